Background: an optimization exercise with open tools, aiming at small area, a short achievable clock period and few clock cycles per item. Do not read the settings as production practice. Function was checked by simulation only, so behaviour that the tests miss may differ from the original. The runs stand in the order in which they began. Some may have run side by side, so a run need not build on the results above it, and the first need not be the original design. Not every run is shown, and edits may drop behaviour that the tests do not exercise. The flow treats the clock pin as an ideal source, which a real chip does not have.

## config.mk

```make
export PLATFORM = sky130hd
export DESIGN_NAME = mem_responder
export DESIGN_NICKNAME = mem_responder
export VERILOG_FILES = /design/flow/design.v
export SDC_FILE = /design/flow/constraint.sdc
export NUM_CORES = 4
export LEC_CHECK = 0
export CAP_MARGIN = 20
export CORE_MARGIN = 2
export CORE_UTILIZATION = 40
export SLEW_MARGIN = 20
```

## constraint.sdc

```tcl
create_clock -name core_clock -period 5.0 [get_ports {clk}]
set_input_delay 1.0000 -clock core_clock [delete_from_list [all_inputs] [get_ports {clk}]]
set_output_delay 1.0000 -clock core_clock [all_outputs]
set_load 0.01 [all_outputs]
```

## design.v

```verilog
`default_nettype none
module mem_responder #(
  parameter int DEPTH   = 64,
  parameter int LATENCY = 2
) (
  input  logic             clk,
  input  logic             rst,
  input  logic             req_valid,
  output logic             req_ready,
  input  logic             req_we,
  input  logic [31:0]      req_addr,
  input  logic [31:0]      req_wdata,
  output logic             resp_valid,
  input  logic             resp_ready,
  output logic [31:0]      resp_rdata,
  output logic             resp_err,
  output logic             busy
);
  localparam int AW = $clog2(DEPTH);
  typedef enum logic [1:0] {
    S_IDLE = 2'd0,
    S_WAIT = 2'd1,
    S_RESP = 2'd2
  } state_t;
  state_t      r_state;
  state_t      w_next_state;
  logic [3:0]  r_cnt;
  logic        r_we;
  logic [31:0] r_addr;
  logic [31:0] r_wdata;
  logic        r_req_ready;
  logic        r_resp_valid;
  logic        r_resp_err;
  logic        r_busy;
  logic [31:0] r_resp_rdata;
  logic [31:0] r_mem [DEPTH];
  logic          w_accept;
  logic          w_commit;
  logic          w_cur_we;
  logic [31:0]   w_cur_addr;
  logic [31:0]   w_cur_wdata;
  logic [AW-1:0] w_idx;
  logic          w_err;
  assign w_accept = req_valid & r_req_ready;
  assign w_cur_we    = (r_state == S_IDLE) ? req_we    : r_we;
  assign w_cur_addr  = (r_state == S_IDLE) ? req_addr  : r_addr;
  assign w_cur_wdata = (r_state == S_IDLE) ? req_wdata : r_wdata;
  assign w_idx       = w_cur_addr[AW+1:2];
  logic w_unused_upper;
  assign w_unused_upper = ^w_cur_addr[31:AW+2];
  assign w_err          = (w_cur_addr[1:0] != 2'b00);
  always_comb begin
    w_next_state = r_state;
    unique case (r_state)
      S_IDLE: begin
        if (w_accept) begin
          if (LATENCY == 0) w_next_state = S_RESP;
          else              w_next_state = S_WAIT;
        end
      end
      S_WAIT: if (r_cnt == 4'd1) w_next_state = S_RESP;
      S_RESP: if (resp_ready) w_next_state = S_IDLE;
      default: w_next_state = S_IDLE;
    endcase
  end
  assign w_commit = (w_next_state == S_RESP) && (r_state != S_RESP);
  always_ff @(posedge clk) begin
    if (rst) begin
      r_state      <= S_IDLE;
      r_cnt        <= 4'd0;
      r_we         <= 1'b0;
      r_addr       <= 32'd0;
      r_wdata      <= 32'd0;
      r_req_ready  <= 1'b0;
      r_resp_valid <= 1'b0;
      r_resp_err   <= 1'b0;
      r_resp_rdata <= 32'd0;
      r_busy       <= 1'b0;
    end else begin
      r_state      <= w_next_state;
      r_req_ready  <= (w_next_state == S_IDLE);
      r_resp_valid <= (w_next_state == S_RESP);
      r_busy       <= (w_next_state != S_IDLE);
      if (w_accept) begin
        r_we    <= req_we;
        r_addr  <= req_addr;
        r_wdata <= req_wdata;
        r_cnt   <= 4'(LATENCY);
      end else if (r_state == S_WAIT) begin
        r_cnt <= r_cnt - 4'd1;
      end
      if (w_commit) begin
        r_resp_err   <= w_err;
        r_resp_rdata <= (!w_cur_we && !w_err) ? r_mem[w_idx] : 32'd0;
      end else if (w_next_state != S_RESP) begin
        r_resp_err   <= 1'b0;
        r_resp_rdata <= 32'd0;
      end
    end
  end
  always_ff @(posedge clk) begin
    if (!rst && w_commit && w_cur_we && !w_err) begin
      r_mem[w_idx] <= w_cur_wdata;
    end
  end
  assign req_ready  = r_req_ready;
  assign resp_valid = r_resp_valid;
  assign resp_rdata = r_resp_rdata;
  assign resp_err   = r_resp_err;
  assign busy       = r_busy;
endmodule
`default_nettype wire
```

## run.sh

```bash
#!/bin/bash
# synth_recipe.tcl (not shown) runs the flow's synth.tcl, then flattens the netlist and writes it again
# the make line also repeats each setting of config.mk as NAME=value (left out here)
make -C /OpenROAD-flow-scripts/flow DESIGN_CONFIG=/design/flow/config.mk WORK_HOME=/design/flow/orfs CLKGATE_MAP_FILE= SYNTH_SCRIPT=/design/flow/synth_recipe.tcl finish
```

==> summary.md, run 1 <==
For the final-layout fill cell count, the log shows 16,900. For the pin with the worst max-slew slack, the measured transition is 1200 ps. The peak per-stage delay on the critical path works out to 770 ps. The largest fanout on the critical path came out at 29. For the CTS H-tree depth, the log shows 4.

Counting distinct cell types in the post-synthesis netlist gives 77. From synthesis to final layout, the design area changed by 17.2%. Together, buffers and inverters on the worst path number 4.

For the iteration count of the initial detailed-routing pass, the log shows 8. Most common cell after layout, fill and taps aside: sky130_fd_sc_hd__edfxtp_1. For this design, the sink count on the clock tree is 2,131. In this run the number of cells on the critical path is 11. The kind of cell with the highest combined delay along the critical path is buffers and inverters.

Subtracting the final worst setup slack from the clock period gives 4020 ps. Dominant combinational cell family by area after synthesis: compound AO/OA/AOI/OAI gates. Counting instances, the worst hold path has a depth of 2.

Type of the worst setup path: input pin to flop. The largest individual stage delay along the critical path comes from the cell sky130_fd_sc_hd__clkdlybuf4s50_1. In this run the vertical extent of the chip is 449 um.

The setup slack of the critical path after layout was 980 ps. The number of warnings printed during yosys synthesis came out at 1. STA classifies the critical path startpoint as an input pin. The aggregate global-route resource usage is 27.6%, and the share of synthesized flip-flops with an asynchronous set or reset is 0%. TritonCTS built the clock tree. Final-report max-slew violation count: 0. After detailed routing, the number of remaining DRC violations is 0. For the clock insertion delay at the later pin of the skew report, the log shows 880 ps. The synthesized netlist devotes 9.74% of its cell area to compound gates. Data arrives at the worst endpoint at 4800 ps. The tightest min-delay check is of the flop to flop type. The number of vias per cell after detailed routing is 6.27.

The via count of the first global-routing pass came out at 49,300. The critical path goes through clkdlybuf4s50_1, nor2b_1, a22oi_4, buf_12, buf_4, o22ai_1, nor3_1, o21ai_0, a2111oi_0, buf_4, a22o_1. The number of buffers inserted by post-CTS setup repair was 0; the number of antenna violations at the first check in global routing was 7. In this run the horizontal extent of the chip is 449 um.

The number of nets handed over by synthesis was 5,284. During placement, the flow inserted port buffers numbering 80. The max-capacitance violation count came out at 0. The worst setup path is captured at a flop. Pin placement for this block handled 105 I/O pins.

The number of hold violations in the final report is 0, and the placeable core area is 0.197 mm2. The maximum number of pins on one net before global-route repair was 65. Global routing finished with a remaining overflow of 0. The cell repeated most along the worst path was sky130_fd_sc_hd__buf_4. The flow ran to the end and the layout has no timing, DRC or antenna violations. The number of hold buffers added after CTS was 0. Among all flip-flop cells after synthesis, the most frequent one is sky130_fd_sc_hd__edfxtp_1.

The floorplan has 163 rows. The number of cells traversed by the worst register-to-register path works out to 11. After the first detailed-routing iteration, the DRC count stood at 8,840.

Counting flops and latches in the post-synthesis netlist gives 2,131. The average footprint of a synthesized cell is 15.2 um2, and the fraction of synthesized area in multiplexers is 0.604%. The tools report the clock root buffer as sky130_fd_sc_hd__clkbuf_16. Setup violations remaining at the end of the flow were counted as 0. After detailed routing, the average wire length per cell comes to 34.2 um. The logs give 0.881 for the final RePlAce weighted congestion and 0.249 GHz for the fmax. The tools report the detailed placement HPWL as 164 mm. The first global-routing pass estimated 392 mm of wire.

Synthesis produced a netlist whose cell count is 5,213. The required time reported for the critical path endpoint is 5780 ps, and the area of the die is 0.202 mm2. OpenSTA, run right after detailed placement, puts the worst setup slack at 183 ps. The clock transition time at the flip-flop clock pins of the worst setup and hold paths works out to 60 ps.

The sequential share of the synthesized area is 79.6%, and the total wire length is 286 mm. Summing the areas of all fa, ha and maj instances in the mapped netlist gives 0.0316% of the synthesized area. After synthesis the cells add up to 0.0793 mm2. In the final design database the tool counted 5,611 nets. Summing the areas of all xor and xnor instances in the mapped netlist gives 0.0331% of the synthesized area. Setup total negative slack: 0 ps. Once the floorplan was initialized, standard cells occupied 40.2% of the core.

The detail route stage leaves a number of antenna-violating nets equal to 0. The overall via count from detail_route was 52,400. The post-cts repair resize count came out at 0. The clock passes through at most 3 buffers. Counting flops with a built-in enable in the synthesized netlist gives 2,048. The number of buffers inserted during clock tree synthesis is 200.

Headroom to the max-slew limit came out at 20.0%. The share of layout cells above drive strength 1 is 14.0%, and the synthesized-area fraction occupied by and/or/nand/nor cells is 8.00%. Setup repair after global routing left no endpoint under its margin. The library cells used most frequently in the layout, excluding fill and tap cells, are sky130_fd_sc_hd__edfxtp_1, sky130_fd_sc_hd__nand2_1, sky130_fd_sc_hd__o22ai_1. Between clock sinks in the finished design, the worst skew comes to 50.6 ps. Of the available clock period, the critical path in the final layout requires 80.4%.
[synth_stat cells, drive strengths merged, types with 76 or more instances]
cell type	n	area (um2)
nor3	110	567
buf	228	1170
a31oi	142	888
nor4	76	488
clkbuf	94	353
edfxtp	2048	61500
nor2	278	1060
o22ai	546	3420
nand2	839	3160
nand3	143	716
a21oi	286	1440
dfxtp	83	1660
[worst register-to-register path, cell delays in order (launching register included)]
cell and delay, ps:
sky130_fd_sc_hd__dfxtp_1 310, sky130_fd_sc_hd__buf_4 210, sky130_fd_sc_hd__nor2_4 360, sky130_fd_sc_hd__buf_4 470, sky130_fd_sc_hd__nand2_1 120, sky130_fd_sc_hd__nand2_1 200
sky130_fd_sc_hd__nand2_2 610, sky130_fd_sc_hd__buf_4 460, sky130_fd_sc_hd__o21ai_0 610, sky130_fd_sc_hd__nor4_1 100, sky130_fd_sc_hd__buf_4 180, sky130_fd_sc_hd__a22o_1 190
[kinds of logic after synthesis]
group,after synthesis
mux,47
compound gates,1204
fa+ha+maj,2
xor+xnor,3
flops,2131
buf+inv,328
simple gates,1498
[final timing paths]
check	start	to	slack (ps)
worst max-delay path	req_addr[3]	r_resp_rdata[24]	980
worst min-delay path	r_addr[0]	r_addr[0]	450
worst max register to register	r_state[1]	r_resp_rdata[18]	1060
worst min register to register	r_addr[0]	r_addr[0]	450
[sequential cells by signal, indices dropped and copies added (netlist names)]
signal	cells
r_resp_err	1
r_we	1
r_wdata	32
r_busy	1
r_state	2
r_req_ready	1
r_addr	8
r_cnt	4
r_resp_valid	1
r_mem	2048
r_resp_rdata	32
[per-layer routing]
metal | global-route usage [%] | vias to the layer above | part of all wire, %
li1 | - | 21100 | -
met5 | 0 | - | 0.020
met3 | 6.23 | 828 | 12
met4 | 13.4 | 8 | 5.9
met2 | 43.1 | 3907 | 45
met1 | 36.5 | 26600 | 36
[cell type report]
type,instances,area (um2),share of cell area (%)
multi-input cells,2754,15300,16.5
diodes,6,15.0,0.0162
clock buffers,274,5520,5.94
repair buffers,447,4600,4.95
clock inverters,104,957,1.03
well taps,2640,3300,3.56
inverters,6,22.5,0.0242
flip-flops and latches,2131,63200,68.0
[metrics by stage]
| step | hold slack, ps | area [um2] | utilization (%) | std cells |
|---|---|---|---|---|
| after floorplan | 431 | 79300 | - | 5213 |
| after global placement | 442 | 86400 | 43.8 | 7977 |
| after detailed placement | 448 | 86400 | 43.8 | 7978 |
| after CTS | 457 | 92900 | 47.1 | 8356 |
| after global routing | 473 | 92900 | 47.1 | 8357 |
| final | 452 | 92900 | 47.1 | 8362 |
Testbench counts, summed over its fixed seeds: cycles 8,192, items 2,048.
Power of run 1 is not shown: the default activity estimate is doubtful for this run.
==> run 2: changes to the inputs <==
==> design.v (replaced) <==
`default_nettype none
module mem_responder #(
  parameter int DEPTH   = 64,
  parameter int LATENCY = 2
) (
  input  logic             clk,
  input  logic             rst,
  input  logic             req_valid,
  output logic             req_ready,
  input  logic             req_we,
  input  logic [31:0]      req_addr,
  input  logic [31:0]      req_wdata,
  output logic             resp_valid,
  input  logic             resp_ready,
  output logic [31:0]      resp_rdata,
  output logic             resp_err,
  output logic             busy
);
  localparam int AW = $clog2(DEPTH);
  logic [31:0]   r_mem [DEPTH];
  logic          a_v;
  logic          a_st;       
  logic          a_ld;       
  logic          a_err;
  logic [AW-1:0] a_idx;
  logic [31:0]   a_wd;
  logic          b_v;
  logic          s_ld;
  logic          s_err;
  logic [AW-1:0] s_idx;
  logic          o_v;
  logic          o_err;
  logic [31:0]   o_rd;
  logic          r_rdy;
  logic          r_busy;
  logic          w_acc;
  logic          w_ofree;
  logic          w_oload;
  logic          w_aexec;
  logic          w_av_n;
  logic          w_bv_n;
  logic          w_ov_n;
  logic          w_in_err;
  logic          w_in_ld;
  logic          w_in_st;
  logic [AW-1:0] w_in_idx;
  logic          w_unused;
  assign w_acc    = req_valid & r_rdy;
  assign w_ofree  = ~o_v | resp_ready;
  assign w_oload  = w_ofree & (b_v | a_v);
  assign w_aexec  = a_v & ~b_v;
  assign w_av_n   = w_acc | (a_v & b_v);
  assign w_bv_n   = (b_v | a_v) & ~w_ofree;
  assign w_ov_n   = w_oload | (o_v & ~resp_ready);
  assign w_in_err = (req_addr[1:0] != 2'b00);
  assign w_in_ld  = ~req_we & ~w_in_err;
  assign w_in_st  = req_we & ~w_in_err;
  assign w_in_idx = req_addr[AW+1:2];
  assign w_unused = ^{req_addr[31:AW+2], LATENCY[0]};
  always_ff @(posedge clk) begin
    if (rst) begin
      a_v    <= 1'b0;
      b_v    <= 1'b0;
      o_v    <= 1'b0;
      r_rdy  <= 1'b1;
      r_busy <= 1'b0;
    end else begin
      a_v    <= w_av_n;
      b_v    <= w_bv_n;
      o_v    <= w_ov_n;
      r_rdy  <= ~(w_av_n & w_bv_n);
      r_busy <= w_av_n | w_bv_n | w_ov_n;
    end
  end
  always_ff @(posedge clk) begin
    if (w_acc) begin
      a_st  <= w_in_st;
      a_ld  <= w_in_ld;
      a_err <= w_in_err;
      a_idx <= w_in_idx;
      a_wd  <= req_wdata;
    end
    if (!w_bv_n) begin
      if (w_acc) begin
        s_ld  <= w_in_ld;
        s_err <= w_in_err;
        s_idx <= w_in_idx;
      end else if (a_v && b_v) begin
        s_ld  <= a_ld;
        s_err <= a_err;
        s_idx <= a_idx;
      end
    end
    if (w_oload) begin
      o_err <= s_err;
      o_rd  <= s_ld ? r_mem[s_idx] : 32'd0;
    end
  end
  always_ff @(posedge clk) begin
    if (w_aexec && a_st) begin
      r_mem[a_idx] <= a_wd;
    end
  end
  assign req_ready  = r_rdy;
  assign resp_valid = o_v;
  assign resp_rdata = o_rd;
  assign resp_err   = o_err;
  assign busy       = r_busy;
endmodule
`default_nettype wire
==> summary.md, run 2 <==
The flow ran to the end and the layout has no timing, DRC or antenna violations. The congestion estimate from routability-driven global placement came to 0.774. The register with the most flip-flops in the layout has 2,048 of them. The number of vias per cell after detailed routing came out at 5.74. Walking the worst path, the cells encountered are buf_12, buf_12, mux4_1, mux4_2, o211ai_1, nand2_1. For the worst setup path, the data arrival time is 4200 ps. Dividing the detail-routed wire length by the instance count gives 31.2 um. Most common cell after layout, fill and taps aside: sky130_fd_sc_hd__edfxtp_1.

The share of synthesized area in the top cell type comes to 78.6%. In the layout the commonest cells are sky130_fd_sc_hd__edfxtp_1, sky130_fd_sc_hd__mux4_2, sky130_fd_sc_hd__clkbuf_16. The register with the most flip-flops in the final layout is r_mem.

Relative to the synthesized area, the layout overhead comes to 14.6%. TritonCTS built the clock tree. Average footprint of a synthesized cell: 23.4 um2.

For this run, the leading register cell type out of synthesis is sky130_fd_sc_hd__edfxtp_1. The CTS H-tree depth came out at 4. The number of enable flip-flop cells after synthesis is 2,130, and the overall via count from detail_route is 38,000. Cells fill 46.1% of the core in the end. Once the floorplan was initialized, standard cells occupied 40.3% of the core.

The first global-routing pass estimated 293 mm of wire. The logs give 1330 ps for the setup slack of the critical path after layout and 0.0814 mm2 for the netlist area before placement. The height of the die was 455 um. The number of warnings printed during yosys synthesis came out at 1. The tools report the clock root buffer as sky130_fd_sc_hd__clkbuf_16.

The cell that appears most often on the critical path is sky130_fd_sc_hd__buf_12. The logs give 0 for the max-capacitance violation count and 0 for the final-report max-slew violation count. Counting along the longest clock path gives a buffer depth of 3. Count of mapped cells out of synthesis: 3,476. After floorplanning, the core was divided into 165 placement rows. The final layout contains routed wiring with a total length of 207 mm.

The tools report the final count of negative-setup-slack endpoints as 0. The transition at the pin with the smallest max-transition slack is 1210 ps. The path with the worst hold slack has its endpoint at o_err. The number of setup buffers added after CTS is 0. In this run the critical register-to-register path is launched from s_idx[0]. After floorplanning, the core was sized to cover 0.202 mm2. The die covers 0.207 mm2. In this run the most critical hold path is launched from s_err. Number of buffers added to fix hold violations after cts: 0. The run gives 119 mm as the detailed placement HPWL. Critical path capture point type: a flop. The kind of launch point of the worst setup path is a flop. After synthesis the netlist holds a flip-flop and latch count of 2,135. In the final layout, the share of cells above drive strength 1 is 28.1%. Largest fanout on the critical path: 27. The category of cells accounting for the largest share of critical-path delay is multiplexers.

The run gives 213 as the number of buffers inserted during clock tree synthesis. For this run the aggregate overflow at the end of global routing stands at 0. The via count of the first global-routing pass is 38,800. Among all cell types in the netlist, the one instantiated most often is sky130_fd_sc_hd__edfxtp_1. The die is 455 um wide. For this run, the register share of the synthesized area comes to 78.7%.

The number of antenna violations at the first check in global routing came out at 6. The largest registers in the layout are r_mem (2048), a_wd (32), o_rd (32). Clock skew on the completed layout was measured at 32.2 ps. The portion of the clock cycle consumed by the worst path in the final layout came out at 73.5%. Type of the worst setup path: flop to flop. After the last flow step, the layout net total stands at 3,847. Setup total negative slack: 0 ps. The slowest cell on the critical path was sky130_fd_sc_hd__edfxtp_1. By count the netlist is led by sky130_fd_sc_hd__edfxtp_1, sky130_fd_sc_hd__mux4_2, sky130_fd_sc_hd__nand2_1. The number of DRC violations after detailed routing is 0. The number of cells traversed by the worst hold path works out to 0. Based on the critical path, the design can be clocked at up to 0.272 GHz. The run gives 840 ps as the clock insertion delay at the later pin of the skew report. During placement, the flow inserted port buffers numbering 80.

The run gives 5530 ps as the required time reported for the critical path endpoint. The biggest area contributor in the post-synthesis netlist is sky130_fd_sc_hd__edfxtp_1. After synthesis, the netlist uses 54 different library cells.

The count of nets left with antenna violations once routing finished came out at 0. The run gives 3,545 as the synthesized netlist net count. The run gives 4,824 as the initial detailed-routing violation count.

The logs give 0 for the post-cts repair resize count and 1340 ps for the worst setup slack after placement. The maximum number of pins on one net before global-route repair was 93; the number of buffer and inverter stages on the critical path was 2. For the aggregate global-route resource usage, the log shows 20.0%. The peak per-stage delay on the critical path came out at 910 ps. The number of cells traversed by the worst register-to-register path came out at 6. Pin placement for this block handled 105 I/O pins. Setup slack on the worst reg-to-reg path comes out at 1330 ps. The pre-antenna-repair detailed-routing pass consisted of 5 iterations. The number of diodes was 0. The number of hold violations in the final report was 0. For the worst relative slew slack, the log shows 19.5%. The worst register-to-register path ends at o_rd[30]. Sorting the synthesized cells by area gives the leading types as sky130_fd_sc_hd__edfxtp_1, sky130_fd_sc_hd__mux4_2, sky130_fd_sc_hd__mux2i_1.

Setup repair after global routing left no endpoint under its margin. Clock transition time at the flip-flop clock pins of the worst setup and hold paths: 60 ps. For this run, asynchronously set or reset flops after synthesis account for 0%. The tree built by TritonCTS fans out to 2,135 sinks. The path class of the tightest hold or removal check is flop to flop. The time the worst path needs with I/O delays and setup is 3670 ps.
run 2: cell count changes after synthesis, moves of 90 or more:
cell / before / now
sky130_fd_sc_hd__a31oi_1: 142 / 9
sky130_fd_sc_hd__a21oi_1: 284 / 17
sky130_fd_sc_hd__buf_2: 158 / 61
sky130_fd_sc_hd__nand3_1: 143 / 17
sky130_fd_sc_hd__o22ai_1: 546 / 24
sky130_fd_sc_hd__nor3_1: 108 / 5
sky130_fd_sc_hd__nand2_1: 838 / 137
sky130_fd_sc_hd__nor2_1: 276 / 104
sky130_fd_sc_hd__mux4_2: 0 / 538
sky130_fd_sc_hd__mux2i_1: 42 / 132
run 2: worst max path at each step:
stage	slack, ps	cells after the start	startpoint	to
detailed placement	1340	6	s_idx[0]	o_rd[6]
CTS	1340	6	s_idx[0]	o_rd[30]
global route	1140	6	s_idx[0]	o_rd[28]
global placement	1320	7	s_idx[0]	o_rd[26]
floorplan	2070	4	a_idx[3]	r_mem[16][0]
finish	1330	6	s_idx[0]	o_rd[30]
run 2: area by class of cell:
cell class | count | area [um2]
clock buffer | 267 | 5660
sequential | 2135 | 64100
multi-input combinational | 1154 | 16700
fill | 16400 | 109000
inverter | 5 | 27.5
clock inverter | 116 | 953
tap | 2672 | 3340
timing repair buffer | 269 | 2470
run 2: logic make-up after synthesis:
group           synth area share, %
flops                          78.7
mux                            17.0
simple gates                   1.59
buf+inv                        1.37
compound gates                 1.35
run 2: routing by layer:
layer | up-vias | track usage [%] | wire [um]
met5 | - | 0 | 13
met4 | 2 | 4.17 | 3520
met3 | 235 | 4.13 | 15900
met2 | 1490 | 32.5 | 101000
met1 | 20800 | 28.2 | 86200
li1 | 15400 | - | -
run 2: through the flow:
step	cell area (um2)	std cells	hold WS [ps]
after global placement	86600	6235	404
after detailed placement	86600	6235	423
final	93200	6618	435
after CTS	93200	6618	436
after floorplan	81400	3476	400
after global routing	93200	6618	467
Testbench counts for the RTL of run 2, summed over its fixed seeds: cycles 2,064, items 2,048.
Power of run 2 is not shown: the default activity estimate is doubtful for this run.
==> run 3: changes to the inputs <==
--- a/design.v
+++ b/design.v
@@ -94,5 +94,14 @@
     if (w_oload) begin
       o_err <= s_err;
-      o_rd  <= s_ld ? r_mem[s_idx] : 32'd0;
+      o_rd  <= w_rd;
+    end
+  end
+  logic [DEPTH-1:0] w_sel;
+  logic [31:0]      w_rd;
+  always_comb begin
+    w_rd = 32'd0;
+    for (int i = 0; i < DEPTH; i++) begin
+      w_sel[i] = s_ld & (s_idx == AW'(i));
+      w_rd     = w_rd | ({32{w_sel[i]}} & r_mem[i]);
     end
   end
--- a/config.mk
+++ b/config.mk
@@ -8,4 +8,6 @@
 export CAP_MARGIN = 20
 export CORE_MARGIN = 2
-export CORE_UTILIZATION = 40
+export CORE_UTILIZATION = 60
+export SETUP_SLACK_MARGIN = 2.4
 export SLEW_MARGIN = 20
+export TNS_END_PERCENT = 100
==> summary.md, run 3 <==
The run finished with no timing, DRC or antenna violations. The required time reported for the critical path endpoint was 5640 ps; the number of antenna violations at the first check in global routing was 17. Final-layout fill cell count: 7,325. The initial utilization of the core area, before any placement, comes to 60.6%.

Setup violations remaining at the end of the flow were counted as 0. Summing all flip-flop and latch instances after layout gives 0.0641 mm2. Derived from the worst setup path, the maximum achievable clock frequency is 0.300 GHz. The layer flagged by global routing as most heavily used is met2. The die is 363 um wide. The count of buffers added on input and output ports is 80.

Once detail routing completed, the nets flagged for antenna violations numbered 0. The floorplan step defined a die boundary enclosing 0.132 mm2. The cell with the most instances after synthesis is sky130_fd_sc_hd__edfxtp_1. The die is 363 um tall. The logs give 4,969 for the number of nets in the layout and 0 for the number of DRC violations after detailed routing. The fraction of synthesized area in multiplexers was 0.655%; the number of synthesized register bits was 2,135.

The largest total area in the synthesized netlist belongs to sky130_fd_sc_hd__edfxtp_1. Counting flops with a built-in enable in the synthesized netlist gives 2,130. The dominant combinational cell family by area after synthesis is compound AO/OA/AOI/OAI gates. On the final layout, the worst clock skew is 40.9 ps. The average footprint of a synthesized cell was 18.6 um2; the aggregate global-route resource usage was 49.2%. The tools report the maximum number of pins on one net before global-route repair as 65. The via count of the first global-routing pass came out at 48,600.

For the number of hold violations in the final report, the log shows 0. Time the worst path needs with I/O delays and setup: 3330 ps. The tools report the critical path capture point type as a flop. The kind of launch point of the worst setup path is a flop. The transition at the pin with the smallest max-transition slack was 1390 ps; the number of vias per cell after detailed routing was 7.87.

For this run, asynchronously set or reset flops after synthesis account for 0%. In the global route stage, met3 resource usage came out at 20.3%. The share of the Yosys chip area taken by registers is 82.8%. The final-report max-slew violation count is 0, and the number of I/O pins is 105. Setup total negative slack on the finished layout was measured at 0 ps.

Hold timing on the final database bottoms out at a slack of 430 ps. Measured against its own limit, the worst slew margin works out to 6.96%. Global routing finished with a remaining overflow of 0. In the layout the commonest cells are sky130_fd_sc_hd__edfxtp_1, sky130_fd_sc_hd__a22oi_1, sky130_fd_sc_hd__buf_4. The cell sitting at the root of the clock tree is a sky130_fd_sc_hd__clkbuf_16. The first global-routing pass estimated 424 mm of wire.

Counting instances in the post-synthesis netlist gives the leading cell types as sky130_fd_sc_hd__edfxtp_1, sky130_fd_sc_hd__a22oi_1, sky130_fd_sc_hd__clkbuf_1. Dividing the final minimum period by the clock period gives 66.6%. By area the synthesized netlist is led by sky130_fd_sc_hd__edfxtp_1, sky130_fd_sc_hd__a22oi_1, sky130_fd_sc_hd__a22o_1. The run gives 53,100 as the overall via count from detail_route. The routed length per instance was 48.4 um; the number of buffers inserted during clock tree synthesis was 206.

The area of combinational cells with multiple inputs was 0.0149 mm2; the area share of xor/xnor cells in the synthesized design was 0%. The clock net in this run drives a total of 2,135 sinks. The number of warnings printed during yosys synthesis was 1. Register ranked first by flip-flop count: r_mem.

The met2 demand-to-capacity share in global routing is 67.2%. The wire-length estimate of the detail-placed layout is 178 mm. After detailed placement, the total cell area comes to 0.0833 mm2.

Clock-pin slew was measured on the worst setup and hold paths at 60 ps. Of the total synthesized cell area, the portion taken by AND, OR, NAND and NOR gates is 4.19%. The register with the most flip-flops in the layout has 2,048 of them. The routed design has 327 mm of wire. The tools report the clock insertion delay at the later pin of the skew report as 860 ps. The tightest min-delay check is of the flop to flop type.

The number of buffers added to fix hold violations after cts was 0. After routing the design area is 0.0959 mm2. The post-route netlist has 26.6% of its cells at a drive strength greater than 1.

Setup repair after global routing could not meet its margin everywhere. The synthesized netlist net count is 4,230. CTS H-tree depth: 4. The tool flagged a number of max-cap violations equal to 0. The iteration count of the initial detailed-routing pass came out at 10.

The placeable core area was 0.128 mm2. The worst setup slack after placement was 706 ps. The congestion estimate from routability-driven global placement came to 0.949. The area growth from synthesis to final layout was 23.9%.

The number of different library cells used by synthesis comes to 64. Data arrives at the worst endpoint at 3970 ps. Leaving out fill and tap cells, the most frequent cell in the layout is sky130_fd_sc_hd__edfxtp_1. Flip-flop cell with the highest count after synthesis: sky130_fd_sc_hd__edfxtp_1. Setup slack of the critical path after layout: 1670 ps. The run gives 0.0774 mm2 as the netlist area before placement. In the global route stage, met1 resource usage came out at 64.5%.

The count of mapped cells out of synthesis is 4,161. The row count came out at 131. Largest fanout on the critical path: 8. TritonCTS built the clock tree. Type of the worst setup path: flop to flop. After Yosys synthesis, full adders, half adders and majority gates account for 0% of the synthesized area. The clock passes through at most 3 buffers.

The detailed router finished its first iteration with 13,000 violations. The synthesized-area fraction occupied by ao, oa, aoi and oai cells was 11.1%. The synthesized design devotes to its leading area cell type 82.7% of total area. In the final layout, the registers with the most flip-flops are r_mem (2048), a_wd (32), o_rd (32).
-- run 3: logic make-up after synthesis --
kind of cell	after synthesis
buffers and inverters	245
AND/OR/NAND/NOR	611
flip-flops	2135
multiplexers	49
AO/OA/AOI/OAI	1121
-- run 3: cell type report --
| cell class | instances | area share, % |
|---|---|---|
| Sequential cell | 2135 | 66.8 |
| Multi-Input combinational cell | 1790 | 15.5 |
| Timing Repair Buffer | 764 | 8.73 |
| Clock buffer | 248 | 5.59 |
| Tap cell | 1662 | 2.17 |
| Clock inverter | 128 | 1.08 |
| Antenna cell | 14 | 0.0365 |
| Inverter | 2 | 0.0117 |
| Timing Repair inverter | 1 | 0.00522 |
-- run 3: per-stage QoR --
step / instances / utilization, %
floorplan: 4161 / -
global placement: 5976 / 65.1
detailed placement: 5983 / 65.3
CTS: 6647 / 73.9
global route: 6734 / 75.1
finish: 6744 / 75.1
-- run 3: layer usage --
metal,part of all wire (%),vias to the layer above
met4,9.0,18
met2,41,6371
met3,19,1533
met5,0.066,-
met1,31,26000
li1,-,19100
-- run 3: worst paths after layout --
path	startpoint	end	slack [ps]	cells after the start
max	s_idx[1]	o_rd[12]	1670	9
min	s_err	o_err	430	0
max reg2reg	s_idx[1]	o_rd[12]	1670	9
min reg2reg	s_err	o_err	430	0
-- run 3: critical path, stage by stage, from the launching register on --
cell,delay (ps)
sky130_fd_sc_hd__edfxtp_1,410
sky130_fd_sc_hd__buf_12,180
sky130_fd_sc_hd__buf_4,150
sky130_fd_sc_hd__buf_4,170
sky130_fd_sc_hd__nor2b_4,630
sky130_fd_sc_hd__nand2_2,540
sky130_fd_sc_hd__o21ai_0,460
sky130_fd_sc_hd__nor4_4,120
sky130_fd_sc_hd__and4_1,220
sky130_fd_sc_hd__nand4_1,220
-- run 3: timing repair --
item | CTS | global route
setup buffers | 272 | 76
gates resized for setup | 411 | 135
pin swaps | 142 | 104
setup endpoints to repair | 2066 | 253
gates cloned | 16 | 6
Testbench counts for the RTL of run 3, summed over its fixed seeds: cycles 2,064, items 2,048.
Power of run 3 is not shown: the default activity estimate is doubtful for this run.
==> run 4: changes to the inputs <==
--- a/design.v
+++ b/design.v
@@ -100,9 +100,27 @@
   logic [31:0]      w_rd;
   always_comb begin
-    w_rd = 32'd0;
-    for (int i = 0; i < DEPTH; i++) begin
-      w_sel[i] = s_ld & (s_idx == AW'(i));
-      w_rd     = w_rd | ({32{w_sel[i]}} & r_mem[i]);
+    for (int i = 0; i < DEPTH; i++) w_sel[i] = s_ld & (s_idx == AW'(i));
+  end
+  for (genvar b = 0; b < 32; b++) begin : g_rd
+    logic [21:0] l1;    
+    logic [5:0]  l2;    
+    logic [2:0]  l3;    
+    for (genvar k = 0; k < 21; k++) begin : g_l1
+      mr_aoi222 u_aoi (
+        .a0(w_sel[3*k]),   .b0(r_mem[3*k][b]),
+        .a1(w_sel[3*k+1]), .b1(r_mem[3*k+1][b]),
+        .a2(w_sel[3*k+2]), .b2(r_mem[3*k+2][b]),
+        .y(l1[k])
+      );
     end
+    mr_nand2 u_last (.a(w_sel[63]), .b(r_mem[63][b]), .y(l1[21]));
+    for (genvar k = 0; k < 5; k++) begin : g_l2
+      mr_nand4 u_n4 (.a(l1[4*k]), .b(l1[4*k+1]), .c(l1[4*k+2]), .d(l1[4*k+3]), .y(l2[k]));
+    end
+    mr_nand2 u_n2 (.a(l1[20]), .b(l1[21]), .y(l2[5]));
+    for (genvar k = 0; k < 3; k++) begin : g_l3
+      mr_nor2 u_o (.a(l2[2*k]), .b(l2[2*k+1]), .y(l3[k]));
+    end
+    mr_nand3 u_f (.a(l3[0]), .b(l3[1]), .c(l3[2]), .y(w_rd[b]));
   end
   always_ff @(posedge clk) begin
@@ -117,3 +135,33 @@
   assign busy       = r_busy;
 endmodule
+module mr_aoi222 (
+  input  logic a0, b0, a1, b1, a2, b2,
+  output logic y
+);
+  assign y = ~((a0 & b0) | (a1 & b1) | (a2 & b2));
+endmodule
+module mr_nand2 (
+  input  logic a, b,
+  output logic y
+);
+  assign y = ~(a & b);
+endmodule
+module mr_nand4 (
+  input  logic a, b, c, d,
+  output logic y
+);
+  assign y = ~(a & b & c & d);
+endmodule
+module mr_nor2 (
+  input  logic a, b,
+  output logic y
+);
+  assign y = ~(a | b);
+endmodule
+module mr_nand3 (
+  input  logic a, b, c,
+  output logic y
+);
+  assign y = ~(a & b & c);
+endmodule
 `default_nettype wire
--- a/config.mk
+++ b/config.mk
@@ -11,3 +11,4 @@
 export SETUP_SLACK_MARGIN = 2.4
 export SLEW_MARGIN = 20
+export SYNTH_HIERARCHICAL = 1
 export TNS_END_PERCENT = 100
==> summary.md, run 4 <==
The arithmetic-cell share of the synthesized area counting full adders, half adders and majority gates works out to 0%. The logs give 10 for the iteration count of the initial detailed-routing pass and 0 for the final-report max-slew violation count. For the detailed placement HPWL, the log shows 108 mm. After layout, the minimum clock period comes to 3110 ps. TritonCTS built the clock tree. On the final layout, the worst clock skew is 24.0 ps. The critical path crosses 11 cells after its start point.

The top-area cell type share of the netlist area is 86.7%. After routing, the total negative slack on setup checks comes to 0 ps. Flip-flop cell with the highest count after synthesis: sky130_fd_sc_hd__edfxtp_1. The library cell used most frequently in the layout, excluding fill and tap cells, is sky130_fd_sc_hd__edfxtp_1.

The number of nets in the layout came out at 4,105. The reg2reg setup slack is 1890 ps. After detailed routing, the average wire length per cell comes to 39.1 um. The startpoint identified for the worst hold timing path is s_err. The clock drives 2,135 sinks. The root buffer cell chosen for the clock tree is sky130_fd_sc_hd__clkbuf_16.

Timing would allow up to 0.321 GHz. By area, the combinational part of the netlist is dominated by compound AO/OA/AOI/OAI gates. The tools report the CTS H-tree depth as 4. The first global-routing pass estimated 307 mm of wire. The floorplan die width is 355 um. The worst setup path is of the flop to flop kind. Row generation in the floorplan step produced 128 rows. Number of DRC violations after detailed routing: 0. Along the worst hold path, the cell count comes to 0. Global routing consumed, on the met3 layer, 7.65% of the routing resources. Register ranked first by flip-flop count: r_mem. The max-capacitance violation count is 0. Setup repair after global routing could not meet its margin everywhere. Area share of xor/xnor cells in the synthesized design: 0%. Data arrives at the worst endpoint at 3660 ps. The maximum number of pins on one net before global-route repair came out at 65. Walking the worst path, the cells encountered are nand3b_1, buf_6, buf_12, nor2_4, clkbuf_16, buf_12, buf_4, a222oi_1, nand4_1, nor2_4, nand3_2.

Setup violations remaining at the end of the flow were counted as 0. Of all cell types, the one taking the most synthesized area is sky130_fd_sc_hd__edfxtp_1. The largest registers in the layout are r_mem (2048), a_wd (32), o_rd (32). In this run the tightest slew margin relative to its limit is 33.0%.

The required time reported for the critical path endpoint came out at 5550 ps. After synthesis, the cell types taking the most area are sky130_fd_sc_hd__edfxtp_1, sky130_fd_sc_hd__a222oi_1, sky130_fd_sc_hd__nand4_1. After clock tree synthesis, the flow added hold-fix buffers numbering 0. The largest fanout on the critical path is 6, and the aggregate global routing overflow is 0.

Reg-to-reg startpoint: s_ld. Sequential share of the synthesized area: 86.9%. The starting density of the core was 60.5%; the flip-flop count of the largest register, all copies and words added was 2,048. The number of antenna violations at the first check in global routing came out at 5.

The placeable core area is 0.122 mm2, and the number of enable flip-flop cells after synthesis is 2,130. Fill cells in the final layout number 7,023. The synthesized netlist devotes 9.19% of its cell area to compound gates. The tools report the capture instance of the worst register-to-register path as o_rd[17]. The count of mapped cells out of synthesis is 3,381. The clock transition time at the flip-flop clock pins of the worst setup and hold paths is 70 ps. Synthesis inferred 2,135 register bits. The kind of cell with the highest combined delay along the critical path is simple AND/OR/NAND/NOR gates. The slowest cell on the critical path was sky130_fd_sc_hd__nand4_1. The aggregate global-route resource usage came out at 35.7%. The number of vias per cell after detailed routing was 7.33.

The class of the worst hold path was flop to flop. The worst hold path terminates at o_err. Buffers inserted during clock tree synthesis total 200.

The peak per-stage delay on the critical path is 550 ps. In the synthesized netlist, the cells that appear most often are sky130_fd_sc_hd__edfxtp_1, sky130_fd_sc_hd__a222oi_1, sky130_fd_sc_hd__nor2_1. The layer flagged by global routing as most heavily used is met2. Synthesis produced a netlist with a net count of 3,450. The port buffer count was 80. The critical path contains buffers and inverters numbering 5 combined. 105 I/O pins were placed. The share of layout cells above drive strength 1 is 22.4%, and the area growth from synthesis to final layout is 20.7%. The die is 355 um tall. STA classifies the critical path startpoint as a flop. Summing over every cut layer, the via total after detailed routing is 42,700. The average footprint of a synthesized cell came out at 21.8 um2. At the later pin of the worst-skew pair, clock insertion delay measures 840 ps. In the layout the commonest cells are sky130_fd_sc_hd__edfxtp_1, sky130_fd_sc_hd__a222oi_1, sky130_fd_sc_hd__buf_4. The number of warnings printed during yosys synthesis was 7. The floorplan step defined a die boundary enclosing 0.126 mm2. In the global route stage, met2 resource usage came out at 55.7%. The final critical path takes up 62.3% of the cycle. The tools report the netlist area before placement as 0.0738 mm2. Summing the areas of all and, or, nand and nor instances in the mapped netlist gives 3.65% of the synthesized area. The run gives 228 mm as the total wire length.

The fraction of synthesized area in multiplexers is 0.122%. The critical path capture point type is a flop. Of all flip-flops after synthesis, the portion carrying an async set or reset was 0%.

In this run the remaining antenna-violating nets after routing total 0. The transition at the pin with the smallest max-transition slack is 1010 ps. Counting cells, the worst reg-to-reg path comes to 11. The number of hold violations in the final report came out at 0. For this block, the initial DRC count from the detailed router was 9,962. Synthesis instantiated 33 different standard cells from the library. Routability-driven placement finished with a final weighted congestion of 0.832. The tools report the via count of the first global-routing pass as 40,200.

The most common cell in the synthesized netlist is sky130_fd_sc_hd__edfxtp_1. In this run the deepest clock path goes through 3 buffers. Global routing used 50.2% of the available met1 tracks. The flow ran to the end and the layout has no timing, DRC or antenna violations.
run 4: layout make-up:
class / count / area (um2) / share of cell area (%)
clock buffer: 260 / 5440 / 6.11
antenna: 1 / 2.50 / 0.00281
inverter: 3 / 13.8 / 0.0155
sequential: 2135 / 64100 / 72.0
timing repair buffer: 475 / 5220 / 5.86
tap: 1625 / 2030 / 2.28
multi-input combinational: 1221 / 11500 / 12.9
clock inverter: 111 / 752 / 0.845
run 4: Yosys stat by module (local to each module, per instance):
module | area (um2) | flip-flops and latches | cells | times used
mem_responder | 65300 | 2135 | 2357 | 1
mr_aoi222 | 10.0 | 0 | 1 | 672
mr_nor2 | 3.75 | 0 | 1 | 96
mr_nand3 | 5.00 | 0 | 1 | 32
mr_nand2 | 3.75 | 0 | 1 | 64
mr_nand4 | 6.26 | 0 | 1 | 160
run 4: layer usage:
| layer | vias up | routed length, um |
|---|---|---|
| met5 | - | 0 |
| met1 | 21800 | 79500 |
| met3 | 445 | 31700 |
| met2 | 3470 | 107000 |
| li1 | 17100 | - |
| met4 | 0 | 9400 |
run 4: kinds of logic after synthesis:
kind of cell / count (synthesis)
buffers and inverters: 33
DFF: 2135
AOI/OAI and AO/OA: 679
and+or+nand+nor: 526
muxes: 8
run 4: how the worst max path moves through the flow:
stage	startpoint	end	slack (ps)
floorplan	a_idx[0]	r_mem[62][0]	1940
global placement	s_idx[4]	o_rd[31]	1260
detailed placement	s_idx[4]	o_rd[31]	1150
CTS	s_idx[2]	o_rd[31]	2010
global route	s_ld	o_rd[17]	1950
finish	s_ld	o_rd[17]	1890
run 4: through the flow:
step / hold slack, ps / setup slack, ps / cells / utilization (%) / instance area, um2
after floorplan: 400 / 1940 / 3381 / - / 74500
after global placement: 414 / 1260 / 5227 / 64.6 / 78700
after detailed placement: 414 / 1150 / 5227 / 64.6 / 78700
after CTS: 441 / 2010 / 5774 / 72.3 / 88100
after global routing: 459 / 1950 / 5830 / 73.0 / 89000
final: 438 / 1890 / 5831 / 73.0 / 89000
run 4: what timing repair did:
action / CTS / global route
setup buffers: 145 / 49
gates cloned: 31 / 6
pin swaps: 189 / 131
gates resized for setup: 370 / 74
endpoints found under the setup margin: 829 / 705
run 4: worst reg2reg max path, cell delays in order (launching register included):
cell                        delay, ps
sky130_fd_sc_hd__edfxtp_1         430
sky130_fd_sc_hd__nand3b_1         180
sky130_fd_sc_hd__buf_6            130
sky130_fd_sc_hd__buf_12           130
sky130_fd_sc_hd__nor2_4            70
sky130_fd_sc_hd__clkbuf_16        170
sky130_fd_sc_hd__buf_12           130
sky130_fd_sc_hd__buf_4            140
sky130_fd_sc_hd__a222oi_1         410
sky130_fd_sc_hd__nand4_1          550
sky130_fd_sc_hd__nor2_4           350
sky130_fd_sc_hd__nand3_2          140
Testbench counts for the RTL of run 4, summed over its fixed seeds: cycles 2,064, items 2,048.
Power of run 4 is not shown: the default activity estimate is doubtful for this run.
==> run 5: changes to the inputs <==
--- a/design.v
+++ b/design.v
@@ -26,7 +26,6 @@
   logic [31:0]   a_wd;
   logic          b_v;
-  logic          s_ld;
+  logic [DEPTH-1:0] s_sel;    
   logic          s_err;
-  logic [AW-1:0] s_idx;
   logic          o_v;
   logic          o_err;
@@ -45,4 +44,6 @@
   logic          w_in_st;
   logic [AW-1:0] w_in_idx;
+  logic [DEPTH-1:0] w_in_sel;
+  logic [DEPTH-1:0] w_a_sel;
   logic          w_unused;
   assign w_acc    = req_valid & r_rdy;
@@ -57,4 +58,10 @@
   assign w_in_st  = req_we & ~w_in_err;
   assign w_in_idx = req_addr[AW+1:2];
+  always_comb begin
+    for (int i = 0; i < DEPTH; i++) begin
+      w_in_sel[i] = w_in_ld & (w_in_idx == AW'(i));
+      w_a_sel[i]  = a_ld & (a_idx == AW'(i));
+    end
+  end
   assign w_unused = ^{req_addr[31:AW+2], LATENCY[0]};
   always_ff @(posedge clk) begin
@@ -83,11 +90,9 @@
     if (!w_bv_n) begin
       if (w_acc) begin
-        s_ld  <= w_in_ld;
+        s_sel <= w_in_sel;
         s_err <= w_in_err;
-        s_idx <= w_in_idx;
       end else if (a_v && b_v) begin
-        s_ld  <= a_ld;
+        s_sel <= w_a_sel;
         s_err <= a_err;
-        s_idx <= a_idx;
       end
     end
@@ -99,7 +104,5 @@
   logic [DEPTH-1:0] w_sel;
   logic [31:0]      w_rd;
-  always_comb begin
-    for (int i = 0; i < DEPTH; i++) w_sel[i] = s_ld & (s_idx == AW'(i));
-  end
+  assign w_sel = s_sel;
   for (genvar b = 0; b < 32; b++) begin : g_rd
     logic [21:0] l1;    
==> summary.md, run 5 <==
The first-pass GRT wire length came out at 294 mm. The iteration count of the initial detailed-routing pass came out at 9. STA classifies the critical path startpoint as a flop. The die covers 0.129 mm2. The average footprint of a synthesized cell was 21.9 um2; the final-report max-slew violation count was 0. Entering global routing, the biggest net connects 65 pins. In the synthesized netlist the async set-or-reset flop fraction comes to 0%. The transition at the pin with the smallest max-transition slack was 1120 ps; the time the worst path needs with I/O delays and setup was 2830 ps.

The final antenna-violating net count came out at 0. Buffers placed on the I/O ports in this run total 80. For the worst setup path, the data required time is 5460 ps. After detailed routing, the number of remaining DRC violations is 0. The run gives 40,000 as the via count of the first global-routing pass. Once the floorplan was initialized, standard cells occupied 60.3% of the core.

The count of mapped cells out of synthesis came out at 3,456. For this run, the top clock speed supported by timing is 0.353 GHz. The top cell types in the final layout, fill and taps aside, are sky130_fd_sc_hd__edfxtp_1, sky130_fd_sc_hd__a222oi_1, sky130_fd_sc_hd__clkbuf_16.

The share of layout cells above drive strength 1 is 15.8%. The floorplan step set the die width to 359 um. For the placeable core area, the log shows 0.125 mm2. The height of the die is 359 um, and the final-layout fill cell count is 7,764.

The flip-flop count of the largest register, all copies and words added was 2,048. Summing the sequential cell areas from Yosys gives 87.1% of the chip area. Clock-pin slew was measured on the worst setup and hold paths at 60 ps. The clock arrives with 26.0 ps of skew. The critical path in this run is classified as flop to flop. After layout, the worst path uses 56.7% of the clock period. The congestion estimate from routability-driven global placement came to 0.916. For the count of cell types in the netlist, the log shows 33. The number of synthesized register bits is 2,192, and the largest fanout on the critical path is 19.

The number of hold violations in the final report was 0. Max-cap violations in this run came to 0. The tree built by TritonCTS fans out to 2,192 sinks.

Summed over all nets, the half-perimeter wirelength after detailed placement is 112 mm. In this run the core area contains 130 standard-cell rows. Number of warnings printed during yosys synthesis: 7. The number of vias per cell after detailed routing is 7.26. Counting flops with a built-in enable in the synthesized netlist gives 2,187. The number of buffers inserted during clock tree synthesis was 204. By instance count, the leading cell after synthesis is sky130_fd_sc_hd__edfxtp_1. Summed over all layers, the routed wires come to 217 mm. For the final routed database, the setup TNS stands at 0 ps. From synthesis to final layout, the design area changed by 16.2%.

The tools report the number of buffers on the longest clock path as 3. The final layout contains 4,054 nets. For this run, the total global-route usage over all layers was measured as 33.2%. Yosys attributes the largest share of cell area to sky130_fd_sc_hd__edfxtp_1, sky130_fd_sc_hd__a222oi_1, sky130_fd_sc_hd__nand4_1. r_mem holds more flip-flops than any other register. The number of I/O pins is 105. The flip-flop cell with the highest count after synthesis was sky130_fd_sc_hd__edfxtp_1. The synthesized netlist occupies a cell area of 0.0755 mm2. Setup violations remaining at the end of the flow were counted as 0. The synthesized design devotes to its leading area cell type 87.0% of total area. The run gives 830 ps as the clock insertion delay at the later pin of the skew report. The final route contains 42,100 vias.

Headroom to the max-slew limit came out at 25.5%. The data arrival time at the worst-slack endpoint is 3290 ps. The largest registers in the layout are r_mem (2048), s_sel (64). The class of the worst hold path was flop to flop. The run finished with no timing, DRC or antenna violations. TritonCTS built the clock tree. Clock tree synthesis selected as its root buffer the cell sky130_fd_sc_hd__clkbuf_16. The aggregate global routing overflow was 0; the CTS H-tree depth was 4.

Setup repair after global routing could not meet its margin everywhere. The largest area contributor in the netlist is sky130_fd_sc_hd__edfxtp_1. Critical path capture point type: a flop.

For this block, the initial DRC count from the detailed router was 8,919. Sorting the synthesized cells by how often they occur yields sky130_fd_sc_hd__edfxtp_1, sky130_fd_sc_hd__a222oi_1, sky130_fd_sc_hd__nor2_1. The number of buffers added to fix hold violations after cts is 0. The number of antenna violations at the first check in global routing is 16. The number of nets in the synthesized netlist is 3,525.

Leaving out fill and tap cells, the most frequent cell in the layout is sky130_fd_sc_hd__edfxtp_1. The routed length per instance came out at 37.5 um.
[run 5: cell count changes after synthesis, sizes merged, moves of 9 or more]
| cell | delta |
|---|---|
| o22ai | +64 |
| nand2 | +27 |
| nor2 | +9 |
| edfxtp | +57 |
| nand3 | +17 |
| nor3 | -61 |
| clkbuf | -13 |
| nor2b | +12 |
[run 5: cells by family (layout without fill, tap and decap cells)]
kind of cell	after synthesis	after routing	share of synthesized area [%]
simple gates	506	521	3.31
mux	1	1	0.0149
fa+ha+maj	1	1	0.0133
other cells	0	5	0
buf+inv	17	689	0.106
compound gates	739	739	9.47
flops	2192	2192	87.1
[run 5: area by class of cell]
class | count | area [um2] | share of cell area (%)
flip-flops and latches | 2192 | 65800 | 74.9
multi-input cells | 1262 | 10500 | 12.0
clock buffers | 262 | 5510 | 6.28
repair buffers | 323 | 2940 | 3.35
well taps | 1650 | 2060 | 2.35
clock inverters | 102 | 930 | 1.06
inverters | 2 | 23.8 | 0.0271
diodes | 5 | 12.5 | 0.0143
[run 5: path summary, 6_finish.rpt]
path,from,to,slack (ps),depth (start not counted)
setup / recovery,a_idx[0],r_mem[9][3],2170,4
hold / removal,s_err,o_err,430,0
setup reg to reg,a_idx[0],r_mem[9][3],2170,4
hold reg to reg,s_err,o_err,430,0
[run 5: layer usage]
layer  GRT usage, %  wire length [um]
met1           46.0             78200
met2           51.7            102000
met3           7.98             28500
met4           13.1              8040
met5              0               133
[run 5: stage by stage]
step	util (%)	worst slack, ps	hold slack [ps]	instance area [um2]	instances
3_5_place_dp	64.1	1680	416	80200	5337
6_report	70.1	2170	433	87800	5798
4_1_cts	69.4	2010	431	86900	5726
3_3_place_gp	63.9	1740	410	80100	5331
5_1_grt	70.1	2140	444	87800	5793
2_1_floorplan	-	2170	400	75600	3456
[run 5: what timing repair did]
item,in CTS,in global routing
gates resized for setup,67,56
setup endpoints to repair,594,855
setup buffers,20,54
gates cloned,5,10
hold endpoints to repair,0,0
pin swaps,15,34
[run 5: per-module statistics from Yosys (local to each module, per instance)]
module / flip-flops and latches / times used / area, um2
mr_nor2: 0 / 96 / 3.75
mr_aoi222: 0 / 672 / 10.0
mem_responder: 2192 / 1 / 67000
mr_nand3: 0 / 32 / 5.00
mr_nand4: 0 / 160 / 6.26
mr_nand2: 0 / 64 / 3.75
[run 5: worst max-delay path: stages (launching register included)]
cell and delay (ps):
sky130_fd_sc_hd__edfxtp_1 550, sky130_fd_sc_hd__and4b_1 340, sky130_fd_sc_hd__nand2_1 620, sky130_fd_sc_hd__nor2_4 490
sky130_fd_sc_hd__buf_4 450
Testbench counts for the RTL of run 5, summed over its fixed seeds: cycles 2,064, items 2,048.
Power of run 5 is not shown: the default activity estimate is doubtful for this run.
==> run 6: changes to the inputs <==
--- a/design.v
+++ b/design.v
@@ -23,5 +23,5 @@
   logic          a_ld;       
   logic          a_err;
-  logic [AW-1:0] a_idx;
+  logic [DEPTH-1:0] a_oh;   
   logic [31:0]   a_wd;
   logic          b_v;
@@ -45,5 +45,7 @@
   logic [AW-1:0] w_in_idx;
   logic [DEPTH-1:0] w_in_sel;
+  logic [DEPTH-1:0] w_in_oh;
   logic [DEPTH-1:0] w_a_sel;
+  logic          w_wr;
   logic          w_unused;
   assign w_acc    = req_valid & r_rdy;
@@ -51,4 +53,5 @@
   assign w_oload  = w_ofree & (b_v | a_v);
   assign w_aexec  = a_v & ~b_v;
+  assign w_wr     = w_aexec & a_st;
   assign w_av_n   = w_acc | (a_v & b_v);
   assign w_bv_n   = (b_v | a_v) & ~w_ofree;
@@ -60,6 +63,7 @@
   always_comb begin
     for (int i = 0; i < DEPTH; i++) begin
-      w_in_sel[i] = w_in_ld & (w_in_idx == AW'(i));
-      w_a_sel[i]  = a_ld & (a_idx == AW'(i));
+      w_in_oh[i]  = (w_in_idx == AW'(i));
+      w_in_sel[i] = w_in_ld & w_in_oh[i];
+      w_a_sel[i]  = a_ld & a_oh[i];
     end
   end
@@ -85,5 +89,5 @@
       a_ld  <= w_in_ld;
       a_err <= w_in_err;
-      a_idx <= w_in_idx;
+      a_oh  <= w_in_oh;
       a_wd  <= req_wdata;
     end
@@ -128,6 +132,6 @@
   end
   always_ff @(posedge clk) begin
-    if (w_aexec && a_st) begin
-      r_mem[a_idx] <= a_wd;
+    for (int i = 0; i < DEPTH; i++) begin
+      if (w_wr && a_oh[i]) r_mem[i] <= a_wd;
     end
   end
==> summary.md, run 6 <==
The run finished with no timing, DRC or antenna violations. After routing the design area is 0.0884 mm2. Entering global routing, the biggest net connects 105 pins. After the first detailed-routing iteration, the DRC count stood at 8,175. Number of antenna violations at the first check in global routing: 18. For the final-report max-slew violation count, the log shows 0.

The worst setup path is launched from a flop. The number of buffers added to fix hold violations after cts was 0. For the data arrival time at the worst-slack endpoint, the log shows 3280 ps. The run gives 50.2% as the met2 demand-to-capacity share in global routing.

More flip-flops sit in one register than any other, and that register is r_mem. The tree is rooted in a sky130_fd_sc_hd__clkbuf_16. The tools report the capture point of the worst path as r_mem[4][19]. Across the whole layout, storage elements account for 0.0675 mm2.

The tools report the number of DRC violations after detailed routing as 0. The tools report the clock insertion delay at the later pin of the skew report as 830 ps. The total number of clock tree sinks is 2,250, and the count of mapped cells out of synthesis is 3,611.

The number of enable flip-flop cells after synthesis was 2,245. The worst hold path belongs to the class flop to flop. The largest individual stage delay along the critical path comes from the cell sky130_fd_sc_hd__and2_2. The critical path is of the flop to flop type. Worst slack on hold paths: 423 ps. After synthesis, the cell types taking the most area are sky130_fd_sc_hd__edfxtp_1, sky130_fd_sc_hd__a222oi_1, sky130_fd_sc_hd__nand4_1. In this run the tightest slew margin relative to its limit is 25.6%. Summed over all layers, the global routing overflow is 0. The floorplan step defined a core boundary enclosing 0.129 mm2. From bottom edge to top edge, the die measures 364 um.

Among all cell types in the netlist, the one instantiated most often is sky130_fd_sc_hd__edfxtp_1. The Yosys step of the flow raised 9 warnings. The number of synthesized register bits works out to 2,250. For the sequential share of the synthesized area, the log shows 86.8%.

For the final count of negative-setup-slack endpoints, the log shows 0. Fmax: 0.353 GHz. The synthesized netlist occupies a cell area of 0.0778 mm2.

Largest area contributor in the netlist: sky130_fd_sc_hd__edfxtp_1. The peak per-stage delay on the critical path came out at 960 ps. The floorplan die width works out to 364 um. The largest registers in the layout are r_mem (2048), a_oh (64), s_sel (64).

After legalization and detailed placement, the total HPWL measured 112 mm. The initialized floorplan defines 132 standard-cell rows. For this run, the total global-route usage over all layers was measured as 32.5%. The first TritonRoute pass finished after 10 iterations. In this run the remaining antenna-violating nets after routing total 0.

Buffers placed on the I/O ports in this run total 80. The die covers 0.133 mm2. The most heavily used metal layer in global routing is met2. TritonCTS built the clock tree.

Most common cell after layout, fill and taps aside: sky130_fd_sc_hd__edfxtp_1. Across the run, the number of max-cap violations was 0. For met3 alone, demand over resource in global routing was 8.23%. The clock transition time at the flip-flop clock pins of the worst setup and hold paths is 60 ps, and the final RePlAce weighted congestion is 0.849. Critical path capture point type: a flop. Dividing the detail-routed wire length by the instance count gives 36.6 um. Traced cell by cell, the critical path runs through nand2_1, nor2_4, and2_2. The netlist uses 28 different library cells. The worst path needs 2830 ps of the cycle, external delays included. The share of layout cells above drive strength 1 is 13.7%.

At the worst endpoint, the required time is 5450 ps. The register with the most flip-flops in the layout has 2,048 of them. The overall via count from detail_route is 42,100.

The via count of the first global-routing pass was 40,500. Flip-flop cell with the highest count after synthesis: sky130_fd_sc_hd__edfxtp_1. The reg2reg setup slack was 2170 ps.

The worst hold path passes through 0 cells. The run gives 0.0105 mm2 as the area of combinational cells with multiple inputs. The final layout contains routed wiring with a total length of 217 mm. Setup repair after global routing could not meet its margin everywhere.

The number of nets in the layout is 4,079, and the first-pass GRT wire length is 297 mm. After synthesis, the most frequently instantiated cells are sky130_fd_sc_hd__edfxtp_1, sky130_fd_sc_hd__a222oi_1, sky130_fd_sc_hd__nor2_1. Dividing the detail-routed via count by the number of cells gives 7.10. Counting every net in the synthesized netlist gives 3,680. In this run the critical register-to-register path is captured at r_mem[4][19].

The share of synthesized flip-flops with an asynchronous set or reset was 0%. Counting the fill cells in the layout gives 8,067. The tools report the placed standard-cell area as 0.0815 mm2.

The top cell types in the final layout, fill and taps aside, are sky130_fd_sc_hd__edfxtp_1, sky130_fd_sc_hd__a222oi_1, sky130_fd_sc_hd__clkbuf_16. For this configuration, the core starts out at a cell density of 60.3%. Setup total negative slack on the finished layout was measured at 0 ps. A synthesized cell averages 21.5 um2. In this run the count of I/O pins placed on the die edge is 105.

The final critical path takes up 56.6% of the cycle. The post-route clock skew is 24.6 ps, and the area growth from synthesis to final layout is 13.7%. Transition at the pin with the smallest max-transition slack: 1120 ps. Summed over its instances, the top area cell type makes up 86.7% of the synthesized netlist area. Counting along the longest clock path gives a buffer depth of 3. The largest fanout on the critical path is 32.

Measured in cells, the most critical reg-to-reg path has a length of 3. The run gives 0 as the number of hold violations in the final report. In this run the worst setup path begins at a_v. For this run, global-route usage on met1 was measured as 45.6%.

Counting the buffers created by CTS gives 209. CTS H-tree depth: 4. The reg-to-reg startpoint was a_v.
==> run 6: routing by layer <==
layer	routed length [um]	vias to the layer above
li1	-	17300
met1	79100	21500
met2	101000	2934
met3	28200	365
met4	8140	12
met5	76	-
==> run 6: modules after synthesis (local to each module, per instance) <==
module | flip-flops and latches | cells | area [um2] | copies in the design
mr_nand2 | 0 | 1 | 3.75 | 64
mr_aoi222 | 0 | 1 | 10.0 | 672
mr_nor2 | 0 | 1 | 3.75 | 96
mr_nand4 | 0 | 1 | 6.26 | 160
mem_responder | 2250 | 2587 | 69300 | 1
mr_nand3 | 0 | 1 | 5.00 | 32
==> run 6: cell families (layout without fill, tap and decap cells) <==
kind of cell | after synthesis | in the layout | synth area share, %
buf+inv | 30 | 596 | 0.214
mux | 1 | 1 | 0.0145
flops | 2250 | 2250 | 86.8
compound gates | 740 | 740 | 9.24
other cells | 0 | 5 | 0
simple gates | 589 | 594 | 3.70
fa+ha+maj | 1 | 1 | 0.0129
==> run 6: worst min path at each step <==
| stage | from | to | slack [ps] |
|---|---|---|---|
| detailed placement | s_err | o_err | 410 |
| global placement | s_err | o_err | 410 |
| finish | s_err | o_err | 420 |
| CTS | s_err | o_err | 420 |
| floorplan | s_err | o_err | 400 |
| global route | s_err | o_err | 430 |
==> run 6: cell type report <==
cell class / instances / share of cell area, %
sequential: 2250 / 76.3
multi-input combinational: 1336 / 11.9
clock buffer: 265 / 6.20
tap: 1742 / 2.46
timing repair buffer: 211 / 2.01
clock inverter: 118 / 1.07
inverter: 2 / 0.0269
antenna: 5 / 0.0141
==> run 6: metrics by stage <==
step / setup slack, ps / std cells / utilization [%]
floorplan: 2050 / 3611 / -
global placement: 1330 / 5507 / 63.2
detailed placement: 1320 / 5508 / 63.2
CTS: 2210 / 5917 / 68.4
global route: 2180 / 5927 / 68.6
finish: 2170 / 5929 / 68.6
==> run 6: timing repair <==
item,4_1_cts,5_1_grt
cloned,3,2
resized for setup,143,33
pin swaps,11,23
setup endpoints to repair,2171,1271
setup buffers,23,3
==> run 6: critical path, delay by kind of cell (launching register included) <==
kind | cells | cell delay, ps
and+or+nand+nor | 3 | 1960
DFF | 1 | 450
Testbench counts for the RTL of run 6, summed over its fixed seeds: cycles 2,064, items 2,048.
Power of run 6 is not shown: the default activity estimate is doubtful for this run.
==> run 7: changes to the inputs <==
--- a/config.mk
+++ b/config.mk
@@ -9,4 +9,7 @@
 export CORE_MARGIN = 2
 export CORE_UTILIZATION = 60
+export CTS_BUF_LIST = sky130_fd_sc_hd__clkbuf_8
+export CTS_CLUSTER_DIAMETER = 50
+export CTS_CLUSTER_SIZE = 16
 export SETUP_SLACK_MARGIN = 2.4
 export SLEW_MARGIN = 20
==> summary.md, run 7 <==
The flow ran to the end and the layout has no timing, DRC or antenna violations. Dividing the detail-routed wire length by the instance count gives 37.4 um. In the routed design, unresolved DRC markers number 0. The total number of clock tree sinks was 2,250.

Uppermost layer routed: met5. The tools report the endpoint of the worst hold path as o_err. In this run the tightest slew margin relative to its limit is 25.2%. STA puts the critical path data required time at 4000 ps. Leaving out fill and tap cells, the most frequent cell in the layout is sky130_fd_sc_hd__edfxtp_1. The kind of launch point of the worst setup path is a flop. Peak per-stage delay on the critical path: 560 ps.

The detailed placement HPWL was 112 mm. The die is 364 um wide. Static timing analysis puts the maximum clock frequency at 0.366 GHz. In the synthesized netlist, the number of instances is 3,611. Measured in cells, the most critical reg-to-reg path has a length of 5. On the critical path, the stage with the largest delay is an instance of sky130_fd_sc_hd__edfxtp_1. After floorplanning, the core was sized to cover 0.129 mm2. Global routing used 32.8% of the available tracks. The capture instance of the worst register-to-register path was o_rd[14].

The number of I/O pins came out at 105. Setup repair after global routing could not meet its margin everywhere. In this run the most critical hold path is launched from s_err.

Top-area cell type share of the netlist area: 86.7%. Traced cell by cell, the critical path runs through buf_2. Routability-driven placement finished with a final weighted congestion of 0.849. Clock root buffer: sky130_fd_sc_hd__clkbuf_8. The final count of negative-setup-slack endpoints is 0. The data arrival time at the worst-slack endpoint was 1730 ps. The average instance in the mapped netlist occupies 21.5 um2.

Register ranked first by flip-flop count: r_mem. Counting along the longest clock path gives a buffer depth of 3. In this run, synthesis produced a sequential element count of 2,250. After detailed routing, the met2 layer carries 101 mm of wire.

The commonest cells after synthesis are sky130_fd_sc_hd__edfxtp_1, sky130_fd_sc_hd__a222oi_1, sky130_fd_sc_hd__nor2_1. The port buffer count works out to 80. Summing the sequential cell areas from Yosys gives 86.8% of the chip area. The flip-flop count of the largest register, all copies and words added is 2,048, and the aggregate global routing overflow is 0. The largest fanout on the critical path came out at 1.

The final antenna-violating net count was 0. The cell with the most instances after synthesis is sky130_fd_sc_hd__edfxtp_1. For this block, wires on met1 add up to 79.8 mm. The number of nets in the layout came out at 4,060.

In the post-synthesis netlist, the biggest area contributors are sky130_fd_sc_hd__edfxtp_1, sky130_fd_sc_hd__a222oi_1, sky130_fd_sc_hd__nand4_1. For this run, the detailed router's first-pass iteration total came to 10. The first global-routing pass estimated 298 mm of wire. For this configuration, the core starts out at a cell density of 60.3%. After layout, the minimum clock period comes to 2730 ps. The routed design uses 29.1 mm of met3 wire.

In this run the register-to-register setup slack is 2300 ps. The flip-flop cell with the highest count after synthesis was sky130_fd_sc_hd__edfxtp_1. Of all flip-flops after synthesis, the portion carrying an async set or reset was 0%.

The biggest area contributor in the post-synthesis netlist is sky130_fd_sc_hd__edfxtp_1. The tools report the post-route clock skew as 47.4 ps. TritonCTS created 174 clock buffers. Final-report max-slew violation count: 0.

The CTS H-tree depth came out at 4. The share of layout cells above drive strength 1 is 13.9%, and the number of buffers added to fix hold violations after cts is 0. The initial detailed-routing violation count was 8,445; the max-capacitance violation count was 0. Entering global routing, the biggest net connects 105 pins.

The count of cell types in the netlist was 28; the height of the die was 364 um. Relative to the synthesized area, the layout overhead comes to 9.65%. The category of cells accounting for the largest share of critical-path delay was flip-flops.

The path class of the tightest hold or removal check is flop to flop. Counting flops with a built-in enable in the synthesized netlist gives 2,245. The largest registers in the layout are r_mem (2048), a_oh (64), s_sel (64). The transition at the pin with the smallest max-transition slack came out at 1120 ps.

The library cells used most frequently in the layout, excluding fill and tap cells, are sky130_fd_sc_hd__edfxtp_1, sky130_fd_sc_hd__a222oi_1, sky130_fd_sc_hd__clkbuf_8. The critical path capture point type was an output pin. The tools report the row count as 132. The cell area that synthesis handed to floorplanning was 0.0778 mm2. The tools report the clock insertion delay at the later pin of the skew report as 960 ps.

Measured on the finished design, the core utilization comes to 66.1%. The number of warnings printed during yosys synthesis is 9, and the setup total negative slack is 0 ps. TritonCTS built the clock tree. The clock transition time at the flip-flop clock pins of the worst setup and hold paths is 90 ps, and the overall via count from detail_route is 41,900. The number of hold violations in the final report came out at 0.

The number of nets in the synthesized netlist is 3,680. The number of buffer and inverter stages on the critical path was 1; the portion of the clock cycle consumed by the worst path in the final layout was 54.6%. The critical path is of the flop to output pin type.

The via count of the first global-routing pass was 39,900; the total wire length was 218 mm. The die covers 0.133 mm2. The number of antenna violations at the first check in global routing was 14; the number of vias per cell after detailed routing was 7.19.

The number of cells traversed by the worst hold path is 0. Reg-to-reg startpoint: s_sel[33].
==> run 7: changes by cell type in the layout (fill, tap and decap cells not counted), moves of 5 or more <==
cell / before / now
sky130_fd_sc_hd__dlygate4sd2_1: 23 / 0
sky130_fd_sc_hd__inv_1: 1 / 16
sky130_fd_sc_hd__clkinv_2: 37 / 19
sky130_fd_sc_hd__and2_4: 48 / 76
sky130_fd_sc_hd__and2_2: 18 / 2
sky130_fd_sc_hd__clkbuf_8: 0 / 185
sky130_fd_sc_hd__clkinv_1: 49 / 15
sky130_fd_sc_hd__clkbuf_1: 54 / 0
sky130_fd_sc_hd__clkbuf_16: 211 / 0
sky130_fd_sc_hd__clkinvlp_4: 4 / 10
sky130_fd_sc_hd__bufinv_16: 13 / 8
sky130_fd_sc_hd__buf_2: 11 / 33
==> run 7: timing repair <==
action                                  in CTS  in global routing
endpoints found under the hold margin        0                  0
setup buffers                               26                  4
pin swaps                                   24                 17
gates resized for setup                    250                 22
cloned                                      16                  1
endpoints found under the setup margin    2140                636
==> run 7: how the worst max path moves through the flow <==
stage | from | endpoint | cells after the start
global placement | req_valid | s_sel[59] | 6
CTS | o_rd[16] | resp_rdata[16] | 1
finish | o_err | resp_err | 1
detailed placement | req_valid | s_sel[33] | 6
global route | o_err | resp_err | 1
floorplan | req_valid | s_err | 4
==> run 7: logic make-up (layout without fill, tap and decap cells) <==
kind of cell,after synthesis,in the layout,share of synthesized area [%]
mux,1,1,0.0145
fa+ha+maj,1,1,0.0129
simple gates,589,606,3.70
other cells,0,6,0
flops,2250,2250,86.8
compound gates,740,740,9.24
buf+inv,30,483,0.214
==> run 7: stage by stage <==
step | hold slack (ps) | std cells | cell area [um2] | setup WS (ps)
after floorplan | 400 | 3611 | 77800 | 2050
after global placement | 407 | 5507 | 81500 | 1330
after detailed placement | 405 | 5508 | 81500 | 1320
after CTS | 428 | 5816 | 85100 | 2230
after global routing | 432 | 5827 | 85300 | 2200
final | 425 | 5829 | 85300 | 2270
==> run 7: worst register-to-register path, stage by stage, from the launching register on <==
cell and delay, ps:
sky130_fd_sc_hd__edfxtp_1 380, sky130_fd_sc_hd__buf_4 290, sky130_fd_sc_hd__a222oi_1 510, sky130_fd_sc_hd__nand4_1 370, sky130_fd_sc_hd__nor2_1 550, sky130_fd_sc_hd__nand3_1 280
==> run 7: routing by layer <==
| metal | track usage [%] | up-vias |
|---|---|---|
| met5 | 0 | - |
| met4 | 11.6 | 8 |
| met3 | 8.51 | 368 |
| met2 | 50.6 | 3002 |
| met1 | 46.2 | 21400 |
| li1 | - | 17100 |
==> run 7: modules after synthesis (local to each module, per instance) <==
module	copies in the design	cell area (um2)	flip-flops and latches
mr_nor2	96	3.75	0
mem_responder	1	69300	2250
mr_nand4	160	6.26	0
mr_nand3	32	5.00	0
mr_aoi222	672	10.0	0
mr_nand2	64	3.75	0
==> run 7: layout make-up <==
cell class                 instances  area (um2)
antenna                            6        15.0
clock buffer                     185        2550
clock inverter                    81         648
fill                            8359       43700
inverter                           2        23.8
multi-input combinational       1348       10600
sequential                      2250       67500
tap                             1742        2180
timing repair buffer             215        1750
Power of run 7 is not shown: the default activity estimate is doubtful for this run.
==> run 8: changes to the inputs <==
--- a/design.v
+++ b/design.v
@@ -23,9 +23,13 @@
   logic          a_ld;       
   logic          a_err;
-  logic [DEPTH-1:0] a_oh;   
+  logic [AW-1:0] a_idx;
   logic [31:0]   a_wd;
   logic          b_v;
+  logic          b_ld;
+  logic          b_err;
+  logic [AW-1:0] b_idx;
+  logic [DEPTH-1:0] r_we;     
   logic [DEPTH-1:0] s_sel;    
-  logic          s_err;
+  logic          s_err;      
   logic          o_v;
   logic          o_err;
@@ -36,5 +40,6 @@
   logic          w_ofree;
   logic          w_oload;
-  logic          w_aexec;
+  logic          w_stay;
+  logic          w_a2b;
   logic          w_av_n;
   logic          w_bv_n;
@@ -44,15 +49,22 @@
   logic          w_in_st;
   logic [AW-1:0] w_in_idx;
-  logic [DEPTH-1:0] w_in_sel;
-  logic [DEPTH-1:0] w_in_oh;
-  logic [DEPTH-1:0] w_a_sel;
-  logic          w_wr;
+  logic          w_ast_n;
+  logic          w_ald_n;
+  logic          w_aerr_n;
+  logic [AW-1:0] w_aidx_n;
+  logic          w_bld_n;
+  logic          w_berr_n;
+  logic [AW-1:0] w_bidx_n;
+  logic          w_sld_n;
+  logic          w_serr_n;
+  logic [AW-1:0] w_sidx_n;
+  logic          w_wr_n;
   logic          w_unused;
   assign w_acc    = req_valid & r_rdy;
   assign w_ofree  = ~o_v | resp_ready;
   assign w_oload  = w_ofree & (b_v | a_v);
-  assign w_aexec  = a_v & ~b_v;
-  assign w_wr     = w_aexec & a_st;
-  assign w_av_n   = w_acc | (a_v & b_v);
+  assign w_stay   = a_v & b_v;             
+  assign w_a2b    = a_v & ~b_v & ~w_ofree;  
+  assign w_av_n   = w_acc | w_stay;
   assign w_bv_n   = (b_v | a_v) & ~w_ofree;
   assign w_ov_n   = w_oload | (o_v & ~resp_ready);
@@ -61,12 +73,16 @@
   assign w_in_st  = req_we & ~w_in_err;
   assign w_in_idx = req_addr[AW+1:2];
-  always_comb begin
-    for (int i = 0; i < DEPTH; i++) begin
-      w_in_oh[i]  = (w_in_idx == AW'(i));
-      w_in_sel[i] = w_in_ld & w_in_oh[i];
-      w_a_sel[i]  = a_ld & a_oh[i];
-    end
-  end
   assign w_unused = ^{req_addr[31:AW+2], LATENCY[0]};
+  assign w_ast_n  = w_acc ? w_in_st  : a_st;
+  assign w_ald_n  = w_acc ? w_in_ld  : a_ld;
+  assign w_aerr_n = w_acc ? w_in_err : a_err;
+  assign w_aidx_n = w_acc ? w_in_idx : a_idx;
+  assign w_bld_n  = w_a2b ? a_ld  : b_ld;
+  assign w_berr_n = w_a2b ? a_err : b_err;
+  assign w_bidx_n = w_a2b ? a_idx : b_idx;
+  assign w_sld_n  = w_bv_n ? w_bld_n  : (w_av_n & w_ald_n);
+  assign w_serr_n = w_bv_n ? w_berr_n : w_aerr_n;
+  assign w_sidx_n = w_bv_n ? w_bidx_n : w_aidx_n;
+  assign w_wr_n   = w_av_n & w_ast_n & ~w_bv_n;
   always_ff @(posedge clk) begin
     if (rst) begin
@@ -85,23 +101,25 @@
   end
   always_ff @(posedge clk) begin
-    if (w_acc) begin
-      a_st  <= w_in_st;
-      a_ld  <= w_in_ld;
-      a_err <= w_in_err;
-      a_oh  <= w_in_oh;
-      a_wd  <= req_wdata;
-    end
-    if (!w_bv_n) begin
-      if (w_acc) begin
-        s_sel <= w_in_sel;
-        s_err <= w_in_err;
-      end else if (a_v && b_v) begin
-        s_sel <= w_a_sel;
-        s_err <= a_err;
-      end
+    a_st  <= w_ast_n;
+    a_ld  <= w_ald_n;
+    a_err <= w_aerr_n;
+    a_idx <= w_aidx_n;
+    if (w_acc) a_wd <= req_wdata;
+    b_ld  <= w_bld_n;
+    b_err <= w_berr_n;
+    b_idx <= w_bidx_n;
+    s_err <= w_serr_n;
+    for (int i = 0; i < DEPTH; i++) begin
+      r_we[i]  <= w_wr_n  & (w_aidx_n == AW'(i));
+      s_sel[i] <= w_sld_n & (w_sidx_n == AW'(i));
     end
     if (w_oload) begin
       o_err <= s_err;
       o_rd  <= w_rd;
+    end
+  end
+  always_ff @(posedge clk) begin
+    for (int i = 0; i < DEPTH; i++) begin
+      if (r_we[i]) r_mem[i] <= a_wd;
     end
   end
@@ -130,9 +148,4 @@
     end
     mr_nand3 u_f (.a(l3[0]), .b(l3[1]), .c(l3[2]), .y(w_rd[b]));
-  end
-  always_ff @(posedge clk) begin
-    for (int i = 0; i < DEPTH; i++) begin
-      if (w_wr && a_oh[i]) r_mem[i] <= a_wd;
-    end
   end
   assign req_ready  = r_rdy;
==> summary.md, run 8 <==
STA classifies the critical path endpoint as a flop. The tools report the final count of negative-setup-slack endpoints as 0. In this run the remaining antenna-violating nets after routing total 0. By area the synthesized netlist is led by sky130_fd_sc_hd__edfxtp_1, sky130_fd_sc_hd__a222oi_1, sky130_fd_sc_hd__dfxtp_1. Register ranked first by flip-flop count: r_mem. Summed over all layers, the global routing overflow is 0. Subtracting the final worst setup slack from the clock period gives 2640 ps. Summing every instance area after synthesis gives 0.0772 mm2. sky130_fd_sc_hd__edfxtp_1 takes more of the synthesized area than any other cell. In this run the count of I/O pins placed on the die edge is 105.

Setup total negative slack on the finished layout was measured at 0 ps. Global routing used 32.4% of the available tracks. The Yosys step of the flow raised 9 warnings. The beginning of the critical path was s_sel[15]. For the first-pass GRT wire length, the log shows 294 mm.

The worst slack on hold paths came out at 427 ps. The layout has 8,203 filler cells. Capture point of the worst path: o_rd[15].

Number of antenna violations at the first check in global routing: 25. The portion of the clock cycle consumed by the worst path in the final layout was 52.8%; the row count was 131. In this run the clock root is driven by a sky130_fd_sc_hd__clkbuf_8. The average footprint of a synthesized cell works out to 21.5 um2.

After clock tree synthesis, the clock-pin slew on the worst setup and hold paths is 100 ps. In this run the critical register-to-register path is launched from s_sel[15]. For flop-to-flop paths, the worst setup slack is 2360 ps.

In the layout the commonest cells are sky130_fd_sc_hd__edfxtp_1, sky130_fd_sc_hd__a222oi_1, sky130_fd_sc_hd__clkbuf_8. The run finished with no timing, DRC or antenna violations. In the synthesized netlist, the cells that appear most often are sky130_fd_sc_hd__edfxtp_1, sky130_fd_sc_hd__a222oi_1, sky130_fd_sc_hd__nor2_1. The area growth from synthesis to final layout was 9.43%; the floorplan die width was 363 um. Final-report max-slew violation count: 0. In the synthesized netlist the async set-or-reset flop fraction comes to 0%.

The largest fanout on the critical path is 32, and the flip-flop count of the largest register, all copies and words added is 2,048. The total wire length came out at 213 mm. The first routing iteration left 8,645 violations.

Setup repair after global routing could not meet its margin everywhere. In this run the biggest area consumer among cell types represents 82.2% of the synthesized area. The number of synthesized register bits came out at 2,264.

In the final design database the tool counted 4,014 nets. Leaving out fill and tap cells, the most frequent cell in the layout is sky130_fd_sc_hd__edfxtp_1. In the final layout, the registers with the most flip-flops are r_mem (2048), r_we (64), s_sel (64). After legalization and detailed placement, the total HPWL measured 111 mm. The cell with the most instances after synthesis is sky130_fd_sc_hd__edfxtp_1.

The core region is 0.128 mm2. Entering global routing, the biggest net connects 65 pins. The area of the die came out at 0.132 mm2. In the synthesized netlist the dominant register cell turns out to be sky130_fd_sc_hd__edfxtp_1. Synthesis produced a netlist whose cell count is 3,584. The logs give 4 for the CTS H-tree depth and 7 for the iteration count of the initial detailed-routing pass.

For the clock insertion delay at the later pin of the skew report, the log shows 930 ps. Routed length per instance: 37.3 um. The class of the worst hold path was flop to flop.

TritonCTS built the clock tree. Of the cells placed in the final design, the portion with a size suffix greater than 1 is 14.3%. The number of buffers inserted during clock tree synthesis is 178, and the transition at the pin with the smallest max-transition slack is 1180 ps. In the routed design, unresolved DRC markers number 0. The starting density of the core was 60.4%; the number of cells traversed by the worst register-to-register path was 5. The tool flagged a number of max-cap violations equal to 0.

The via count of the first global-routing pass was 40,400; the height of the die was 363 um. Derived from the worst setup path, the maximum achievable clock frequency is 0.379 GHz. Counting flops with a built-in enable in the synthesized netlist gives 2,113.

In this run the tightest slew margin relative to its limit is 21.5%. In this run the deepest clock path goes through 3 buffers. Post-route clock skew: 33.0 ps. Data on the critical path is required at its endpoint by 5600 ps.

The worst setup path is of the flop to flop kind. The worst register-to-register path ends at o_rd[15]. Synthesis produced a netlist with a net count of 3,653.

CTS saw 2,264 sinks. The worst setup path is launched from a flop. After synthesis, flip-flops and latches occupy 86.1% of the total area.

Routability-driven placement finished with a final weighted congestion of 0.902. The port buffer count works out to 80. Data arrival time at the worst-slack endpoint: 3240 ps.

The number of vias per cell after detailed routing was 7.23. The number of different library cells used by synthesis comes to 50. The overall via count from detail_route was 41,400. The number of hold violations in the final report came out at 0.
## run 8: cell count changes after synthesis, moves of 30 or more
cell                       previous run  this run
sky130_fd_sc_hd__dfxtp_1              5       151
sky130_fd_sc_hd__nor4_2               0        34
sky130_fd_sc_hd__and2_1              64         0
sky130_fd_sc_hd__edfxtp_1          2245      2113
sky130_fd_sc_hd__nor4_1               0        30
sky130_fd_sc_hd__nand2_1            141       100
## run 8: timing repair
item	in CTS	in global routing
endpoints found under the setup margin	159	54
setup buffers	7	3
resized for setup	156	15
pin swaps	2	10
hold buffers	0	0
gates cloned	0	0
## run 8: cells by family after synthesis
kind of cell	share of synthesized area, %
multiplexers	0.511
flip-flops	86.1
AO/OA/AOI/OAI	9.07
AND/OR/NAND/NOR	3.95
buffers and inverters	0.344
## run 8: per-stage QoR
stage               cells  instance area (um2)  util, %  setup WS (ps)
floorplan            3584                77200        -           2500
global placement     5406                80700     63.2           1180
detailed placement   5410                80800     63.3           1120
CTS                  5708                84200     65.9           2290
global route         5721                84500     66.1           2310
finish               5723                84500     66.2           2360
## run 8: worst min path at each step
stage	from	to	cells after the start
floorplan	s_err	o_err	0
global placement	s_err	o_err	0
detailed placement	s_err	o_err	0
CTS	s_err	o_err	0
global route	s_err	o_err	0
finish	s_err	o_err	0
## run 8: routing by layer
metal  vias up  track usage [%]  part of all wire, %
met4         8             12.8                  3.9
met5         -                0                0.019
met3       363             6.80                   12
li1      17000                -                    -
met1     21200             44.9                   37
met2      2816             51.1                   47
## run 8: area by class of cell
| type | count | area (um2) | area share, % |
|---|---|---|---|
| diodes | 5 | 12.5 | 0.0148 |
| clock buffers | 190 | 2620 | 3.10 |
| clock inverters | 101 | 786 | 0.930 |
| inverters | 4 | 15.0 | 0.0178 |
| multi-input cells | 1286 | 10500 | 12.5 |
| flip-flops and latches | 2264 | 66600 | 78.8 |
| well taps | 1662 | 2080 | 2.46 |
| repair buffers | 211 | 1830 | 2.16 |
## run 8: critical path, cell delays in order (launching register included)
cell and delay [ps]:
sky130_fd_sc_hd__dfxtp_1 310, sky130_fd_sc_hd__buf_4 280, sky130_fd_sc_hd__a222oi_1 440, sky130_fd_sc_hd__nand4_1 570, sky130_fd_sc_hd__nor2_1 420, sky130_fd_sc_hd__nand3_1 270
## run 8: per-module statistics from Yosys, one instance, submodules excluded
module         area, um2  copies in the design  cells inside
mem_responder      68700                     1          2560
mr_aoi222           10.0                   672             1
mr_nand2            3.75                    64             1
mr_nand3            5.00                    32             1
mr_nand4            6.26                   160             1
mr_nor2             3.75                    96             1
Testbench counts for the RTL of run 8, summed over its fixed seeds: cycles 2,064, items 2,048.
Power of run 8 is not shown: the default activity estimate is doubtful for this run.
==> run 9: changes to the inputs <==
==> flow/run.sh (new file) <==
#!/bin/bash
set -euo pipefail
export BUFFER_PORTS_ARGS="-buffer_cell sky130_fd_sc_hd__buf_2"
export CTS_ARGS="-sink_clustering_enable -repair_clock_nets -sink_clustering_size 16 -sink_clustering_max_diameter 50 -buf_list sky130_fd_sc_hd__clkbuf_8 -dont_use_dummy_load"
bash standard.sh > standard.log 2>&1
==> standard.sh (new file) <==
#!/bin/bash
# synth_recipe.tcl (not shown) runs the flow's synth.tcl, then flattens the netlist and writes it again
# the make line also repeats each setting of config.mk as NAME=value (left out here)
make -C /OpenROAD-flow-scripts/flow DESIGN_CONFIG=/design/flow/config.mk WORK_HOME=/design/flow/orfs CLKGATE_MAP_FILE= SYNTH_SCRIPT=/design/flow/synth_recipe.tcl "${@:-finish}"
removed: run.sh
==> summary.md, run 9 <==
For this run, the number of Yosys warnings is 9. For the finished layout, the period the worst path requires is 2650 ps. In this run the remaining antenna-violating nets after routing total 0.

At the end of routability-driven placement, the weighted congestion stood at 0.871. On the final layout, the worst clock skew is 71.3 ps. After clock tree synthesis, the clock-pin slew on the worst setup and hold paths is 90 ps. The sequential share of the synthesized area came out at 86.1%. The largest registers in the layout are r_mem (2048), r_we (64), s_sel (64). Port buffer count: 80. The worst register-to-register path begins at s_sel[24].

The tools report the aggregate global routing overflow as 0. The iteration count of the initial detailed-routing pass came out at 9. Detailed placement finished with a half-perimeter wire length of 110 mm.

Of the total synthesized cell area, the portion taken by full adders, half adders and majority gates is 0%. In the routed design, unresolved DRC markers number 0. The critical path starts at s_sel[24]. The tools report the via count of the first global-routing pass as 40,200. Class of the worst hold path: input pin to flop. The net count of the finished layout is 3,999. The floorplan step defined a die boundary enclosing 0.132 mm2.

For the final count of negative-setup-slack endpoints, the log shows 0. The worst relative slew slack was 20.1%. In this run the number of H-tree levels came out at 4. The height of the die is 363 um.

The run gives 3 as the number of buffers on the longest clock path. Among all cell types in the netlist, the one instantiated most often is sky130_fd_sc_hd__edfxtp_1. The number of cells traversed by the worst register-to-register path works out to 5. The critical path capture point type is a flop. The initial utilization of the core area, before any placement, comes to 60.4%. The clock drives 2,264 sinks. The number of hold violations in the final report was 0; the synthesized-area fraction occupied by and/or/nand/nor cells was 3.95%. Across the run, the number of max-cap violations was 0. Summing the areas of all compound-gate instances in the mapped netlist gives 9.07% of the synthesized area. Setup repair after global routing could not meet its margin everywhere. The run gives 2350 ps as the reg2reg setup slack.

In the routed layout, each cell is associated on average with a via count of 7.36. Clock tree synthesis selected as its root buffer the cell sky130_fd_sc_hd__clkbuf_8. For the number of I/O pins, the log shows 105. Timing would allow up to 0.378 GHz. The detailed router finished its first iteration with 8,165 violations. Counting flops per register, the top entry is r_mem.

In the layout the commonest cells are sky130_fd_sc_hd__edfxtp_1, sky130_fd_sc_hd__a222oi_1, sky130_fd_sc_hd__clkbuf_8. The setup total negative slack was 0 ps. The total wire length is 212 mm. The area share of xor/xnor cells in the synthesized design is 0%, and the number of synthesized register bits is 2,264. The required time reported for the critical path endpoint was 5570 ps; the routed length per instance was 38.0 um.

Of the cells placed in the final design, the portion with a size suffix greater than 1 is 13.6%. Global routing used 32.2% of the available tracks. By count the netlist is led by sky130_fd_sc_hd__edfxtp_1, sky130_fd_sc_hd__a222oi_1, sky130_fd_sc_hd__nor2_1. The largest fanout on the critical path came out at 32. The path with the worst hold slack has its endpoint at a_wd[21]. The clock insertion delay at the later pin of the skew report is 950 ps, and the share of synthesized flip-flops with an asynchronous set or reset is 0%.

The floorplan has 131 rows. The run finished with no timing, DRC or antenna violations. Summing over every cut layer, the via total after detailed routing is 41,200. A synthesized cell averages 21.5 um2. Capture instance of the worst register-to-register path: o_rd[20]. TritonCTS built the clock tree. Relative to the synthesized area, the layout overhead comes to 7.51%. Counting flops with a built-in enable in the synthesized netlist gives 2,113. For the pin with the worst max-slew slack, the measured transition is 1200 ps.

The fraction of synthesized area in multiplexers was 0.511%; the first-pass GRT wire length was 291 mm. Type of the worst setup path: flop to flop. The number of buffers inserted during clock tree synthesis was 175. The tools report the netlist area before placement as 0.0772 mm2. The portion of the clock cycle consumed by the worst path in the final layout was 52.9%.

The netlist uses 50 different library cells. Measured along the x axis, the die boundary spans 363 um. The startpoint identified for the worst hold timing path is req_wdata[21]. Buffers inserted to repair hold after CTS numbered 0. At the worst endpoint, the arrival time is 3210 ps.

STA classifies the critical path startpoint as a flop. Sorting the synthesized cells by area gives the leading types as sky130_fd_sc_hd__edfxtp_1, sky130_fd_sc_hd__a222oi_1, sky130_fd_sc_hd__dfxtp_1. The tools report the count of mapped cells out of synthesis as 3,584.

By area, the combinational part of the netlist is dominated by compound AO/OA/AOI/OAI gates. When the netlist entered floorplanning its net count stood at 3,653. The flip-flop count of the largest register, all copies and words added was 2,048.

In this run the standard cell core region covers 0.128 mm2. Entering global routing, the biggest net connects 65 pins. Summed over all instances, the cell type with the most area after synthesis is sky130_fd_sc_hd__edfxtp_1.

After synthesis, the largest area contributor takes up 82.2% of total cell area. Among all flip-flop cells after synthesis, the most frequent one is sky130_fd_sc_hd__edfxtp_1. Final-report max-slew violation count: 0.

For the number of antenna violations at the first check in global routing, the log shows 28. Most common cell after layout, fill and taps aside: sky130_fd_sc_hd__edfxtp_1. The number of cells traversed by the worst hold path came out at 1.
==> run 9: cells by family (layout without fill, tap and decap cells) <==
group	after synthesis	after routing
flip-flops	2264	2264
AO/OA/AOI/OAI	700	700
multiplexers	27	27
AND/OR/NAND/NOR	559	559
buffers and inverters	34	378
other	0	5
==> run 9: worst max path at each step <==
stage / to / cells after the start / slack, ps
6_report: o_rd[20] / 5 / 2350
2_1_floorplan: o_err / 3 / 2500
5_1_grt: resp_rdata[20] / 1 / 2380
3_5_place_dp: s_sel[52] / 5 / 1490
4_1_cts: req_ready / 1 / 2280
3_3_place_gp: s_sel[56] / 5 / 1630
==> run 9: critical path, cell delays in order, from the launching register on <==
cell and delay [ps]:
sky130_fd_sc_hd__dfxtp_1 310, sky130_fd_sc_hd__buf_4 280, sky130_fd_sc_hd__a222oi_1 450, sky130_fd_sc_hd__nand4_1 280, sky130_fd_sc_hd__nor2_1 660, sky130_fd_sc_hd__nand3_1 240
==> run 9: repair_timing <==
action,CTS,global route
setup buffers,3,1
pin swaps,4,13
gates resized for setup,13,17
endpoints found under the setup margin,144,33
==> run 9: area by class of cell <==
class                      instances  area (um2)
clock buffer                     175        2410
multi-input combinational       1286       10500
fill                            8402       44700
tap                             1662        2080
timing repair buffer             199        1340
inverter                           4        15.0
sequential                      2264       66600
antenna                            5        12.5
==> run 9: stage by stage <==
stage | cells | cell area (um2) | setup WS, ps | hold WS, ps | utilization [%]
detailed placement | 5408 | 80300 | 1490 | 405 | 62.9
CTS | 5586 | 82800 | 2280 | 150 | 64.9
global placement | 5408 | 80300 | 1630 | 412 | 62.9
floorplan | 3584 | 77200 | 2500 | 386 | -
global route | 5593 | 83000 | 2380 | 194 | 65.0
finish | 5595 | 83000 | 2350 | 242 | 65.0
==> run 9: modules after synthesis, one instance, submodules excluded <==
module,cell area [um2],cells,flops+latches,copies in the design
mr_nand2,3.75,1,0,64
mr_nand3,5.00,1,0,32
mr_nor2,3.75,1,0,96
mr_aoi222,10.0,1,0,672
mr_nand4,6.26,1,0,160
mem_responder,68700,2560,2264,1
==> run 9: per-layer routing <==
| metal | routed length, um | vias up | track usage, % | part of all wire [%] |
|---|---|---|---|---|
| met5 | 56 | - | 0 | 0.026 |
| met4 | 8340 | 10 | 12.8 | 3.9 |
| met3 | 28000 | 386 | 7.96 | 13 |
| met2 | 100000 | 2910 | 50.8 | 47 |
| met1 | 75700 | 21000 | 43.8 | 36 |
| li1 | - | 16800 | - | - |
Power of run 9 is not shown: the default activity estimate is doubtful for this run.
==> run 10: changes to the inputs <==
==> design.v (replaced) <==
`default_nettype none
module mem_responder #(
  parameter int DEPTH   = 64,
  parameter int LATENCY = 2
) (
  input  logic             clk,
  input  logic             rst,
  input  logic             req_valid,
  output logic             req_ready,
  input  logic             req_we,
  input  logic [31:0]      req_addr,
  input  logic [31:0]      req_wdata,
  output logic             resp_valid,
  input  logic             resp_ready,
  output logic [31:0]      resp_rdata,
  output logic             resp_err,
  output logic             busy
);
  localparam int AW = $clog2(DEPTH);
  logic [31:0]   r_mem [DEPTH];
  logic          s_v;
  logic          s_ld;       
  logic          s_err;
  logic [AW-1:0] s_idx;
  logic [DEPTH-1:0] s_sel;   
  logic          o_v;
  logic          o_err;
  logic [31:0]   o_rd;
  logic          r_busy;
  logic          w_acc;
  logic          w_ofree;
  logic          w_smove;
  logic          w_sv_n;
  logic          w_ov_n;
  logic          w_in_err;
  logic          w_in_ld;
  logic          w_in_st;
  logic [AW-1:0] w_in_idx;
  logic          w_sld_n;
  logic [AW-1:0] w_sidx_n;
  logic          w_unused;
  assign w_ofree   = ~o_v | resp_ready;
  assign req_ready = ~s_v | w_ofree;
  assign w_acc     = req_valid & req_ready & ~rst;
  assign w_smove   = s_v & w_ofree;
  assign w_sv_n    = w_acc | (s_v & ~w_ofree);
  assign w_ov_n    = w_smove | (o_v & ~resp_ready);
  assign w_in_err = (req_addr[1:0] != 2'b00);
  assign w_in_ld  = ~req_we & ~w_in_err;
  assign w_in_st  = req_we & ~w_in_err;
  assign w_in_idx = req_addr[AW+1:2];
  assign w_unused = ^{req_addr[31:AW+2], LATENCY[0]};
  assign w_sld_n  = w_acc ? w_in_ld  : s_ld;
  assign w_sidx_n = w_acc ? w_in_idx : s_idx;
  always_ff @(posedge clk) begin
    if (rst) begin
      s_v    <= 1'b0;
      o_v    <= 1'b0;
      r_busy <= 1'b0;
    end else begin
      s_v    <= w_sv_n;
      o_v    <= w_ov_n;
      r_busy <= w_sv_n | w_ov_n;
    end
  end
  always_ff @(posedge clk) begin
    s_ld  <= w_sld_n;
    s_idx <= w_sidx_n;
    if (w_acc) s_err <= w_in_err;
    for (int i = 0; i < DEPTH; i++) begin
      s_sel[i] <= w_sld_n & (w_sidx_n == AW'(i));
    end
    if (w_smove) begin
      o_err <= s_err;
      o_rd  <= w_rd;
    end
  end
  always_ff @(posedge clk) begin
    for (int i = 0; i < DEPTH; i++) begin
      if (w_acc && w_in_st && w_in_idx == AW'(i)) r_mem[i] <= req_wdata;
    end
  end
  logic [DEPTH-1:0] w_sel;
  logic [31:0]      w_rd;
  assign w_sel = s_sel;
  for (genvar b = 0; b < 32; b++) begin : g_rd
    logic [21:0] l1;    
    logic [5:0]  l2;    
    logic [2:0]  l3;    
    for (genvar k = 0; k < 21; k++) begin : g_l1
      mr_aoi222 u_aoi (
        .a0(w_sel[3*k]),   .b0(r_mem[3*k][b]),
        .a1(w_sel[3*k+1]), .b1(r_mem[3*k+1][b]),
        .a2(w_sel[3*k+2]), .b2(r_mem[3*k+2][b]),
        .y(l1[k])
      );
    end
    mr_nand2 u_last (.a(w_sel[63]), .b(r_mem[63][b]), .y(l1[21]));
    for (genvar k = 0; k < 5; k++) begin : g_l2
      mr_nand4 u_n4 (.a(l1[4*k]), .b(l1[4*k+1]), .c(l1[4*k+2]), .d(l1[4*k+3]), .y(l2[k]));
    end
    mr_nand2 u_n2 (.a(l1[20]), .b(l1[21]), .y(l2[5]));
    for (genvar k = 0; k < 3; k++) begin : g_l3
      mr_nor2 u_o (.a(l2[2*k]), .b(l2[2*k+1]), .y(l3[k]));
    end
    mr_nand3 u_f (.a(l3[0]), .b(l3[1]), .c(l3[2]), .y(w_rd[b]));
  end
  assign resp_valid = o_v;
  assign resp_rdata = o_rd;
  assign resp_err   = o_err;
  assign busy       = r_busy;
endmodule
module mr_aoi222 (
  input  logic a0, b0, a1, b1, a2, b2,
  output logic y
);
  assign y = ~((a0 & b0) | (a1 & b1) | (a2 & b2));
endmodule
module mr_nand2 (
  input  logic a, b,
  output logic y
);
  assign y = ~(a & b);
endmodule
module mr_nand4 (
  input  logic a, b, c, d,
  output logic y
);
  assign y = ~(a & b & c & d);
endmodule
module mr_nor2 (
  input  logic a, b,
  output logic y
);
  assign y = ~(a | b);
endmodule
module mr_nand3 (
  input  logic a, b, c,
  output logic y
);
  assign y = ~(a & b & c);
endmodule
`default_nettype wire
==> run.sh (new file) <==
#!/bin/bash
# synth_recipe.tcl (not shown) runs the flow's synth.tcl, then flattens the netlist and writes it again
# the make line also repeats each setting of config.mk as NAME=value (left out here)
make -C /OpenROAD-flow-scripts/flow DESIGN_CONFIG=/design/flow/config.mk WORK_HOME=/design/flow/orfs CLKGATE_MAP_FILE= SYNTH_SCRIPT=/design/flow/synth_recipe.tcl finish
removed: flow/run.sh
removed: standard.sh
==> summary.md, run 10 <==
The share of layout cells above drive strength 1 is 15.3%, and the area of the die is 0.127 mm2. Measured against its own limit, the worst slew margin works out to 28.9%. The beginning of the critical path is o_rd[22]. For the final routed database, the setup TNS stands at 0 ps. The tools report the total number of clock tree sinks as 2,156. The number of enable flip-flop cells after synthesis came out at 2,082.

The final standard cell count with taps included and fillers excluded was 5,610. In this run the worst hold path is classified as input pin to flop. The tools report the overall via count from detail_route as 41,000.

After synthesis, flip-flops and latches occupy 86.0% of the total area. The max-capacitance violation count came out at 0. The worst register-to-register path begins at s_sel[15].

The worst setup path is launched from a flop. The detail route stage leaves a number of antenna-violating nets equal to 0. In the synthesized netlist the dominant register cell turns out to be sky130_fd_sc_hd__edfxtp_1.

TritonCTS built the clock tree. After synthesis, the largest area contributor takes up 84.0% of total cell area. The library cells used most frequently in the layout, excluding fill and tap cells, are sky130_fd_sc_hd__edfxtp_1, sky130_fd_sc_hd__a222oi_1, sky130_fd_sc_hd__clkbuf_8.

The CTS H-tree depth is 4. Counting the buffers created by CTS gives 169. By area the synthesized netlist is led by sky130_fd_sc_hd__edfxtp_1, sky130_fd_sc_hd__a222oi_1, sky130_fd_sc_hd__dfxtp_1. Leaving out fill and tap cells, the most frequent cell in the layout is sky130_fd_sc_hd__edfxtp_1. The type of the worst setup path is flop to output pin.

The floorplan step set the die height to 356 um. The run gives 38,900 as the via count of the first global-routing pass. Startpoint of the lowest-slack hold path: req_wdata[0].

Clock transition time at the flip-flop clock pins of the worst setup and hold paths: 100 ps. In this run the core area contains 129 standard-cell rows. When the netlist entered floorplanning its net count stood at 3,561. In this run the clock root is driven by a sky130_fd_sc_hd__clkbuf_8.

The run finished with no timing, DRC or antenna violations. After synthesis the cells add up to 0.0744 mm2. The die is 356 um wide. The average footprint of a synthesized cell is 21.3 um2, and the area growth from synthesis to final layout is 10.6%. Static timing analysis puts the maximum clock frequency at 0.375 GHz.

After the last flow step, the layout net total stands at 3,952. The final-report max-slew violation count was 0; the data arrival time at the worst-slack endpoint was 1660 ps. The register ranked first by flip-flop count was r_mem. The congestion estimate from routability-driven global placement came to 0.924.

The number of vias per cell after detailed routing was 7.30. The signal on the critical path passes through buf_2. At the pin with the least slew margin, the transition time is 1070 ps. After layout, the worst path uses 53.3% of the clock period. The worst setup path is captured at an output pin. For this run, the slowest stage of the critical path takes 540 ps.

The placeable core area was 0.123 mm2; the share of synthesized flip-flops with an asynchronous set or reset was 0%. The category of cells accounting for the largest share of critical-path delay was flip-flops. The Yosys step of the flow raised 9 warnings.

Before antenna repair, the detailed router went through 9 iterations. Wires add up to 206 mm. The number of synthesized register bits works out to 2,156. During I/O placement, the number of pins put on the boundary was 105.

Once placement completed, the tool counted placed cells totaling 5,337. The tools report the clock insertion delay at the later pin of the skew report as 930 ps. After technology mapping, the gate count stands at 3,492. In the synthesized netlist, the cells that appear most often are sky130_fd_sc_hd__edfxtp_1, sky130_fd_sc_hd__a222oi_1, sky130_fd_sc_hd__nand4_1. Cell with the most instances after synthesis: sky130_fd_sc_hd__edfxtp_1. The post-route clock skew is 28.1 ps.

Setup violations remaining at the end of the flow were counted as 0. The initial utilization of the core area, before any placement, comes to 60.3%. The time the worst path needs with I/O delays and setup was 2660 ps.

The slowest stage of the critical path belongs to the cell sky130_fd_sc_hd__edfxtp_1. Global routing used 32.4% of the available tracks across all layers. Summed over all layers, the global routing overflow is 0.

The register with the most flip-flops in the layout has 2,048 of them. The maximum number of pins on one net before global-route repair was 65. Counting distinct cell types in the post-synthesis netlist gives 35.

Number of hold violations in the final report: 0. The largest fanout on the critical path is 1. Setup repair after global routing could not meet its margin everywhere. At the worst endpoint, the required time is 4000 ps. The routed length per instance was 36.8 um; the detailed placement HPWL was 120 mm.

The final-layout fill cell count came out at 8,054. The first routing iteration left 8,872 violations. The number of buffer and inverter stages on the critical path came out at 1. The first global-routing pass estimated 287 mm of wire. Buffers placed on the I/O ports in this run total 80. Counting along the longest clock path gives a buffer depth of 3. The tools report the number of buffers added to fix hold violations after cts as 0. For the number of DRC violations after detailed routing, the log shows 0. The run gives 16 as the number of antenna violations at the first check in global routing. sky130_fd_sc_hd__edfxtp_1 takes more of the synthesized area than any other cell. In the final layout, the registers with the most flip-flops are r_mem (2048), s_sel (64), o_rd (32).
run 10: changes by cell type after synthesis, moves of 19 or more:
cell	delta
sky130_fd_sc_hd__o22ai_1	+26
sky130_fd_sc_hd__nor4_2	-34
sky130_fd_sc_hd__clkbuf_1	+33
sky130_fd_sc_hd__dfxtp_1	-77
sky130_fd_sc_hd__nor4_1	-19
sky130_fd_sc_hd__nor2_1	-53
sky130_fd_sc_hd__edfxtp_1	-31
sky130_fd_sc_hd__nand3_1	+22
sky130_fd_sc_hd__o32ai_1	+37
sky130_fd_sc_hd__and4_1	+36
run 10: repair_timing:
action / 4_1_cts / 5_1_grt
setup buffers: 6 / 5
endpoints found under the setup margin: 2097 / 1783
hold endpoints to repair: 0 / 0
resized for setup: 230 / 66
gates cloned: 1 / 0
pin swaps: 6 / 12
run 10: logic make-up after synthesis:
logic type             share of synthesized area, %
AOI/OAI and AO/OA                              9.80
buffers and inverters                         0.297
DFF                                            86.0
muxes                                        0.0908
and+or+nand+nor                                3.84
run 10: path summary, 6_finish.rpt:
kind                    end  slack (ps)  depth (start not counted)
max reg2reg        o_rd[17]        2390                          5
max          resp_rdata[22]        2340                          1
min            r_mem[32][0]         350                          1
min reg2reg             o_v         510                          2
run 10: final cells by class:
type | count | area, um2 | area share (%)
Sequential cell | 2156 | 64000 | 77.7
Multi-Input combinational cell | 1287 | 10800 | 13.1
Clock inverter | 79 | 791 | 0.960
Antenna cell | 6 | 15.0 | 0.0182
Clock buffer | 176 | 2420 | 2.94
Inverter | 2 | 10.0 | 0.0122
Timing Repair Buffer | 267 | 2250 | 2.73
Tap cell | 1637 | 2050 | 2.49
run 10: metrics by stage:
step / instance area, um2 / hold slack [ps] / setup WS [ps] / utilization, %
after floorplan: 74800 / 400 / 1540 / -
after global placement: 78700 / 496 / 854 / 63.7
after detailed placement: 78700 / 522 / 822 / 63.7
after CTS: 82100 / 264 / 2180 / 66.5
after global routing: 82300 / 315 / 2280 / 66.7
final: 82400 / 353 / 2340 / 66.7
run 10: per-module statistics from Yosys (local to each module, per instance):
module         flops+latches  cells inside  copies in the design
mem_responder           2156          2468                     1
mr_aoi222                  0             1                   672
mr_nand2                   0             1                    64
mr_nand3                   0             1                    32
mr_nand4                   0             1                   160
mr_nor2                    0             1                    96
run 10: layer usage:
metal / GRT usage [%] / up-vias / share of wire (%)
met5: 0 / - / 0.020
met4: 12.0 / 6 / 3.9
met3: 6.25 / 282 / 12
met2: 49.2 / 2684 / 46
met1: 47.5 / 21100 / 38
li1: - / 16800 / -
Testbench counts for the RTL of run 10, summed over its fixed seeds: cycles 2,064, items 2,048.
Power of run 10 is not shown: the default activity estimate is doubtful for this run.
==> run 11: changes to the inputs <==
==> flow/run.sh (new file) <==
#!/bin/bash
set -euo pipefail
export BUFFER_PORTS_ARGS="-buffer_cell sky130_fd_sc_hd__buf_2"
export CTS_ARGS="-sink_clustering_enable -repair_clock_nets -sink_clustering_size 16 -sink_clustering_max_diameter 50 -buf_list {sky130_fd_sc_hd__clkbuf_8 sky130_fd_sc_hd__clkbuf_16} -root_buf sky130_fd_sc_hd__clkbuf_16 -tree_buf sky130_fd_sc_hd__clkbuf_16 -sink_clustering_buffer sky130_fd_sc_hd__clkbuf_8 -dont_use_dummy_load"
bash standard.sh > standard.log 2>&1
==> standard.sh (new file) <==
#!/bin/bash
# synth_recipe.tcl (not shown) runs the flow's synth.tcl, then flattens the netlist and writes it again
# the make line also repeats each setting of config.mk as NAME=value (left out here)
make -C /OpenROAD-flow-scripts/flow DESIGN_CONFIG=/design/flow/config.mk WORK_HOME=/design/flow/orfs CLKGATE_MAP_FILE= SYNTH_SCRIPT=/design/flow/synth_recipe.tcl "${@:-finish}"
removed: run.sh
==> summary.md, run 11 <==
The tools report the final-report max-slew violation count as 0. After detailed routing, the average wire length per cell comes to 37.2 um. The die covers 0.127 mm2. The tools report the post-route clock skew as 65.9 ps. The flip-flop cell with the highest count after synthesis is sky130_fd_sc_hd__edfxtp_1. The initialized floorplan defines 129 standard-cell rows. The count of mapped cells out of synthesis was 3,492. The max-capacitance violation count is 0, and the port buffer count is 80. The synthesized netlist devotes 0% of its cell area to XOR and XNOR gates. Clock latency on the worst-skew pair, taken at its later pin, is 790 ps. After synthesis, the mean cell area works out to 21.3 um2.

After detailed routing, the wire length on met1 is 77.0 mm. Counting the fill cells in the layout gives 8,118. The commonest cells after synthesis are sky130_fd_sc_hd__edfxtp_1, sky130_fd_sc_hd__a222oi_1, sky130_fd_sc_hd__nand4_1. Type of the worst setup path: input pin to flop. The logs give 0 for the number of buffers added to fix hold violations after cts and 4 for the CTS H-tree depth. The synthesized-area fraction occupied by ao, oa, aoi and oai cells is 9.80%. The slowest cell on the critical path was sky130_fd_sc_hd__buf_4.

Via count of the first global-routing pass: 38,800. Yosys attributes the largest share of cell area to sky130_fd_sc_hd__edfxtp_1, sky130_fd_sc_hd__a222oi_1, sky130_fd_sc_hd__dfxtp_1. Before antenna repair, the detailed router went through 10 iterations. Leaving out fill and tap cells, the most frequent cell in the layout is sky130_fd_sc_hd__edfxtp_1.

The kind of launch point of the worst setup path was an input pin. Number of antenna violations at the first check in global routing: 21. The register with the most flip-flops in the layout has 2,048 of them. The largest registers in the layout are r_mem (2048), s_sel (64), o_rd (32).

The signal on the critical path passes through buf_2, or2_1, nor2_2, buf_4, and4_2, buf_4. The tools report the clock root buffer as sky130_fd_sc_hd__clkbuf_16. The run gives 0 ps as the setup total negative slack. The tools report the final antenna-violating net count as 0.

The floorplan die width works out to 356 um. The total overflow left after global routing is 0. The placeable core area is 0.123 mm2, and the fraction of synthesized area in multiplexers is 0.0908%.

Entering global routing, the biggest net connects 65 pins. For the met2 wire length, the log shows 96.0 mm. The peak per-stage delay on the critical path was 470 ps; the synthesized-area fraction occupied by and/or/nand/nor cells was 3.84%.

The routed layout has 40,700 vias. The Yosys step of the flow raised 9 warnings. Counting flops and latches in the post-synthesis netlist gives 2,156.

Counting flops per register, the top entry is r_mem. In the post-synthesis netlist, the cell with the most instances is sky130_fd_sc_hd__edfxtp_1. Relative to the synthesized area, the layout overhead comes to 9.36%. The transition at the pin with the smallest max-transition slack was 1020 ps; the fmax was 0.376 GHz. The first global-routing pass estimated 284 mm of wire. For this run, the register share of the synthesized area comes to 86.0%. The run gives 60.3% as the starting density of the core.

Number of cells traversed by the worst hold path: 2. Total number of clock tree sinks: 2,156. The highest metal layer carrying signal wires in the routed design is met5.

Setup repair after global routing could not meet its margin everywhere. 105 I/O pins were placed. The final RePlAce weighted congestion is 0.928. The number of hold violations in the final report came out at 0. The clock transition time at the flip-flop clock pins of the worst setup and hold paths is 80 ps, and the reg2reg setup slack is 2370 ps.

TritonCTS built the clock tree. The largest area contributor in the netlist was sky130_fd_sc_hd__edfxtp_1. Setup violations remaining at the end of the flow were counted as 0. The number of buffers on the longest clock path is 3. The tools report the critical path capture point type as a flop.

The run gives 31.4% as the worst relative slew slack. The time the worst path needs with I/O delays and setup was 2660 ps. The flow ran to the end and the layout has no timing, DRC or antenna violations.

The number of vias per cell after detailed routing is 7.37. The largest fanout on the critical path is 32. The class of the worst hold path was input pin to flop. The share of synthesized area in the top cell type comes to 84.0%. In the final design database the tool counted 3,946 nets. The number of gates on the worst path with buffers counted is 6. The number of buffer and inverter stages on the critical path was 3; the portion of the clock cycle consumed by the worst path in the final layout was 53.2%.

After detailed routing, the met3 layer carries 25.8 mm of wire. The logs give 0.0744 mm2 for the netlist area before placement and 3,561 for the synthesized netlist net count. Counting flops with a built-in enable in the synthesized netlist gives 2,082. Global routing used 32.3% of the available tracks across all layers. For the worst setup path, the data arrival time is 3050 ps. Counting flops with an async set or reset pin after synthesis yields a share of 0%.

The number of cells on the worst reg-to-reg path is 5. The die is 356 um tall. At the worst endpoint, the required time is 5390 ps. The number of buffers inserted during clock tree synthesis is 171, and the arithmetic-cell share of the synthesized area counting full adders, half adders and majority gates is 0%.

In this run, the number of DRC markers left after iteration 0 of detailed routing was 8,584. The logs give 205 mm for the total wire length and 0 for the number of DRC violations after detailed routing. Leaving out fill and tap cells, the most frequent cells in the layout are sky130_fd_sc_hd__edfxtp_1, sky130_fd_sc_hd__a222oi_1, sky130_fd_sc_hd__nand4_1.

The area of combinational cells with multiple inputs was 0.0108 mm2. Synthesis instantiated 35 different standard cells from the library. Dominant combinational cell family by area after synthesis: compound AO/OA/AOI/OAI gates.

Registers take 0.0640 mm2. The post-route netlist has 13.9% of its cells at a drive strength greater than 1. The category of cells accounting for the largest share of critical-path delay was simple AND/OR/NAND/NOR gates. Detailed placement ended at an HPWL of 118 mm.

Cell repeated most along the worst path: sky130_fd_sc_hd__buf_4.
[run 11: cell counts after synthesis]
No cell type changed its count.
[run 11: final timing paths]
kind / from / endpoint
max: req_addr[1] / r_mem[59][0]
min: rst / s_v
max reg2reg: s_sel[15] / o_rd[22]
min reg2reg: s_ld / s_ld
[run 11: logic make-up (layout without fill, tap and decap cells)]
family / Yosys count / count (layout)
other cells: 0 / 5
buf+inv: 50 / 429
flops: 2156 / 2156
mux: 6 / 6
compound gates: 746 / 746
simple gates: 534 / 538
[run 11: layer usage]
| layer | track usage, % | vias up |
|---|---|---|
| met1 | 46.9 | 20900 |
| met5 | 0 | - |
| met4 | 10.3 | 10 |
| li1 | - | 16800 |
| met2 | 49.7 | 2748 |
| met3 | 6.98 | 288 |
[run 11: per-module statistics from Yosys (local to each module, per instance)]
| module | cell area, um2 | cells inside |
|---|---|---|
| mr_aoi222 | 10.0 | 1 |
| mr_nor2 | 3.75 | 1 |
| mr_nand4 | 6.26 | 1 |
| mr_nand2 | 3.75 | 1 |
| mr_nand3 | 5.00 | 1 |
| mem_responder | 66000 | 2468 |
[run 11: repair_timing]
action / 4_1_cts / 5_1_grt
resized for setup: 58 / 32
gates cloned: 4 / 0
setup buffers: 7 / 1
hold endpoints to repair: 0 / 0
endpoints found under the setup margin: 1730 / 143
pin swaps: 10 / 16
[run 11: cell type report]
type,count,area share [%]
Sequential cell,2156,78.6
Multi-Input combinational cell,1290,13.3
Inverter,2,0.0123
Clock buffer,171,3.13
Tap cell,1637,2.52
Antenna cell,5,0.0154
Timing Repair Buffer,256,2.44
[run 11: metrics by stage]
step	std cells	setup slack [ps]	cell area (um2)	hold WS [ps]	util, %
after detailed placement	5329	1180	78400	521	63.5
after global placement	5329	1180	78400	488	63.5
final	5517	2340	81400	470	65.9
after floorplan	3492	1540	74800	400	-
after global routing	5515	2380	81400	440	65.9
after CTS	5511	2310	81300	411	65.8
[run 11: worst register-to-register path, stage by stage (launching register included)]
cell and delay, ps:
sky130_fd_sc_hd__dfxtp_1 300, sky130_fd_sc_hd__buf_4 260, sky130_fd_sc_hd__a222oi_1 540, sky130_fd_sc_hd__nand4_1 600, sky130_fd_sc_hd__nor2_4 440, sky130_fd_sc_hd__nand3_1 220
Power of run 11 is not shown: the default activity estimate is doubtful for this run.
==> run 12: changes to the inputs <==
--- a/config.mk
+++ b/config.mk
@@ -12,5 +12,5 @@
 export CTS_CLUSTER_DIAMETER = 50
 export CTS_CLUSTER_SIZE = 16
-export SETUP_SLACK_MARGIN = 2.4
+export SETUP_SLACK_MARGIN = 2.7
 export SLEW_MARGIN = 20
 export SYNTH_HIERARCHICAL = 1
==> summary.md, run 12 <==
The flow ran to the end and the layout has no timing, DRC or antenna violations. The routed design has 214 mm of wire. For the worst setup path, the data arrival time is 1590 ps.

The largest single stage delay on the critical path is 310 ps. Static timing analysis puts the maximum clock frequency at 0.386 GHz. In the finished design, the share of the clock period the worst path needs comes to 51.9%.

Among cell families on the critical path, the largest total delay comes from simple AND/OR/NAND/NOR gates. Of the post-synthesis cell area, the dominant cell type holds 84.0%. The run gives 35 as the count of cell types in the netlist.

The sequential standard cell area was 0.0640 mm2. Entering global routing, the biggest net connects 65 pins. The top cell types in the final layout, fill and taps aside, are sky130_fd_sc_hd__edfxtp_1, sky130_fd_sc_hd__a222oi_1, sky130_fd_sc_hd__nand4_1.

Setup violations remaining at the end of the flow were counted as 0. The setup total negative slack came out at 0 ps. The tools report the number of antenna violations at the first check in global routing as 19. At the worst endpoint, the required time is 4000 ps. The tools report the number of DRC violations after detailed routing as 0.

The die covers 0.127 mm2. TritonCTS built the clock tree. The time the worst path needs with I/O delays and setup came out at 2590 ps. Once placement finished, the instance area stood at 0.0784 mm2. The final antenna-violating net count is 0. The detailed placement HPWL was 118 mm.

The via count of the first global-routing pass was 39,100. After clock tree synthesis, the clock-pin slew on the worst setup and hold paths is 60 ps. The flip-flop count of the largest register, all copies and words added is 2,048. The tools report the final-layout fill cell count as 7,852. The most common cell after layout, fill and taps aside is sky130_fd_sc_hd__edfxtp_1. After synthesis the cells add up to 0.0744 mm2. The logs give 4 for the CTS H-tree depth and 790 ps for the clock insertion delay at the later pin of the skew report. The number of vias per cell after detailed routing is 7.41, and the post-route clock skew is 58.1 ps.

The longest clock path from root to sink contains 3 buffers. For the count of mapped cells out of synthesis, the log shows 3,492. Global routing used 32.5% of the available tracks. At the pin with the least slew margin, the transition time is 918 ps. The worst setup path is captured at an output pin. The final route contains 41,600 vias.

Final-report max-slew violation count: 0. After synthesis, the cell types taking the most area are sky130_fd_sc_hd__edfxtp_1, sky130_fd_sc_hd__a222oi_1, sky130_fd_sc_hd__dfxtp_1. The number of nets in the synthesized netlist is 3,561. The flip-flop cell with the highest count after synthesis was sky130_fd_sc_hd__edfxtp_1.

The number of synthesized register bits came out at 2,156. The share of layout cells above drive strength 1 was 18.0%. In this run, CTS created clock tree buffers numbering 171.

Kind of launch point of the worst setup path: an input pin. The die is 356 um tall. The signal on the critical path passes through buf_8, and3b_4, inv_4, buf_6. The number of buffer and inverter stages on the critical path is 3, and the number of nets in the layout is 4,046. The share of synthesized flip-flops with an asynchronous set or reset was 0%; the iteration count of the initial detailed-routing pass was 10. The run gives 60.3% as the starting density of the core. The synthesized design spends more area on one cell type than any other, namely sky130_fd_sc_hd__edfxtp_1. The run gives 86.0% as the sequential share of the synthesized area. The logs give 0 for the aggregate global routing overflow and 38.5% for the worst relative slew slack. The port buffer count was 80; the routed length per instance was 38.0 um. Counting flops with a built-in enable in the synthesized netlist gives 2,082.

For this block, the initial DRC count from the detailed router was 8,678. In this run the count of I/O pins placed on the die edge is 105. The cell with the most instances after synthesis was sky130_fd_sc_hd__edfxtp_1. Register ranked first by flip-flop count: r_mem. Area of combinational cells with multiple inputs: 0.0113 mm2. For the number of warnings printed during yosys synthesis, the log shows 9. For this design, the sink count on the clock tree is 2,156. The final RePlAce weighted congestion was 0.928.

After synthesis, the most frequently instantiated cells are sky130_fd_sc_hd__edfxtp_1, sky130_fd_sc_hd__a222oi_1, sky130_fd_sc_hd__nand4_1. The slowest cell on the critical path was sky130_fd_sc_hd__and3b_4. Of all nets on the critical path, the largest fanout is 2. The first global-routing pass estimated 287 mm of wire. In the final layout, the registers with the most flip-flops are r_mem (2048), s_sel (64), o_rd (32). The tightest min-delay check is of the input pin to flop type. The floorplan die width was 356 um.

The core region is 0.123 mm2. Setup repair after global routing could not meet its margin everywhere. The critical path is of the input pin to output pin type. Area growth from synthesis to final layout: 12.5%. The average footprint of a synthesized cell is 21.3 um2, and the row count is 129.

The cell sitting at the root of the clock tree is a sky130_fd_sc_hd__clkbuf_16. The number of hold violations in the final report was 0. Once layout is done, the placed cells without fillers occupy 0.0837 mm2. The max-capacitance violation count came out at 0.
run 12: modules after synthesis (local to each module, per instance):
module	area, um2	copies in the design
mr_nand4	6.26	160
mr_aoi222	10.0	672
mr_nand2	3.75	64
mem_responder	66000	1
mr_nor2	3.75	96
mr_nand3	5.00	32
run 12: worst register-to-register path, cell delays in order, from the launching register on:
cell and delay (ps):
sky130_fd_sc_hd__dfxtp_4 370, sky130_fd_sc_hd__buf_12 150, sky130_fd_sc_hd__a222oi_1 420, sky130_fd_sc_hd__nand4_1 620, sky130_fd_sc_hd__nor2_4 470, sky130_fd_sc_hd__nand3_2 170
run 12: repair_timing:
item / CTS / global route
hold endpoints to repair: 0 / 0
setup buffers: 27 / 54
cloned: 9 / 22
endpoints found under the setup margin: 2146 / 1600
hold buffers: 0 / 0
pin swaps: 76 / 63
gates resized for setup: 264 / 118
run 12: area by class of cell:
cell class / count / share of cell area [%]
Inverter: 2 / 0.0120
Tap cell: 1637 / 2.45
Sequential cell: 2156 / 76.5
Antenna cell: 7 / 0.0209
Timing Repair Buffer: 356 / 4.56
Clock buffer: 171 / 3.04
Multi-Input combinational cell: 1290 / 13.4
run 12: per-stage QoR:
step                      cells  setup WS, ps  util (%)  hold WS [ps]
after floorplan            3492          1540         -           400
after global placement     5329          1180      63.5           488
after detailed placement   5329          1180      63.5           521
after CTS                  5536          2410      66.7           411
after global routing       5615          2400      67.8           435
final                      5619          2410      67.8           470
run 12: path summary, 6_finish.rpt:
| kind | from | end | slack, ps | cells after the start |
|---|---|---|---|---|
| worst max-delay path | resp_ready | req_ready | 2410 | 4 |
| worst min-delay path | rst | s_v | 470 | 2 |
| worst max register to register | s_sel[17] | o_rd[22] | 2550 | 5 |
| worst min register to register | s_v | o_v | 520 | 2 |
run 12: kinds of logic (layout without fill, tap and decap cells):
group,Yosys count,after routing,synth area share (%)
mux,6,6,0.0908
simple gates,534,538,3.84
flops,2156,2156,86.0
other cells,0,7,0
compound gates,746,746,9.80
buf+inv,50,529,0.297
run 12: routing by layer:
metal	GRT usage, %	part of all wire [%]	up-vias
li1	-	-	17000
met1	47.6	37	21400
met2	50.4	47	2928
met3	6.72	13	308
met4	9.66	2.9	10
met5	0	0.033	-
Power of run 12 is not shown: the default activity estimate is doubtful for this run.
==> run 13: changes to the inputs <==
--- a/design.v
+++ b/design.v
@@ -28,4 +28,5 @@
   logic [31:0]   o_rd;
   logic          r_busy;
+  logic          r_full;     
   logic          w_acc;
   logic          w_ofree;
@@ -41,5 +42,5 @@
   logic          w_unused;
   assign w_ofree   = ~o_v | resp_ready;
-  assign req_ready = ~s_v | w_ofree;
+  mr_nand2b u_rdy (.a_n(resp_ready), .b(r_full), .y(req_ready));
   assign w_acc     = req_valid & req_ready & ~rst;
   assign w_smove   = s_v & w_ofree;
@@ -58,8 +59,10 @@
       o_v    <= 1'b0;
       r_busy <= 1'b0;
+      r_full <= 1'b0;
     end else begin
       s_v    <= w_sv_n;
       o_v    <= w_ov_n;
       r_busy <= w_sv_n | w_ov_n;
+      r_full <= w_sv_n & w_ov_n;
     end
   end
@@ -117,4 +120,10 @@
   assign y = ~((a0 & b0) | (a1 & b1) | (a2 & b2));
 endmodule
+module mr_nand2b (
+  input  logic a_n, b,
+  output logic y
+);
+  assign y = ~(~a_n & b);
+endmodule
 module mr_nand2 (
   input  logic a, b,
==> flow/run.sh (replaced) <==
#!/bin/bash
set -euo pipefail
export BUFFER_PORTS_ARGS="-buffer_cell sky130_fd_sc_hd__buf_2"
export CTS_ARGS="-sink_clustering_enable -repair_clock_nets -sink_clustering_size 16 -sink_clustering_max_diameter 50 -buf_list {sky130_fd_sc_hd__clkbuf_8 sky130_fd_sc_hd__clkbuf_16} -root_buf sky130_fd_sc_hd__clkbuf_16 -tree_buf sky130_fd_sc_hd__clkbuf_16 -sink_clustering_buffer sky130_fd_sc_hd__clkbuf_8 -dont_use_dummy_load"
export POST_CTS_TCL="$PWD/flow/post_cts.tcl"
export ECO_MAX_DELAY=2.3
bash standard.sh > standard.log 2>&1
==> flow/post_cts.tcl (new file) <==
# Extra timing repair after CTS.
# The paths from inputs to outputs are bounded by the fixed I/O delays and
# stop repair_timing early. First over-constrain the paths that end at
# registers (a tighter limit than the clock gives) so repair works on them,
# then drop those limits and repair again against the real constraints.
log_cmd estimate_parasitics -placement
set_max_delay $::env(ECO_MAX_DELAY) -from [all_registers] -to [all_registers]
set_max_delay $::env(ECO_MAX_DELAY) -from [all_inputs] -to [all_registers]
log_cmd repair_timing -setup -setup_margin 0 -repair_tns 100 -skip_last_gasp -verbose
unset_path_exceptions -from [all_registers] -to [all_registers]
unset_path_exceptions -from [all_inputs] -to [all_registers]
log_cmd estimate_parasitics -placement
log_cmd repair_timing -setup -setup_margin [expr {[info exists ::env(SETUP_SLACK_MARGIN)] ? $::env(SETUP_SLACK_MARGIN) : 0}] -repair_tns 100 -verbose
log_cmd detailed_placement
check_placement -verbose
report_checks -path_delay max -format end -group_path_count 10
report_design_area
--- a/config.mk
+++ b/config.mk
@@ -12,5 +12,5 @@
 export CTS_CLUSTER_DIAMETER = 50
 export CTS_CLUSTER_SIZE = 16
-export SETUP_SLACK_MARGIN = 2.7
+export SETUP_SLACK_MARGIN = 2.5
 export SLEW_MARGIN = 20
 export SYNTH_HIERARCHICAL = 1
==> summary.md, run 13 <==
The run finished with no timing, DRC or antenna violations. The commonest cells after synthesis are sky130_fd_sc_hd__edfxtp_1, sky130_fd_sc_hd__a222oi_1, sky130_fd_sc_hd__nand4_1. STA puts the critical path data required time at 5450 ps. Of the cells placed in the final design, the portion with a size suffix greater than 1 is 16.1%. The routed length per instance is 37.1 um. Utilization of the core after routing: 67.2%. The cell with the most instances after synthesis was sky130_fd_sc_hd__edfxtp_1.

The setup total negative slack came out at 0 ps. The flip-flop cell with the highest count after synthesis is sky130_fd_sc_hd__edfxtp_1. The final critical path takes up 51.0% of the cycle.

The tools report the final RePlAce weighted congestion as 0.941. In this run, the number of DRC markers left after iteration 0 of detailed routing was 8,568. The clock insertion delay at the later pin of the skew report was 790 ps. The area growth from synthesis to layout is 10.9%.

STA classifies the critical path endpoint as a flop. Summed over all layers, the routed wires come to 205 mm. For this design the top-level I/O count stands at 105. Summed over all nets, the half-perimeter wirelength after detailed placement is 112 mm. The first global-routing pass estimated 283 mm of wire.

For the max-capacitance violation count, the log shows 0. The library cell used most frequently in the layout, excluding fill and tap cells, is sky130_fd_sc_hd__edfxtp_1. CTS saw 2,157 sinks. For this run, the detailed router's first-pass iteration total came to 10. In this run the worst path has a maximum fanout of 15.

For the number of antenna violations at the first check in global routing, the log shows 11. Measured along the x axis, the die boundary spans 355 um. Of the post-synthesis cell area, the dominant cell type holds 84.4%. The top cell types in the final layout, fill and taps aside, are sky130_fd_sc_hd__edfxtp_1, sky130_fd_sc_hd__a222oi_1, sky130_fd_sc_hd__nand4_1. The height of the die works out to 355 um. By area the synthesized netlist is led by sky130_fd_sc_hd__edfxtp_1, sky130_fd_sc_hd__a222oi_1, sky130_fd_sc_hd__dfxtp_1. Average footprint of a synthesized cell: 21.5 um2.

The aggregate global-route resource usage was 32.4%. For the number of nets in the layout, the log shows 3,955. The flip-flop count of the largest register, all copies and words added was 2,048. In the final layout, the registers with the most flip-flops are r_mem (2048), s_sel (64), o_rd (32). The logs give 0 for the number of hold violations in the final report and 0.392 GHz for the fmax.

Largest area contributor in the netlist: sky130_fd_sc_hd__edfxtp_1. The synthesized-area fraction occupied by ao, oa, aoi and oai cells was 9.44%. The clock period could shrink to 2550 ps. The number of vias per cell after detailed routing is 7.34. The number of warnings printed during yosys synthesis was 9; the overall via count from detail_route was 40,500.

The logs give 3000 ps for the data arrival time at the worst-slack endpoint and 128 for the row count. For the count of cell types in the netlist, the log shows 37. The run gives 3,522 as the synthesized netlist net count. The fraction of synthesized area in multiplexers was 0.174%; the aggregate global routing overflow was 0. The area share of xor/xnor cells in the synthesized design is 0%. Setup repair after global routing could not meet its margin everywhere. In the synthesized netlist the async set-or-reset flop fraction comes to 0%. Final antenna-violating net count: 0. After clock tree synthesis, the clock-pin slew on the worst setup and hold paths is 90 ps. After detailed routing, the number of remaining DRC violations is 0. By startpoint and endpoint, the worst setup path is classified as flop to flop.

For this configuration, the core starts out at a cell density of 60.6%. The via count of the first global-routing pass is 38,400. The dominant combinational cell family by area after synthesis was compound AO/OA/AOI/OAI gates. In the synthesized netlist, the number of instances is 3,453. Entering global routing, the biggest net connects 65 pins. Yosys mapped a number of flops with a built-in enable equal to 2,082.

After Yosys synthesis, full adders, half adders and majority gates account for 0% of the synthesized area. The number of cells traversed by the worst hold path is 2. The core region is 0.122 mm2. Counting cells, the worst reg-to-reg path comes to 5. STA classifies the critical path startpoint as a flop.

After Yosys synthesis, and, or, nand and nor cells account for 3.73% of the synthesized area. The final-report max-slew violation count came out at 0. The floorplan step defined a die boundary enclosing 0.126 mm2. The number of synthesized register bits was 2,157. Clock skew on the completed layout was measured at 73.3 ps. Buffers placed on the I/O ports in this run total 80. Summing every instance area after synthesis gives 0.0741 mm2.

The transition at the pin with the smallest max-transition slack is 1120 ps, and the final count of negative-setup-slack endpoints is 0. The tools report the sequential share of the synthesized area as 86.4%. The path class of the tightest hold or removal check is input pin to flop. The register ranked first by flip-flop count is r_mem. Worst relative slew slack: 25.3%.

TritonCTS built the clock tree.
## run 13: changes by cell type in the layout (fill, tap and decap cells not counted), moves of 18 or more
cell                        delta
sky130_fd_sc_hd__o32ai_1      -37
sky130_fd_sc_hd__a211oi_1     +32
sky130_fd_sc_hd__nor3_1       +32
sky130_fd_sc_hd__buf_12       -28
sky130_fd_sc_hd__o22ai_1      -27
sky130_fd_sc_hd__and4_2       -25
sky130_fd_sc_hd__buf_6        -23
sky130_fd_sc_hd__nor3_4       +19
sky130_fd_sc_hd__clkbuf_16    -18
## run 13: cell type report
type / count / area [um2]
clock buffers: 171 / 2540
multi-input cells: 1265 / 11000
flip-flops and latches: 2157 / 64000
repair buffers: 289 / 2480
well taps: 1625 / 2030
diodes: 5 / 12.5
fillers: 7856 / 40000
inverters: 2 / 33.8
## run 13: critical path, cell delays in order (launching register included)
cell and delay (ps):
sky130_fd_sc_hd__dfxtp_4 370, sky130_fd_sc_hd__buf_12 160, sky130_fd_sc_hd__a222oi_1 530, sky130_fd_sc_hd__nand4_1 510, sky130_fd_sc_hd__nor2_4 390, sky130_fd_sc_hd__nand3_2 260
## run 13: cells by family (layout without fill, tap and decap cells)
| kind of cell | count (synthesis) | after routing |
|---|---|---|
| AOI/OAI and AO/OA | 708 | 708 |
| DFF | 2157 | 2157 |
| and+or+nand+nor | 537 | 545 |
| other | 0 | 5 |
| buffers and inverters | 40 | 462 |
| muxes | 11 | 12 |
## run 13: worst paths after layout
path / from / to / slack [ps]
worst max-delay path: s_sel[15] / o_rd[8] / 2450
worst min-delay path: rst / o_v / 430
worst max register to register: s_sel[15] / o_rd[8] / 2450
worst min register to register: s_ld / s_ld / 470
## run 13: metrics by stage
step           area [um2]  cells  hold WS (ps)  setup WS [ps]
5_1_grt             82200   5511           401           2460
6_report            82200   5514           426           2450
3_3_place_gp        78200   5276           452            942
3_5_place_dp        78300   5282           457            916
2_1_floorplan       74800   3453           400           1470
## run 13: Yosys stat by module (local to each module, per instance)
module / cell area (um2) / copies in the design
mr_nand2: 3.75 / 64
mem_responder: 65600 / 1
mr_nand4: 6.26 / 160
mr_aoi222: 10.0 / 672
mr_nand3: 5.00 / 32
mr_nor2: 3.75 / 96
mr_nand2b: 6.26 / 1
## run 13: per-layer routing
| layer | track usage [%] | share of wire, % |
|---|---|---|
| met1 | 46.2 | 37 |
| met2 | 50.9 | 47 |
| met3 | 6.45 | 12 |
| met4 | 11.5 | 3.6 |
| met5 | 0 | 0.024 |
Testbench counts for the RTL of run 13, summed over its fixed seeds: cycles 2,064, items 2,048.
Power of run 13 is not shown: the default activity estimate is doubtful for this run.
==> run 14: changes to the inputs <==
==> design.v: back to that of run 8 <==
==> summary.md, run 14 <==
The flow ran to the end and the layout has no timing, DRC or antenna violations. The number of hold violations in the final report was 0. The height of the die is 363 um, and the max-capacitance violation count is 0.

The final-report max-slew violation count came out at 0. The worst relative slew slack is 18.9%, and the floorplan die width is 363 um. The number of synthesized register bits is 2,264. The tools report the kind of launch point of the worst setup path as a flop. The sequential share of the synthesized area was 86.1%; the top-area cell type share of the netlist area was 82.2%.

Ranked by flip-flop count, first place goes to r_mem. The clock transition time at the flip-flop clock pins of the worst setup and hold paths came out at 90 ps. The tightest min-delay check is of the input pin to flop type. The number of enable flip-flop cells after synthesis was 2,113. TritonCTS built the clock tree. The row count was 131. The worst setup path is captured at an output pin. By area the synthesized netlist is led by sky130_fd_sc_hd__edfxtp_1, sky130_fd_sc_hd__a222oi_1, sky130_fd_sc_hd__dfxtp_1.

The slowest cell on the critical path was sky130_fd_sc_hd__edfxtp_1. The number of antenna violations at the first check in global routing was 22. The portion of the clock cycle consumed by the worst path in the final layout was 49.0%.

The aggregate global-route resource usage is 32.3%. In the layout the commonest cells are sky130_fd_sc_hd__edfxtp_1, sky130_fd_sc_hd__a222oi_1, sky130_fd_sc_hd__nand4_1. The share of layout cells above drive strength 1 was 14.5%. The library cell used most frequently in the layout, excluding fill and tap cells, is sky130_fd_sc_hd__edfxtp_1.

The overall via count from detail_route came out at 41,200. In this run the standard cell core region covers 0.128 mm2. The kind of cell with the highest combined delay along the critical path is flip-flops. The startpoint identified for the worst hold timing path is req_wdata[21].

The logs give 40,300 for the via count of the first global-routing pass and 0.871 for the final RePlAce weighted congestion. The largest area contributor in the netlist was sky130_fd_sc_hd__edfxtp_1. Setup violations remaining at the end of the flow were counted as 0. Fmax: 0.408 GHz.

The area growth from synthesis to final layout was 8.17%; the number of DRC violations after detailed routing was 0. In the final layout, the registers with the most flip-flops are r_mem (2048), r_we (64), s_sel (64). Of all nets on the critical path, the largest fanout is 2. For the final instance area, the log shows 0.0835 mm2.

The clock insertion delay at the later pin of the skew report was 790 ps; the routed length per instance was 38.0 um. For this configuration, the core starts out at a cell density of 60.4%. 105 I/O pins were placed. The average footprint of a synthesized cell was 21.5 um2. The endpoint of the worst hold path is a_wd[21]. After detailed routing, the number of vias per cell comes to 7.36.

The time the worst path needs with I/O delays and setup came out at 2450 ps. The register with the most flip-flops in the layout has 2,048 of them. The peak per-stage delay on the critical path works out to 520 ps. The worst register-to-register path ends at o_rd[24]. Summed over all layers, the routed wires come to 213 mm.

Counting the fill cells in the layout gives 8,357. In this run the tool buffered the top-level ports with 80 buffer cells. Counting distinct cell types in the post-synthesis netlist gives 50.

The required time reported for the critical path endpoint is 4000 ps, and the count of mapped cells out of synthesis is 3,584. The share of synthesized flip-flops with an asynchronous set or reset is 0%. The most used flip-flop cell after synthesis is sky130_fd_sc_hd__edfxtp_1. The placed standard-cell area came out at 0.0803 mm2. For this block, the initial DRC count from the detailed router was 8,345. Hold is met by 398 ps.

The synthesized netlist net count was 3,653. The first detailed-routing pass took 10 iterations. At the pin with the least slew margin, the transition time is 1220 ps. The critical path goes through buf_2. Once detail routing completed, the nets flagged for antenna violations numbered 0.

The number of buffer and inverter stages on the critical path is 1. Sorting the synthesized cells by how often they occur yields sky130_fd_sc_hd__edfxtp_1, sky130_fd_sc_hd__a222oi_1, sky130_fd_sc_hd__nor2_1. Reg2reg setup slack: 2580 ps. The data arrival time at the worst-slack endpoint came out at 1450 ps.

Number of nets in the layout: 4,003. The tools report the aggregate global routing overflow as 0. Setup total negative slack: 0 ps. In the post-synthesis netlist, the cell with the most instances is sky130_fd_sc_hd__edfxtp_1. Summed over all nets, the half-perimeter wirelength after detailed placement is 110 mm.

The type of the worst setup path was flop to output pin. The floorplan step defined a die boundary enclosing 0.132 mm2. The post-route clock skew was 65.2 ps; the number of cells traversed by the worst hold path was 1. Setup repair after global routing left no endpoint under its margin.

The tools report the reg-to-reg startpoint as s_sel[12]. For the netlist area before placement, the log shows 0.0772 mm2. Measured in cells, the most critical reg-to-reg path has a length of 5. The first global-routing pass estimated 292 mm of wire. The run gives 9 as the number of warnings printed during yosys synthesis. For this design, the sink count on the clock tree is 2,264. Maximum number of pins on one net before global-route repair: 65.
run 14: cell types whose count changed after synthesis, moves of 18 or more:
cell | before | now
sky130_fd_sc_hd__clkbuf_1 | 22 | 1
sky130_fd_sc_hd__nor4_1 | 3 | 30
sky130_fd_sc_hd__nor4_2 | 0 | 34
sky130_fd_sc_hd__dfxtp_1 | 75 | 151
sky130_fd_sc_hd__nand2_1 | 82 | 100
sky130_fd_sc_hd__nor2_1 | 133 | 171
sky130_fd_sc_hd__nor3_1 | 64 | 0
sky130_fd_sc_hd__edfxtp_1 | 2082 | 2113
sky130_fd_sc_hd__a211oi_1 | 32 | 0
run 14: area by class of cell:
cell class / instances / area [um2] / share of cell area, %
diodes: 7 / 17.5 / 0.0210
clock buffers: 175 / 2600 / 3.11
inverters: 4 / 15.0 / 0.0180
multi-input cells: 1287 / 10800 / 12.9
flip-flops and latches: 2264 / 66600 / 79.8
well taps: 1662 / 2080 / 2.49
repair buffers: 202 / 1410 / 1.69
run 14: worst max path at each step:
stage,startpoint,to,slack (ps),cells past startpoint
finish,o_rd[7],resp_rdata[7],2550,1
global route,s_sel[15],o_rd[22],2530,5
detailed placement,resp_ready,s_sel[52],1490,5
global placement,resp_ready,s_sel[56],1630,5
floorplan,resp_ready,o_err,2500,3
run 14: logic make-up (layout without fill, tap and decap cells):
group           count (synthesis)  after routing  synth area share [%]
other cells                     0              7                     0
simple gates                  559            559                  3.95
mux                            27             27                 0.511
compound gates                700            701                  9.07
buf+inv                        34            381                 0.344
flops                        2264           2264                  86.1
run 14: layer usage:
| metal | routed length, um | vias to the layer above | GRT usage (%) |
|---|---|---|---|
| met5 | 41 | - | 0 |
| met2 | 101000 | 2855 | 51.1 |
| met1 | 76900 | 21100 | 44.4 |
| li1 | - | 16900 | - |
| met3 | 26600 | 380 | 7.69 |
| met4 | 8400 | 6 | 12.3 |
run 14: stage by stage:
step                setup WS [ps]  cells  utilization (%)
finish                       2550   5601             65.4
global route                 2530   5594             65.4
detailed placement           1490   5408             62.9
global placement             1630   5408             62.9
floorplan                    2500   3584                -
run 14: modules after synthesis, one instance, submodules excluded:
module         flip-flops and latches  area (um2)  cells  times used
mr_nand3                            0        5.00      1          32
mr_nand4                            0        6.26      1         160
mr_nand2                            0        3.75      1          64
mr_aoi222                           0        10.0      1         672
mem_responder                    2264       68700   2560           1
mr_nor2                             0        3.75      1          96
Testbench counts for the RTL of run 14, summed over its fixed seeds: cycles 2,064, items 2,048.
Power of run 14 is not shown: the default activity estimate is doubtful for this run.
==> run 15: changes to the inputs <==
==> design.v: back to that of run 13 <==
--- a/flow/run.sh
+++ b/flow/run.sh
@@ -4,4 +4,4 @@
 export CTS_ARGS="-sink_clustering_enable -repair_clock_nets -sink_clustering_size 16 -sink_clustering_max_diameter 50 -buf_list {sky130_fd_sc_hd__clkbuf_8 sky130_fd_sc_hd__clkbuf_16} -root_buf sky130_fd_sc_hd__clkbuf_16 -tree_buf sky130_fd_sc_hd__clkbuf_16 -sink_clustering_buffer sky130_fd_sc_hd__clkbuf_8 -dont_use_dummy_load"
 export POST_CTS_TCL="$PWD/flow/post_cts.tcl"
-export ECO_MAX_DELAY=2.3
+export ECO_MAX_DELAY=2.2
 bash standard.sh > standard.log 2>&1
==> summary.md, run 15 <==
The flow ran to the end and the layout has no timing, DRC or antenna violations. Measured along the x axis, the die boundary spans 355 um. The floorplan step defined a die boundary enclosing 0.126 mm2. For this design, the slowest cell found on the critical path is sky130_fd_sc_hd__edfxtp_1.

The required time reported for the critical path endpoint is 4000 ps, and the average footprint of a synthesized cell is 21.5 um2. The most common cell after layout, fill and taps aside was sky130_fd_sc_hd__edfxtp_1. TritonCTS built the clock tree. The largest single stage delay on the critical path is 530 ps. The transition at the pin with the smallest max-transition slack works out to 999 ps. For this run, design rule violations remaining after detail routing come to 0.

Detailed placement ended at an HPWL of 112 mm. Once layout is complete, the utilization of the core stands at 67.6%. Setup repair after global routing could not meet its margin everywhere.

Using the TritonRoute via totals, the vias-per-cell ratio works out to 7.32. In this run the cell area of the synthesized design comes to 0.0741 mm2. Portion of the clock cycle consumed by the worst path in the final layout: 50.0%.

sky130_fd_sc_hd__edfxtp_1 is the most common cell in the netlist. In the layout the commonest cells are sky130_fd_sc_hd__edfxtp_1, sky130_fd_sc_hd__a222oi_1, sky130_fd_sc_hd__nand4_1. For this run, the number of Yosys warnings is 9.

In the final layout, the registers with the most flip-flops are r_mem (2048), s_sel (64), o_rd (32). The most heavily used metal layer in global routing was met2. By area the synthesized netlist is led by sky130_fd_sc_hd__edfxtp_1, sky130_fd_sc_hd__a222oi_1, sky130_fd_sc_hd__dfxtp_1. STA puts the critical path data arrival time at 1500 ps. The flip-flop count of the largest register, all copies and words added works out to 2,048. The synthesized netlist net count was 3,522. Traced cell by cell, the critical path runs through buf_2. Summed over all layers, the global routing overflow is 0.

Class of the worst hold path: input pin to flop. The post-route clock skew was 66.4 ps. Among all flip-flop cells after synthesis, the most frequent one is sky130_fd_sc_hd__edfxtp_1. The number of enable flip-flop cells after synthesis is 2,082.

Static timing analysis puts the maximum clock frequency at 0.400 GHz. Time the worst path needs with I/O delays and setup: 2500 ps. The critical path is of the flop to output pin type. The routed length per instance was 37.2 um; the number of antenna violations at the first check in global routing was 12. The floorplan has 128 rows. The clock insertion delay at the later pin of the skew report is 780 ps. The met1 usage in global routing was 46.6%; the final instance area was 0.0826 mm2. The run gives 8,171 as the initial detailed-routing violation count. In this run the most critical hold path is launched from rst. The met3 capacity usage during global routing was 6.54%; the share of synthesized flip-flops with an asynchronous set or reset was 0%. Placeable core area: 0.122 mm2. The number of buffer and inverter stages on the critical path works out to 1. The final antenna-violating net count is 0. The iteration count of the initial detailed-routing pass was 7. The starting density of the core was 60.6%; the number of hold violations in the final report was 0. The category of cells accounting for the largest share of critical-path delay is flip-flops.

Along the worst hold path, the cell count comes to 2. The kind of launch point of the worst setup path is a flop. Relative to the synthesized area, the layout overhead comes to 11.5%.

The largest fanout on the critical path is 1. The run gives 0 ps as the setup total negative slack. In the final layout, the share of cells above drive strength 1 is 16.7%. The tools report the critical path capture point type as an output pin. After synthesis the netlist holds a flip-flop and latch count of 2,157.

Buffers placed on the I/O ports in this run total 80. Wires add up to 206 mm. The worst hold path terminates at o_v.

The worst relative slew slack was 31.5%. For met2 alone, demand over resource in global routing was 51.1%. Across all register-to-register paths, the minimum setup slack is 2500 ps. The run gives 0.0783 mm2 as the placed standard-cell area.

The logs give 38,400 for the via count of the first global-routing pass and 2,157 for the total number of clock tree sinks. Reg-to-reg startpoint: s_sel[15]. The height of the die is 355 um, and the count of mapped cells out of synthesis is 3,453.

The routed layout has 40,500 vias. The top-area cell type share of the netlist area is 84.4%. The synthesized design spends more area on one cell type than any other, namely sky130_fd_sc_hd__edfxtp_1.

Count of cell types in the netlist: 37. For the max-capacitance violation count, the log shows 0. The worst register-to-register path ends at o_rd[14]. Setup violations remaining at the end of the flow were counted as 0.

Counting instances in the post-synthesis netlist gives the leading cell types as sky130_fd_sc_hd__edfxtp_1, sky130_fd_sc_hd__a222oi_1, sky130_fd_sc_hd__nand4_1. Global routing consumed, over all layers together, 32.6% of the routing resources. Sequential cells were found to cover 86.4% of the synthesized design area.

After clock tree synthesis, the clock-pin slew on the worst setup and hold paths is 90 ps. For this run, the post-layout net count is 3,967. The register ranked first by flip-flop count is r_mem. The number of cells traversed by the worst register-to-register path was 6.

Routability-driven placement finished with a final weighted congestion of 0.941. Maximum number of pins on one net before global-route repair: 65. The first-pass GRT wire length is 285 mm.

The final-report max-slew violation count is 0. Pin placement for this block handled 105 I/O pins.
run 15: cell types whose count changed after synthesis, moves of 10 or more:
cell                       change
sky130_fd_sc_hd__nor4_2       -34
sky130_fd_sc_hd__nor3_1       +64
sky130_fd_sc_hd__nor2_1       -38
sky130_fd_sc_hd__dfxtp_1      -76
sky130_fd_sc_hd__clkbuf_1     +21
sky130_fd_sc_hd__edfxtp_1     -31
sky130_fd_sc_hd__nand2_1      -18
sky130_fd_sc_hd__nor4_1       -27
sky130_fd_sc_hd__mux2_2       -10
sky130_fd_sc_hd__a211oi_1     +32
run 15: metrics by stage:
step	cells	setup slack [ps]	hold slack [ps]
6_report	5524	2500	432
5_1_grt	5523	2460	402
3_5_place_dp	5282	916	457
3_3_place_gp	5276	942	452
2_1_floorplan	3453	1470	400
run 15: logic make-up (layout without fill, tap and decap cells):
logic type             count (synthesis)  after routing  synth area share, %
AO/OA/AOI/OAI                        708            708                 9.44
other                                  0              3                    0
multiplexers                          11             12                0.174
AND/OR/NAND/NOR                      537            545                 3.73
buffers and inverters                 40            474                0.257
flip-flops                          2157           2157                 86.4
run 15: metal layers:
| metal | share of wire, % | wire [um] | vias up |
|---|---|---|---|
| met2 | 47 | 97200 | 2592 |
| li1 | - | - | 16600 |
| met1 | 37 | 76800 | 20900 |
| met3 | 12 | 24400 | 310 |
| met5 | 0.028 | 57 | - |
| met4 | 3.4 | 7040 | 8 |
run 15: how the worst max path moves through the flow:
stage                     from              to  cells after the start
global route          o_rd[16]  resp_rdata[16]                      1
global placement    resp_ready   r_mem[32][10]                      6
detailed placement  resp_ready   r_mem[12][11]                      7
floorplan           resp_ready    r_mem[29][0]                      6
finish                o_rd[16]  resp_rdata[16]                      1
run 15: final cells by class:
cell class | instances | area, um2
Antenna cell | 3 | 7.51
Clock buffer | 171 | 2540
Fill cell | 7808 | 39600
Inverter | 2 | 36.3
Multi-Input combinational cell | 1265 | 11200
Sequential cell | 2157 | 64000
Tap cell | 1625 | 2030
Timing Repair Buffer | 301 | 2770
run 15: modules after synthesis, one instance, submodules excluded:
module         cells inside  area [um2]  copies in the design
mr_aoi222                 1        10.0                   672
mem_responder          2428       65600                     1
mr_nor2                   1        3.75                    96
mr_nand2b                 1        6.26                     1
mr_nand2                  1        3.75                    64
mr_nand3                  1        5.00                    32
mr_nand4                  1        6.26                   160
run 15: worst register-to-register path, delay by kind of cell, from the launching register on:
family | cells | cell delay [ps]
simple gates | 3 | 1140
compound gates | 1 | 410
flops | 1 | 370
buf+inv | 2 | 300
Testbench counts for the RTL of run 15, summed over its fixed seeds: cycles 2,064, items 2,048.
Power of run 15 is not shown: the default activity estimate is doubtful for this run.
==> run 16: changes to the inputs <==
==> design.v: back to that of run 8 <==
==> summary.md, run 16 <==
The flow ran to the end and the layout has no timing, DRC or antenna violations. Sorting the synthesized cells by how often they occur yields sky130_fd_sc_hd__edfxtp_1, sky130_fd_sc_hd__a222oi_1, sky130_fd_sc_hd__nor2_1. In the final layout, the registers with the most flip-flops are r_mem (2048), r_we (64), s_sel (64). The clock reaches the later pin of the worst-skew pair after 790 ps.

The reg2reg setup slack came out at 2610 ps. The routed length per instance was 38.0 um; the count of cell types in the netlist was 50. Number of hold violations in the final report: 0. For this run, the number of Yosys warnings is 9.

Setup repair after global routing left no endpoint under its margin. The routed layout has 41,200 vias. The iteration count of the initial detailed-routing pass is 10. Average footprint of a synthesized cell: 21.5 um2.

By startpoint and endpoint, the worst setup path is classified as flop to output pin. For the aggregate global-route resource usage, the log shows 32.3%. The arithmetic-cell share of the synthesized area counting full adders, half adders and majority gates works out to 0%. Setup violations remaining at the end of the flow were counted as 0. The logs give 1460 ps for the data arrival time at the worst-slack endpoint and 131 for the row count. The detailed router finished its first iteration with 8,193 violations.

The final layout contains 4,005 nets. The die covers 0.132 mm2. The die is 363 um wide.

In the final timing run, aggregate negative setup slack is 0 ps. The area growth from synthesis to final layout was 8.44%. The number of cells traversed by the worst register-to-register path was 5; the detailed placement HPWL was 110 mm. Starting density of the core: 60.4%.

Global routing finished with a remaining overflow of 0. Cell with the most instances after synthesis: sky130_fd_sc_hd__edfxtp_1. The endpoint of the worst hold path was a_wd[2]. Final-report max-slew violation count: 0. The kind of launch point of the worst setup path was a flop. Number of cells traversed by the worst hold path: 1. The slowest cell on the critical path was sky130_fd_sc_hd__edfxtp_1. For this run, the register share of the synthesized area comes to 86.1%. The tools report the number of DRC violations after detailed routing as 0. For the pin with the worst max-slew slack, the measured transition is 1200 ps. Largest area contributor in the netlist: sky130_fd_sc_hd__edfxtp_1.

Synthesis produced 3,584 cells. Number of enable flip-flop cells after synthesis: 2,113. In the layout the commonest cells are sky130_fd_sc_hd__edfxtp_1, sky130_fd_sc_hd__a222oi_1, sky130_fd_sc_hd__nand4_1. The synthesized netlist devotes 0% of its cell area to XOR and XNOR gates. The total wire length was 213 mm.

The endpoint identified for the worst register-to-register timing path is o_rd[29]. TritonCTS built the clock tree. The largest fanout on the critical path came out at 1. In this run the standard cell core region covers 0.128 mm2. The number of vias per cell after detailed routing was 7.35. Counting flops per register, the top entry is r_mem. In this run the remaining antenna-violating nets after routing total 0. For the number of antenna violations at the first check in global routing, the log shows 20.

Max-capacitance violation count: 0. Traced cell by cell, the critical path runs through buf_2. The dominant combinational cell family by area after synthesis is compound AO/OA/AOI/OAI gates.

In this run the count of I/O pins placed on the die edge is 105. Measured against the total synthesized area, the mux share comes to 0.511%. The most common cell after layout, fill and taps aside was sky130_fd_sc_hd__edfxtp_1.

Summing the areas of all and, or, nand and nor instances in the mapped netlist gives 3.95% of the synthesized area. The reg-to-reg startpoint is s_sel[54]. The number of buffer and inverter stages on the critical path came out at 1.

In this run the tightest slew margin relative to its limit is 19.7%. The total number of clock tree sinks is 2,264, and the peak per-stage delay on the critical path is 520 ps. The tools report the startpoint of the lowest-slack hold path as req_wdata[2]. Summing the areas of all compound-gate instances in the mapped netlist gives 9.07% of the synthesized area.

The post-route clock skew was 63.4 ps. Cells with a size suffix above 1 make up 15.0% of the layout. The flip-flop count of the largest register, all copies and words added was 2,048; the final-layout fill cell count was 8,326. Of all flip-flops after synthesis, the portion carrying an async set or reset was 0%. In this design, the largest share of critical-path delay is due to flip-flops. The final critical path takes up 49.1% of the cycle. The flip-flop cell with the highest count after synthesis was sky130_fd_sc_hd__edfxtp_1.

The worst hold path belongs to the class input pin to flop. For the maximum number of pins on one net before global-route repair, the log shows 65. Yosys attributes the largest share of cell area to sky130_fd_sc_hd__edfxtp_1, sky130_fd_sc_hd__a222oi_1, sky130_fd_sc_hd__dfxtp_1.

STA classifies the critical path endpoint as an output pin. The required time reported for the critical path endpoint is 4000 ps, and the synthesized netlist net count is 3,653. The worst path needs 2460 ps of the cycle, external delays included. For the final RePlAce weighted congestion, the log shows 0.871.

The port buffer count came out at 80. Counting flops and latches in the post-synthesis netlist gives 2,264. The height of the die is 363 um. In this run the biggest area consumer among cell types represents 82.2% of the synthesized area. The logs give 0.407 GHz for the fmax and 40,300 for the via count of the first global-routing pass.

The first global-routing pass estimated 292 mm of wire. The netlist area before placement was 0.0772 mm2; the clock transition time at the flip-flop clock pins of the worst setup and hold paths was 100 ps.
## run 16: cell count changes in the layout (fill, tap and decap cells not counted), moves of 34 or more
| cell | change |
|---|---|
| sky130_fd_sc_hd__nor2_4 | -52 |
| sky130_fd_sc_hd__dfxtp_2 | +46 |
| sky130_fd_sc_hd__nor2_1 | +73 |
| sky130_fd_sc_hd__nor4_2 | +34 |
| sky130_fd_sc_hd__buf_4 | -37 |
## run 16: worst max path at each step
stage | startpoint | to | slack (ps) | cells past startpoint
2_1_floorplan | resp_ready | o_err | 2500 | 3
3_3_place_gp | resp_ready | s_sel[56] | 1630 | 5
3_5_place_dp | resp_ready | s_sel[52] | 1490 | 5
5_1_grt | o_rd[20] | resp_rdata[20] | 2540 | 1
6_report | o_rd[20] | resp_rdata[20] | 2540 | 1
## run 16: cells by family after synthesis
family | count (synthesis)
compound gates | 700
buf+inv | 34
flops | 2264
mux | 27
simple gates | 559
## run 16: cell type report
| cell class | count | area [um2] | share of cell area (%) |
|---|---|---|---|
| clock buffers | 175 | 2600 | 3.11 |
| inverters | 4 | 15.0 | 0.0179 |
| repair buffers | 204 | 1510 | 1.81 |
| diodes | 6 | 15.0 | 0.0179 |
| multi-input cells | 1287 | 10900 | 13.0 |
| flip-flops and latches | 2264 | 66600 | 79.6 |
| well taps | 1662 | 2080 | 2.48 |
## run 16: modules after synthesis, one instance, submodules excluded
module,cells,flops+latches
mr_nor2,1,0
mr_nand3,1,0
mr_nand2,1,0
mr_aoi222,1,0
mr_nand4,1,0
mem_responder,2560,2264
## run 16: layer usage
metal	share of wire (%)	GRT usage [%]	vias up	routed length, um
li1	-	-	16800	-
met2	47	51.2	2810	101000
met1	36	44.0	21100	76700
met5	0.024	0	-	51
met4	4.0	12.3	8	8440
met3	13	8.01	378	27000
## run 16: through the flow
| step | hold WS, ps | worst slack, ps | util (%) | std cells | area, um2 |
|---|---|---|---|---|---|
| after floorplan | 386 | 2500 | - | 3584 | 77200 |
| after global placement | 412 | 1630 | 62.9 | 5408 | 80300 |
| after detailed placement | 405 | 1490 | 62.9 | 5408 | 80300 |
| after global routing | 363 | 2540 | 65.5 | 5597 | 83700 |
| final | 395 | 2540 | 65.5 | 5602 | 83700 |
Testbench counts for the RTL of run 16, summed over its fixed seeds: cycles 2,064, items 2,048.
Power of run 16 is not shown: the default activity estimate is doubtful for this run.
==> run 17: changes to the inputs <==
==> design.v: back to that of run 13 <==
--- a/config.mk
+++ b/config.mk
@@ -8,5 +8,5 @@
 export CAP_MARGIN = 20
 export CORE_MARGIN = 2
-export CORE_UTILIZATION = 60
+export CORE_UTILIZATION = 68
 export CTS_BUF_LIST = sky130_fd_sc_hd__clkbuf_8
 export CTS_CLUSTER_DIAMETER = 50
==> summary.md, run 17 <==
For the final database, setup skew stands at 40.5 ps. Before CTS, the worst setup slack after placement is 1070 ps. The run gives 38,700 as the via count of the first global-routing pass. In this run the standard cell core region covers 0.108 mm2.

The detailed router used layers up to and including met5. In the routed layout, each cell is associated on average with a via count of 7.66. For the iteration count of the initial detailed-routing pass, the log shows 10.

The share of the Yosys chip area taken by registers is 86.4%. The slowest cell on the critical path was sky130_fd_sc_hd__a222oi_1. Counting every sink on the clock net gives 2,157. The cell area that synthesis handed to floorplanning was 0.0741 mm2. The worst setup path is of the flop to flop kind. Setup slack closes at 2470 ps. The floorplan die width came out at 334 um. The tools report the area of the die as 0.112 mm2.

Portion of the clock cycle consumed by the worst path in the final layout: 50.6%. Headroom to the max-slew limit came out at 32.0%. Dividing the detail-routed wire length by the instance count gives 37.0 um.

For the pin with the worst max-slew slack, the measured transition is 998 ps. The total wire length came out at 196 mm. Port buffering added 80 buffers. The run gives 3,948 as the number of nets in the layout. Share of layout cells above drive strength 1: 16.1%. In the detailed route, the total length drawn on met2 is 90.2 mm.

Excluding fillers, the count of instances in the completed layout stands at 5,293. At the end of the flow the core is filled with cells to 75.6%. For this block, the via count after detailed routing is 40,600.

After layout, the minimum clock period comes to 2530 ps. In the detailed route, the total length drawn on met3 is 27.6 mm. The run gives 68.4% as the starting density of the core. sky130_fd_sc_hd__edfxtp_1 takes more of the synthesized area than any other cell. r_mem holds more flip-flops than any other register. The synthesized netlist net count is 3,522, and the flip-flop count of the largest register, all copies and words added is 2,048. Summed over all nets, the half-perimeter wirelength after detailed placement is 106 mm. The setup total negative slack was 0 ps; the average footprint of a synthesized cell was 21.5 um2. The row count is 121, and the top-area cell type share of the netlist area is 84.4%. Once placement completed, the tool counted placed cells totaling 5,074.

Kind of launch point of the worst setup path: a flop. The commonest cells after synthesis are sky130_fd_sc_hd__edfxtp_1, sky130_fd_sc_hd__a222oi_1, sky130_fd_sc_hd__nand4_1. The number of synthesized register bits was 2,157; the clock transition time at the flip-flop clock pins of the worst setup and hold paths was 100 ps.

The min-delay analysis places its worst path in the category flop to flop. The number of hold violations in the final report is 0. Derived from the worst setup path, the maximum achievable clock frequency is 0.395 GHz. Setup repair after global routing could not meet its margin everywhere. The tools report the final RePlAce weighted congestion as 0.910.

In the synthesized netlist, the number of instances is 3,453. In the routed design, unresolved DRC markers number 0. The largest registers in the layout are r_mem (2048), s_sel (64), o_rd (32).

Data arrives at the worst endpoint at 3020 ps. The logs give 35.4% for the aggregate global-route resource usage and 9 for the number of antenna violations at the first check in global routing. In the layout the commonest cells are sky130_fd_sc_hd__edfxtp_1, sky130_fd_sc_hd__a222oi_1, sky130_fd_sc_hd__nand4_1.

In this run the remaining antenna-violating nets after routing total 0. The flip-flop cell with the highest count after synthesis was sky130_fd_sc_hd__edfxtp_1. After the first detailed-routing iteration, the DRC count stood at 8,868. The required time reported for the critical path endpoint is 5490 ps, and the number of I/O pins is 105. The total overflow left after global routing is 0.

The run gives 0 as the max-capacitance violation count. TritonCTS built the clock tree. The height of the die is 334 um.

Setup violations remaining at the end of the flow were counted as 0. Ranked by total cell area, the synthesized netlist is headed by sky130_fd_sc_hd__edfxtp_1, sky130_fd_sc_hd__a222oi_1, sky130_fd_sc_hd__dfxtp_1. Traced cell by cell, the critical path runs through buf_12, a222oi_1, nand4_1, nor2_4, nand3_2. Of all nets on the critical path, the largest fanout is 14. The cell with the most instances after synthesis was sky130_fd_sc_hd__edfxtp_1.

Most common cell after layout, fill and taps aside: sky130_fd_sc_hd__edfxtp_1. Yosys mapped a number of flops with a built-in enable equal to 2,082. For this block, wires on met1 add up to 69.8 mm.

For the final-report max-slew violation count, the log shows 0. The clock insertion delay at the later pin of the skew report came out at 760 ps. Peak per-stage delay on the critical path: 610 ps. The flow ran to the end and the layout has no timing, DRC or antenna violations. The area growth from synthesis to layout is 10.5%. The run gives 9 as the number of warnings printed during yosys synthesis.

The worst setup path is captured at a flop. The run gives 37 as the count of cell types in the netlist. The first-pass GRT wire length was 275 mm; the share of synthesized flip-flops with an asynchronous set or reset was 0%.

The maximum number of pins on one net before global-route repair was 65.
## run 17: area by class of cell
cell class | instances | area [um2]
Tap cell | 1414 | 1770
Inverter | 2 | 15.0
Clock buffer | 166 | 2480
Fill cell | 5967 | 26500
Multi-Input combinational cell | 1262 | 11000
Sequential cell | 2157 | 64000
Antenna cell | 2 | 5.00
Timing Repair Buffer | 290 | 2560
## run 17: per-stage QoR
| step | hold WS, ps | instance area (um2) |
|---|---|---|
| 6_report | 459 | 81900 |
| 5_1_grt | 461 | 81900 |
| 3_5_place_dp | 409 | 78000 |
| 3_3_place_gp | 445 | 78000 |
| 2_1_floorplan | 400 | 74800 |
## run 17: logic make-up after synthesis
kind of cell,after synthesis,synth area share [%]
buffers and inverters,40,0.257
AOI/OAI and AO/OA,708,9.44
DFF,2157,86.4
muxes,11,0.174
and+or+nand+nor,537,3.73
## run 17: routing by layer
layer	vias to the layer above	global-route usage (%)
met5	-	0
met4	4	14.0
met3	344	7.94
met2	3109	53.3
met1	20500	51.7
li1	16600	-
## run 17: modules after synthesis, one instance, submodules excluded
module	times used	area, um2
mr_aoi222	672	10.0
mr_nand4	160	6.26
mr_nand3	32	5.00
mr_nand2	64	3.75
mr_nor2	96	3.75
mr_nand2b	1	6.26
mem_responder	1	65600
## run 17: critical path, delay by kind of cell, from the launching register on
kind,cells,cell delay (ps)
DFF,1,370
AOI/OAI and AO/OA,1,610
and+or+nand+nor,3,1110
buffers and inverters,1,160
## run 17: path summary, 6_finish.rpt
path	start	to	slack, ps	depth (start not counted)
worst min register to register	s_err	o_err	460	0
worst min-delay path	s_err	o_err	460	0
worst max-delay path	s_sel[15]	o_rd[16]	2470	5
worst max register to register	s_sel[15]	o_rd[16]	2470	5
Testbench counts for the RTL of run 17, summed over its fixed seeds: cycles 2,064, items 2,048.
Power of run 17 is not shown: the default activity estimate is doubtful for this run.
==> run 18: changes to the inputs <==
--- a/design.v
+++ b/design.v
@@ -19,18 +19,28 @@
   localparam int AW = $clog2(DEPTH);
   logic [31:0]   r_mem [DEPTH];
-  logic          s_v;
-  logic          s_ld;       
-  logic          s_err;
-  logic [AW-1:0] s_idx;
-  logic [DEPTH-1:0] s_sel;   
+  logic          a_v;
+  logic          a_st;       
+  logic          a_ld;       
+  logic          a_err;
+  logic [AW-1:0] a_idx;
+  logic [31:0]   a_wd;
+  logic          b_v;
+  logic          b_ld;
+  logic          b_err;
+  logic [AW-1:0] b_idx;
+  logic [DEPTH-1:0] s_sel;    
+  logic          s_err;      
   logic          o_v;
   logic          o_err;
   logic [31:0]   o_rd;
+  logic          r_rdy;
   logic          r_busy;
-  logic          r_full;     
   logic          w_acc;
   logic          w_ofree;
-  logic          w_smove;
-  logic          w_sv_n;
+  logic          w_oload;
+  logic          w_stay;
+  logic          w_a2b;
+  logic          w_av_n;
+  logic          w_bv_n;
   logic          w_ov_n;
   logic          w_in_err;
@@ -38,13 +48,24 @@
   logic          w_in_st;
   logic [AW-1:0] w_in_idx;
+  logic          w_ast_n;
+  logic          w_ald_n;
+  logic          w_aerr_n;
+  logic [AW-1:0] w_aidx_n;
+  logic          w_bld_n;
+  logic          w_berr_n;
+  logic [AW-1:0] w_bidx_n;
   logic          w_sld_n;
+  logic          w_serr_n;
   logic [AW-1:0] w_sidx_n;
+  logic          w_wr;
   logic          w_unused;
-  assign w_ofree   = ~o_v | resp_ready;
-  mr_nand2b u_rdy (.a_n(resp_ready), .b(r_full), .y(req_ready));
-  assign w_acc     = req_valid & req_ready & ~rst;
-  assign w_smove   = s_v & w_ofree;
-  assign w_sv_n    = w_acc | (s_v & ~w_ofree);
-  assign w_ov_n    = w_smove | (o_v & ~resp_ready);
+  assign w_acc    = req_valid & r_rdy;
+  assign w_ofree  = ~o_v | resp_ready;
+  assign w_oload  = w_ofree & (b_v | a_v);
+  assign w_stay   = a_v & b_v;             
+  assign w_a2b    = a_v & ~b_v & ~w_ofree;  
+  assign w_av_n   = w_acc | w_stay;
+  assign w_bv_n   = (b_v | a_v) & ~w_ofree;
+  assign w_ov_n   = w_oload | (o_v & ~resp_ready);
   assign w_in_err = (req_addr[1:0] != 2'b00);
   assign w_in_ld  = ~req_we & ~w_in_err;
@@ -52,27 +73,44 @@
   assign w_in_idx = req_addr[AW+1:2];
   assign w_unused = ^{req_addr[31:AW+2], LATENCY[0]};
-  assign w_sld_n  = w_acc ? w_in_ld  : s_ld;
-  assign w_sidx_n = w_acc ? w_in_idx : s_idx;
+  assign w_ast_n  = w_acc ? w_in_st  : a_st;
+  assign w_ald_n  = w_acc ? w_in_ld  : a_ld;
+  assign w_aerr_n = w_acc ? w_in_err : a_err;
+  assign w_aidx_n = w_acc ? w_in_idx : a_idx;
+  assign w_bld_n  = w_a2b ? a_ld  : b_ld;
+  assign w_berr_n = w_a2b ? a_err : b_err;
+  assign w_bidx_n = w_a2b ? a_idx : b_idx;
+  assign w_sld_n  = w_bv_n ? w_bld_n  : (w_av_n & w_ald_n);
+  assign w_serr_n = w_bv_n ? w_berr_n : w_aerr_n;
+  assign w_sidx_n = w_bv_n ? w_bidx_n : w_aidx_n;
+  assign w_wr     = a_v & a_st & ~b_v;
   always_ff @(posedge clk) begin
     if (rst) begin
-      s_v    <= 1'b0;
+      a_v    <= 1'b0;
+      b_v    <= 1'b0;
       o_v    <= 1'b0;
+      r_rdy  <= 1'b1;
       r_busy <= 1'b0;
-      r_full <= 1'b0;
     end else begin
-      s_v    <= w_sv_n;
+      a_v    <= w_av_n;
+      b_v    <= w_bv_n;
       o_v    <= w_ov_n;
-      r_busy <= w_sv_n | w_ov_n;
-      r_full <= w_sv_n & w_ov_n;
+      r_rdy  <= ~(w_av_n & w_bv_n);
+      r_busy <= w_av_n | w_bv_n | w_ov_n;
     end
   end
   always_ff @(posedge clk) begin
-    s_ld  <= w_sld_n;
-    s_idx <= w_sidx_n;
-    if (w_acc) s_err <= w_in_err;
+    a_st  <= w_ast_n;
+    a_ld  <= w_ald_n;
+    a_err <= w_aerr_n;
+    a_idx <= w_aidx_n;
+    if (w_acc) a_wd <= req_wdata;
+    b_ld  <= w_bld_n;
+    b_err <= w_berr_n;
+    b_idx <= w_bidx_n;
+    s_err <= w_serr_n;
     for (int i = 0; i < DEPTH; i++) begin
       s_sel[i] <= w_sld_n & (w_sidx_n == AW'(i));
     end
-    if (w_smove) begin
+    if (w_oload) begin
       o_err <= s_err;
       o_rd  <= w_rd;
@@ -81,5 +119,5 @@
   always_ff @(posedge clk) begin
     for (int i = 0; i < DEPTH; i++) begin
-      if (w_acc && w_in_st && w_in_idx == AW'(i)) r_mem[i] <= req_wdata;
+      if (w_wr && a_idx == AW'(i)) r_mem[i] <= a_wd;
     end
   end
@@ -109,4 +147,5 @@
     mr_nand3 u_f (.a(l3[0]), .b(l3[1]), .c(l3[2]), .y(w_rd[b]));
   end
+  assign req_ready  = r_rdy;
   assign resp_valid = o_v;
   assign resp_rdata = o_rd;
@@ -119,10 +158,4 @@
 );
   assign y = ~((a0 & b0) | (a1 & b1) | (a2 & b2));
-endmodule
-module mr_nand2b (
-  input  logic a_n, b,
-  output logic y
-);
-  assign y = ~(~a_n & b);
 endmodule
 module mr_nand2 (
--- a/config.mk
+++ b/config.mk
@@ -8,5 +8,5 @@
 export CAP_MARGIN = 20
 export CORE_MARGIN = 2
-export CORE_UTILIZATION = 68
+export CORE_UTILIZATION = 60
 export CTS_BUF_LIST = sky130_fd_sc_hd__clkbuf_8
 export CTS_CLUSTER_DIAMETER = 50
==> summary.md, run 18 <==
Static timing analysis puts the maximum clock frequency at 0.410 GHz. The most common cell in the synthesized netlist is sky130_fd_sc_hd__edfxtp_1. By area the synthesized netlist is led by sky130_fd_sc_hd__edfxtp_1, sky130_fd_sc_hd__a222oi_1, sky130_fd_sc_hd__dfxtp_1.

TritonCTS built the clock tree. Broken down by cell family, the worst path's largest delay share belongs to flip-flops. The tools report the critical path capture point type as an output pin. Of the total synthesized cell area, the portion taken by XOR and XNOR cells is 0%. Counting flops and latches in the post-synthesis netlist gives 2,200. Clock-pin slew was measured on the worst setup and hold paths at 90 ps.

Buffers placed on the I/O ports in this run total 80. The Yosys step of the flow raised 9 warnings. The largest area contributor in the netlist is sky130_fd_sc_hd__edfxtp_1.

Counting flops with an async set or reset pin after synthesis yields a share of 0%. After detailed routing, the average wire length per cell comes to 38.1 um. Of the cells placed in the final design, the portion with a size suffix greater than 1 is 18.7%. The netlist area before placement is 0.0754 mm2.

The required time reported for the critical path endpoint was 4000 ps; the detailed placement HPWL was 116 mm. Counting every net in the synthesized netlist gives 3,617. Top-area cell type share of the netlist area: 84.2%. The count of cell types in the netlist was 48. Data arrives at the worst endpoint at 1440 ps.

The number of hold violations in the final report was 0; the number of nets in the layout was 4,157. Leaving out fill and tap cells, the most frequent cell in the layout is sky130_fd_sc_hd__edfxtp_1. The number of antenna violations at the first check in global routing was 14; the peak per-stage delay on the critical path was 470 ps. The floorplan die width is 359 um, and the number of DRC violations after detailed routing is 0.

The transition at the pin with the smallest max-transition slack was 1050 ps; the time the worst path needs with I/O delays and setup was 2440 ps. The dominant combinational cell family by area after synthesis was compound AO/OA/AOI/OAI gates. The initialized floorplan defines 130 standard-cell rows. The first global-routing pass estimated 301 mm of wire. For the via count of the first global-routing pass, the log shows 40,000. The detail route stage leaves a number of antenna-violating nets equal to 0. Of the total synthesized cell area, the portion taken by full adders, half adders and majority gates is 0%.

The aggregate global-route resource usage was 34.2%. The slowest stage of the critical path is the sky130_fd_sc_hd__dfxtp_2 cell. Yosys mapped a number of flops with a built-in enable equal to 2,114.

Height of the die: 359 um. Once layout is done, the placed cells without fillers occupy 0.0852 mm2. Counting flops per register, the top entry is r_mem. The area of the die is 0.129 mm2. The tools report the worst relative slew slack as 29.9%. A synthesized cell averages 21.3 um2. In the synthesized netlist the dominant register cell turns out to be sky130_fd_sc_hd__edfxtp_1. The met1 usage in global routing was 48.8%; the post-route clock skew was 71.9 ps. After detailed routing, the number of vias per cell comes to 7.32. In the synthesized netlist, the cells that appear most often are sky130_fd_sc_hd__edfxtp_1, sky130_fd_sc_hd__a222oi_1, sky130_fd_sc_hd__nor2_1. The run gives 3,548 as the count of mapped cells out of synthesis. The final-report max-slew violation count is 0, and the portion of the clock cycle consumed by the worst path in the final layout is 48.8%. After Yosys synthesis, and, or, nand and nor cells account for 3.81% of the synthesized area.

Sequential share of the synthesized area: 86.5%. The starting density of the core was 60.2%. Across all register-to-register paths, the minimum setup slack is 2580 ps. The largest registers in the layout are r_mem (2048), s_sel (64).

The tightest min-delay check is of the input pin to flop type. The global routing stage identified its most utilized layer as met2. The run gives 0.916 as the final RePlAce weighted congestion. The logs give 7.37% for the met3 capacity usage during global routing and 52.3% for the met2 demand-to-capacity share in global routing. Flip-flop count of the largest register, all copies and words added: 2,048. The iteration count of the initial detailed-routing pass came out at 10.

In the layout the commonest cells are sky130_fd_sc_hd__edfxtp_1, sky130_fd_sc_hd__a222oi_1, sky130_fd_sc_hd__buf_4. The signal on the critical path passes through buf_2. Along the worst path, the maximum fanout reaches 14. Overall via count from detail_route: 42,000. The run gives 0 as the aggregate global routing overflow. The fraction of synthesized area in multiplexers was 0.340%; the final count of negative-setup-slack endpoints was 0. In this run, the number of DRC markers left after iteration 0 of detailed routing was 9,106. Setup total negative slack: 0 ps. Setup repair after global routing left no endpoint under its margin. For the number of I/O pins, the log shows 105. The tools report the total number of clock tree sinks as 2,200. The clock reaches the later pin of the worst-skew pair after 780 ps. Number of buffer and inverter stages on the critical path: 1. Once placement finished, the instance area stood at 0.0797 mm2. Relative to the synthesized area, the layout overhead comes to 13.0%.

The synthesized-area fraction occupied by ao, oa, aoi and oai cells works out to 9.21%. The kind of launch point of the worst setup path was a flop. The maximum number of pins on one net before global-route repair is 65. The flow ran to the end and the layout has no timing, DRC or antenna violations. Max-cap violations in this run came to 0. The routed design has 219 mm of wire. The run gives 0.125 mm2 as the placeable core area.

The type of the worst setup path was flop to output pin.
run 18: cell types whose count changed after synthesis, sizes merged, moves of 6 or more:
cell / previous run / this run
nor2: 133 / 228
nor3: 64 / 6
nand2: 82 / 133
a211oi: 32 / 0
edfxtp: 2082 / 2114
clkbuf: 22 / 5
nand3: 40 / 52
dfxtp: 75 / 86
mux2i: 9 / 17
nand4: 172 / 164
nand3b: 7 / 1
nor4b: 6 / 0
nor4bb: 6 / 0
run 18: metrics by stage:
stage          std cells  hold WS [ps]  utilization (%)  setup slack (ps)
6_report            5741           388             68.0              2560
5_1_grt             5738           362             68.0              2510
2_1_floorplan       3548           386                -              2040
3_3_place_gp        5396           437             63.3              1620
3_5_place_dp        5413           429             63.6              1510
run 18: logic make-up after synthesis:
family,Yosys count
and+or+nand+nor,607
muxes,21
buffers and inverters,22
AOI/OAI and AO/OA,698
DFF,2200
run 18: worst paths after layout:
check,startpoint,end,cells past startpoint
setup / recovery,r_rdy,req_ready,1
hold / removal,req_wdata[27],a_wd[27],1
setup reg to reg,s_sel[21],o_rd[15],6
hold reg to reg,b_ld,b_ld,2
run 18: layout make-up:
class | count | area, um2
Clock buffer | 174 | 2590
Multi-Input combinational cell | 1347 | 11600
Antenna cell | 5 | 12.5
Fill cell | 7959 | 40000
Tap cell | 1650 | 2060
Sequential cell | 2200 | 65200
Inverter | 3 | 18.8
Timing Repair Buffer | 362 | 3690
run 18: worst register-to-register path, stage by stage (launching register included):
cell and delay [ps]:
sky130_fd_sc_hd__dfxtp_4 400, sky130_fd_sc_hd__clkbuf_16 180, sky130_fd_sc_hd__buf_12 130, sky130_fd_sc_hd__a222oi_1 380, sky130_fd_sc_hd__nand4_1 480, sky130_fd_sc_hd__nor2_4 370
sky130_fd_sc_hd__nand3_1 170
run 18: routing by layer:
layer	vias up	part of all wire, %	wire (um)
met1	21400	36	79600
met4	6	4.4	9730
met5	-	0.018	40
met3	424	13	28300
met2	3095	46	101000
li1	17100	-	-
run 18: Yosys stat by module, one instance, submodules excluded:
module	times used	cells inside
mr_nand3	32	1
mem_responder	1	2524
mr_nor2	96	1
mr_aoi222	672	1
mr_nand4	160	1
mr_nand2	64	1
Testbench counts for the RTL of run 18, summed over its fixed seeds: cycles 2,064, items 2,048.
Power of run 18 is not shown: the default activity estimate is doubtful for this run.
==> run 19: changes to the inputs <==
--- a/design.v
+++ b/design.v
@@ -29,4 +29,6 @@
   logic          b_err;
   logic [AW-1:0] b_idx;
+  logic [7:0]    r_wlo;      
+  logic [7:0]    r_whi;      
   logic [DEPTH-1:0] s_sel;    
   logic          s_err;      
@@ -58,5 +60,5 @@
   logic          w_serr_n;
   logic [AW-1:0] w_sidx_n;
-  logic          w_wr;
+  logic          w_wr_n;
   logic          w_unused;
   assign w_acc    = req_valid & r_rdy;
@@ -83,5 +85,5 @@
   assign w_serr_n = w_bv_n ? w_berr_n : w_aerr_n;
   assign w_sidx_n = w_bv_n ? w_bidx_n : w_aidx_n;
-  assign w_wr     = a_v & a_st & ~b_v;
+  assign w_wr_n   = w_av_n & w_ast_n & ~w_bv_n;
   always_ff @(posedge clk) begin
     if (rst) begin
@@ -109,4 +111,8 @@
     b_idx <= w_bidx_n;
     s_err <= w_serr_n;
+    for (int i = 0; i < 8; i++) begin
+      r_wlo[i] <= w_wr_n & (w_aidx_n[2:0] == 3'(i));
+      r_whi[i] <= (w_aidx_n[5:3] == 3'(i));
+    end
     for (int i = 0; i < DEPTH; i++) begin
       s_sel[i] <= w_sld_n & (w_sidx_n == AW'(i));
@@ -119,5 +125,5 @@
   always_ff @(posedge clk) begin
     for (int i = 0; i < DEPTH; i++) begin
-      if (w_wr && a_idx == AW'(i)) r_mem[i] <= a_wd;
+      if (r_wlo[i % 8] && r_whi[i / 8]) r_mem[i] <= a_wd;
     end
   end
==> summary.md, run 19 <==
The run finished with no timing, DRC or antenna violations. For this run, asynchronously set or reset flops after synthesis account for 0%. At the end of the flow the core is filled with cells to 65.6%. Yosys instantiated no cell more often than sky130_fd_sc_hd__edfxtp_1.

TritonCTS built the clock tree. After clock tree synthesis, the clock-pin slew on the worst setup and hold paths is 80 ps. The congestion estimate from routability-driven global placement came to 0.881. The total overflow left after global routing is 0. The type of the worst setup path was flop to output pin. The area of the die came out at 0.129 mm2. The synthesized netlist contains 50 unique library cells. The largest fanout on the critical path is 1.

Summed over all instances, the cell type with the most area after synthesis is sky130_fd_sc_hd__edfxtp_1. For this run, the post-layout net count is 3,972. After detailed routing, the total wire length is 211 mm. Relative to the synthesized area, the layout overhead comes to 8.55%. For this run, the detailed router's first-pass iteration total came to 10. The first global-routing pass estimated 289 mm of wire.

The clock period could shrink to 2530 ps. The tools report the post-route clock skew as 47.6 ps. Max-cap violations in this run came to 0. The most common cell after layout, fill and taps aside is sky130_fd_sc_hd__edfxtp_1.

Top-area cell type share of the netlist area: 83.6%. Setup violations remaining at the end of the flow were counted as 0. The flip-flop cell with the highest count after synthesis was sky130_fd_sc_hd__edfxtp_1. The detailed placement HPWL came out at 107 mm. From left edge to right edge, the die measures 360 um.

Entering global routing, the biggest net connects 65 pins. Across all layers, the routed design uses 40,600 vias. In this run the mean area of a mapped cell was 21.4 um2. The routed length per instance is 38.0 um, and the number of I/O pins is 105. The number of cells after detailed placement was 5,369. STA puts the critical path data arrival time at 1530 ps. In the final routing, the length of wire on met1 measures 76.1 mm. The synthesized netlist net count is 3,615.

The largest registers in the layout are r_mem (2048), s_sel (64). The tools report the sequential share of the synthesized area as 86.4%. After detailed routing, the number of remaining DRC violations is 0.

In this run the standard cell core region covers 0.126 mm2. The largest individual stage delay along the critical path comes from the cell sky130_fd_sc_hd__edfxtp_1. Counting every sink on the clock net gives 2,216. Setup repair after global routing could not meet its margin everywhere. After the flow finishes, the layout carries non-filler instances totaling 5,557. The share of layout cells above drive strength 1 works out to 13.7%. The setup total negative slack came out at 0 ps. For this run, the number of Yosys warnings is 9. At the worst endpoint, the required time is 4000 ps. Timing would allow up to 0.395 GHz. The tools report the worst relative slew slack as 22.7%.

In this run the worst hold path is classified as input pin to flop. The portion of the clock cycle consumed by the worst path in the final layout was 50.6%; the final antenna-violating net count was 0. The number of antenna violations at the first check in global routing is 14, and the final-layout fill cell count is 8,297. The via count of the first global-routing pass is 39,500, and the number of hold violations in the final report is 0. The met3 wire length is 27.4 mm.

The largest single stage delay on the critical path is 550 ps. The clock reaches the later pin of the worst-skew pair after 780 ps. For the aggregate global-route resource usage, the log shows 32.4%. Sorting the synthesized cells by how often they occur yields sky130_fd_sc_hd__edfxtp_1, sky130_fd_sc_hd__a222oi_1, sky130_fd_sc_hd__nor2_1. By area the synthesized netlist is led by sky130_fd_sc_hd__edfxtp_1, sky130_fd_sc_hd__a222oi_1, sky130_fd_sc_hd__dfxtp_1. Dividing the detail-routed via count by the number of cells gives 7.30. The transition at the pin with the smallest max-transition slack is 1160 ps, and the number of buffer and inverter stages on the critical path is 1.

For the met2 wire length, the log shows 99.6 mm. For the final-report max-slew violation count, the log shows 0. The synthesized design contains 2,216 register bits. The category of cells accounting for the largest share of critical-path delay is flip-flops. The critical path goes through buf_2.

The synthesized netlist occupies a cell area of 0.0759 mm2. The starting density of the core is 60.4%, and the number of enable flip-flop cells after synthesis is 2,113. Uppermost layer routed: met5.

From bottom edge to top edge, the die measures 360 um. Synthesis produced 3,546 cells. The port buffer count is 80. The register ranked first by flip-flop count was r_mem. After floorplanning, the core was divided into 130 placement rows. Initial detailed-routing violation count: 8,543. STA classifies the critical path endpoint as an output pin. The flip-flop count of the largest register, all copies and words added came out at 2,048. The kind of launch point of the worst setup path is a flop. In the layout the commonest cells are sky130_fd_sc_hd__edfxtp_1, sky130_fd_sc_hd__a222oi_1, sky130_fd_sc_hd__nand4_1.
[run 19: changes by cell type after synthesis, sizes merged, moves of 3 or more]
cell	change
clkbuf	-5
inv	+6
mux2i	-3
nand2	-46
and2	+63
nor2	-46
mux2	+7
dfxtp	+17
nand2b	+4
[run 19: kinds of logic (layout without fill, tap and decap cells)]
group | count (synthesis) | count (layout) | synth area share (%)
compound gates | 700 | 701 | 9.13
buf+inv | 22 | 376 | 0.170
flops | 2216 | 2216 | 86.4
mux | 25 | 25 | 0.435
other cells | 0 | 6 | 0
simple gates | 583 | 583 | 3.91
[run 19: per-module statistics from Yosys, one instance, submodules excluded]
module / flip-flops and latches / copies in the design / area (um2) / cells inside
mem_responder: 2216 / 1 / 67400 / 2522
mr_nand4: 0 / 160 / 6.26 / 1
mr_nand3: 0 / 32 / 5.00 / 1
mr_nand2: 0 / 64 / 3.75 / 1
mr_aoi222: 0 / 672 / 10.0 / 1
mr_nor2: 0 / 96 / 3.75 / 1
[run 19: layout make-up]
| cell class | count | area (um2) | share of cell area (%) |
|---|---|---|---|
| Sequential cell | 2216 | 65500 | 79.6 |
| Multi-Input combinational cell | 1309 | 10700 | 13.0 |
| Clock buffer | 171 | 2540 | 3.09 |
| Tap cell | 1650 | 2060 | 2.51 |
| Timing Repair Buffer | 196 | 1440 | 1.75 |
| Inverter | 9 | 46.3 | 0.0562 |
| Antenna cell | 6 | 15.0 | 0.0182 |
[run 19: metal layers]
layer / global-route usage [%] / up-vias
li1: - / 16600
met1: 44.7 / 20700
met2: 50.6 / 2854
met3: 8.09 / 400
met4: 12.7 / 2
met5: 0 / -
[run 19: path summary, 6_finish.rpt]
check	slack (ps)	to	start	cells past startpoint
worst max-delay path	2470	resp_rdata[12]	o_rd[12]	1
worst min-delay path	390	a_wd[0]	req_wdata[0]	1
worst max register to register	2650	o_rd[23]	s_sel[45]	5
worst min register to register	470	o_err	s_err	0
[run 19: stage by stage]
| step | cell area (um2) | hold slack, ps | setup WS [ps] |
|---|---|---|---|
| 6_report | 82400 | 395 | 2470 |
| 5_1_grt | 82300 | 344 | 2420 |
| 3_5_place_dp | 79100 | 442 | 1280 |
| 3_3_place_gp | 79100 | 453 | 1410 |
| 2_1_floorplan | 75900 | 386 | 2640 |
[run 19: worst register-to-register path: stages, from the launching register on]
cell and delay (ps):
sky130_fd_sc_hd__dfxtp_1 310, sky130_fd_sc_hd__buf_4 280, sky130_fd_sc_hd__a222oi_1 520, sky130_fd_sc_hd__nand4_1 220
sky130_fd_sc_hd__nor2_1 610, sky130_fd_sc_hd__nand3_1 140
Testbench counts for the RTL of run 19, summed over its fixed seeds: cycles 2,064, items 2,048.
Power of run 19 is not shown: the default activity estimate is doubtful for this run.
==> run 20: changes to the inputs <==
--- a/design.v
+++ b/design.v
@@ -31,5 +31,6 @@
   logic [7:0]    r_wlo;      
   logic [7:0]    r_whi;      
-  logic [DEPTH-1:0] s_sel;    
+  logic [7:0]    s_lo;       
+  logic [7:0]    s_hi;       
   logic          s_err;      
   logic          o_v;
@@ -115,6 +116,7 @@
       r_whi[i] <= (w_aidx_n[5:3] == 3'(i));
     end
-    for (int i = 0; i < DEPTH; i++) begin
-      s_sel[i] <= w_sld_n & (w_sidx_n == AW'(i));
+    for (int i = 0; i < 8; i++) begin
+      s_lo[i] <= w_sld_n & (w_sidx_n[2:0] == 3'(i));
+      s_hi[i] <= (w_sidx_n[5:3] == 3'(i));
     end
     if (w_oload) begin
@@ -130,5 +132,7 @@
   logic [DEPTH-1:0] w_sel;
   logic [31:0]      w_rd;
-  assign w_sel = s_sel;
+  always_comb begin
+    for (int i = 0; i < DEPTH; i++) w_sel[i] = s_lo[i % 8] & s_hi[i / 8];
+  end
   for (genvar b = 0; b < 32; b++) begin : g_rd
     logic [21:0] l1;    
==> summary.md, run 20 <==
The worst hold path belongs to the class input pin to flop. The category of cells accounting for the largest share of critical-path delay is flip-flops. The flip-flop cell with the highest count after synthesis was sky130_fd_sc_hd__edfxtp_1. By area, the combinational part of the netlist is dominated by compound AO/OA/AOI/OAI gates. Synthesis produced a netlist with a net count of 3,514. The run gives 9 as the iteration count of the initial detailed-routing pass. More flip-flops sit in one register than any other, and that register is r_mem. Excluding fillers, the count of instances in the completed layout stands at 5,475. The arithmetic-cell share of the synthesized area counting full adders, half adders and majority gates was 0%. In this run, placement finished with an instance count of 5,265. Share of layout cells above drive strength 1: 15.6%. The number of enable flip-flop cells after synthesis was 2,113; the flip-flop count of the largest register, all copies and words added was 2,048.

The count of cell types in the netlist is 48. Clock tree synthesis found a total of 2,168 sinks. The run gives 0 as the number of hold violations in the final report. The cell count after synthesis came out at 3,445. The area growth from synthesis to layout is 9.95%. The tools report the post-route clock skew as 59.6 ps. Global routing consumed, over all layers together, 33.2% of the routing resources. Once the floorplan was initialized, standard cells occupied 60.5% of the core. Routed length per instance: 38.6 um. Of the available clock period, the critical path in the final layout requires 51.0%. The floorplan step defined a die boundary enclosing 0.127 mm2. A synthesized cell averages 21.7 um2.

For the pin with the worst max-slew slack, the measured transition is 1170 ps. The most common cell after layout, fill and taps aside is sky130_fd_sc_hd__edfxtp_1. The number of DRC violations after detailed routing is 0, and the initial detailed-routing violation count is 8,800.

The worst pin sits at a relative slew slack of 21.9%. The final-report max-slew violation count is 0. The tools report the number of warnings printed during yosys synthesis as 9. The worst setup path is of the flop to output pin kind.

The number of I/O pins is 105. The library cells used most frequently in the layout, excluding fill and tap cells, are sky130_fd_sc_hd__edfxtp_1, sky130_fd_sc_hd__a222oi_1, sky130_fd_sc_hd__nand4_1. The core region is 0.124 mm2. The via count of the first global-routing pass was 39,100; the fmax was 0.392 GHz. The most common cell in the synthesized netlist is sky130_fd_sc_hd__edfxtp_1. Entering global routing, the biggest net connects 65 pins.

The run gives 129 as the row count. Peak per-stage delay on the critical path: 550 ps. Number of buffer and inverter stages on the critical path: 1. The first-pass GRT wire length is 290 mm. The detailed placement HPWL came out at 107 mm. In this run the tool buffered the top-level ports with 80 buffer cells. The run finished with no timing, DRC or antenna violations.

Slowest cell on the critical path: sky130_fd_sc_hd__edfxtp_1. The share of synthesized flip-flops with an asynchronous set or reset was 0%. The fraction of synthesized area in multiplexers is 0.254%. The number of synthesized register bits works out to 2,168. The total overflow left after global routing is 0. The number of vias per cell after detailed routing was 7.33; the number of nets in the layout was 3,906. The height of the die was 357 um; the setup total negative slack was 0 ps. Fill cells in the final layout number 8,057.

The largest registers in the layout are r_mem (2048), a_wd (32), o_rd (32). Clock transition time at the flip-flop clock pins of the worst setup and hold paths: 100 ps. Time the worst path needs with I/O delays and setup: 2550 ps. By area the synthesized netlist is led by sky130_fd_sc_hd__edfxtp_1, sky130_fd_sc_hd__a222oi_1, sky130_fd_sc_hd__dfxtp_1. Of the total synthesized cell area, the portion taken by XOR and XNOR cells is 0%. The worst register-to-register path has a setup slack of 2480 ps.

The final layout contains routed wiring with a total length of 211 mm. Critical path capture point type: an output pin. The kind of launch point of the worst setup path was a flop. Traced cell by cell, the critical path runs through buf_2.

Final count of negative-setup-slack endpoints: 0. Setup repair after global routing could not meet its margin everywhere. At the worst endpoint, the arrival time is 1550 ps.

The tool flagged a number of max-cap violations equal to 0. The later pin in the worst-skew pair is clocked with a latency of 790 ps. The synthesized-area fraction occupied by ao, oa, aoi and oai cells was 9.42%.

The top-area cell type share of the netlist area came out at 84.9%. The routed layout has 40,100 vias. The die is 357 um wide. The synthesized-area fraction occupied by and/or/nand/nor cells works out to 3.92%. Largest area contributor in the netlist: sky130_fd_sc_hd__edfxtp_1. For this run, the share of the core covered by cells in the final layout is 66.5%. TritonCTS built the clock tree. In this run the remaining antenna-violating nets after routing total 0. The run gives 0.871 as the final RePlAce weighted congestion.

For the required time reported for the critical path endpoint, the log shows 4000 ps. The logs give 0.0109 mm2 for the area of combinational cells with multiple inputs and 11 for the number of antenna violations at the first check in global routing. Summing the sequential cell areas from Yosys gives 86.3% of the chip area. Largest fanout on the critical path: 1. The mapped netlist covers 0.0748 mm2. The run gives 0.0646 mm2 as the sequential standard cell area. Ranked by instance count, the synthesized netlist is headed by sky130_fd_sc_hd__edfxtp_1, sky130_fd_sc_hd__a222oi_1, sky130_fd_sc_hd__nand4_1.
[run 20: stage by stage]
stage,worst slack (ps),hold slack (ps),instance area [um2]
2_1_floorplan,2720,386,74800
3_3_place_gp,1720,394,78100
3_5_place_dp,1690,391,78100
5_1_grt,2440,351,82200
6_report,2450,383,82200
[run 20: routing by layer]
layer,track usage [%],vias up,part of all wire [%]
li1,-,16500,-
met1,46.4,20600,36
met2,51.3,2747,47
met3,8.85,366,13
met4,12.2,6,3.7
met5,0,-,0.015
[run 20: area by class of cell]
cell class	instances	share of cell area [%]
Clock buffer	172	3.11
Tap cell	1637	2.49
Sequential cell	2168	78.5
Antenna cell	3	0.00913
Timing Repair Buffer	222	2.59
Inverter	9	0.0502
Multi-Input combinational cell	1264	13.2
[run 20: Yosys stat by module (local to each module, per instance)]
module	copies in the design	area (um2)	flops+latches
mr_aoi222	672	10.0	0
mr_nand3	32	5.00	0
mem_responder	1	66300	2168
mr_nand2	64	3.75	0
mr_nand4	160	6.26	0
mr_nor2	96	3.75	0
[run 20: path summary, 6_finish.rpt]
path                 startpoint             to  cells after the start
setup reg to reg        s_lo[5]       o_rd[29]                      7
setup / recovery        o_rd[7]  resp_rdata[7]                      1
hold reg to reg           s_err          o_err                      0
hold / removal    req_wdata[27]       a_wd[27]                      1
[run 20: logic make-up (layout without fill, tap and decap cells)]
logic type             count (synthesis)  after routing
other                                  0              3
buffers and inverters                 13            403
and+or+nand+nor                      544            544
muxes                                 13             13
AOI/OAI and AO/OA                    707            707
DFF                                 2168           2168
Testbench counts for the RTL of run 20, summed over its fixed seeds: cycles 2,064, items 2,048.
Power of run 20 is not shown: the default activity estimate is doubtful for this run.
==> run 21: changes to the inputs <==
--- a/design.v
+++ b/design.v
@@ -31,6 +31,5 @@
   logic [7:0]    r_wlo;      
   logic [7:0]    r_whi;      
-  logic [7:0]    s_lo;       
-  logic [7:0]    s_hi;       
+  logic [DEPTH-1:0] s_sel;    
   logic          s_err;      
   logic          o_v;
@@ -116,7 +115,6 @@
       r_whi[i] <= (w_aidx_n[5:3] == 3'(i));
     end
-    for (int i = 0; i < 8; i++) begin
-      s_lo[i] <= w_sld_n & (w_sidx_n[2:0] == 3'(i));
-      s_hi[i] <= (w_sidx_n[5:3] == 3'(i));
+    for (int i = 0; i < DEPTH; i++) begin
+      s_sel[i] <= w_sld_n & (w_sidx_n == AW'(i));
     end
     if (w_oload) begin
@@ -132,7 +130,5 @@
   logic [DEPTH-1:0] w_sel;
   logic [31:0]      w_rd;
-  always_comb begin
-    for (int i = 0; i < DEPTH; i++) w_sel[i] = s_lo[i % 8] & s_hi[i / 8];
-  end
+  assign w_sel = s_sel;
   for (genvar b = 0; b < 32; b++) begin : g_rd
     logic [21:0] l1;    
--- a/flow/run.sh
+++ b/flow/run.sh
@@ -3,4 +3,6 @@
 export BUFFER_PORTS_ARGS="-buffer_cell sky130_fd_sc_hd__buf_2"
 export CTS_ARGS="-sink_clustering_enable -repair_clock_nets -sink_clustering_size 16 -sink_clustering_max_diameter 50 -buf_list {sky130_fd_sc_hd__clkbuf_8 sky130_fd_sc_hd__clkbuf_16} -root_buf sky130_fd_sc_hd__clkbuf_16 -tree_buf sky130_fd_sc_hd__clkbuf_16 -sink_clustering_buffer sky130_fd_sc_hd__clkbuf_8 -dont_use_dummy_load"
+export PRE_CTS_TCL="$PWD/flow/pre_cts.tcl"
+export OUT_FF_PULL=0.7
 export POST_CTS_TCL="$PWD/flow/post_cts.tcl"
 export ECO_MAX_DELAY=2.2
==> flow/pre_cts.tcl (new file) <==
# Pull each flip-flop that drives an output port's buffer part of the way
# towards that buffer, so the flop's output wire is short. Detailed
# placement legalises the moved cells.
set frac $::env(OUT_FF_PULL)
set block [ord::get_db_block]
set moved 0
foreach bterm [$block getBTerms] {
  if { [$bterm getIoType] != "OUTPUT" } { continue }
  set net [$bterm getNet]
  set buf ""
  foreach it [$net getITerms] { if { [$it isOutputSignal] } { set buf [$it getInst] } }
  if { $buf == "" } { continue }
  set ff ""
  foreach it [$buf getITerms] {
    if { [$it isInputSignal] } {
      foreach it2 [[$it getNet] getITerms] { if { [$it2 isOutputSignal] } { set ff [$it2 getInst] } }
    }
  }
  if { $ff == "" } { continue }
  if { ![string match "*df*" [[$ff getMaster] getName]] } { continue }
  set fl [$ff getLocation]
  set bl [$buf getLocation]
  set nx [expr { int([lindex $fl 0] + $frac * ([lindex $bl 0] - [lindex $fl 0])) }]
  set ny [expr { int([lindex $fl 1] + $frac * ([lindex $bl 1] - [lindex $fl 1])) }]
  $ff setLocation $nx $ny
  incr moved
}
puts "pre_cts: moved $moved output flip-flops (fraction $frac)"
detailed_placement
check_placement -verbose
==> summary.md, run 21 <==
The flow ran to the end and the layout has no timing, DRC or antenna violations. For this run, asynchronously set or reset flops after synthesis account for 0%. STA classifies the critical path endpoint as an output pin. In this run the biggest area consumer among cell types represents 83.6% of the synthesized area. Before CTS, the worst setup slack after placement is 1280 ps. Share of layout cells above drive strength 1: 13.7%.

The number of enable flip-flop cells after synthesis is 2,113. The setup slack of the critical path after layout came out at 2600 ps. The critical path goes through buf_2. The count of nets left with antenna violations once routing finished came out at 0.

The initial detailed-routing violation count is 8,750. The synthesized netlist contains 50 unique library cells. The number of I/O pins was 105.

The number of nets in the layout was 3,968; the area growth from synthesis to final layout was 8.64%. TritonCTS built the clock tree. The tools report the required time reported for the critical path endpoint as 4000 ps. The number of DRC violations after detailed routing came out at 0. The routed design could run at a clock period as short as 2400 ps. The height of the die is 360 um, and the final RePlAce weighted congestion is 0.881. The sequential share of the synthesized area was 86.4%; the final-report max-slew violation count was 0. The cell with the most instances after synthesis was sky130_fd_sc_hd__edfxtp_1. The final-layout fill cell count came out at 8,266. The placeable core area is 0.126 mm2.

Leaving out fill and tap cells, the most frequent cell in the layout is sky130_fd_sc_hd__edfxtp_1. The category of cells accounting for the largest share of critical-path delay is flip-flops. The number of vias per cell after detailed routing is 7.35. The largest area contributor in the netlist was sky130_fd_sc_hd__edfxtp_1.

The run gives 40,800 as the overall via count from detail_route. The largest registers in the layout are r_mem (2048), s_sel (64). Counting flops per register, the top entry is r_mem.

Number of buffer and inverter stages on the critical path: 1. The type of the worst setup path was flop to output pin. The via count of the first global-routing pass was 39,700. For this design, the slowest cell found on the critical path is sky130_fd_sc_hd__edfxtp_1.

The top cell types in the final layout, fill and taps aside, are sky130_fd_sc_hd__edfxtp_1, sky130_fd_sc_hd__a222oi_1, sky130_fd_sc_hd__nand4_1. Largest fanout on the critical path: 1. On the worst path, the slowest cell contributes a delay of 450 ps. Flip-flop count of the largest register, all copies and words added: 2,048. After detailed routing, the average wire length per cell comes to 38.0 um. Setup violations remaining at the end of the flow were counted as 0.

The count of buffers added on input and output ports is 80. The first TritonRoute pass finished after 9 iterations. The flip-flop cell with the highest count after synthesis was sky130_fd_sc_hd__edfxtp_1.

For the aggregate global-route resource usage, the log shows 32.4%. The transition at the pin with the smallest max-transition slack was 1170 ps. Synthesized netlist net count: 3,615. By area the synthesized netlist is led by sky130_fd_sc_hd__edfxtp_1, sky130_fd_sc_hd__a222oi_1, sky130_fd_sc_hd__dfxtp_1.

The first-pass GRT wire length came out at 290 mm. The worst setup path is launched from a flop. The floorplan has 130 rows. Clock latency on the worst-skew pair, taken at its later pin, is 780 ps.

The logs give 0 for the number of hold violations in the final report and 22.0% for the worst relative slew slack. Counting every instance in the synthesized netlist gives 3,546. The tools report the total number of clock tree sinks as 2,216. The average footprint of a synthesized cell is 21.4 um2, and the fmax is 0.416 GHz. Between clock sinks in the finished design, the worst skew comes to 42.1 ps. The routed design has 211 mm of wire. Entering global routing, the biggest net connects 65 pins. Counting flops and latches in the post-synthesis netlist gives 2,216.

The logs give 0.0759 mm2 for the netlist area before placement and 0.129 mm2 for the area of the die. The max-capacitance violation count was 0. For this run, the number of Yosys warnings is 9.

The number of antenna violations at the first check in global routing was 17. The clock transition time at the flip-flop clock pins of the worst setup and hold paths is 90 ps, and the floorplan die width is 360 um. For this configuration, the core starts out at a cell density of 60.4%. For the worst setup path, the data arrival time is 1400 ps.

In the finished design, the share of the clock period the worst path needs comes to 48.0%. The class of the worst hold path was input pin to flop. The HPWL after detailed placement is 107 mm. Summed over all failing endpoints, the final setup total negative slack is 0 ps.

By count the netlist is led by sky130_fd_sc_hd__edfxtp_1, sky130_fd_sc_hd__a222oi_1, sky130_fd_sc_hd__nor2_1. The run gives 0 as the aggregate global routing overflow. Setup repair after global routing left no endpoint under its margin.
## run 21: cell types whose count changed after synthesis, sizes merged, moves of 10 or more
cell	delta
nand3	+16
nor3	-10
and2	-64
dfxtp	+48
nor2	+75
nand2	+14
## run 21: worst paths after layout
kind              cells after the start        endpoint  slack [ps]     startpoint
setup reg to reg                      5        o_rd[30]        2680      s_sel[18]
hold reg to reg                       1           b_err         490          b_err
setup / recovery                      1  resp_rdata[10]        2600       o_rd[10]
hold / removal                        1        a_wd[11]         390  req_wdata[11]
## run 21: final cells by class
| type | count | area, um2 | share of cell area [%] |
|---|---|---|---|
| sequential | 2216 | 65500 | 79.5 |
| antenna | 6 | 15.0 | 0.0182 |
| multi-input combinational | 1309 | 10800 | 13.1 |
| inverter | 9 | 46.3 | 0.0562 |
| clock buffer | 170 | 2530 | 3.07 |
| timing repair buffer | 193 | 1430 | 1.73 |
| tap | 1650 | 2060 | 2.50 |
## run 21: logic make-up after synthesis
group	synth area share (%)
compound gates	9.13
buf+inv	0.170
flops	86.4
mux	0.435
simple gates	3.91
## run 21: per-stage QoR
step           hold WS, ps  cell area, um2  std cells  utilization [%]
2_1_floorplan          386           75900       3546                -
3_3_place_gp           453           79100       5369             63.0
3_5_place_dp           442           79100       5369             63.0
5_1_grt                363           82400       5550             65.6
6_report               387           82400       5553             65.6
## run 21: routing by layer
| metal | routed length [um] | vias to the layer above | global-route usage (%) |
|---|---|---|---|
| li1 | - | 16600 | - |
| met1 | 76800 | 20900 | 45.3 |
| met2 | 99800 | 2951 | 50.8 |
| met3 | 26300 | 377 | 6.95 |
| met4 | 8350 | 4 | 12.7 |
| met5 | 26 | - | 0 |
## run 21: per-module statistics from Yosys, one instance, submodules excluded
module / area [um2] / flops+latches
mr_nand2: 3.75 / 0
mr_nor2: 3.75 / 0
mr_nand4: 6.26 / 0
mr_aoi222: 10.0 / 0
mr_nand3: 5.00 / 0
mem_responder: 67400 / 2216
Testbench counts for the RTL of run 21, summed over its fixed seeds: cycles 2,064, items 2,048.
Power of run 21 is not shown: the default activity estimate is doubtful for this run.
==> run 22: changes to the inputs <==
--- a/design.v
+++ b/design.v
@@ -29,6 +29,5 @@
   logic          b_err;
   logic [AW-1:0] b_idx;
-  logic [7:0]    r_wlo;      
-  logic [7:0]    r_whi;      
+  logic [DEPTH-1:0] r_we;     
   logic [DEPTH-1:0] s_sel;    
   logic          s_err;      
@@ -111,9 +110,6 @@
     b_idx <= w_bidx_n;
     s_err <= w_serr_n;
-    for (int i = 0; i < 8; i++) begin
-      r_wlo[i] <= w_wr_n & (w_aidx_n[2:0] == 3'(i));
-      r_whi[i] <= (w_aidx_n[5:3] == 3'(i));
-    end
     for (int i = 0; i < DEPTH; i++) begin
+      r_we[i]  <= w_wr_n  & (w_aidx_n == AW'(i));
       s_sel[i] <= w_sld_n & (w_sidx_n == AW'(i));
     end
@@ -125,5 +121,5 @@
   always_ff @(posedge clk) begin
     for (int i = 0; i < DEPTH; i++) begin
-      if (r_wlo[i % 8] && r_whi[i / 8]) r_mem[i] <= a_wd;
+      if (r_we[i]) r_mem[i] <= a_wd;
     end
   end
==> summary.md, run 22 <==
The run finished with no timing, DRC or antenna violations. Ranked by instance count, the synthesized netlist is headed by sky130_fd_sc_hd__edfxtp_1, sky130_fd_sc_hd__a222oi_1, sky130_fd_sc_hd__nor2_1. Counting distinct cell types in the post-synthesis netlist gives 50. The logs give 45.6 ps for the post-route clock skew and 8,322 for the initial detailed-routing violation count. The type of the worst setup path was flop to output pin. The clock insertion delay at the later pin of the skew report is 780 ps, and the final standard cell count with taps included and fillers excluded is 5,609. The library cell used most frequently in the layout, excluding fill and tap cells, is sky130_fd_sc_hd__edfxtp_1. The logs give 4000 ps for the required time reported for the critical path endpoint and 1420 ps for the data arrival time at the worst-slack endpoint. During placement, the flow inserted port buffers numbering 80. The Yosys step of the flow raised 9 warnings. Dividing the detail-routed wire length by the instance count gives 38.1 um. Global routing consumed, on the met3 layer, 7.71% of the routing resources. Walking the worst path, the cells encountered are buf_2.

After detailed routing, the number of remaining DRC violations is 0. For this run, global-route usage on met2 was measured as 51.6%. The tightest min-delay check is of the input pin to flop type.

The via count of the first global-routing pass is 40,300, and the height of the die is 363 um. The run gives 2600 ps as the reg2reg setup slack. The flip-flop count of the largest register, all copies and words added came out at 2,048. In the final layout, the share of cells above drive strength 1 is 15.3%.

Setup repair after global routing left no endpoint under its margin. The run gives 19 as the number of antenna violations at the first check in global routing. Met1 usage in global routing: 44.3%. Using the TritonRoute via totals, the vias-per-cell ratio works out to 7.35.

The logs give 0 for the max-capacitance violation count and 60.4% for the starting density of the core. In this run the remaining antenna-violating nets after routing total 0. The average footprint of a synthesized cell was 21.5 um2. The overall via count from detail_route is 41,300. Sorting the synthesized cells by area gives the leading types as sky130_fd_sc_hd__edfxtp_1, sky130_fd_sc_hd__a222oi_1, sky130_fd_sc_hd__dfxtp_1.

The die is 363 um wide. The final count of negative-setup-slack endpoints is 0, and the clock transition time at the flip-flop clock pins of the worst setup and hold paths is 90 ps. The tools report the reg-to-reg startpoint as s_sel[12]. The tools report the maximum number of pins on one net before global-route repair as 65. The portion of the clock cycle consumed by the worst path in the final layout is 48.5%, and the fmax is 0.413 GHz. STA classifies the critical path endpoint as an output pin.

Detailed placement finished with a half-perimeter wire length of 110 mm. The transition at the pin with the smallest max-transition slack works out to 1220 ps. The largest fanout on the critical path works out to 14. The number of hold violations in the final report is 0. After floorplanning, the core was sized to cover 0.128 mm2.

The run gives 3,653 as the synthesized netlist net count. The share of synthesized flip-flops with an asynchronous set or reset came out at 0%. Capture instance of the worst register-to-register path: o_rd[22]. On the worst path, the slowest cell contributes a delay of 480 ps. The time the worst path needs with I/O delays and setup was 2420 ps; the number of nets in the layout was 4,010.

Number of cells traversed by the worst register-to-register path: 5. The first global-routing pass estimated 293 mm of wire. The synthesized design contains 2,113 enable-type register cells. For this design, the sink count on the clock tree is 2,264. The top-area cell type share of the netlist area works out to 82.2%. At the end of routability-driven placement, the weighted congestion stood at 0.871.

The category of cells accounting for the largest share of critical-path delay is flip-flops. The tools report the startpoint of the lowest-slack hold path as req_wdata[21]. For this design, the slowest cell found on the critical path is sky130_fd_sc_hd__dfxtp_4.

In the synthesized netlist, the number of instances is 3,584. Headroom to the max-slew limit came out at 18.9%. Global routing used 32.4% of the available tracks across all layers. TritonCTS built the clock tree.

The floorplan has 131 rows. After synthesis the cells add up to 0.0772 mm2. The number of cells traversed by the worst hold path was 1. The run gives 214 mm as the total wire length.

The register ranked first by flip-flop count was r_mem. After routing, the total negative slack on setup checks comes to 0 ps. Once placement completed, the tool counted placed cells totaling 5,408. The sequential share of the synthesized area was 86.1%. The iteration count of the initial detailed-routing pass came out at 10.

After global routing, the most crowded layer is met2. The number of buffer and inverter stages on the critical path is 1. The number of synthesized register bits is 2,264. The die covers 0.132 mm2. Number of I/O pins: 105. Kind of launch point of the worst setup path: a flop. The cell with the most instances after synthesis was sky130_fd_sc_hd__edfxtp_1.

The most used flip-flop cell after synthesis is sky130_fd_sc_hd__edfxtp_1. For the aggregate global routing overflow, the log shows 0. Leaving out fill and tap cells, the most frequent cells in the layout are sky130_fd_sc_hd__edfxtp_1, sky130_fd_sc_hd__a222oi_1, sky130_fd_sc_hd__nand4_1. The final-report max-slew violation count was 0. In the final layout, the registers with the most flip-flops are r_mem (2048), r_we (64), s_sel (64). The largest area contributor in the netlist is sky130_fd_sc_hd__edfxtp_1. The path with the worst hold slack has its endpoint at a_wd[21]. Relative to the synthesized area, the layout overhead comes to 8.67%.
==> run 22: changes by cell type after synthesis, sizes merged, moves of 14 or more <==
cell	delta
nor4	+64
nand2	+14
and2	-64
nand3	-20
dfxtp	+48
buf	+16
==> run 22: worst max-delay path by stage <==
stage,start,end,slack [ps],cells after the start
2_1_floorplan,resp_ready,o_err,2500,3
3_3_place_gp,resp_ready,s_sel[56],1630,5
3_5_place_dp,resp_ready,s_sel[52],1490,5
5_1_grt,s_sel[12],o_rd[22],2530,5
6_report,r_rdy,req_ready,2580,1
==> run 22: layer usage <==
metal / up-vias / part of all wire, %
met4: 6 / 3.6
met3: 362 / 12
met1: 21200 / 36
met5: - / 0.015
met2: 2865 / 48
li1: 16900 / -
==> run 22: through the flow <==
stage | setup slack [ps] | cell area (um2) | util, % | hold slack [ps]
after floorplan | 2500 | 77200 | - | 386
after detailed placement | 1490 | 80300 | 62.9 | 405
after global routing | 2530 | 83900 | 65.7 | 348
final | 2580 | 83900 | 65.7 | 383
after global placement | 1630 | 80300 | 62.9 | 412
==> run 22: layout make-up <==
type / count / area (um2)
sequential: 2264 / 66600
fill: 8302 / 43800
multi-input combinational: 1287 / 11000
clock buffer: 177 / 2630
tap: 1662 / 2080
timing repair buffer: 207 / 1570
antenna: 8 / 20.0
inverter: 4 / 15.0
==> run 22: cell families after synthesis <==
kind of cell | share of synthesized area (%)
AND/OR/NAND/NOR | 3.95
buffers and inverters | 0.344
multiplexers | 0.511
AO/OA/AOI/OAI | 9.07
flip-flops | 86.1
==> run 22: modules after synthesis, one instance, submodules excluded <==
module	cell area, um2	copies in the design
mr_nand4	6.26	160
mr_nand3	5.00	32
mr_nand2	3.75	64
mem_responder	68700	1
mr_nor2	3.75	96
mr_aoi222	10.0	672
Testbench counts for the RTL of run 22, summed over its fixed seeds: cycles 2,064, items 2,048.
Power of run 22 is not shown: the default activity estimate is doubtful for this run.
==> run 23: changes to the inputs <==
--- a/design.v
+++ b/design.v
@@ -29,5 +29,6 @@
   logic          b_err;
   logic [AW-1:0] b_idx;
-  logic [DEPTH-1:0] r_we;     
+  logic [7:0]    r_wlo;      
+  logic [7:0]    r_whi;      
   logic [DEPTH-1:0] s_sel;    
   logic          s_err;      
@@ -110,6 +111,9 @@
     b_idx <= w_bidx_n;
     s_err <= w_serr_n;
+    for (int i = 0; i < 8; i++) begin
+      r_wlo[i] <= w_wr_n & (w_aidx_n[2:0] == 3'(i));
+      r_whi[i] <= (w_aidx_n[5:3] == 3'(i));
+    end
     for (int i = 0; i < DEPTH; i++) begin
-      r_we[i]  <= w_wr_n  & (w_aidx_n == AW'(i));
       s_sel[i] <= w_sld_n & (w_sidx_n == AW'(i));
     end
@@ -121,5 +125,5 @@
   always_ff @(posedge clk) begin
     for (int i = 0; i < DEPTH; i++) begin
-      if (r_we[i]) r_mem[i] <= a_wd;
+      if (r_wlo[i % 8] && r_whi[i / 8]) r_mem[i] <= a_wd;
     end
   end
--- a/flow/run.sh
+++ b/flow/run.sh
@@ -4,5 +4,5 @@
 export CTS_ARGS="-sink_clustering_enable -repair_clock_nets -sink_clustering_size 16 -sink_clustering_max_diameter 50 -buf_list {sky130_fd_sc_hd__clkbuf_8 sky130_fd_sc_hd__clkbuf_16} -root_buf sky130_fd_sc_hd__clkbuf_16 -tree_buf sky130_fd_sc_hd__clkbuf_16 -sink_clustering_buffer sky130_fd_sc_hd__clkbuf_8 -dont_use_dummy_load"
 export PRE_CTS_TCL="$PWD/flow/pre_cts.tcl"
-export OUT_FF_PULL=0.7
+export OUT_FF_PULL=0.85
 export POST_CTS_TCL="$PWD/flow/post_cts.tcl"
 export ECO_MAX_DELAY=2.2
==> summary.md, run 23 <==
The number of cells traversed by the worst register-to-register path came out at 5. The clock transition time at the flip-flop clock pins of the worst setup and hold paths is 90 ps, and the data arrival time at the worst-slack endpoint is 2910 ps. The final-report max-slew violation count came out at 0. The class of the worst hold path was input pin to flop. For the row count, the log shows 130. Walking the worst path, the cells encountered are buf_12, a222oi_1, nand4_1, nor2_4, nand3_4.

The run gives 7 as the iteration count of the initial detailed-routing pass. The tools report the fmax as 0.414 GHz. The net count of the finished layout is 3,968. The region available for standard cell placement spans 0.126 mm2.

The die is 360 um tall. Top-area cell type share of the netlist area: 83.6%. The synthesized design spends more area on one cell type than any other, namely sky130_fd_sc_hd__edfxtp_1.

The tools report the final-layout fill cell count as 8,271. For the final RePlAce weighted congestion, the log shows 0.881. In this run the critical register-to-register path is captured at o_rd[30]. For the first-pass GRT wire length, the log shows 290 mm.

The run gives 0.0791 mm2 as the placed standard-cell area. For the number of antenna violations at the first check in global routing, the log shows 19. The commonest cells after synthesis are sky130_fd_sc_hd__edfxtp_1, sky130_fd_sc_hd__a222oi_1, sky130_fd_sc_hd__nor2_1. Counting every net in the synthesized netlist gives 3,615. In this run the register-to-register setup slack is 2590 ps.

The via count of the first global-routing pass is 39,600. The worst setup path is launched from a flop. At the worst endpoint, the required time is 5490 ps. The floorplan step defined a die boundary enclosing 0.129 mm2. The transition at the pin with the smallest max-transition slack was 1170 ps. In the final layout, the share of cells above drive strength 1 is 13.7%. The count of mapped cells out of synthesis was 3,546; the routed length per instance was 38.0 um. In the layout the commonest cells are sky130_fd_sc_hd__edfxtp_1, sky130_fd_sc_hd__a222oi_1, sky130_fd_sc_hd__nand4_1. TritonCTS built the clock tree. The share of synthesized flip-flops with an asynchronous set or reset was 0%; the largest fanout on the critical path was 32. The tools report the number of DRC violations after detailed routing as 0. The register ranked first by flip-flop count was r_mem.

The worst slack on hold paths is 396 ps, and the netlist area before placement is 0.0759 mm2. For the finished layout, the period the worst path requires is 2410 ps. Number of synthesized register bits: 2,216. The sequential standard cell area is 0.0655 mm2.

The flow ran to the end and the layout has no timing, DRC or antenna violations. The logs give 0 for the max-capacitance violation count and 107 mm for the detailed placement HPWL. From synthesis to final layout, the design area changed by 8.78%. In this run the tightest slew margin relative to its limit is 22.0%.

During placement, the flow inserted port buffers numbering 80. In the routed layout, each cell is associated on average with a via count of 7.34. The cell with the most instances after synthesis was sky130_fd_sc_hd__edfxtp_1. The final antenna-violating net count came out at 0. The initial detailed-routing violation count was 8,757. The total overflow left after global routing is 0. The multi-input combinational cells in the finished layout cover a total of 0.0109 mm2. The flip-flop cell with the highest count after synthesis was sky130_fd_sc_hd__edfxtp_1.

The number of enable flip-flop cells after synthesis works out to 2,113. In this design, the stage delay of the slowest critical-path cell is 570 ps. Setup repair after global routing left no endpoint under its margin. 105 I/O pins were placed.

The number of cells traversed by the worst hold path was 1; the final count of negative-setup-slack endpoints was 0. The largest registers in the layout are r_mem (2048), s_sel (64). The total number of clock tree sinks is 2,216, and the overall via count from detail_route is 40,800. The number of hold violations in the final report is 0.

The clock arrives with 43.6 ps of skew. The startpoint identified for the worst register-to-register timing path is s_sel[18]. The average footprint of a synthesized cell was 21.4 um2. The endpoint of the worst hold path was a_wd[3]. The setup total negative slack is 0 ps. With fillers left out, the area of the finished cells amounts to 0.0825 mm2. The synthesized netlist contains 50 unique library cells. The critical path in this run is classified as flop to flop. Ranked by total cell area, the synthesized netlist is headed by sky130_fd_sc_hd__edfxtp_1, sky130_fd_sc_hd__a222oi_1, sky130_fd_sc_hd__dfxtp_1.

Of the available clock period, the critical path in the final layout requires 48.3%. In this run the most critical hold path is launched from req_wdata[3]. Entering global routing, the biggest net connects 65 pins. The critical path capture point type was a flop. For this configuration, the core starts out at a cell density of 60.4%.

The slowest cell on the critical path was sky130_fd_sc_hd__nand4_1. The run gives 780 ps as the clock insertion delay at the later pin of the skew report. The Yosys step of the flow raised 9 warnings.

The tools report the total wire length as 211 mm. Global routing used 32.5% of the available tracks across all layers. The flip-flop count of the largest register, all copies and words added is 2,048, and the floorplan die width is 360 um.

The most common cell after layout, fill and taps aside was sky130_fd_sc_hd__edfxtp_1. The sequential share of the synthesized area came out at 86.4%.
run 23: through the flow:
| step | utilization, % | cells | setup slack [ps] |
|---|---|---|---|
| after global routing | 65.7 | 5550 | 2550 |
| after detailed placement | 63.0 | 5369 | 1280 |
| after global placement | 63.0 | 5369 | 1410 |
| final | 65.7 | 5557 | 2590 |
| after floorplan | - | 3546 | 2640 |
run 23: area by class of cell:
class / instances / share of cell area (%)
diodes: 10 / 0.0303
clock buffers: 171 / 3.08
inverters: 9 / 0.0500
multi-input cells: 1309 / 13.2
flip-flops and latches: 2216 / 79.4
well taps: 1650 / 2.50
repair buffers: 192 / 1.78
run 23: cell families (layout without fill, tap and decap cells):
logic type,count (synthesis),in the layout,share of synthesized area (%)
buffers and inverters,22,372,0.170
muxes,25,25,0.435
DFF,2216,2216,86.4
AOI/OAI and AO/OA,700,701,9.13
other,0,10,0
and+or+nand+nor,583,583,3.91
run 23: worst max path at each step:
stage	start	end	depth (start not counted)
floorplan	resp_ready	o_err	2
finish	s_sel[18]	o_rd[30]	5
detailed placement	req_valid	s_sel[30]	7
global route	s_sel[18]	o_rd[9]	5
global placement	req_valid	s_sel[32]	7
run 23: per-module statistics from Yosys (local to each module, per instance):
module	cells	flip-flops and latches	cell area, um2
mr_nand3	1	0	5.00
mr_nand2	1	0	3.75
mr_aoi222	1	0	10.0
mem_responder	2522	2216	67400
mr_nor2	1	0	3.75
mr_nand4	1	0	6.26
run 23: worst max-delay path, delay by kind of cell (launching register included):
kind | cells | cell delay [ps]
AOI/OAI and AO/OA | 1 | 460
buffers and inverters | 1 | 180
DFF | 1 | 340
and+or+nand+nor | 3 | 1090
run 23: per-layer routing:
layer / share of wire (%) / global-route usage [%]
met1: 36 / 45.4
met2: 47 / 50.9
met4: 4.1 / 12.7
met3: 12 / 6.94
met5: 0.033 / 0
Testbench counts for the RTL of run 23, summed over its fixed seeds: cycles 2,064, items 2,048.
Power of run 23 is not shown: the default activity estimate is doubtful for this run.
==> run 24: changes to the inputs <==
--- a/design.v
+++ b/design.v
@@ -31,5 +31,6 @@
   logic [7:0]    r_wlo;      
   logic [7:0]    r_whi;      
-  logic [DEPTH-1:0] s_sel;    
+  logic [7:0]    s_lo;       
+  logic [7:0]    s_hi;       
   logic          s_err;      
   logic          o_v;
@@ -115,6 +116,7 @@
       r_whi[i] <= (w_aidx_n[5:3] == 3'(i));
     end
-    for (int i = 0; i < DEPTH; i++) begin
-      s_sel[i] <= w_sld_n & (w_sidx_n == AW'(i));
+    for (int i = 0; i < 8; i++) begin
+      s_lo[i] <= w_sld_n & (w_sidx_n[2:0] == 3'(i));
+      s_hi[i] <= (w_sidx_n[5:3] == 3'(i));
     end
     if (w_oload) begin
@@ -130,5 +132,7 @@
   logic [DEPTH-1:0] w_sel;
   logic [31:0]      w_rd;
-  assign w_sel = s_sel;
+  always_comb begin
+    for (int i = 0; i < DEPTH; i++) w_sel[i] = s_lo[i % 8] & s_hi[i / 8];
+  end
   for (genvar b = 0; b < 32; b++) begin : g_rd
     logic [21:0] l1;    
--- a/flow/run.sh
+++ b/flow/run.sh
@@ -4,5 +4,5 @@
 export CTS_ARGS="-sink_clustering_enable -repair_clock_nets -sink_clustering_size 16 -sink_clustering_max_diameter 50 -buf_list {sky130_fd_sc_hd__clkbuf_8 sky130_fd_sc_hd__clkbuf_16} -root_buf sky130_fd_sc_hd__clkbuf_16 -tree_buf sky130_fd_sc_hd__clkbuf_16 -sink_clustering_buffer sky130_fd_sc_hd__clkbuf_8 -dont_use_dummy_load"
 export PRE_CTS_TCL="$PWD/flow/pre_cts.tcl"
-export OUT_FF_PULL=0.85
+export OUT_FF_PULL=0.7
 export POST_CTS_TCL="$PWD/flow/post_cts.tcl"
 export ECO_MAX_DELAY=2.2
==> summary.md, run 24 <==
Summed over all layers, the routed wires come to 214 mm. For the number of warnings printed during yosys synthesis, the log shows 9. The routed design uses 27.4 mm of met3 wire. The filler cells instantiated in the layout total 8,018. The clock net in this run drives a total of 2,168 sinks. The run gives 0 as the final antenna-violating net count. Counting buffers and inverters, the worst setup path is 7 cells deep. Counting flops with a built-in enable in the synthesized netlist gives 2,113. The largest fanout on the critical path was 32; the number of nets in the layout was 3,927. The die covers 0.127 mm2.

The total area inside the core boundary comes to 0.124 mm2. The wire length on met1 was 79.1 mm. The logs give 60.5% for the starting density of the core and 0 for the aggregate global routing overflow.

Number of vias per cell after detailed routing: 7.38. Setup repair after global routing could not meet its margin everywhere. The number of synthesized register bits was 2,168. The top-area cell type share of the netlist area was 84.9%. The tools report the detailed placement HPWL as 107 mm.

The cell with the most instances after synthesis is sky130_fd_sc_hd__edfxtp_1. The aggregate global-route resource usage was 33.5%. The worst pin sits at a relative slew slack of 23.3%. The area of combinational cells with multiple inputs is 0.0110 mm2, and the clock insertion delay at the later pin of the skew report is 790 ps.

Setup violations remaining at the end of the flow were counted as 0. The average footprint of a synthesized cell was 21.7 um2. The share of layout cells above drive strength 1 was 16.6%.

The critical path goes through buf_6, and2_1, buf_6, a222oi_1, nand4_1, nor2_4, nand3_4. In the layout the commonest cells are sky130_fd_sc_hd__edfxtp_1, sky130_fd_sc_hd__a222oi_1, sky130_fd_sc_hd__nand4_1. Type of the worst setup path: flop to flop. After synthesis, flip-flops and latches occupy 86.3% of the total area.

For the worst setup path, the data required time is 5500 ps. Entering global routing, the biggest net connects 65 pins. For the data arrival time at the worst-slack endpoint, the log shows 3130 ps. Setup slack on the worst reg-to-reg path comes out at 2370 ps. Counting distinct cell types in the post-synthesis netlist gives 48. Reg-to-reg startpoint: s_lo[6]. The first global-routing pass estimated 293 mm of wire. The post-route clock skew came out at 50.6 ps. The capture point of the worst path was o_rd[5]. After routing, the total negative slack on setup checks comes to 0 ps.

The detailed router used layers up to and including met5. The largest total area in the synthesized netlist belongs to sky130_fd_sc_hd__edfxtp_1. In the synthesized netlist, the cells that appear most often are sky130_fd_sc_hd__edfxtp_1, sky130_fd_sc_hd__a222oi_1, sky130_fd_sc_hd__nand4_1. The die is 357 um tall. Synthesis produced 3,445 cells.

In the routed design, unresolved DRC markers number 0. The first routing iteration left 8,563 violations. Derived from the worst setup path, the maximum achievable clock frequency is 0.381 GHz.

Routability-driven placement finished with a final weighted congestion of 0.871. The peak per-stage delay on the critical path came out at 610 ps. The share of synthesized flip-flops with an asynchronous set or reset was 0%. The tools report the netlist area before placement as 0.0748 mm2.

In this design, the critical path's most frequently occurring cell is sky130_fd_sc_hd__buf_6. Leaving out fill and tap cells, the most frequent cell in the layout is sky130_fd_sc_hd__edfxtp_1. For this run, the leading register cell type out of synthesis is sky130_fd_sc_hd__edfxtp_1. The portion of the clock cycle consumed by the worst path in the final layout came out at 52.5%. The worst setup path is captured at a flop. The overall via count from detail_route is 40,600, and the row count is 129.

Capture instance of the worst register-to-register path: o_rd[5]. The register ranked first by flip-flop count was r_mem. The largest registers in the layout are r_mem (2048), a_wd (32), o_rd (32). Dividing the detail-routed wire length by the instance count gives 38.9 um. The slowest stage of the critical path is the sky130_fd_sc_hd__nand4_1 cell.

The register with the most flip-flops in the layout has 2,048 of them. TritonCTS built the clock tree. The floorplan die width is 357 um.

In the post-synthesis netlist, the biggest area contributors are sky130_fd_sc_hd__edfxtp_1, sky130_fd_sc_hd__a222oi_1, sky130_fd_sc_hd__dfxtp_1. The number of buffer and inverter stages on the critical path works out to 2. The path class of the tightest hold or removal check is input pin to flop. The pre-antenna-repair detailed-routing pass consisted of 9 iterations. The number of hold violations in the final report is 0. For the synthesized netlist net count, the log shows 3,514. The routed design could run at a clock period as short as 2630 ps.

Across the run, the number of max-cap violations was 0. The category of cells accounting for the largest share of critical-path delay was simple AND/OR/NAND/NOR gates. The final instance area was 0.0827 mm2; the port buffer count was 80. The sequential standard cell area is 0.0646 mm2.

The run gives 38,800 as the via count of the first global-routing pass. 105 I/O pins were placed. After clock tree synthesis, the clock-pin slew on the worst setup and hold paths is 90 ps. The area growth from synthesis to final layout works out to 10.6%. The number of antenna violations at the first check in global routing was 9. The flow ran to the end and the layout has no timing, DRC or antenna violations. The tools report the beginning of the critical path as s_lo[6]. Counting cells, the worst reg-to-reg path comes to 7. Wire segments on met2 add up to 99.0 mm in the final route. The placed instances occupy a cell area of 0.0781 mm2. Once layout is complete, the utilization of the core stands at 66.9%. The transition at the pin with the smallest max-transition slack works out to 1150 ps. The final-report max-slew violation count came out at 0. The tools report the kind of launch point of the worst setup path as a flop.
==> run 24: routing by layer <==
layer  up-vias  track usage (%)
met2      2850             51.5
li1      16500                -
met3       375             7.51
met5         -                0
met4         6             12.6
met1     20800             47.9
==> run 24: final cells by class <==
class | instances | area share, %
diodes | 5 | 0.0151
clock buffers | 172 | 3.09
multi-input cells | 1264 | 13.3
flip-flops and latches | 2168 | 78.1
inverters | 9 | 0.0499
repair buffers | 243 | 2.96
well taps | 1637 | 2.48
==> run 24: worst reg2reg max path: cells and delay by family, from the launching register on <==
family,cells,cell delay (ps)
buffers and inverters,2,370
and+or+nand+nor,4,1310
DFF,1,330
AOI/OAI and AO/OA,1,350
==> run 24: logic make-up after synthesis <==
logic type             after synthesis  share of synthesized area, %
buffers and inverters               13                        0.0853
and+or+nand+nor                    544                          3.92
AOI/OAI and AO/OA                  707                          9.42
muxes                               13                         0.254
DFF                               2168                          86.3
==> run 24: modules after synthesis, one instance, submodules excluded <==
module,cells inside,flops+latches,copies in the design
mem_responder,2421,2168,1
mr_aoi222,1,0,672
mr_nand2,1,0,64
mr_nand3,1,0,32
mr_nand4,1,0,160
mr_nor2,1,0,96
==> run 24: through the flow <==
step | setup WS [ps] | instances | hold slack, ps
after floorplan | 2720 | 3445 | 386
after global placement | 1720 | 5264 | 394
after detailed placement | 1690 | 5265 | 391
after global routing | 2430 | 5495 | 355
final | 2370 | 5498 | 384
==> run 24: how the worst min path moves through the flow <==
stage / startpoint / end / slack (ps) / depth (start not counted)
floorplan: s_err / o_err / 390 / 0
global placement: s_err / o_err / 390 / 0
detailed placement: s_err / o_err / 390 / 0
global route: req_wdata[29] / a_wd[29] / 360 / 1
finish: req_wdata[29] / a_wd[29] / 380 / 1
Testbench counts for the RTL of run 24, summed over its fixed seeds: cycles 2,064, items 2,048.
Power of run 24 is not shown: the default activity estimate is doubtful for this run.
==> run 25: changes to the inputs <==
--- a/design.v
+++ b/design.v
@@ -31,6 +31,5 @@
   logic [7:0]    r_wlo;      
   logic [7:0]    r_whi;      
-  logic [7:0]    s_lo;       
-  logic [7:0]    s_hi;       
+  logic [DEPTH-1:0] s_sel;    
   logic          s_err;      
   logic          o_v;
@@ -63,5 +62,5 @@
   logic          w_wr_n;
   logic          w_unused;
-  assign w_acc    = req_valid & r_rdy;
+  assign w_acc    = req_valid & r_rdy & ~rst;
   assign w_ofree  = ~o_v | resp_ready;
   assign w_oload  = w_ofree & (b_v | a_v);
@@ -116,7 +115,6 @@
       r_whi[i] <= (w_aidx_n[5:3] == 3'(i));
     end
-    for (int i = 0; i < 8; i++) begin
-      s_lo[i] <= w_sld_n & (w_sidx_n[2:0] == 3'(i));
-      s_hi[i] <= (w_sidx_n[5:3] == 3'(i));
+    for (int i = 0; i < DEPTH; i++) begin
+      s_sel[i] <= w_sld_n & (w_sidx_n == AW'(i));
     end
     if (w_oload) begin
@@ -132,7 +130,5 @@
   logic [DEPTH-1:0] w_sel;
   logic [31:0]      w_rd;
-  always_comb begin
-    for (int i = 0; i < DEPTH; i++) w_sel[i] = s_lo[i % 8] & s_hi[i / 8];
-  end
+  assign w_sel = s_sel;
   for (genvar b = 0; b < 32; b++) begin : g_rd
     logic [21:0] l1;    
==> summary.md, run 25 <==
In this run the worst path has a maximum fanout of 21. The cell with the most instances after synthesis is sky130_fd_sc_hd__edfxtp_1. Relative to the synthesized area, the layout overhead comes to 9.08%. The final-report max-slew violation count was 0; the final instance area was 0.0828 mm2. The placeable core area was 0.126 mm2; the port buffer count was 80. The smallest clock period supported by the final layout is computed as 2490 ps. The final layout contains routed wiring with a total length of 212 mm. Setup slack closes at 2510 ps. The run gives 86.3% as the sequential share of the synthesized area.

The floorplan has 130 rows. After detailed routing, the number of remaining DRC violations is 0. The share of layout cells above drive strength 1 works out to 14.6%. The congestion estimate from routability-driven global placement came to 0.867. The largest registers in the layout are r_mem (2048), s_sel (64). At the later pin of the worst-skew pair, clock insertion delay measures 780 ps. The logs give 0 ps for the setup total negative slack and 40,600 for the overall via count from detail_route. The first detailed-routing pass took 9 iterations. The top cell types in the final layout, fill and taps aside, are sky130_fd_sc_hd__edfxtp_1, sky130_fd_sc_hd__a222oi_1, sky130_fd_sc_hd__nand4_1. The critical path capture point type is a flop. The run gives 8,194 as the final-layout fill cell count. The tools report the aggregate global-route resource usage as 32.5%. The worst setup path is launched from a flop.

Counting flops with an async set or reset pin after synthesis yields a share of 0%. The floorplan step defined a die boundary enclosing 0.129 mm2. The flip-flop count of the largest register, all copies and words added came out at 2,048. Number of warnings printed during yosys synthesis: 9. The synthesized netlist devotes 0% of its cell area to adder and majority cells. By area, the combinational part of the netlist is dominated by compound AO/OA/AOI/OAI gates. For this run, the share of the core covered by cells in the final layout is 65.9%. The max-capacitance violation count is 0, and the number of vias per cell after detailed routing is 7.30. The flow ran to the end and the layout has no timing, DRC or antenna violations. The first routing iteration left 8,193 violations. The register with the most flip-flops in the final layout is r_mem. The worst relative slew slack is 21.4%. The tree built by TritonCTS fans out to 2,216 sinks. For this run the aggregate overflow at the end of global routing stands at 0. In the post-synthesis netlist, the biggest area contributors are sky130_fd_sc_hd__edfxtp_1, sky130_fd_sc_hd__a222oi_1, sky130_fd_sc_hd__dfxtp_1.

In this run the biggest area consumer among cell types represents 83.6% of the synthesized area. The count of cell types in the netlist came out at 39. The data arrival time at the worst-slack endpoint is 2980 ps, and the transition at the pin with the smallest max-transition slack is 1180 ps. Dividing the synthesized area by the synthesized cell count gives 21.5 um2.

TritonCTS built the clock tree. The number of hold violations in the final report is 0, and the first-pass GRT wire length is 291 mm. The starting density of the core came out at 60.4%.

105 I/O pins were placed. By count the netlist is led by sky130_fd_sc_hd__edfxtp_1, sky130_fd_sc_hd__a222oi_1, sky130_fd_sc_hd__nor2_1. When the netlist entered floorplanning its net count stood at 3,603. Among all flip-flop cells after synthesis, the most frequent one is sky130_fd_sc_hd__edfxtp_1. Once placement finished, the instance area stood at 0.0792 mm2. The synthesized netlist devotes 9.01% of its cell area to compound gates. The height of the die is 360 um, and the netlist area before placement is 0.0759 mm2. The required time reported for the critical path endpoint is 5490 ps. The clock arrives with 44.0 ps of skew. Yosys mapped a number of flops with a built-in enable equal to 2,113. The tools report the via count of the first global-routing pass as 39,700. Setup repair after global routing could not meet its margin everywhere. The tools report the final count of negative-setup-slack endpoints as 0. The tightest min-delay check is of the input pin to flop type. Multiplexer cells account for 0.574% of the synthesized area. The area share of xor/xnor cells in the synthesized design works out to 0%.

Fmax: 0.402 GHz. By startpoint and endpoint, the worst setup path is classified as flop to flop. Number of antenna violations at the first check in global routing: 8. In the synthesized netlist, the number of instances is 3,534. In the final design database the tool counted 3,978 nets.

The detailed placement HPWL is 107 mm, and the final antenna-violating net count is 0. After clock tree synthesis, the clock-pin slew on the worst setup and hold paths is 100 ps. The floorplan step set the die width to 360 um. Entering global routing, the biggest net connects 65 pins. Leaving out fill and tap cells, the most frequent cell in the layout is sky130_fd_sc_hd__edfxtp_1. The worst setup slack after placement is 1530 ps, and the number of synthesized register bits is 2,216.

Dividing the detail-routed wire length by the instance count gives 38.0 um. Of the total synthesized cell area, the portion taken by AND, OR, NAND and NOR gates is 3.91%. The largest total area in the synthesized netlist belongs to sky130_fd_sc_hd__edfxtp_1. Portion of the clock cycle consumed by the worst path in the final layout: 49.8%.
run 25: cell types whose count changed after synthesis, sizes merged, moves of 7 or more:
cell   change
and2      -64
buf        +7
dfxtp     +48
mux2i     +20
nand2     +18
nand3     +14
nor2      +81
nor2b     +12
nor3      -17
nor4       -8
run 25: layout make-up:
cell class | instances | area [um2] | share of cell area [%]
Inverter | 5 | 31.3 | 0.0378
Antenna cell | 6 | 15.0 | 0.0181
Timing Repair Buffer | 212 | 1710 | 2.06
Clock buffer | 172 | 2560 | 3.09
Sequential cell | 2216 | 65500 | 79.2
Multi-Input combinational cell | 1302 | 10900 | 13.1
Tap cell | 1650 | 2060 | 2.49
run 25: path summary, 6_finish.rpt:
kind	startpoint	endpoint	slack, ps	cells after the start
worst max-delay path	s_sel[16]	o_rd[1]	2510	6
worst min-delay path	req_wdata[13]	a_wd[13]	390	1
worst max register to register	s_sel[16]	o_rd[1]	2510	6
worst min register to register	a_st	a_st	450	2
run 25: cells by family (layout without fill, tap and decap cells):
kind of cell / count (synthesis) / count (layout)
flops: 2216 / 2216
compound gates: 686 / 686
simple gates: 580 / 580
mux: 36 / 36
buf+inv: 16 / 389
other cells: 0 / 6
run 25: layer usage:
metal | global-route usage, % | up-vias | share of wire, %
met5 | 0 | - | 0
met3 | 7.87 | 353 | 13
met2 | 50.7 | 2946 | 47
met1 | 44.8 | 20700 | 35
met4 | 13.0 | 0 | 3.9
li1 | - | 16600 | -
run 25: modules after synthesis, one instance, submodules excluded:
module | cells | copies in the design
mr_nand3 | 1 | 32
mr_nor2 | 1 | 96
mr_nand2 | 1 | 64
mr_aoi222 | 1 | 672
mem_responder | 2510 | 1
mr_nand4 | 1 | 160
run 25: worst max-delay path, cell delays in order (launching register included):
cell and delay [ps]:
sky130_fd_sc_hd__dfxtp_1 330, sky130_fd_sc_hd__buf_8 180, sky130_fd_sc_hd__buf_6 180, sky130_fd_sc_hd__a222oi_1 390, sky130_fd_sc_hd__nand4_1 600, sky130_fd_sc_hd__nor2_4 370
sky130_fd_sc_hd__nand3_2 110
run 25: metrics by stage:
stage,instances,hold WS (ps)
global route,5560,352
detailed placement,5366,443
finish,5563,389
floorplan,3534,386
global placement,5366,423
Testbench counts for the RTL of run 25, summed over its fixed seeds: cycles 2,064, items 2,048.
Power of run 25 is not shown: the default activity estimate is doubtful for this run.
==> run 26: changes to the inputs <==
--- a/flow/run.sh
+++ b/flow/run.sh
@@ -6,4 +6,4 @@
 export OUT_FF_PULL=0.7
 export POST_CTS_TCL="$PWD/flow/post_cts.tcl"
-export ECO_MAX_DELAY=2.2
+export ECO_MAX_DELAY=2.1
 bash standard.sh > standard.log 2>&1
==> summary.md, run 26 <==
After the first detailed-routing iteration, the DRC count stood at 8,077. The starting density of the core was 60.4%. At the pin with the least slew margin, the transition time is 1140 ps. The die is 360 um wide. The maximum number of pins on one net before global-route repair is 65. Flip-flop cell with the highest count after synthesis: sky130_fd_sc_hd__edfxtp_1.

The tools report the worst relative slew slack as 23.8%. The number of synthesized register bits was 2,216; the area growth from synthesis to final layout was 9.72%. Of the post-synthesis cell area, the dominant cell type holds 83.6%. The number of DRC violations after detailed routing is 0, and the clock insertion delay at the later pin of the skew report is 780 ps. Dividing the detail-routed wire length by the instance count gives 38.2 um. The number of enable flip-flop cells after synthesis works out to 2,113. The die covers 0.129 mm2. TritonCTS built the clock tree. The setup total negative slack was 0 ps; the aggregate global-route resource usage was 32.7%. The flow ran to the end and the layout has no timing, DRC or antenna violations.

Setup repair after global routing left no endpoint under its margin. For the final database, setup skew stands at 46.2 ps. The fmax was 0.403 GHz; the clock transition time at the flip-flop clock pins of the worst setup and hold paths was 100 ps.

In this run the standard cell core region covers 0.126 mm2. Number of hold violations in the final report: 0. The number of cells after detailed placement was 5,366. In this run the cell area of the synthesized design comes to 0.0759 mm2. The path class of the tightest hold or removal check is input pin to flop. The largest area contributor in the netlist was sky130_fd_sc_hd__edfxtp_1. Buffers placed on the I/O ports in this run total 80. Yosys attributes the largest share of cell area to sky130_fd_sc_hd__edfxtp_1, sky130_fd_sc_hd__a222oi_1, sky130_fd_sc_hd__dfxtp_1. The height of the die is 360 um, and the sequential share of the synthesized area is 86.3%. Detailed placement finished with a half-perimeter wire length of 107 mm.

The run gives 0 as the final count of negative-setup-slack endpoints. The largest registers in the layout are r_mem (2048), s_sel (64). Kind of launch point of the worst setup path: a flop.

The run gives 0 as the max-capacitance violation count. Among all cell types in the netlist, the one instantiated most often is sky130_fd_sc_hd__edfxtp_1. In the final design database the tool counted 3,993 nets. Final-report max-slew violation count: 0. The share of layout cells above drive strength 1 came out at 15.3%. The worst setup path is captured at a flop. The tools report the final RePlAce weighted congestion as 0.867. CTS saw 2,216 sinks. The row count was 130; the number of vias per cell after detailed routing was 7.31. The portion of the clock cycle consumed by the worst path in the final layout was 49.7%; the number of warnings printed during yosys synthesis was 9. The register with the most flip-flops in the final layout is r_mem.

By startpoint and endpoint, the worst setup path is classified as flop to flop. The first global-routing pass estimated 293 mm of wire. Flip-flop count of the largest register, all copies and words added: 2,048.

The synthesized netlist contains 39 unique library cells. Averaged over all synthesized cells, the footprint is 21.5 um2. The share of synthesized flip-flops with an asynchronous set or reset was 0%. Timing analysis after detailed placement gives a worst setup slack of 1530 ps. STA puts the critical path data required time at 5490 ps.

Ranked by instance count, the synthesized netlist is headed by sky130_fd_sc_hd__edfxtp_1, sky130_fd_sc_hd__a222oi_1, sky130_fd_sc_hd__nor2_1. Summed over all layers, the routed wires come to 213 mm. The synthesized netlist net count is 3,603, and the aggregate global routing overflow is 0.

The number of I/O pins was 105. The worst path in the final design needs a cycle of 2480 ps, including I/O delays and setup. Counting every instance in the synthesized netlist gives 3,534. In the layout the commonest cells are sky130_fd_sc_hd__edfxtp_1, sky130_fd_sc_hd__a222oi_1, sky130_fd_sc_hd__nand4_1. The first TritonRoute pass finished after 10 iterations.

The library cell used most frequently in the layout, excluding fill and tap cells, is sky130_fd_sc_hd__edfxtp_1. The final antenna-violating net count is 0, and the overall via count from detail_route is 40,800. STA puts the critical path data arrival time at 2970 ps. Of all nets on the critical path, the largest fanout is 21. The number of antenna violations at the first check in global routing was 8; the via count of the first global-routing pass was 39,700.

Setup slack closes at 2520 ps. The final standard cell count with taps included and fillers excluded is 5,575.
==> run 26: layout make-up <==
type	instances	area, um2
Timing Repair Buffer	227	2040
Tap cell	1650	2060
Sequential cell	2216	65500
Antenna cell	3	7.51
Inverter	5	31.3
Multi-Input combinational cell	1302	11000
Clock buffer	172	2560
Fill cell	8135	42300
==> run 26: kinds of logic (layout without fill, tap and decap cells) <==
logic type,count (synthesis),in the layout,share of synthesized area [%]
AO/OA/AOI/OAI,686,686,9.01
flip-flops,2216,2216,86.3
multiplexers,36,36,0.574
buffers and inverters,16,404,0.173
AND/OR/NAND/NOR,580,580,3.91
other,0,3,0
==> run 26: Yosys stat by module, one instance, submodules excluded <==
module | flops+latches | cells | times used | area, um2
mr_nand2 | 0 | 1 | 64 | 3.75
mr_nand4 | 0 | 1 | 160 | 6.26
mr_nor2 | 0 | 1 | 96 | 3.75
mem_responder | 2216 | 2510 | 1 | 67400
mr_nand3 | 0 | 1 | 32 | 5.00
mr_aoi222 | 0 | 1 | 672 | 10.0
==> run 26: critical path: stages, from the launching register on <==
cell and delay, ps:
sky130_fd_sc_hd__dfxtp_1 330, sky130_fd_sc_hd__buf_8 180, sky130_fd_sc_hd__buf_8 180, sky130_fd_sc_hd__a222oi_1 380, sky130_fd_sc_hd__nand4_1 610, sky130_fd_sc_hd__nor2_4 360, sky130_fd_sc_hd__nand3_2 110
==> run 26: final timing paths <==
check                                    from  endpoint  slack, ps  depth (start not counted)
worst max-delay path                s_sel[16]   o_rd[1]       2520                          6
worst min-delay path            req_wdata[25]  a_wd[25]        390                          1
worst max register to register      s_sel[16]   o_rd[1]       2520                          6
worst min register to register           a_st      a_st        470                          2
==> run 26: through the flow <==
| step | util, % | hold slack (ps) | area, um2 |
|---|---|---|---|
| 6_report | 66.3 | 385 | 83200 |
| 5_1_grt | 66.3 | 352 | 83200 |
| 3_5_place_dp | 63.0 | 443 | 79200 |
| 3_3_place_gp | 63.0 | 423 | 79200 |
| 2_1_floorplan | - | 386 | 75900 |
==> run 26: layer usage <==
| layer | vias up | track usage [%] | share of wire (%) |
|---|---|---|---|
| li1 | 16600 | - | - |
| met1 | 20900 | 45.4 | 36 |
| met2 | 2871 | 51.3 | 47 |
| met3 | 368 | 7.79 | 13 |
| met4 | 4 | 12.3 | 3.8 |
| met5 | - | 0 | 0.013 |
Power of run 26 is not shown: the default activity estimate is doubtful for this run.
==> run 27: changes to the inputs <==
--- a/flow/run.sh
+++ b/flow/run.sh
@@ -6,4 +6,4 @@
 export OUT_FF_PULL=0.7
 export POST_CTS_TCL="$PWD/flow/post_cts.tcl"
-export ECO_MAX_DELAY=2.1
+export ECO_MAX_DELAY=2.0
 bash standard.sh > standard.log 2>&1
==> summary.md, run 27 <==
Dividing the detail-routed wire length by the instance count gives 38.4 um. For this run, the top clock speed supported by timing is 0.402 GHz. For the final-layout fill cell count, the log shows 8,093. The die covers 0.129 mm2. For the via count of the first global-routing pass, the log shows 39,800. The cell area that synthesis handed to floorplanning was 0.0759 mm2. Final hold analysis gives a worst-case slack of 392 ps. The height of the die came out at 360 um. Counting every net in the synthesized netlist gives 3,603. Entering global routing, the biggest net connects 65 pins. Of the cells placed in the final design, the portion with a size suffix greater than 1 is 16.2%.

The met3 capacity usage during global routing is 7.59%. The register with the most flip-flops in the final layout is r_mem. Port buffering added 80 buffers.

The placeable core area was 0.126 mm2; the count of cell types in the netlist was 39. The run gives 0 as the final-report max-slew violation count. In the post-synthesis netlist, the biggest area contributors are sky130_fd_sc_hd__edfxtp_1, sky130_fd_sc_hd__a222oi_1, sky130_fd_sc_hd__dfxtp_1. The detailed placement HPWL was 107 mm; the floorplan die width was 360 um.

TritonCTS built the clock tree. In this run the tightest slew margin relative to its limit is 28.7%. Across the run, the number of max-cap violations was 0. The clock reaches the later pin of the worst-skew pair after 780 ps. Total number of clock tree sinks: 2,216. Ranked by instance count, the synthesized netlist is headed by sky130_fd_sc_hd__edfxtp_1, sky130_fd_sc_hd__a222oi_1, sky130_fd_sc_hd__nor2_1.

The finished cells cover 0.0837 mm2. The first global-routing pass estimated 296 mm of wire. STA puts the critical path data arrival time at 2970 ps.

The largest fanout on the critical path is 6. The met2 demand-to-capacity share in global routing came out at 51.8%. In this run, the number of DRC markers left after iteration 0 of detailed routing was 8,160. The number of synthesized register bits works out to 2,216.

For this run, global-route usage on met1 was measured as 46.3%. The run gives 215 mm as the total wire length. The most common cell after layout, fill and taps aside is sky130_fd_sc_hd__edfxtp_1. The clock transition time at the flip-flop clock pins of the worst setup and hold paths works out to 100 ps. The share of the Yosys chip area taken by registers is 86.3%.

The final antenna-violating net count came out at 0. The final RePlAce weighted congestion came out at 0.867. The portion of the clock cycle consumed by the worst path in the final layout is 49.7%, and the count of mapped cells out of synthesis is 3,534.

For this run, the leading register cell type out of synthesis is sky130_fd_sc_hd__edfxtp_1. The tools report the number of antenna violations at the first check in global routing as 6. After synthesis, the mean cell area works out to 21.5 um2. At the worst endpoint, the required time is 5480 ps.

The starting density of the core was 60.4%; the aggregate global routing overflow was 0. For the final count of negative-setup-slack endpoints, the log shows 0. Between clock sinks in the finished design, the worst skew comes to 45.2 ps. The worst hold path belongs to the class input pin to flop.

Global routing consumed, over all layers together, 33.1% of the routing resources. Setup total negative slack: 0 ps. The run finished with no timing, DRC or antenna violations. For the number of hold violations in the final report, the log shows 0.

Measured on the finished design, the core utilization comes to 66.7%. In this run the biggest area consumer among cell types represents 83.6% of the synthesized area. The row count was 130; the number of enable flip-flop cells after synthesis was 2,113. For the pin with the worst max-slew slack, the measured transition is 1070 ps. After detailed routing, the number of remaining DRC violations is 0. The worst setup path is launched from a flop. sky130_fd_sc_hd__edfxtp_1 takes more of the synthesized area than any other cell. Of all flip-flops after synthesis, the portion carrying an async set or reset was 0%.

The cell with the most instances after synthesis is sky130_fd_sc_hd__edfxtp_1. The number of I/O pins is 105. The run gives 0.0792 mm2 as the placed standard-cell area.

The overall via count from detail_route is 41,100, and the number of nets in the layout is 4,018. In the layout the commonest cells are sky130_fd_sc_hd__edfxtp_1, sky130_fd_sc_hd__a222oi_1, sky130_fd_sc_hd__nand4_1. Before antenna repair, the detailed router went through 9 iterations. The flip-flop count of the largest register, all copies and words added was 2,048. met2 is the most crowded layer. The clock period could shrink to 2490 ps. In the routed layout, each cell is associated on average with a via count of 7.34. The tools report the number of warnings printed during yosys synthesis as 9.

The setup path with the least slack is of type flop to flop. STA classifies the critical path endpoint as a flop. Setup repair after global routing left no endpoint under its margin.

The largest registers in the layout are r_mem (2048), s_sel (64). Relative to the synthesized area, the layout overhead comes to 10.4%.
## run 27: cell type report
class	count	area (um2)	area share [%]
Sequential cell	2216	65600	78.3
Antenna cell	4	10.0	0.0120
Tap cell	1650	2060	2.47
Multi-Input combinational cell	1302	11100	13.2
Timing Repair Buffer	251	2430	2.91
Timing Repair inverter	1	11.3	0.0134
Clock buffer	172	2560	3.06
Inverter	5	45.0	0.0538
## run 27: critical path: stages (launching register included)
cell,delay [ps]
sky130_fd_sc_hd__dfxtp_4,360
sky130_fd_sc_hd__buf_12,140
sky130_fd_sc_hd__buf_12,140
sky130_fd_sc_hd__a222oi_1,500
sky130_fd_sc_hd__nand4_1,560
sky130_fd_sc_hd__nor2_4,340
sky130_fd_sc_hd__nand3_2,130
## run 27: cells by family after synthesis
family	after synthesis	synth area share [%]
buf+inv	16	0.173
mux	36	0.574
compound gates	686	9.01
simple gates	580	3.91
flops	2216	86.3
## run 27: per-layer routing
layer  part of all wire (%)  wire length, um
met1                     36            77800
met2                     47           101000
met3                     13            27700
met4                    3.8             8250
met5                  0.012               25
## run 27: Yosys stat by module (local to each module, per instance)
module,flops+latches,copies in the design,cell area [um2]
mr_nand2,0,64,3.75
mem_responder,2216,1,67400
mr_nor2,0,96,3.75
mr_nand4,0,160,6.26
mr_aoi222,0,672,10.0
mr_nand3,0,32,5.00
## run 27: worst paths after layout
check	startpoint	to	slack (ps)	cells past startpoint
worst min register to register	a_st	a_st	460	2
worst max-delay path	s_sel[15]	o_rd[31]	2510	6
worst min-delay path	req_wdata[1]	a_wd[1]	390	1
worst max register to register	s_sel[15]	o_rd[31]	2510	6
## run 27: per-stage QoR
stage / worst slack (ps) / std cells
floorplan: 2560 / 3534
global placement: 1580 / 5366
detailed placement: 1530 / 5366
global route: 2510 / 5600
finish: 2510 / 5601
Power of run 27 is not shown: the default activity estimate is doubtful for this run.

afterwards: timing with drivers on the ports:
The flow's constraints put no driver on any port. The routed layouts listed below were extracted and timed again, unchanged, in two steps. Step 1: set_driving_cell puts a clkbuf_16 on clk and a buf_2 on each other input, an assumption about the parent block. Step 2 moves the port delays by t, midway between the first and last clock arrival at a register: inputs arrive t later, outputs are due t later. That takes back most of the time a late clock gives input paths. a / b / c = ideal / step 1 / step 2; a / b = the first two.
run | t, ns | slack for setup (ns) | clock arrival spread, ns | worst data-port slew with drivers (ns)
run 1 | 0.946 | 0.980 / 1.040 / 0.094 | 0.054 / 0.054 | 0.11
run 2 | 0.904 | 1.326 / 1.326 / 1.326 | 0.035 / 0.036 | 0.06
run 3 | 0.910 | 1.671 / 1.671 / 1.536 | 0.048 / 0.048 | 0.05
run 4 | 0.901 | 1.887 / 1.887 / 1.706 | 0.033 / 0.033 | 0.05
run 5 | 0.889 | 2.166 / 2.166 / 1.664 | 0.031 / 0.031 | 0.14
run 6 | 0.901 | 2.171 / 2.171 / 1.672 | 0.027 / 0.027 | 0.16
run 7 | 1.013 | 2.271 / 2.193 / 1.645 | 0.049 / 0.048 | 0.16
run 8 | 0.989 | 2.359 / 2.295 / 1.514 | 0.041 / 0.040 | 0.09
run 9 | 0.984 | 2.355 / 2.322 / 1.636 | 0.074 / 0.073 | 0.11
run 10 | 0.989 | 2.336 / 2.261 / 1.356 | 0.034 / 0.035 | 0.14
run 11 | 0.838 | 2.342 / 2.365 / 1.559 | 0.066 / 0.066 | 0.15
run 12 | 0.835 | 2.407 / 2.363 / 1.783 | 0.060 / 0.060 | 0.14
run 13 | 0.831 | 2.451 / 2.425 / 1.746 | 0.076 / 0.075 | 0.11
run 14 | 0.832 | 2.550 / 2.473 / 1.944 | 0.067 / 0.067 | 0.12
run 15 | 0.828 | 2.502 / 2.426 / 1.843 | 0.072 / 0.071 | 0.13
run 16 | 0.835 | 2.545 / 2.469 / 1.956 | 0.066 / 0.065 | 0.13
run 17 | 0.812 | 2.469 / 2.469 / 1.921 | 0.051 / 0.052 | 0.10
run 18 | 0.831 | 2.558 / 2.475 / 1.816 | 0.072 / 0.072 | 0.14
run 19 | 0.835 | 2.470 / 2.394 / 1.962 | 0.054 / 0.054 | 0.11
run 20 | 0.847 | 2.449 / 2.364 / 2.000 | 0.064 / 0.065 | 0.13
run 21 | 0.839 | 2.598 / 2.520 / 1.956 | 0.044 / 0.044 | 0.11
run 22 | 0.841 | 2.577 / 2.500 / 1.947 | 0.054 / 0.055 | 0.11
run 23 | 0.841 | 2.587 / 2.547 / 1.839 | 0.049 / 0.049 | 0.12
run 24 | 0.841 | 2.373 / 2.373 / 2.046 | 0.059 / 0.058 | 0.14
run 25 | 0.837 | 2.512 / 2.511 / 1.946 | 0.049 / 0.049 | 0.14
run 26 | 0.840 | 2.517 / 2.507 / 1.996 | 0.050 / 0.050 | 0.15
run 27 | 0.839 | 2.515 / 2.499 / 2.149 | 0.050 / 0.050 | 0.15
After both steps every run listed still meets setup and hold. The setup slack of run 10, which loses most, moves by -0.075 ns with the drivers and by -0.980 ns with both steps.
